Background: an optimization exercise with open tools, aiming at small area, a short achievable clock period and few clock cycles per item. Do not read the settings as production practice. RTL that was checked went through simulation tests only; none was proved equivalent to the original. Order is by start time. A run may have started before the one above it ended, and the first run may already hold edits. Not every run is shown, and edits may drop behaviour that the tests do not exercise. The RTL of runs 4 to 12 and 14 to 16 was laid out without a check of its function.

==> flow/design.v <==
package ukf_pkg;
    localparam int DEPTH_DEF      = 16;
    localparam int KEY_WIDTH_DEF  = 32;
    localparam int DATA_WIDTH_DEF = 32;
    localparam int STATUS_W = 3;
    localparam logic [STATUS_W-1:0] ST_ENQUEUED  = 3'd0;
    localparam logic [STATUS_W-1:0] ST_DUPLICATE = 3'd1;
    localparam logic [STATUS_W-1:0] ST_FULL      = 3'd2;
    localparam logic [STATUS_W-1:0] ST_DEQUEUED  = 3'd3;
    localparam logic [STATUS_W-1:0] ST_EMPTY     = 3'd4;
    localparam logic REQ_ENQUEUE = 1'b0;
    localparam logic REQ_DEQUEUE = 1'b1;
    typedef struct packed {
        logic load;      
        logic scan;      
        logic read;      
        logic commit;    
    } ukf_cmd_t;
    typedef struct packed {
        logic empty;
        logic scan_hit;
        logic scan_last;
        logic out_free;
    } ukf_stat_t;
endpackage
import ukf_pkg::*;
module ukf_ram
#(
    parameter int WIDTH = ukf_pkg::DATA_WIDTH_DEF,
    parameter int DEPTH = ukf_pkg::DEPTH_DEF
)
(
    input  logic                     clk,
    input  logic                     wr_en,
    input  logic [$clog2(DEPTH)-1:0] wr_addr,
    input  logic [WIDTH-1:0]         wr_data,
    input  logic                     rd_en,
    input  logic [$clog2(DEPTH)-1:0] rd_addr,
    output logic [WIDTH-1:0]         rd_data
);
    logic [WIDTH-1:0] mem [DEPTH];
    logic [WIDTH-1:0] rd_data_reg;
    always_ff @(posedge clk)
    begin
        if (wr_en)
        begin
            mem[wr_addr] <= wr_data;
        end
        if (rd_en)
        begin
            rd_data_reg <= mem[rd_addr];
        end
    end
    assign rd_data = rd_data_reg;
endmodule
import ukf_pkg::*;
module ukf_ctrl
(
    input  logic      clk,
    input  logic      rst_n,
    input  logic      s_tvalid,
    output logic      s_tready,
    input  logic      s_tuser,
    input  ukf_pkg::ukf_stat_t stat,
    output ukf_pkg::ukf_cmd_t  cmd
);
    typedef enum logic [3:0] {
        S_IDLE   = 4'b0001,
        S_SCAN   = 4'b0010,
        S_READ   = 4'b0100,
        S_COMMIT = 4'b1000
    } ukf_state_t;
    ukf_state_t state_reg;
    ukf_state_t state_next;
    logic       accept;
    assign s_tready = (state_reg == S_IDLE);
    assign accept   = s_tvalid && s_tready;
    always_comb
    begin
        state_next = state_reg;
        cmd        = '0;
        unique case (state_reg)
            S_IDLE:
            begin
                if (accept)
                begin
                    cmd.load = 1'b1;
                    if (stat.empty)
                    begin
                        state_next = S_COMMIT;
                    end
                    else if (s_tuser == REQ_DEQUEUE)
                    begin
                        state_next = S_READ;
                    end
                    else
                    begin
                        state_next = S_SCAN;
                    end
                end
            end
            S_SCAN:
            begin
                cmd.scan = 1'b1;
                if (stat.scan_hit || stat.scan_last)
                begin
                    state_next = S_COMMIT;
                end
            end
            S_READ:
            begin
                cmd.read   = 1'b1;
                state_next = S_COMMIT;
            end
            S_COMMIT:
            begin
                if (stat.out_free)
                begin
                    cmd.commit = 1'b1;
                    state_next = S_IDLE;
                end
            end
            default:
            begin
                state_next = S_IDLE;
            end
        endcase
    end
    always_ff @(posedge clk or negedge rst_n)
    begin
        if (!rst_n)
        begin
            state_reg <= S_IDLE;
        end
        else
        begin
            state_reg <= state_next;
        end
    end
endmodule
import ukf_pkg::*;
module ukf_dpath
#(
    parameter int DEPTH      = ukf_pkg::DEPTH_DEF,
    parameter int KEY_WIDTH  = ukf_pkg::KEY_WIDTH_DEF,
    parameter int DATA_WIDTH = ukf_pkg::DATA_WIDTH_DEF,
    localparam int OCC_W     = $clog2(DEPTH + 1),
    localparam int IN_W      = ((KEY_WIDTH + DATA_WIDTH + 7) / 8) * 8,
    localparam int OUT_W     = ((OCC_W + KEY_WIDTH + DATA_WIDTH + 7) / 8) * 8
)
(
    input  logic                clk,
    input  logic                rst_n,
    input  ukf_pkg::ukf_cmd_t            cmd,
    output ukf_pkg::ukf_stat_t           stat,
    input  logic [IN_W-1:0]     s_tdata,
    input  logic                s_tuser,
    output logic                m_tvalid,
    input  logic                m_tready,
    output logic [OUT_W-1:0]    m_tdata,
    output logic [ukf_pkg::STATUS_W-1:0] m_tuser
);
    localparam int PTR_W = $clog2(DEPTH);
    localparam int SUM_W = OCC_W + 1;
    function automatic logic [PTR_W-1:0] ring_add(input logic [PTR_W-1:0] base,
                                                  input logic [OCC_W-1:0] off);
        logic [SUM_W-1:0] s;
        s = SUM_W'(base) + SUM_W'(off);
        if (s >= SUM_W'(DEPTH))
        begin
            s = s - SUM_W'(DEPTH);
        end
        ring_add = s[PTR_W-1:0];
    endfunction
    logic                  req_reg;
    logic [KEY_WIDTH-1:0]  key_reg;
    logic [DATA_WIDTH-1:0] data_reg;
    logic [PTR_W-1:0]      head_reg,  head_next;
    logic [PTR_W-1:0]      tail_reg,  tail_next;
    logic [OCC_W-1:0]      count_reg, count_next;
    logic [OCC_W-1:0]      issue_reg, issue_next;
    logic                  cmp_valid_reg, cmp_valid_next;
    logic                  cmp_last_reg,  cmp_last_next;
    logic                  dup_reg,       dup_next;
    logic                  out_valid_reg, out_valid_next;
    logic [STATUS_W-1:0]   out_status_reg, out_status_next;
    logic [OCC_W-1:0]      out_occ_reg,    out_occ_next;
    logic [KEY_WIDTH-1:0]  out_key_reg,    out_key_next;
    logic [DATA_WIDTH-1:0] out_data_reg,   out_data_next;
    logic                  scan_rd;
    logic [PTR_W-1:0]      scan_addr;
    logic                  key_rd_en;
    logic [PTR_W-1:0]      key_rd_addr;
    logic [KEY_WIDTH-1:0]  key_rd_data;
    logic [DATA_WIDTH-1:0] data_rd_data;
    logic                  wr_en;
    logic                  hit;
    logic                  full;
    assign full      = (count_reg == OCC_W'(DEPTH));
    assign scan_rd   = cmd.scan && (issue_reg < count_reg);
    assign scan_addr = ring_add(head_reg, issue_reg);
    assign key_rd_en   = scan_rd || cmd.read;
    assign key_rd_addr = cmd.read ? head_reg : scan_addr;
    assign hit         = cmp_valid_reg && (key_rd_data == key_reg);
    assign stat.empty     = (count_reg == '0);
    assign stat.scan_hit  = hit;
    assign stat.scan_last = cmp_valid_reg && cmp_last_reg;
    assign stat.out_free  = !out_valid_reg || m_tready;
    ukf_ram #(
        .WIDTH (KEY_WIDTH),
        .DEPTH (DEPTH)
    ) u_key_ram (
        .clk     (clk),
        .wr_en   (wr_en),
        .wr_addr (tail_reg),
        .wr_data (key_reg),
        .rd_en   (key_rd_en),
        .rd_addr (key_rd_addr),
        .rd_data (key_rd_data)
    );
    ukf_ram #(
        .WIDTH (DATA_WIDTH),
        .DEPTH (DEPTH)
    ) u_data_ram (
        .clk     (clk),
        .wr_en   (wr_en),
        .wr_addr (tail_reg),
        .wr_data (data_reg),
        .rd_en   (cmd.read),
        .rd_addr (head_reg),
        .rd_data (data_rd_data)
    );
    always_comb
    begin
        head_next       = head_reg;
        tail_next       = tail_reg;
        count_next      = count_reg;
        issue_next      = issue_reg;
        cmp_valid_next  = 1'b0;
        cmp_last_next   = 1'b0;
        dup_next        = dup_reg;
        wr_en           = 1'b0;
        out_status_next = out_status_reg;
        out_occ_next    = out_occ_reg;
        out_key_next    = out_key_reg;
        out_data_next   = out_data_reg;
        out_valid_next  = out_valid_reg && !m_tready;
        if (cmd.load)
        begin
            issue_next = '0;
            dup_next   = 1'b0;
        end
        if (scan_rd)
        begin
            issue_next     = issue_reg + OCC_W'(1);
            cmp_valid_next = 1'b1;
            cmp_last_next  = ((issue_reg + OCC_W'(1)) == count_reg);
        end
        if (cmd.scan && hit)
        begin
            dup_next = 1'b1;
        end
        if (cmd.commit)
        begin
            out_valid_next = 1'b1;
            out_key_next   = '0;
            out_data_next  = '0;
            if (req_reg == REQ_ENQUEUE)
            begin
                if (dup_reg)
                begin
                    out_status_next = ST_DUPLICATE;
                end
                else if (full)
                begin
                    out_status_next = ST_FULL;
                end
                else
                begin
                    wr_en           = 1'b1;
                    tail_next       = ring_add(tail_reg, OCC_W'(1));
                    count_next      = count_reg + OCC_W'(1);
                    out_status_next = ST_ENQUEUED;
                end
            end
            else
            begin
                if (count_reg == '0)
                begin
                    out_status_next = ST_EMPTY;
                end
                else
                begin
                    head_next       = ring_add(head_reg, OCC_W'(1));
                    count_next      = count_reg - OCC_W'(1);
                    out_status_next = ST_DEQUEUED;
                    out_key_next    = key_rd_data;
                    out_data_next   = data_rd_data;
                end
            end
            out_occ_next = count_next;
        end
    end
    always_ff @(posedge clk or negedge rst_n)
    begin
        if (!rst_n)
        begin
            head_reg      <= '0;
            tail_reg      <= '0;
            count_reg     <= '0;
            issue_reg     <= '0;
            cmp_valid_reg <= 1'b0;
            cmp_last_reg  <= 1'b0;
            dup_reg       <= 1'b0;
            out_valid_reg <= 1'b0;
        end
        else
        begin
            head_reg      <= head_next;
            tail_reg      <= tail_next;
            count_reg     <= count_next;
            issue_reg     <= issue_next;
            cmp_valid_reg <= cmp_valid_next;
            cmp_last_reg  <= cmp_last_next;
            dup_reg       <= dup_next;
            out_valid_reg <= out_valid_next;
        end
    end
    always_ff @(posedge clk)
    begin
        if (cmd.load)
        begin
            req_reg  <= s_tuser;
            key_reg  <= s_tdata[KEY_WIDTH-1:0];
            data_reg <= s_tdata[KEY_WIDTH +: DATA_WIDTH];
        end
        out_status_reg <= out_status_next;
        out_occ_reg    <= out_occ_next;
        out_key_reg    <= out_key_next;
        out_data_reg   <= out_data_next;
    end
    assign m_tvalid = out_valid_reg;
    assign m_tuser  = out_status_reg;
    assign m_tdata  = OUT_W'({out_data_reg, out_key_reg, out_occ_reg});
endmodule
import ukf_pkg::*;
module unique_key_fifo_unit
#(
    parameter int DEPTH      = ukf_pkg::DEPTH_DEF,
    parameter int KEY_WIDTH  = ukf_pkg::KEY_WIDTH_DEF,
    parameter int DATA_WIDTH = ukf_pkg::DATA_WIDTH_DEF,
    localparam int OCC_W     = $clog2(DEPTH + 1),
    localparam int IN_W      = ((KEY_WIDTH + DATA_WIDTH + 7) / 8) * 8,
    localparam int OUT_W     = ((OCC_W + KEY_WIDTH + DATA_WIDTH + 7) / 8) * 8
)
(
    input  logic                clk,
    input  logic                rst_n,
    input  logic                s_tvalid,
    output logic                s_tready,
    input  logic [IN_W-1:0]     s_tdata,    
    input  logic                s_tuser,    
    output logic                m_tvalid,
    input  logic                m_tready,
    output logic [OUT_W-1:0]    m_tdata,    
    output logic [ukf_pkg::STATUS_W-1:0] m_tuser     
);
    ukf_pkg::ukf_cmd_t  cmd;
    ukf_pkg::ukf_stat_t stat;
    ukf_ctrl u_ctrl (
        .clk      (clk),
        .rst_n    (rst_n),
        .s_tvalid (s_tvalid),
        .s_tready (s_tready),
        .s_tuser  (s_tuser),
        .stat     (stat),
        .cmd      (cmd)
    );
    ukf_dpath #(
        .DEPTH      (DEPTH),
        .KEY_WIDTH  (KEY_WIDTH),
        .DATA_WIDTH (DATA_WIDTH)
    ) u_dpath (
        .clk      (clk),
        .rst_n    (rst_n),
        .cmd      (cmd),
        .stat     (stat),
        .s_tdata  (s_tdata),
        .s_tuser  (s_tuser),
        .m_tvalid (m_tvalid),
        .m_tready (m_tready),
        .m_tdata  (m_tdata),
        .m_tuser  (m_tuser)
    );
endmodule
==> flow/run.sh <==
#!/bin/bash
# synth_recipe.tcl (not shown) runs the flow's synth.tcl, then flattens the netlist and writes it again
# the make line also repeats each setting of config.mk as NAME=value (left out here)
make -C /OpenROAD-flow-scripts/flow DESIGN_CONFIG=/design/flow/config.mk WORK_HOME=/design/flow/orfs CLKGATE_MAP_FILE= SYNTH_SCRIPT=/design/flow/synth_recipe.tcl finish
==> flow/config.mk <==
export PLATFORM = sky130hd
export DESIGN_NAME = unique_key_fifo_unit
export DESIGN_NICKNAME = unique_key_fifo_unit
export VERILOG_FILES = /design/flow/design.v
export SDC_FILE = /design/flow/constraint.sdc
export NUM_CORES = 4
export LEC_CHECK = 0
export CAP_MARGIN = 20
export CORE_MARGIN = 2
export CORE_UTILIZATION = 40
export SLEW_MARGIN = 20
==> flow/constraint.sdc <==
create_clock -name core_clock -period 6.0 [get_ports {clk}]
set_input_delay 1.2000 -clock core_clock [delete_from_list [all_inputs] [get_ports {clk}]]
set_output_delay 1.2000 -clock core_clock [all_outputs]
set_load 0.01 [all_outputs]
==> impl_metrics.json, run 1 <==
{
  "slowest_stage": "and2_4",
  "drc": 0,
  "antenna_found_initial": 5,
  "r2r_slack_ns": 1.77,
  "placed_area_um2": 51880,
  "synth-xor-area-share_pct": 0.9007,
  "cap_violations": 0,
  "cts_setup_buffers": 0,
  "r2r-end": "u_dpath.u_key_ram.mem[8][1]",
  "via_per_inst": 5.415,
  "syn_avg_cell_area_um2": 18.33,
  "grt_max_degree": 148,
  "clockBufferDepth": 3,
  "synth_fa_ha_area_share_pct": 0.4786,
  "gr-total-overflow": 0,
  "placementRows": 127,
  "initial_core_util_pct": 40.42,
  "skew_ns": 0.02927,
  "min_period_over_period_pct": 70.81,
  "synth_compound_gate_area_share_pct": 4.452,
  "synth-seq-cells": 1251,
  "synthMuxAreaShare_pct": 11.39,
  "whs_endpoint": "u_dpath.out_data_reg[26]",
  "worstRegToRegCells": 8,
  "hold_viol": 0,
  "layout-drive-gt1-share_pct": 13.63,
  "grt_pass1_vias": 25570,
  "post-dp-hpwl_um": 63400,
  "worstMarginPinSlew_ns": 1.143,
  "hold_path.class": "reg -> reg",
  "synth_area_leaders": "edfxtp_1 (76%), mux2i_1 (4.8%), mux4_2 (3.0%)",
  "fmax_ghz": 0.2354,
  "io_buffers": 142,
  "yosysWarnings": 3,
  "critPathKind": "in -> reg",
  "slew_headroom_pct": 23.82,
  "cts_hold_buf": 0,
  "synth_top_cell_area_share_pct": 75.66,
  "synth_cell_types": 53,
  "critPathMostFrequentCell": "nand2_1",
  "fin_area_um2": 56100,
  "finalNetCount": 2921,
  "finalSetupViolCount": 0,
  "cts_buffers": 131,
  "grt_pass1_wl_um": 166300,
  "cts_resized": 0,
  "wl_per_cell_um": 24.74,
  "async_flop_share_pct": 2.078,
  "slowest_delay_ns": 0.87,
  "clock_latency_ns": 0.73,
  "synth_top_cell_by_area": "edfxtp_1",
  "drt-initial-drc-count": 2084,
  "num_vias": 24590,
  "n_fill_cell": 10020,
  "hold_depth": 1,
  "yosysSeqAreaShare_pct": 77.00,
  "synth.most_common_cell": "edfxtp_1",
  "cp_max_fo": 47,
  "regToRegStartpoint": "u_dpath.count_reg[1]",
  "fin_crit_ns": 4.249,
  "report.final.slew_viol_count": 0,
  "routed_wl_um": 112300,
  "die_h_um": 352.6,
  "critPathArrivalTime_ns": 4.67,
  "clockRootBuffer": "clkbuf_16",
  "ios": 146,
  "path_cells": "clkdlybuf4s50_1 -> nand2b_1 -> nand2_1 -> inv_4 -> nand2_1 -> nor3b_1 -> and2_4 -> buf_4",
  "antenna_left": 0,
  "area_growth_pct": 15.37,
  "track_usage_pct": 17.86,
  "synth_common_cells": "edfxtp_1 (1225), mux2i_1 (234), nand2_1 (200), o211ai_1 (130), mux2_1 (80)",
  "crit_path_end_kind": "flip-flop",
  "status": "timing/DRC/antenna clean",
  "die-area_um2": 124400,
  "core_area_um2": 120300,
  "cts_sinks": 1251,
  "start_kind": "input pin",
  "synthesis.area_um2": 48620,
  "rsz0062_at_grt": "false",
  "holdCritStartpoint": "u_dpath.u_data_ram.rd_data_reg[26]",
  "clkSlewWorstSetupHoldPaths_ns": 0.05,
  "place.gp.congestion": 0.7705,
  "synth_edf_count": 1225,
  "synth_flop_cell": "edfxtp_1",
  "critPathRequiredTime_ns": 6.42,
  "cts_tree": "done",
  "die_w_um": 352.6,
  "synth-simple-area-share_pct": 3.878,
  "cts_htree_levels": 4,
  "synth_comb_area_leader": "multiplexers",
  "reg_top3": "u_dpath.u_data_ram.mem (512), u_dpath.u_key_ram.mem (512)",
  "dr.pass1.iters": 5,
  "syn_inst": 2653
}
layout by cell type, fill, tap and decap left out, types with 38 or more instances in the layout:
master | Yosys | routed
a21oi_1 | 38 | 38
and3_1 | 67 | 67
buf_4 | 3 | 40
clkbuf_16 | 0 | 137
clkdlybuf4s50_1 | 0 | 142
edfxtp_1 | 1225 | 1225
mux2_1 | 80 | 80
mux2_2 | 74 | 74
mux2i_1 | 234 | 234
mux4_2 | 64 | 64
nand2_1 | 200 | 199
nand4_1 | 40 | 40
o211ai_1 | 130 | 130
o21ai_0 | 70 | 70
xnor2_1 | 41 | 41
metrics by stage:
stage	TNS, ns	hold WS [ns]	utilization, %	worst slack (ns)	instances
after detailed placement	0	0.5400	43.13	0.9737	4311
final	0	0.5449	46.63	1.751	4541
after global routing	0	0.5551	46.63	1.582	4540
after global placement	0	0.5158	43.13	1.153	4311
after CTS	0	0.5448	46.59	1.747	4538
after floorplan	-248.71	0.4967	-	-0.9715	2655
cells by family (layout without fill, tap and decap cells):
kind of cell             after synthesis  in the layout
flip-flops                          1251           1251
AO/OA/AOI/OAI                        319            319
buffers and inverters                170            443
other                                  1              4
XOR/XNOR                              50             50
AND/OR/NAND/NOR                      391            391
multiplexers                         453            453
adder cells (fa/ha/maj)               18             18
worst max-delay path, delay by kind of cell:
kind / cells / cell delay (ns)
buffers and inverters: 3 / 1.18
and+or+nand+nor: 5 / 2.23
layout make-up:
cell class,count,area (um^2),area share [%]
Sequential cell,1251,37440,66.75
Multi-Input combinational cell,1234,10430,18.58
Clock buffer,165,3573,6.370
Tap cell,1612,2017,3.596
Timing Repair Buffer,193,1949,3.475
Clock inverter,62,593.1,1.057
Inverter,23,91.34,0.1628
Antenna cell,1,2.502,0.004461
worst max-delay path by stage:
stage,startpoint,end,depth (start not counted)
2_1_floorplan,m_tready,u_dpath.u_data_ram.mem[0][0],5
3_3_place_gp,m_tready,u_dpath.u_key_ram.mem[8][0],8
3_5_place_dp,m_tready,u_dpath.u_key_ram.mem[8][17],8
4_1_cts,m_tready,u_dpath.u_key_ram.mem[8][1],8
5_1_grt,u_ctrl.state_reg[1],u_dpath.u_key_ram.mem[8][1],7
6_report,m_tready,u_dpath.u_key_ram.mem[8][1],8
per-layer routing:
layer	vias up	routed length, um	global-route usage, %
li1	10920	-	-
met5	-	0	0
met1	12790	48790	24.12
met4	0	2223	5.239
met3	165	5783	2.763
met2	716	55540	29.91
Testbench counts, summed over its fixed seeds: cycles 145,417, items 19,200.
Power of run 1 is not shown: the default activity estimate is doubtful for this run.
==> run 2: changes to the inputs <==
==> flow/design.v (replaced) <==
package ukf_pkg;
    localparam int DEPTH_DEF      = 16;
    localparam int KEY_WIDTH_DEF  = 32;
    localparam int DATA_WIDTH_DEF = 32;
    localparam int STATUS_W = 3;
    localparam logic [STATUS_W-1:0] ST_ENQUEUED  = 3'd0;
    localparam logic [STATUS_W-1:0] ST_DUPLICATE = 3'd1;
    localparam logic [STATUS_W-1:0] ST_FULL      = 3'd2;
    localparam logic [STATUS_W-1:0] ST_DEQUEUED  = 3'd3;
    localparam logic [STATUS_W-1:0] ST_EMPTY     = 3'd4;
    localparam logic REQ_ENQUEUE = 1'b0;
    localparam logic REQ_DEQUEUE = 1'b1;
    typedef struct packed {
        logic load;      
        logic scan;      
        logic read;      
        logic commit;    
    } ukf_cmd_t;
    typedef struct packed {
        logic empty;
        logic scan_hit;
        logic scan_last;
        logic out_free;
    } ukf_stat_t;
endpackage
import ukf_pkg::*;
module ukf_dpath
#(
    parameter int DEPTH      = ukf_pkg::DEPTH_DEF,
    parameter int KEY_WIDTH  = ukf_pkg::KEY_WIDTH_DEF,
    parameter int DATA_WIDTH = ukf_pkg::DATA_WIDTH_DEF,
    localparam int OCC_W     = $clog2(DEPTH + 1),
    localparam int IN_W      = ((KEY_WIDTH + DATA_WIDTH + 7) / 8) * 8,
    localparam int OUT_W     = ((OCC_W + KEY_WIDTH + DATA_WIDTH + 7) / 8) * 8
)
(
    input  logic                clk,
    input  logic                rst_n,
    input  logic                s_tvalid,
    output logic                s_tready,
    input  logic [IN_W-1:0]     s_tdata,
    input  logic                s_tuser,
    output logic                m_tvalid,
    input  logic                m_tready,
    output logic [OUT_W-1:0]    m_tdata,
    output logic [ukf_pkg::STATUS_W-1:0] m_tuser
);
    localparam int PTR_W = $clog2(DEPTH);
    localparam int ENT_W = KEY_WIDTH + DATA_WIDTH;
    logic                  in_valid;
    logic                  in_req;
    logic [KEY_WIDTH-1:0]  in_key;
    logic [DATA_WIDTH-1:0] in_data;
    logic [DEPTH-1:0]      valid;
    logic [PTR_W-1:0]      head;
    logic [PTR_W-1:0]      tail;
    logic [OCC_W-1:0]      count;
    logic [KEY_WIDTH-1:0]  key_mem  [DEPTH];
    logic [DATA_WIDTH-1:0] data_mem [DEPTH];
    logic                  skid_valid;
    logic [STATUS_W-1:0]   skid_status;
    logic [OCC_W-1:0]      skid_occ;
    logic [PTR_W-1:0]      skid_ptr;
    logic                  out_valid;
    logic [STATUS_W-1:0]   out_status;
    logic [OCC_W-1:0]      out_occ;
    logic [ENT_W-1:0]      out_ent;
    logic                  full;
    logic                  empty;
    logic                  fire;
    logic                  wr_en;
    logic [DEPTH-1:0]      match;
    logic                  dup;
    logic                  enq_ok;
    logic                  deq_ok;
    logic [STATUS_W-1:0]   p_status;
    logic [OCC_W-1:0]      p_occ;
    logic                  out_load;
    logic [PTR_W-1:0]      rd_ptr;
    logic                  rd_take;
    logic [ENT_W-1:0]      rd_ent;
    assign full     = (count == OCC_W'(DEPTH));
    assign empty    = (count == '0);
    assign s_tready = !skid_valid;
    assign fire     = in_valid && !skid_valid;
    assign wr_en    = in_valid && (in_req == REQ_ENQUEUE) && !skid_valid && !full;
    always_comb
    begin
        for (int i = 0; i < DEPTH; i++)
        begin
            match[i] = valid[i] && (key_mem[i] == in_key);
        end
    end
    assign dup    = |match;
    assign enq_ok = fire && (in_req == REQ_ENQUEUE) && !dup && !full;
    assign deq_ok = fire && (in_req == REQ_DEQUEUE) && !empty;
    always_comb
    begin
        if (in_req == REQ_ENQUEUE)
        begin
            p_status = dup ? ST_DUPLICATE : (full ? ST_FULL : ST_ENQUEUED);
        end
        else
        begin
            p_status = empty ? ST_EMPTY : ST_DEQUEUED;
        end
        if (enq_ok)
        begin
            p_occ = count + OCC_W'(1);
        end
        else if (deq_ok)
        begin
            p_occ = count - OCC_W'(1);
        end
        else
        begin
            p_occ = count;
        end
    end
    assign out_load = !out_valid || m_tready;
    assign rd_ptr   = skid_valid ? skid_ptr : head;
    assign rd_take  = skid_valid ? (skid_status == ST_DEQUEUED) : deq_ok;
    assign rd_ent   = rd_take ? {data_mem[rd_ptr], key_mem[rd_ptr]} : '0;
    always_ff @(posedge clk)
    begin
        if (s_tready)
        begin
            in_req  <= s_tuser;
            in_key  <= s_tdata[KEY_WIDTH-1:0];
            in_data <= s_tdata[KEY_WIDTH +: DATA_WIDTH];
        end
        if (wr_en)
        begin
            key_mem[tail]  <= in_key;
            data_mem[tail] <= in_data;
        end
        if (fire && !out_load)
        begin
            skid_status <= p_status;
            skid_occ    <= p_occ;
            skid_ptr    <= head;
        end
        if (out_load)
        begin
            out_status <= skid_valid ? skid_status : p_status;
            out_occ    <= skid_valid ? skid_occ : p_occ;
            out_ent    <= rd_ent;
        end
    end
    always_ff @(posedge clk or negedge rst_n)
    begin
        if (!rst_n)
        begin
            in_valid   <= 1'b0;
            valid      <= '0;
            head       <= '0;
            tail       <= '0;
            count      <= '0;
            skid_valid <= 1'b0;
            out_valid  <= 1'b0;
        end
        else
        begin
            if (s_tready)
            begin
                in_valid <= s_tvalid;
            end
            if (enq_ok)
            begin
                valid[tail] <= 1'b1;
                tail        <= tail + PTR_W'(1);
            end
            if (deq_ok)
            begin
                valid[head] <= 1'b0;
                head        <= head + PTR_W'(1);
            end
            count <= p_occ;
            if (out_load)
            begin
                out_valid  <= skid_valid || fire;
                skid_valid <= 1'b0;
            end
            else if (fire)
            begin
                skid_valid <= 1'b1;
            end
        end
    end
    assign m_tvalid = out_valid;
    assign m_tuser  = out_status;
    assign m_tdata  = OUT_W'({out_ent, out_occ});
endmodule
import ukf_pkg::*;
module unique_key_fifo_unit
#(
    parameter int DEPTH      = ukf_pkg::DEPTH_DEF,
    parameter int KEY_WIDTH  = ukf_pkg::KEY_WIDTH_DEF,
    parameter int DATA_WIDTH = ukf_pkg::DATA_WIDTH_DEF,
    localparam int OCC_W     = $clog2(DEPTH + 1),
    localparam int IN_W      = ((KEY_WIDTH + DATA_WIDTH + 7) / 8) * 8,
    localparam int OUT_W     = ((OCC_W + KEY_WIDTH + DATA_WIDTH + 7) / 8) * 8
)
(
    input  logic                clk,
    input  logic                rst_n,
    input  logic                s_tvalid,
    output logic                s_tready,
    input  logic [IN_W-1:0]     s_tdata,
    input  logic                s_tuser,
    output logic                m_tvalid,
    input  logic                m_tready,
    output logic [OUT_W-1:0]    m_tdata,
    output logic [ukf_pkg::STATUS_W-1:0] m_tuser
);
    ukf_dpath #(
        .DEPTH      (DEPTH),
        .KEY_WIDTH  (KEY_WIDTH),
        .DATA_WIDTH (DATA_WIDTH)
    ) u_dpath (
        .clk      (clk),
        .rst_n    (rst_n),
        .s_tvalid (s_tvalid),
        .s_tready (s_tready),
        .s_tdata  (s_tdata),
        .s_tuser  (s_tuser),
        .m_tvalid (m_tvalid),
        .m_tready (m_tready),
        .m_tdata  (m_tdata),
        .m_tuser  (m_tuser)
    );
endmodule
==> run 2 against run 1 <==
  * Cell count rose by 7.0%
  * Die area up 7.2%
  * Critical path depth increased by 1
  * Clock-buffer cell count decreased by 9
  * Via count up 15%
  * Flip-flop and latch count shrank 46
  * Fmax shrank 8.4%
  * Still clean
  * Synthesized area is 7.2% higher
  * Hold slack better by 0.0065 ns
  * Global-route usage up 8.3 points
  * Synthesized cell count is 6.4% higher
==> impl_metrics.json, run 2 <==
{
  "status": "timing/DRC/antenna clean",
  "cap_violations": 0,
  "crit_family": "simple AND/OR/NAND/NOR gates",
  "via_per_inst": 5.810,
  "worstMarginPinSlew_ns": 1.240,
  "wl_per_cell_um": 35.78,
  "synth-seq-cells": 1205,
  "cts_buffers": 135,
  "grt_pass1_wl_um": 236500,
  "gr-total-overflow": 0,
  "cts_setup_buffers": 0,
  "layout-drive-gt1-share_pct": 18.30,
  "synth_cell_types": 52,
  "synth_edf_count": 1173,
  "critPathKind": "reg -> reg",
  "cts_tree": "done",
  "synth_area_leaders": "edfxtp_1 (68%), mux4_2 (11%), xor2_1 (8.3%)",
  "die-area_um2": 133300,
  "cts_hold_buf": 0,
  "dr.pass1.iters": 5,
  "finalNetCount": 3097,
  "holdCritStartpoint": "u_dpath.in_valid",
  "die_h_um": 365.0,
  "report.final.slew_viol_count": 0,
  "synth.most_common_cell": "edfxtp_1",
  "cts_htree_levels": 4,
  "synth_flop_cell": "edfxtp_1",
  "hold_path.class": "reg -> reg",
  "final.setup.tns_ns": 0,
  "synth_top_cell_by_area": "edfxtp_1",
  "final_common_cell": "edfxtp_1",
  "cts_resized": 0,
  "final_util_pct": 46.17,
  "min_period_over_period_pct": 77.28,
  "path_cells": "buf_4 -> xor2_1 -> nor4_1 -> nand4_1 -> nor3_1 -> or4_1 -> or4_1 -> nor2_1 -> o311ai_0",
  "fin_crit_ns": 4.637,
  "crit_path_end_kind": "flip-flop",
  "post-dp-hpwl_um": 116700,
  "rsz0062_at_grt": "false",
  "clockRootBuffer": "clkbuf_16",
  "fmax_ghz": 0.2157,
  "critPathRequiredTime_ns": 6.47,
  "synth_common_cells": "edfxtp_1 (1173), xor2_1 (497), mux4_2 (256), a211oi_1 (129), nor4_1 (114)",
  "yosysSeqAreaShare_pct": 69.09,
  "yosysWarnings": 1,
  "cp_max_fo": 17,
  "critPathArrivalTime_ns": 5.11,
  "drt-initial-drc-count": 3998,
  "whs_endpoint": "u_dpath.out_valid",
  "routed_wl_um": 173800,
  "critPathMostFrequentCell": "or4_1",
  "area_growth_pct": 14.65,
  "r2r_slack_ns": 1.36,
  "slew_headroom_pct": 16.58,
  "syn_avg_cell_area_um2": 18.48,
  "placementRows": 132,
  "reg_top3": "u_dpath.data_mem (512), u_dpath.key_mem (512), u_dpath.out_ent (64)",
  "crit_buf_inv": 1,
  "slowest_delay_ns": 1.08,
  "skew_ns": 0.03112,
  "antenna_left": 0,
  "core_area_um2": 129500,
  "initial_core_util_pct": 40.27,
  "die_w_um": 365.0,
  "io_buffers": 142,
  "drc": 0,
  "slowest_stage": "edfxtp_1",
  "async_flop_share_pct": 2.656,
  "hold_depth": 2,
  "regToRegStartpoint": "u_dpath.in_key[12]",
  "antenna_found_initial": 11,
  "track_usage_pct": 26.12,
  "num_vias": 28230,
  "cts_sinks": 1205,
  "hold_viol": 0,
  "clkSlewWorstSetupHoldPaths_ns": 0.06,
  "start_kind": "flip-flop",
  "place.gp.congestion": 1.037,
  "r2r-end": "u_dpath.out_occ[4]",
  "final_cell_mix": "edfxtp_1 (1173), xor2_1 (497), mux4_2 (256)",
  "worstRegToRegCells": 9,
  "clockBufferDepth": 3,
  "syn_inst": 2822,
  "grt_pass1_vias": 28120,
  "synth_top_cell_area_share_pct": 67.56,
  "grt_max_degree": 103,
  "clock_latency_ns": 0.78,
  "ios": 146,
  "finalSetupViolCount": 0,
  "synthesis.area_um2": 52140
}
==> run 2: cell types whose count changed in the layout (fill, tap and decap cells not counted), moves of 73 or more <==
| cell | change |
|---|---|
| xor2_1 | +488 |
| mux4_2 | +192 |
| nand2_1 | -177 |
| mux2i_1 | -168 |
| o211ai_1 | -128 |
| a211oi_1 | +126 |
| nor4_1 | +110 |
| mux2_1 | -80 |
| mux2_2 | -73 |
==> run 2: layer usage <==
| metal | share of wire [%] | GRT usage [%] |
|---|---|---|
| met2 | 47 | 41.22 |
| met1 | 44 | 37.04 |
| met3 | 6.3 | 4.634 |
| met4 | 3.0 | 7.988 |
| met5 | 0.033 | 0 |
==> run 2: worst min-delay path: cells and delay by family, from the launching register on <==
kind | cells | cell delay [ns]
simple gates | 2 | 0.13
flops | 1 | 0.38
==> run 2: cell type report <==
class                      count  area, um^2
tap                         1742        2180
antenna                        1       2.502
sequential                  1205       36020
inverter                      12       47.55
fill                       11080       69710
multi-input combinational   1426       14910
clock inverter                81       773.2
clock buffer                 156        3478
timing repair buffer         235        2367
==> run 2: cell families after synthesis <==
logic type	Yosys count	synth area share (%)
flops	1205	69.09
xor+xnor	524	8.831
simple gates	367	4.015
mux	327	12.42
buf+inv	193	2.666
compound gates	192	2.654
fa+ha+maj	13	0.3120
other cells	1	0.007192
==> run 2: metrics by stage <==
| stage | worst slack, ns | cell area, um^2 | hold slack, ns | cells |
|---|---|---|---|---|
| after floorplan | 0.6938 | 52150 | 0.4231 | 2824 |
| after global placement | 1.417 | 55440 | 0.5363 | 4617 |
| after detailed placement | 1.488 | 55490 | 0.5254 | 4619 |
| after CTS | 1.480 | 59740 | 0.5524 | 4856 |
| after global routing | 1.245 | 59780 | 0.5998 | 4857 |
| final | 1.363 | 59780 | 0.5514 | 4858 |
==> run 2: how the worst max path moves through the flow <==
stage | start | end | slack, ns | cells after the start
floorplan | u_dpath.skid_valid | u_dpath.data_mem[4][0] | 0.69 | 8
global route | u_dpath.in_key[12] | u_dpath.skid_occ[3] | 1.24 | 9
global placement | u_dpath.in_key[28] | u_dpath.out_occ[4] | 1.42 | 9
CTS | u_dpath.in_key[12] | u_dpath.out_occ[4] | 1.48 | 9
detailed placement | u_dpath.in_key[12] | u_dpath.out_occ[4] | 1.49 | 9
finish | u_dpath.in_key[12] | u_dpath.out_occ[4] | 1.36 | 9
Testbench counts for the RTL of run 2, summed over its fixed seeds: cycles 19,216, items 19,200.
Power of run 2 is not shown: the default activity estimate is doubtful for this run.
==> run 3: changes to the inputs <==
--- a/flow/config.mk
+++ b/flow/config.mk
@@ -6,6 +6,8 @@
 export NUM_CORES = 4
 export LEC_CHECK = 0
+export ABC_CLOCK_PERIOD_IN_PS = 2500
 export CAP_MARGIN = 20
 export CORE_MARGIN = 2
 export CORE_UTILIZATION = 40
+export SETUP_SLACK_MARGIN = 3.5
 export SLEW_MARGIN = 20
==> run 3 against run 2 <==
  * Flip-flop and latch count stayed put
  * Synthesized cell count unchanged
  * Still clean
  * Critical path depth did not move
  * Design area up 24%
  * Synthesized area unchanged
  * Routed wire length is 28% higher
  * Hold slack improved by 0.019 ns
  * Via count rose by 19%
  * Worst setup slack better by 1.2 ns
  * Clock-buffer cell count rose by 1
  * Cell count grew 13%
  * Critical path type unchanged
  * Non-clock buffer count up 581
==> impl_metrics.json, run 3 <==
{
  "cp_max_fo": 11,
  "async_flop_share_pct": 2.656,
  "synth_cell_types": 52,
  "via_per_inst": 6.122,
  "ios": 146,
  "hold_path.class": "reg -> reg",
  "antenna_found_initial": 9,
  "antenna_left": 0,
  "synth-seq-cells": 1205,
  "drc": 0,
  "hold_viol": 0,
  "synth.most_common_cell": "edfxtp_1",
  "finalNetCount": 3702,
  "routed_wl_um": 221900,
  "yosysWarnings": 1,
  "critPathKind": "reg -> reg",
  "rsz0062_at_grt": "true",
  "crit_path_end_kind": "flip-flop",
  "final_cell_mix": "edfxtp_1 (1173), xor2_1 (326), mux4_2 (256)",
  "drt-initial-drc-count": 5097,
  "die-area_um2": 133300,
  "final_common_cell": "edfxtp_1",
  "critPathArrivalTime_ns": 4.00,
  "cts_buffers": 135,
  "io_buffers": 142,
  "post-dp-hpwl_um": 113400,
  "track_usage_pct": 32.57,
  "placementRows": 132,
  "layout-drive-gt1-share_pct": 45.34,
  "gr-total-overflow": 0,
  "yosysSeqAreaShare_pct": 69.09,
  "skew_ns": 0.05894,
  "report.final.slew_viol_count": 0,
  "cts_sinks": 1205,
  "clkSlewWorstSetupHoldPaths_ns": 0.06,
  "clock_latency_ns": 0.81,
  "synth_area_leaders": "edfxtp_1 (68%), mux4_2 (11%), xor2_1 (8.3%)",
  "fmax_ghz": 0.2923,
  "place_inst": 4631,
  "area_growth_pct": 41.71,
  "slew_headroom_pct": 21.97,
  "num_vias": 33460,
  "clockBufferDepth": 3,
  "core_area_um2": 129500,
  "grt_pass1_vias": 32650,
  "grt_max_degree": 55,
  "min_period_over_period_pct": 57.02,
  "synthesis.area_um2": 52140,
  "cts_hold_buf": 0,
  "status": "timing/DRC/antenna clean",
  "n_fill_cell": 9600,
  "clockRootBuffer": "clkbuf_16",
  "place.gp.congestion": 0.9653,
  "syn_avg_cell_area_um2": 18.48,
  "start_kind": "flip-flop",
  "dr.pass1.iters": 6,
  "fin_crit_ns": 3.421,
  "worstMarginPinSlew_ns": 1.160,
  "grt_pass1_wl_um": 288800,
  "reg_top3": "u_dpath.data_mem (512), u_dpath.key_mem (512), u_dpath.out_ent (64)",
  "synth_top_cell_area_share_pct": 67.56,
  "finalSetupViolCount": 0,
  "die_h_um": 365.0,
  "synth_edf_count": 1173,
  "final_cell_count_no_fill": 5466,
  "synth_common_cells": "edfxtp_1 (1173), xor2_1 (497), mux4_2 (256), a211oi_1 (129), nor4_1 (114)",
  "die_w_um": 365.0,
  "cts_tree": "done",
  "synth_flop_cell": "edfxtp_1",
  "critPathRequiredTime_ns": 6.58,
  "wl_per_cell_um": 40.59,
  "syn_inst": 2822,
  "initial_core_util_pct": 40.27,
  "cap_violations": 0,
  "cts_htree_levels": 4,
  "synth_top_cell_by_area": "edfxtp_1",
  "final.setup.tns_ns": 0
}
-- run 3: cell type report --
class / count / area [um^2] / area share [%]
antenna: 1 / 2.502 / 0.003387
multi-input combinational: 1450 / 19060 / 25.80
timing repair buffer: 816 / 12110 / 16.39
tap: 1742 / 2180 / 2.950
inverter: 12 / 48.80 / 0.06604
clock buffer: 157 / 3513 / 4.755
sequential: 1205 / 36030 / 48.76
clock inverter: 83 / 944.7 / 1.279
-- run 3: worst paths after layout --
kind	from	to	slack [ns]	cells past startpoint
min reg2reg	u_dpath.skid_status[2]	u_dpath.out_status[2]	0.57	2
min	u_dpath.skid_status[2]	u_dpath.out_status[2]	0.57	2
max in group asynchronous	rst_n	u_dpath.head[0]	4.78	2
min in group asynchronous	rst_n	u_dpath.valid[0]	0.84	2
max	u_dpath.in_key[12]	u_dpath.skid_occ[3]	2.58	9
max reg2reg	u_dpath.in_key[12]	u_dpath.skid_occ[3]	2.58	9
-- run 3: cells by family (layout without fill, tap and decap cells) --
group,after synthesis,in the layout,synth area share (%)
AND/OR/NAND/NOR,367,391,4.015
XOR/XNOR,524,524,8.831
AO/OA/AOI/OAI,192,192,2.654
other,1,4,0.007192
buffers and inverters,193,1068,2.666
multiplexers,327,327,12.42
flip-flops,1205,1205,69.09
adder cells (fa/ha/maj),13,13,0.3120
-- run 3: through the flow --
step	setup WS, ns	utilization (%)	hold WS, ns	area [um^2]
floorplan	2.882	-	0.4231	52420
global placement	1.481	42.89	0.5466	55530
detailed placement	1.747	42.97	0.5552	55640
CTS	2.670	54.99	0.5568	71200
global route	2.565	57.06	0.6018	73880
finish	2.579	57.06	0.5700	73890
-- run 3: what timing repair did --
item | in CTS | in global routing
pin swaps | 145 | 82
setup buffers | 377 | 75
gates cloned | 112 | 30
endpoints found under the setup margin | 1205 | 1185
gates resized for setup | 1168 | 227
-- run 3: worst max-delay path: stages (launching register included) --
cell and delay (ns):
edfxtp_1 0.42, buf_12 0.18, xor2_1 0.49, nor4_1 0.10, nand3_1 0.15, nor3_2 0.10
or4_4 0.58, or4_4 0.59, or4_4 0.45, o211ai_1 0.13
-- run 3: metal layers --
metal	GRT usage [%]	vias up	wire length (um)
met5	0	-	35
met4	17.77	6	15550
met3	8.639	555	23680
met2	49.83	2394	101300
met1	42.53	17720	81300
li1	-	12790	-
Power of run 3 is not shown: the default activity estimate is doubtful for this run.
==> run 4: changes to the inputs <==
--- a/flow/design.v
+++ b/flow/design.v
@@ -58,5 +58,5 @@
     logic [KEY_WIDTH-1:0]  key_mem  [DEPTH];
     logic [DATA_WIDTH-1:0] data_mem [DEPTH];
-    logic                  skid_valid;
+    logic                  skid_valid;      
     logic [STATUS_W-1:0]   skid_status;
     logic [OCC_W-1:0]      skid_occ;
@@ -70,5 +70,7 @@
     logic                  fire;
     logic                  wr_en;
-    logic [DEPTH-1:0]      match;
+    logic [DEPTH-1:0]      match_reg;
+    logic [DEPTH-1:0]      match_in;
+    logic [KEY_WIDTH-1:0]  s_key;
     logic                  dup;
     logic                  enq_ok;
@@ -76,4 +78,9 @@
     logic [STATUS_W-1:0]   p_status;
     logic [OCC_W-1:0]      p_occ;
+    logic [OCC_W-1:0]      occ_enq;
+    logic [OCC_W-1:0]      occ_deq;
+    logic [STATUS_W-1:0]   st_enq;
+    logic [STATUS_W-1:0]   st_deq;
+    logic                  ready_reg;
     logic                  out_load;
     logic [PTR_W-1:0]      rd_ptr;
@@ -82,38 +89,40 @@
     assign full     = (count == OCC_W'(DEPTH));
     assign empty    = (count == '0);
-    assign s_tready = !skid_valid;
+    assign s_tready = ready_reg;
     assign fire     = in_valid && !skid_valid;
     assign wr_en    = in_valid && (in_req == REQ_ENQUEUE) && !skid_valid && !full;
+    assign s_key = s_tdata[KEY_WIDTH-1:0];
     always_comb
     begin
         for (int i = 0; i < DEPTH; i++)
         begin
-            match[i] = valid[i] && (key_mem[i] == in_key);
-        end
-    end
-    assign dup    = |match;
+            if (wr_en && (tail == PTR_W'(i)))
+            begin
+                match_in[i] = (in_key == s_key);
+            end
+            else
+            begin
+                match_in[i] = (key_mem[i] == s_key);
+            end
+        end
+    end
+    assign dup    = |(match_reg & valid);
     assign enq_ok = fire && (in_req == REQ_ENQUEUE) && !dup && !full;
     assign deq_ok = fire && (in_req == REQ_DEQUEUE) && !empty;
+    assign occ_enq = full  ? count : count + OCC_W'(1);
+    assign occ_deq = empty ? count : count - OCC_W'(1);
+    assign st_enq  = full  ? ST_FULL : ST_ENQUEUED;
+    assign st_deq  = empty ? ST_EMPTY : ST_DEQUEUED;
     always_comb
     begin
-        if (in_req == REQ_ENQUEUE)
-        begin
-            p_status = dup ? ST_DUPLICATE : (full ? ST_FULL : ST_ENQUEUED);
+        if (in_req == REQ_DEQUEUE)
+        begin
+            p_status = st_deq;
+            p_occ    = fire ? occ_deq : count;
         end
         else
         begin
-            p_status = empty ? ST_EMPTY : ST_DEQUEUED;
-        end
-        if (enq_ok)
-        begin
-            p_occ = count + OCC_W'(1);
-        end
-        else if (deq_ok)
-        begin
-            p_occ = count - OCC_W'(1);
-        end
-        else
-        begin
-            p_occ = count;
+            p_status = dup ? ST_DUPLICATE : st_enq;
+            p_occ    = (fire && !dup) ? occ_enq : count;
         end
     end
@@ -127,5 +136,6 @@
         begin
             in_req  <= s_tuser;
-            in_key  <= s_tdata[KEY_WIDTH-1:0];
+            in_key  <= s_key;
+            match_reg <= match_in;
             in_data <= s_tdata[KEY_WIDTH +: DATA_WIDTH];
         end
@@ -158,4 +168,5 @@
             count      <= '0;
             skid_valid <= 1'b0;
+            ready_reg  <= 1'b1;
             out_valid  <= 1'b0;
         end
@@ -181,8 +192,10 @@
                 out_valid  <= skid_valid || fire;
                 skid_valid <= 1'b0;
+                ready_reg  <= 1'b1;
             end
             else if (fire)
             begin
                 skid_valid <= 1'b1;
+                ready_reg  <= 1'b0;
             end
         end
--- a/flow/config.mk
+++ b/flow/config.mk
@@ -6,8 +6,6 @@
 export NUM_CORES = 4
 export LEC_CHECK = 0
-export ABC_CLOCK_PERIOD_IN_PS = 2500
 export CAP_MARGIN = 20
 export CORE_MARGIN = 2
 export CORE_UTILIZATION = 40
-export SETUP_SLACK_MARGIN = 3.5
 export SLEW_MARGIN = 20
==> run 4 against run 3 <==
  * Core utilization fell by 10 points
  * Clock-buffer cell count rose by 14
  * Die area rose by 1.5%
  * Routed wire length fell by 12%
  * Synthesized cell count rose by 22%
  * Critical path depth fell by 2
  * First-iteration DRC count rose by 1.4%
  * Hold slack got worse by 0.090 ns
  * Largest cell class unchanged
==> impl_metrics.json, run 4 <==
{
  "final_cell_mix": "edfxtp_1 (1189), xnor2_1 (551), nand2_1 (459)",
  "routed_wl_um": 194400,
  "slowest_delay_ns": 0.88,
  "dr.pass1.iters": 5,
  "grt_pass1_wl_um": 264600,
  "clkSlewWorstSetupHoldPaths_ns": 0.06,
  "final_common_cell": "edfxtp_1",
  "wl_per_cell_um": 35.48,
  "initial_core_util_pct": 40.25,
  "multiInputGateArea_um2": 15510,
  "grt_max_degree": 97,
  "layout-drive-gt1-share_pct": 13.52,
  "die_h_um": 367.7,
  "crit_family": "buffers and inverters",
  "synth-seq-cells": 1222,
  "die_w_um": 367.7,
  "gr-total-overflow": 0,
  "finalSetupViolCount": 0,
  "ios": 146,
  "crit_buf_inv": 2,
  "rsz0062_at_grt": "false",
  "async_flop_share_pct": 2.700,
  "hold_viol": 0,
  "cts_tree": "done",
  "hold_path.class": "in -> async",
  "drc": 0,
  "grt_pass1_vias": 31080,
  "cp_max_fo": 16,
  "core_area_um2": 131500,
  "skew_ns": 0.05535,
  "synth.most_common_cell": "edfxtp_1",
  "synth_common_cells": "edfxtp_1 (1189), xnor2_1 (551), nand2_1 (459), nand4_1 (185), nand3_1 (183)",
  "synth_edf_count": 1189,
  "status": "timing/DRC/antenna clean",
  "fmax_ghz": 0.2617,
  "n_fill_cell": 11430,
  "critPathRequiredTime_ns": 6.62,
  "area_growth_pct": 15.96,
  "synthesis.area_um2": 52910,
  "fin_crit_ns": 3.821,
  "regArea_um2": 36540,
  "syn_avg_cell_area_um2": 15.43,
  "placementRows": 133,
  "cts_setup_buffers": 0,
  "cts_sinks": 1222,
  "drt-initial-drc-count": 5168,
  "final.setup.tns_ns": 0,
  "via_per_inst": 6.053,
  "synth_cell_types": 64,
  "crit_path_end_kind": "flip-flop",
  "clockBufferDepth": 3,
  "synth_top_cell_by_area": "edfxtp_1",
  "critPathKind": "in -> reg",
  "cts_htree_levels": 4,
  "min_period_over_period_pct": 63.68,
  "antenna_found_initial": 16,
  "antenna_left": 0,
  "track_usage_pct": 28.46,
  "num_vias": 33160,
  "syn_inst": 3430,
  "slowest_stage": "clkdlybuf4s50_1",
  "cts_resized": 0,
  "synth_flop_cell": "edfxtp_1",
  "clockRootBuffer": "clkbuf_16",
  "yosysSeqAreaShare_pct": 69.04,
  "report.final.slew_viol_count": 0,
  "start_kind": "input pin",
  "synth_area_leaders": "edfxtp_1 (67%), xnor2_1 (9.1%), mux4_2 (6.3%)",
  "cap_violations": 0,
  "yosysWarnings": 1,
  "worstMarginPinSlew_ns": 1.112,
  "cts_hold_buf": 0,
  "slew_headroom_pct": 25.65,
  "place.gp.congestion": 1.095,
  "final_util_pct": 46.67,
  "synth_top_cell_area_share_pct": 67.48,
  "finalNetCount": 3707,
  "cts_buffers": 137,
  "reg_top3": "u_dpath.data_mem (512), u_dpath.key_mem (512), u_dpath.out_ent (64)",
  "die-area_um2": 135200,
  "post-dp-hpwl_um": 130000,
  "path_cells": "clkdlybuf4s50_1 -> buf_4 -> xnor2_1 -> nand4_1 -> nor4_1 -> nand2_1 -> mux2i_1",
  "clock_latency_ns": 0.82,
  "io_buffers": 142,
  "critPathArrivalTime_ns": 4.44
}
==> run 4: changes by cell type after synthesis, sizes merged, moves of 36 or more <==
| cell | delta |
|---|---|
| o211ai | +47 |
| xnor2 | +526 |
| nand2 | +438 |
| a32oi | +63 |
| nor4 | -77 |
| a211oi | -126 |
| nand3 | +141 |
| mux4 | -109 |
| nand4 | +166 |
| xor2 | -491 |
| nor2b | -66 |
| mux2i | -36 |
==> run 4: layer usage <==
layer	vias to the layer above	global-route usage (%)	routed length, um
li1	13560	-	-
met1	17240	39.69	79730
met2	1948	43.13	88070
met3	393	6.491	17840
met4	20	11.62	8618
met5	-	0	134
==> run 4: final cells by class <==
class,count,area share [%]
Timing Repair Buffer,271,4.460
Inverter,15,0.09584
Multi-Input combinational cell,1979,25.27
Antenna cell,3,0.01224
Clock buffer,171,5.830
Tap cell,1755,3.579
Clock inverter,63,1.205
Sequential cell,1222,59.54
==> run 4: final timing paths <==
path / from / endpoint / slack, ns / cells after the start
max in group asynchronous: rst_n / u_dpath.tail[2] / 4.97 / 1
min in group core_clock: u_dpath.in_key[23] / u_dpath.key_mem[3][23] / 0.50 / 0
worst max register to register: u_dpath.count[0] / u_dpath.out_ent[0] / 2.24 / 8
worst min register to register: u_dpath.in_key[23] / u_dpath.key_mem[3][23] / 0.50 / 0
worst min-delay path: rst_n / u_dpath.count[3] / 0.48 / 1
worst max-delay path: s_tdata[0] / u_dpath.match_reg[14] / 2.18 / 7
==> run 4: kinds of logic after synthesis <==
family          after synthesis  synth area share (%)
other cells                   1              0.007087
buf+inv                     231                 2.071
flops                      1222                 69.04
compound gates              252                 3.519
simple gates                965                 8.749
mux                         188                 7.080
xor+xnor                    559                 9.253
fa+ha+maj                    12                0.2837
==> run 4: metrics by stage <==
stage	area (um^2)	hold WS (ns)	std cells	setup WS, ns
2_1_floorplan	52940	0.4231	3432	1.177
3_3_place_gp	56970	0.4647	5239	1.325
3_5_place_dp	57030	0.4729	5242	1.503
4_1_cts	61350	0.4781	5476	2.212
5_1_grt	61350	0.5162	5476	2.098
6_report	61360	0.4800	5479	2.179
Power of run 4 is not shown: the default activity estimate is doubtful for this run.
==> run 5: changes to the inputs <==
--- a/flow/config.mk
+++ b/flow/config.mk
@@ -9,3 +9,4 @@
 export CORE_MARGIN = 2
 export CORE_UTILIZATION = 40
+export SETUP_SLACK_MARGIN = 3.3
 export SLEW_MARGIN = 20
==> run 5 against run 4 <==
  * Highest routed layer unchanged
  * Register-to-register slack improved by 0.86 ns
  * Routed wire length increased by 5.8%
  * Largest cell class unchanged
  * Core utilization increased by 1.5 points
  * Sequential share of layout area decreased by 1.8 points
  * Design area increased by 3.2%
  * Flip-flop and latch count unchanged
  * Clock-buffer cell count increased by 8
  * Clock skew decreased by 0.023 ns
  * Still clean on timing, DRC and antenna
  * Cell count increased by 1.4%
  * Via count increased by 3.1%
  * First-iteration DRC count increased by 2.6%
  * Synthesized area unchanged
==> impl_metrics.json, run 5 <==
{
  "die_w_um": 367.7,
  "critPathKind": "reg -> out",
  "cts_tree": "done",
  "io_buffers": 142,
  "post-dp-hpwl_um": 124800,
  "hold_viol": 0,
  "synth_top_cell_area_share_pct": 67.48,
  "critPathRequiredTime_ns": 4.80,
  "final_cell_count_no_fill": 5557,
  "clockRootBuffer": "clkbuf_16",
  "drt-initial-drc-count": 5302,
  "cts_htree_levels": 4,
  "num_vias": 34170,
  "yosysWarnings": 1,
  "clkSlewWorstSetupHoldPaths_ns": 0.05,
  "core_area_um2": 131500,
  "worstMarginPinSlew_ns": 0.9234,
  "area_growth_pct": 19.61,
  "start_kind": "flip-flop",
  "syn_inst": 3430,
  "syn_avg_cell_area_um2": 15.43,
  "fmax_ghz": 0.3436,
  "synth_edf_count": 1189,
  "die_h_um": 367.7,
  "synth_cell_types": 64,
  "place_inst": 5213,
  "synth.most_common_cell": "edfxtp_1",
  "yosysSeqAreaShare_pct": 69.04,
  "skew_ns": 0.03268,
  "crit_family": "flip-flops",
  "timing.hold.ws_ns": 0.5140,
  "wl_per_cell_um": 37.01,
  "initial_core_util_pct": 40.25,
  "grt_pass1_wl_um": 273100,
  "drc": 0,
  "critPathArrivalTime_ns": 1.71,
  "placementRows": 133,
  "synth_area_leaders": "edfxtp_1 (67%), xnor2_1 (9.1%), mux4_2 (6.3%)",
  "track_usage_pct": 29.47,
  "grt_pass1_vias": 31800,
  "crit_path_end_kind": "output pin",
  "min_period_over_period_pct": 48.50,
  "slowest_stage": "dfstp_4",
  "synth_top_cell_by_area": "edfxtp_1",
  "routed_wl_um": 205700,
  "synth-seq-cells": 1222,
  "async_flop_share_pct": 2.700,
  "fin_crit_ns": 2.910,
  "slew_headroom_pct": 38.00,
  "cts_buffers": 137,
  "antenna_found_initial": 9,
  "die-area_um2": 135200,
  "cp_max_fo": 2,
  "path_cells": "buf_6",
  "hold_path.class": "in -> async",
  "synth_common_cells": "edfxtp_1 (1189), xnor2_1 (551), nand2_1 (459), nand4_1 (185), nand3_1 (183)",
  "regToRegStartpoint": "u_dpath.head[1]",
  "grt_max_degree": 97,
  "ios": 146,
  "slowest_delay_ns": 0.75,
  "layout-drive-gt1-share_pct": 17.84,
  "finalNetCount": 3774,
  "crit_buf_inv": 1,
  "finalSetupViolCount": 0,
  "via_per_inst": 6.150,
  "gr-total-overflow": 0,
  "final_common_cell": "edfxtp_1",
  "clockBufferDepth": 3,
  "dr.pass1.iters": 6,
  "synthesis.area_um2": 52910,
  "n_fill_cell": 11210,
  "antenna_left": 0,
  "cts_sinks": 1222,
  "clock_latency_ns": 0.80,
  "status": "timing/DRC/antenna clean",
  "final_cell_mix": "edfxtp_1 (1189), xnor2_1 (507), nand2_1 (451)",
  "cap_violations": 0,
  "synth_flop_cell": "edfxtp_1",
  "place.gp.congestion": 1.096,
  "report.final.slew_viol_count": 0,
  "rsz0062_at_grt": "true",
  "reg_top3": "u_dpath.data_mem (512), u_dpath.key_mem (512), u_dpath.out_ent (64)",
  "startpoint": "u_dpath.ready_reg",
  "final.setup.tns_ns": 0
}
-- run 5: through the flow --
step	cell area, um^2	setup slack, ns	utilization [%]
after floorplan	53080	2.284	-
after global placement	56700	1.680	43.13
after detailed placement	56700	1.655	43.13
after CTS	62470	3.021	47.52
after global routing	63290	3.050	48.14
final	63290	3.090	48.14
-- run 5: cells by family after synthesis --
kind of cell | after synthesis | share of synthesized area [%]
flops | 1222 | 69.04
simple gates | 965 | 8.749
xor+xnor | 559 | 9.253
compound gates | 252 | 3.519
buf+inv | 231 | 2.071
mux | 188 | 7.080
fa+ha+maj | 12 | 0.2837
other cells | 1 | 0.007087
-- run 5: repair_timing --
| action | CTS | global route |
|---|---|---|
| endpoints found under the setup margin | 1190 | 652 |
| resized for setup | 275 | 97 |
| hold buffers | 0 | 0 |
| setup buffers | 48 | 19 |
| gates cloned | 17 | 12 |
| pin swaps | 19 | 15 |
| endpoints found under the hold margin | 0 | 0 |
-- run 5: cell type report --
class	count	area, um^2	area share [%]
Antenna cell	2	5.005	0.007907
Clock buffer	179	3659	5.780
Clock inverter	67	664.4	1.050
Inverter	15	58.81	0.09291
Multi-Input combinational cell	1984	16190	25.58
Sequential cell	1222	36540	57.73
Tap cell	1755	2196	3.469
Timing Repair Buffer	333	3980	6.288
-- run 5: worst paths after layout --
kind,endpoint,slack (ns),cells after the start
min in group core_clock,u_dpath.out_occ[0],0.55,1
worst min-delay path,u_dpath.count[2],0.51,1
max in group asynchronous,u_dpath.head[1],4.85,1
worst min register to register,u_dpath.out_occ[0],0.55,1
worst max-delay path,s_tready,3.09,1
worst max register to register,u_dpath.out_ent[31],3.10,6
-- run 5: per-layer routing --
layer / track usage (%) / share of wire, %
met2: 44.23 / 45
met3: 6.534 / 11
met4: 12.57 / 4.9
met1: 41.39 / 40
met5: 0 / 0.011
Power of run 5 is not shown: the default activity estimate is doubtful for this run.
==> run 6: changes to the inputs <==
--- a/flow/config.mk
+++ b/flow/config.mk
@@ -11,2 +11,3 @@
 export SETUP_SLACK_MARGIN = 3.3
 export SLEW_MARGIN = 20
+export TNS_END_PERCENT = 5
==> run 6 against run 5 <==
  * Worst setup slack worse by 0.046 ns
  * Synthesized area stayed put
  * Global-route usage is 0.49 points lower
  * First-iteration DRC count is 4.6% lower
  * Routed wire length is 2.3% lower
  * Fmax is 1.6% lower
  * Design area is 0.18% lower
==> impl_metrics.json, run 6 <==
{
  "min_period_over_period_pct": 49.27,
  "via_per_inst": 6.061,
  "antenna_found_initial": 13,
  "cts_tree": "done",
  "die_h_um": 367.7,
  "place.gp.congestion": 1.050,
  "reg_top3": "u_dpath.data_mem (512), u_dpath.key_mem (512), u_dpath.out_ent (64)",
  "async_flop_share_pct": 2.700,
  "io_buffers": 142,
  "final_cell_mix": "edfxtp_1 (1189), xnor2_1 (508), nand2_1 (451)",
  "drt-initial-drc-count": 5056,
  "report.final.slew_viol_count": 0,
  "synth_edf_count": 1189,
  "post-dp-hpwl_um": 127000,
  "final.setup.tns_ns": 0,
  "cts_sinks": 1222,
  "r2r_slack_ns": 3.08,
  "die_w_um": 367.7,
  "wl_per_cell_um": 36.08,
  "routed_wl_um": 200800,
  "syn_inst": 3430,
  "r2r-end": "u_dpath.out_ent[6]",
  "yosysSeqAreaShare_pct": 69.04,
  "slowest_delay_ns": 0.58,
  "critPathRequiredTime_ns": 6.65,
  "path_cells": "clkdlybuf4s50_1 -> buf_6 -> xnor2_1 -> nand4_1 -> nor4_1 -> nand2_1 -> mux2i_1",
  "core_area_um2": 131500,
  "critPathArrivalTime_ns": 3.61,
  "placementRows": 133,
  "synth_cell_types": 64,
  "antenna_left": 0,
  "synth-seq-cells": 1222,
  "track_usage_pct": 28.98,
  "rsz0062_at_grt": "true",
  "drc": 0,
  "clockRootBuffer": "clkbuf_16",
  "yosysWarnings": 1,
  "final_common_cell": "edfxtp_1",
  "finalSetupViolCount": 0,
  "clockBufferDepth": 3,
  "finalNetCount": 3783,
  "startpoint": "s_tdata[9]",
  "synthesis.area_um2": 52910,
  "critPathKind": "in -> reg",
  "num_vias": 33740,
  "slowest_stage": "clkdlybuf4s50_1",
  "grt_pass1_vias": 31710,
  "regToRegStartpoint": "u_dpath.head[1]",
  "cts_buffers": 136,
  "skew_ns": 0.06646,
  "grt_pass1_wl_um": 269100,
  "synth.most_common_cell": "edfxtp_1",
  "die-area_um2": 135200,
  "grt_max_degree": 88,
  "worstRegToRegCells": 6,
  "clkSlewWorstSetupHoldPaths_ns": 0.06,
  "dr.pass1.iters": 5,
  "synth_top_cell_area_share_pct": 67.48,
  "start_kind": "input pin",
  "status": "timing/DRC/antenna clean",
  "syn_avg_cell_area_um2": 15.43,
  "cp_max_fo": 17,
  "crit_path_end_kind": "flip-flop",
  "synth_common_cells": "edfxtp_1 (1189), xnor2_1 (551), nand2_1 (459), nand4_1 (185), nand3_1 (183)",
  "cap_violations": 0,
  "gr-total-overflow": 0,
  "synth_top_cell_by_area": "edfxtp_1",
  "cts_htree_levels": 4,
  "clock_latency_ns": 0.81,
  "hold_path.class": "in -> async",
  "hold_viol": 0,
  "fin_crit_ns": 2.956,
  "layout-drive-gt1-share_pct": 17.59,
  "endpoint": "u_dpath.match_reg[11]",
  "worstMarginPinSlew_ns": 1.010,
  "synth_flop_cell": "edfxtp_1",
  "area_growth_pct": 19.39,
  "ios": 146,
  "synth_area_leaders": "edfxtp_1 (67%), xnor2_1 (9.1%), mux4_2 (6.3%)",
  "slew_headroom_pct": 32.17,
  "initial_core_util_pct": 40.25,
  "fmax_ghz": 0.3382
}
[run 6: cell counts after synthesis]
Identical to the previous run, type by type.
[run 6: through the flow]
step	utilization (%)	hold slack, ns	area, um^2	instances	setup WS, ns
4_1_cts	47.40	0.4793	62310	5535	3.037
6_report	48.06	0.4959	63180	5567	3.044
3_5_place_dp	43.24	0.5263	56840	5231	1.452
2_1_floorplan	-	0.4231	53080	3432	2.284
3_3_place_gp	43.24	0.5286	56840	5231	1.508
5_1_grt	48.05	0.5443	63170	5564	3.046
[run 6: what timing repair did]
item                                    4_1_cts  5_1_grt
setup buffers                                51       22
hold buffers                                  0        0
endpoints found under the setup margin     1201     1052
resized for setup                            73      114
pin swaps                                    16       13
gates cloned                                  9        6
[run 6: metal layers]
layer	global-route usage, %	up-vias	routed length (um)
li1	-	13730	-
met1	40.76	17600	81290
met2	43.35	2016	89930
met3	6.572	381	19980
met4	12.28	14	9560
met5	0	-	91
[run 6: kinds of logic after synthesis]
logic type | share of synthesized area, %
AO/OA/AOI/OAI | 3.519
XOR/XNOR | 9.253
adder cells (fa/ha/maj) | 0.2837
buffers and inverters | 2.071
flip-flops | 69.04
multiplexers | 7.080
other | 0.007087
AND/OR/NAND/NOR | 8.749
[run 6: worst min-delay path by stage]
stage | start | to | slack, ns | cells after the start
5_1_grt | rst_n | u_dpath.count[2] | 0.54 | 1
2_1_floorplan | u_dpath.head[2] | u_dpath.skid_ptr[2] | 0.42 | 0
3_5_place_dp | u_dpath.valid[9] | u_dpath.valid[9] | 0.53 | 1
4_1_cts | rst_n | u_dpath.count[2] | 0.48 | 1
3_3_place_gp | u_dpath.valid[9] | u_dpath.valid[9] | 0.53 | 1
6_report | rst_n | u_dpath.count[2] | 0.50 | 1
[run 6: area by class of cell]
class | count | area, um^2
well taps | 1755 | 2196
inverters | 15 | 58.81
diodes | 4 | 10.01
repair buffers | 345 | 3850
flip-flops and latches | 1222 | 36540
fillers | 11260 | 68290
clock inverters | 81 | 878.3
clock buffers | 163 | 3547
multi-input cells | 1982 | 16090
[run 6: worst max-delay path, delay by kind of cell]
kind / cells / cell delay, ns
buf+inv: 2 / 0.87
xor+xnor: 1 / 0.53
simple gates: 3 / 0.86
mux: 1 / 0.15
Power of run 6 is not shown: the default activity estimate is doubtful for this run.
==> run 7: changes to the inputs <==
--- a/flow/design.v
+++ b/flow/design.v
@@ -53,5 +53,5 @@
     logic [DATA_WIDTH-1:0] in_data;
     logic [DEPTH-1:0]      valid;
-    logic [PTR_W-1:0]      head;
+    logic [DEPTH-1:0]      head_oh;         
     logic [PTR_W-1:0]      tail;
     logic [OCC_W-1:0]      count;
@@ -61,5 +61,4 @@
     logic [STATUS_W-1:0]   skid_status;
     logic [OCC_W-1:0]      skid_occ;
-    logic [PTR_W-1:0]      skid_ptr;
     logic                  out_valid;
     logic [STATUS_W-1:0]   out_status;
@@ -84,6 +83,5 @@
     logic                  ready_reg;
     logic                  out_load;
-    logic [PTR_W-1:0]      rd_ptr;
-    logic                  rd_take;
+    logic [DEPTH-1:0]      rd_sel;
     logic [ENT_W-1:0]      rd_ent;
     assign full     = (count == OCC_W'(DEPTH));
@@ -128,10 +126,26 @@
     end
     assign out_load = !out_valid || m_tready;
-    assign rd_ptr   = skid_valid ? skid_ptr : head;
-    assign rd_take  = skid_valid ? (skid_status == ST_DEQUEUED) : deq_ok;
-    assign rd_ent   = rd_take ? {data_mem[rd_ptr], key_mem[rd_ptr]} : '0;
+    always_comb
+    begin
+        for (int i = 0; i < DEPTH; i++)
+        begin
+            if (skid_valid)
+            begin
+                rd_sel[i] = (skid_status == ST_DEQUEUED) && head_oh[(i + 1) % DEPTH];
+            end
+            else
+            begin
+                rd_sel[i] = deq_ok && head_oh[i];
+            end
+        end
+        rd_ent = '0;
+        for (int i = 0; i < DEPTH; i++)
+        begin
+            rd_ent = rd_ent | ({ENT_W{rd_sel[i]}} & {data_mem[i], key_mem[i]});
+        end
+    end
     always_ff @(posedge clk)
     begin
-        if (s_tready)
+        if (!skid_valid)
         begin
             in_req  <= s_tuser;
@@ -149,5 +163,4 @@
             skid_status <= p_status;
             skid_occ    <= p_occ;
-            skid_ptr    <= head;
         end
         if (out_load)
@@ -164,5 +177,5 @@
             in_valid   <= 1'b0;
             valid      <= '0;
-            head       <= '0;
+            head_oh    <= DEPTH'(1);
             tail       <= '0;
             count      <= '0;
@@ -173,5 +186,5 @@
         else
         begin
-            if (s_tready)
+            if (!skid_valid)
             begin
                 in_valid <= s_tvalid;
@@ -184,6 +197,6 @@
             if (deq_ok)
             begin
-                valid[head] <= 1'b0;
-                head        <= head + PTR_W'(1);
+                valid   <= valid & ~head_oh;
+                head_oh <= {head_oh[DEPTH-2:0], head_oh[DEPTH-1]};
             end
             count <= p_occ;
--- a/flow/config.mk
+++ b/flow/config.mk
@@ -11,3 +11,2 @@
 export SETUP_SLACK_MARGIN = 3.3
 export SLEW_MARGIN = 20
-export TNS_END_PERCENT = 5
==> run 7 against run 6 <==
  * Routed wire length increased by 17%
  * Hold slack got worse by 0.012 ns
  * Register-to-register slack got worse by 0.20 ns
  * Flip-flop and latch count increased by 8
  * Via count increased by 4.6%
  * First-iteration DRC count increased by 40%
  * Sequential share of layout area decreased by 1.9 points
  * Fmax decreased by 5.2%
  * Clock skew decreased by 0.032 ns
  * Die area decreased by 4.2%
  * Global-route usage increased by 6.5 points
  * Worst setup slack got worse by 0.16 ns
==> impl_metrics.json, run 7 <==
{
  "crit_path_end_kind": "flip-flop",
  "slowest_delay_ns": 0.50,
  "die-area_um2": 129600,
  "cts_htree_levels": 4,
  "drt-initial-drc-count": 7077,
  "fmax_ghz": 0.3207,
  "yosysWarnings": 1,
  "worstMarginPinSlew_ns": 1.142,
  "io_buffers": 142,
  "synth_area_leaders": "edfxtp_1 (70%), xnor2_1 (9.5%), a22o_1 (4.8%)",
  "synth_flop_cell": "edfxtp_1",
  "wl_per_cell_um": 44.71,
  "ios": 146,
  "antenna_left": 0,
  "report.final.slew_viol_count": 0,
  "critPathRequiredTime_ns": 6.37,
  "routed_wl_um": 235500,
  "critPathMostFrequentCell": "buf_12",
  "multiInputGateArea_um2": 15870,
  "finalNetCount": 3584,
  "cap_violations": 0,
  "clockRootBuffer": "clkbuf_16",
  "clock_latency_ns": 0.82,
  "drc": 0,
  "critPathArrivalTime_ns": 3.49,
  "cts_tree": "done",
  "worstRegToRegCells": 12,
  "path_cells": "inv_2 -> ha_4 -> nor4b_4 -> nor3b_4 -> buf_12 -> buf_6 -> buf_12 -> a22o_4 -> buf_12 -> a22o_1 -> a221oi_2 -> nand4_1",
  "track_usage_pct": 35.46,
  "start_kind": "flip-flop",
  "synth-seq-cells": 1230,
  "grt_pass1_wl_um": 305000,
  "final_common_cell": "edfxtp_1",
  "hold_path.class": "in -> async",
  "reg_top3": "u_dpath.data_mem (512), u_dpath.key_mem (512), u_dpath.out_ent (64)",
  "cts_hold_buf": 0,
  "crit_buf_inv": 5,
  "cts_buffers": 134,
  "hold_viol": 0,
  "place.gp.congestion": 1.109,
  "cts_sinks": 1230,
  "final_cell_mix": "edfxtp_1 (1185), xnor2_1 (475), a22o_1 (254)",
  "cp_num_cells": 12,
  "cp_max_fo": 7,
  "syn_inst": 2975,
  "status": "timing/DRC/antenna clean",
  "via_per_inst": 6.697,
  "synth_top_cell_by_area": "edfxtp_1",
  "finalSetupViolCount": 0,
  "core_area_um2": 125700,
  "regArea_um2": 36720,
  "synth_edf_count": 1185,
  "layout-drive-gt1-share_pct": 29.41,
  "async_flop_share_pct": 3.659,
  "gr-total-overflow": 0,
  "slew_headroom_pct": 23.89,
  "synth_top_cell_area_share_pct": 70.22,
  "skew_ns": 0.03412,
  "synth_cell_types": 44,
  "synth_common_cells": "edfxtp_1 (1185), xnor2_1 (552), a22o_1 (279), nand4_1 (202), a221oi_1 (196)",
  "clockBufferDepth": 3,
  "grt_max_degree": 66,
  "post-dp-hpwl_um": 125300,
  "critPathKind": "reg -> reg",
  "n_fill_cell": 10070,
  "num_vias": 35280,
  "clkSlewWorstSetupHoldPaths_ns": 0.06,
  "die_w_um": 359.9,
  "synthesis.area_um2": 50670,
  "initial_core_util_pct": 40.30,
  "dr.pass1.iters": 8,
  "min_period_over_period_pct": 51.98,
  "slowest_stage": "nand4_1",
  "antenna_found_initial": 22,
  "yosysSeqAreaShare_pct": 72.45,
  "die_h_um": 359.9,
  "syn_avg_cell_area_um2": 17.03,
  "final.setup.tns_ns": 0,
  "grt_pass1_vias": 32250,
  "synth.most_common_cell": "edfxtp_1",
  "crit_family": "simple AND/OR/NAND/NOR gates",
  "placementRows": 130,
  "fin_crit_ns": 3.119,
  "area_growth_pct": 29.50,
  "rsz0062_at_grt": "true"
}
## run 7: cell types whose count changed after synthesis, moves of 39 or more
cell      change
a22o_1      +279
o211ai_1     -49
mux4_2      -147
buf_6        +39
nand2_1     -378
a221oi_2     +64
a32oi_1      -63
a221oi_1    +192
nand3_1     -179
## run 7: metrics by stage
stage	setup slack, ns	instance area [um^2]	std cells	util [%]	hold WS (ns)
3_3_place_gp	1.407	54130	4683	43.05	0.4836
6_report	2.881	65620	5268	52.19	0.4835
4_1_cts	3.029	63660	5180	50.63	0.4784
5_1_grt	2.865	65600	5258	52.17	0.5100
2_1_floorplan	2.930	50790	2977	-	0.4537
3_5_place_dp	1.367	54150	4684	43.07	0.4881
## run 7: layer usage
layer	GRT usage, %	vias to the layer above	part of all wire (%)
met5	0	-	0.065
met4	21.79	24	7.6
met3	12.75	717	15
met2	50.22	3160	41
met1	46.38	18070	36
li1	-	13310	-
## run 7: final timing paths
path	from	to	slack [ns]
setup / recovery	u_dpath.count[0]	u_dpath.out_ent[17]	2.88
hold / removal	rst_n	u_dpath.skid_valid	0.48
setup reg to reg	u_dpath.count[0]	u_dpath.out_ent[17]	2.88
hold reg to reg	u_dpath.valid[2]	u_dpath.valid[2]	0.51
max in group asynchronous	rst_n	u_dpath.tail[0]	5.05
min in group core_clock	u_dpath.valid[2]	u_dpath.valid[2]	0.51
## run 7: cells by family (layout without fill, tap and decap cells)
family	after synthesis	count (layout)	synth area share, %
xor gates and xnor gates	552	552	9.541
buffers and inverters	204	791	2.373
muxes	23	23	0.4592
adders and majority gates	10	10	0.2469
AOI/OAI and AO/OA	575	610	10.66
other	1	13	0.007400
DFF	1230	1230	72.45
and+or+nand+nor	380	389	4.269
## run 7: final cells by class
cell class | count | share of cell area [%]
Antenna cell | 10 | 0.03813
Clock buffer | 172 | 5.342
Clock inverter | 67 | 1.195
Inverter | 9 | 0.05720
Multi-Input combinational cell | 1587 | 24.19
Sequential cell | 1230 | 55.95
Tap cell | 1650 | 3.146
Timing Repair Buffer | 543 | 10.08
## run 7: timing repair
action,CTS,global route
setup endpoints to repair,997,814
resized for setup,644,193
endpoints found under the hold margin,0,0
cloned,66,3
setup buffers,191,75
pin swaps,114,106
Power of run 7 is not shown: the default activity estimate is doubtful for this run.
==> run 8: changes to the inputs <==
--- a/flow/design.v
+++ b/flow/design.v
@@ -81,11 +81,13 @@
     logic [STATUS_W-1:0]   st_enq;
     logic [STATUS_W-1:0]   st_deq;
-    logic                  ready_reg;
+    logic                  busy_reg;
     logic                  out_load;
     logic [DEPTH-1:0]      rd_sel;
+    logic                  rd_take;
+    logic [ENT_W-1:0]      rd_raw;
     logic [ENT_W-1:0]      rd_ent;
     assign full     = (count == OCC_W'(DEPTH));
     assign empty    = (count == '0);
-    assign s_tready = ready_reg;
+    assign s_tready = !busy_reg;
     assign fire     = in_valid && !skid_valid;
     assign wr_en    = in_valid && (in_req == REQ_ENQUEUE) && !skid_valid && !full;
@@ -126,23 +128,18 @@
     end
     assign out_load = !out_valid || m_tready;
+    assign rd_take = skid_valid ? (skid_status == ST_DEQUEUED) : deq_ok;
     always_comb
     begin
         for (int i = 0; i < DEPTH; i++)
         begin
-            if (skid_valid)
-            begin
-                rd_sel[i] = (skid_status == ST_DEQUEUED) && head_oh[(i + 1) % DEPTH];
-            end
-            else
-            begin
-                rd_sel[i] = deq_ok && head_oh[i];
-            end
-        end
-        rd_ent = '0;
+            rd_sel[i] = skid_valid ? head_oh[(i + 1) % DEPTH] : head_oh[i];
+        end
+        rd_raw = '0;
         for (int i = 0; i < DEPTH; i++)
         begin
-            rd_ent = rd_ent | ({ENT_W{rd_sel[i]}} & {data_mem[i], key_mem[i]});
-        end
-    end
+            rd_raw = rd_raw | ({ENT_W{rd_sel[i]}} & {data_mem[i], key_mem[i]});
+        end
+    end
+    assign rd_ent = rd_take ? rd_raw : '0;
     always_ff @(posedge clk)
     begin
@@ -181,5 +178,5 @@
             count      <= '0;
             skid_valid <= 1'b0;
-            ready_reg  <= 1'b1;
+            busy_reg   <= 1'b0;
             out_valid  <= 1'b0;
         end
@@ -205,10 +202,10 @@
                 out_valid  <= skid_valid || fire;
                 skid_valid <= 1'b0;
-                ready_reg  <= 1'b1;
+                busy_reg   <= 1'b0;
             end
             else if (fire)
             begin
                 skid_valid <= 1'b1;
-                ready_reg  <= 1'b0;
+                busy_reg   <= 1'b1;
             end
         end
==> run 8 against run 7 <==
  * Still clean
  * Die area up 0.35%
  * Via count up 1.7%
  * Worst setup slack better by 0.31 ns
  * Non-clock buffer count down 166
  * Cell count up 0.23%
  * Critical endpoint is now u_dpath.match_reg[1]
  * Highest routed layer unchanged
==> impl_metrics.json, run 8 <==
{
  "post-dp-hpwl_um": 129800,
  "worstRegToRegCells": 9,
  "synth_top_cell_area_share_pct": 69.97,
  "final_cell_mix": "edfxtp_1 (1185), xnor2_1 (516), a22oi_1 (202)",
  "synth_area_leaders": "edfxtp_1 (70%), xnor2_1 (9.5%), a221oi_1 (3.6%)",
  "track_usage_pct": 33.91,
  "slowest_stage": "nor4_4",
  "cts_hold_buf": 0,
  "use_met3_pct": 10.61,
  "die_h_um": 360.6,
  "grt_max_degree": 66,
  "critPathRequiredTime_ns": 6.62,
  "slowest_delay_ns": 0.54,
  "drc": 0,
  "syn_inst": 3187,
  "synth_cell_types": 52,
  "core_area_um2": 125900,
  "min_period_over_period_pct": 46.75,
  "cts_htree_levels": 4,
  "initial_core_util_pct": 40.39,
  "clockRootBuffer": "clkbuf_16",
  "via_per_inst": 6.794,
  "finalNetCount": 3596,
  "die_w_um": 360.6,
  "fin_area_um2": 62250,
  "final.setup.tns_ns": 0,
  "layout-drive-gt1-share_pct": 18.22,
  "yosysWarnings": 1,
  "r2r_slack_ns": 3.23,
  "fin_crit_ns": 2.805,
  "grt_pass1_wl_um": 296200,
  "clkSlewWorstSetupHoldPaths_ns": 0.06,
  "final_common_cell": "edfxtp_1",
  "cts_sinks": 1229,
  "area_growth_pct": 22.41,
  "pre_cts_ws_ns": 1.748,
  "path_cells": "clkdlybuf4s50_1 -> buf_12 -> xnor2_1 -> nand4_1 -> nor4_4 -> nand2_1 -> mux2i_1",
  "die-area_um2": 130000,
  "critPathKind": "in -> reg",
  "hold_viol": 0,
  "synth_flop_cell": "edfxtp_1",
  "syn_avg_cell_area_um2": 15.96,
  "drt-initial-drc-count": 7001,
  "cts_buffers": 133,
  "gr-total-overflow": 0,
  "report.final.slew_viol_count": 0,
  "placed_area_um2": 54690,
  "num_vias": 35870,
  "slew_headroom_pct": 29.23,
  "cap_violations": 0,
  "dr.pass1.iters": 10,
  "crit_family": "simple AND/OR/NAND/NOR gates",
  "async_flop_share_pct": 3.580,
  "grt_pass1_vias": 32610,
  "antenna_found_initial": 19,
  "clockBufferDepth": 3,
  "cts_tree": "done",
  "synth_edf_count": 1185,
  "place.gp.congestion": 1.084,
  "finalSetupViolCount": 0,
  "rsz0062_at_grt": "true",
  "synth.most_common_cell": "edfxtp_1",
  "synth_common_cells": "edfxtp_1 (1185), xnor2_1 (550), a221oi_1 (210), a22oi_1 (202), a22o_1 (152)",
  "setup_ws_ns": 3.195,
  "yosysSeqAreaShare_pct": 72.14,
  "wl_per_cell_um": 43.09,
  "reg_top3": "u_dpath.data_mem (512), u_dpath.key_mem (512), u_dpath.out_ent (64)",
  "crit_path_end_kind": "flip-flop",
  "synth-seq-cells": 1229,
  "start_kind": "input pin",
  "worstMarginPinSlew_ns": 1.054,
  "critPathArrivalTime_ns": 3.42,
  "cp_num_cells": 7,
  "io_buffers": 142,
  "clock_latency_ns": 0.80,
  "startpoint": "s_tdata[17]",
  "antenna_left": 0,
  "gr-usage-met2_pct": 48.19,
  "ios": 146,
  "placementRows": 130,
  "status": "timing/DRC/antenna clean",
  "n_fill_cell": 10530,
  "skew_ns": 0.03347,
  "synth_top_cell_by_area": "edfxtp_1",
  "hold_path.class": "in -> async",
  "fmax_ghz": 0.3565,
  "top_usage_layer": "met2",
  "routed_wl_um": 227500,
  "crit_buf_inv": 2,
  "synthesis.area_um2": 50850,
  "endpoint": "u_dpath.match_reg[1]",
  "regToRegStartpoint": "u_dpath.skid_valid",
  "r2r-end": "u_dpath.out_ent[17]",
  "met1_usage_pct": 45.89,
  "cp_max_fo": 14
}
## run 8: changes by cell type in the layout (fill, tap and decap cells not counted), moves of 49 or more
cell / before / now
a221oi_1: 37 / 170
buf_12: 102 / 39
a22o_4: 57 / 1
a221oi_2: 202 / 38
and3_1: 0 / 55
a31oi_1: 2 / 51
a22oi_1: 0 / 202
nand4_1: 202 / 138
a22o_1: 254 / 151
## run 8: how the worst min path moves through the flow
stage	from	to	slack, ns	cells past startpoint
after global routing	rst_n	u_dpath.count[1]	0.44	1
after global placement	u_dpath.valid[9]	u_dpath.valid[9]	0.48	2
after CTS	u_dpath.valid[9]	u_dpath.valid[9]	0.51	2
after floorplan	u_dpath.valid[2]	u_dpath.valid[2]	0.45	2
final	rst_n	u_dpath.count[3]	0.41	1
after detailed placement	u_dpath.valid[1]	u_dpath.valid[1]	0.49	2
## run 8: repair_timing
action                      CTS  global route
setup endpoints to repair  1140           389
gates cloned                 34             8
gates resized for setup     307           118
pin swaps                    18            23
setup buffers                73            41
## run 8: kinds of logic after synthesis
kind of cell,Yosys count,synth area share (%)
AO/OA/AOI/OAI,709,11.03
XOR/XNOR,553,9.524
adder cells (fa/ha/maj),7,0.1722
buffers and inverters,222,1.764
other,1,0.007374
multiplexers,39,0.8218
AND/OR/NAND/NOR,427,4.535
flip-flops,1229,72.14
## run 8: routing by layer
metal	part of all wire, %	vias to the layer above	wire, um
li1	-	13530	-
met5	0.053	-	120
met4	6.7	20	15220
met3	14	695	32430
met2	42	3394	95250
met1	37	18240	84490
## run 8: stage by stage
stage / instances / hold slack [ns] / util (%)
after floorplan: 3189 / 0.4489 / -
after global placement: 4878 / 0.4816 / 43.43
after detailed placement: 4879 / 0.4916 / 43.44
after CTS: 5224 / 0.5078 / 48.56
after global routing: 5274 / 0.4449 / 49.44
final: 5280 / 0.4140 / 49.45
## run 8: area by class of cell
| cell class | instances | area, um^2 | area share [%] |
|---|---|---|---|
| sequential | 1229 | 36700 | 58.96 |
| multi-input combinational | 1770 | 15090 | 24.25 |
| timing repair buffer | 377 | 4011 | 6.444 |
| clock buffer | 170 | 3541 | 5.688 |
| tap | 1650 | 2064 | 3.316 |
| clock inverter | 68 | 782.0 | 1.256 |
| inverter | 9 | 41.29 | 0.06633 |
| antenna | 7 | 17.52 | 0.02814 |
## run 8: worst reg2reg max path, cell delays in order (launching register included)
cell,delay [ns]
dfrtp_4,0.54
buf_12,0.19
buf_16,0.17
buf_12,0.16
mux2_8,0.37
buf_12,0.17
a22o_1,0.25
a221oi_1,0.20
and3_1,0.27
a31oi_4,0.16
Power of run 8 is not shown: the default activity estimate is doubtful for this run.
==> run 9: changes to the inputs <==
--- a/flow/design.v
+++ b/flow/design.v
@@ -198,14 +198,13 @@
             end
             count <= p_occ;
+            busy_reg <= !m_tready && (busy_reg || (in_valid && out_valid));
             if (out_load)
             begin
                 out_valid  <= skid_valid || fire;
                 skid_valid <= 1'b0;
-                busy_reg   <= 1'b0;
             end
             else if (fire)
             begin
                 skid_valid <= 1'b1;
-                busy_reg   <= 1'b1;
             end
         end
==> run 9 against run 8 <==
  * Still clean
  * Flip-flop and latch count increased by 1
  * Fmax down 1.1%
  * Core utilization down 1.1 points
  * Sequential share of layout area up 0.79 points
  * Worst setup slack worse by 0.030 ns
  * Routed wire length decreased by 2.4%
  * Cell count fell by 0.72%
  * Global-route usage fell by 1.0 points
  * Largest cell class unchanged
==> impl_metrics.json, run 9 <==
{
  "cts_htree_levels": 4,
  "finalSetupViolCount": 0,
  "synth.most_common_cell": "edfxtp_1",
  "syn_inst": 3213,
  "drt-initial-drc-count": 7101,
  "cts_tree": "done",
  "cts_buffers": 132,
  "synth_common_cells": "edfxtp_1 (1185), xnor2_1 (547), a22oi_1 (213), a221oi_1 (207), a22o_1 (164)",
  "die-area_um2": 130500,
  "regArea_um2": 36720,
  "synth-seq-cells": 1230,
  "cts_sinks": 1230,
  "critPathKind": "reg -> reg",
  "synth_flop_cell": "edfxtp_1",
  "grt_pass1_wl_um": 290000,
  "placed_area_um2": 54800,
  "status": "timing/DRC/antenna clean",
  "fin_crit_ns": 2.835,
  "synth-xor-area-share_pct": 9.470,
  "yosysWarnings": 1,
  "synth_top_cell_by_area": "edfxtp_1",
  "yosysSeqAreaShare_pct": 71.91,
  "cap_violations": 0,
  "clkSlewWorstSetupHoldPaths_ns": 0.06,
  "met1_usage_pct": 45.61,
  "synthesis.area_um2": 51050,
  "clockBufferDepth": 3,
  "synth_compound_gate_area_share_pct": 11.04,
  "area_growth_pct": 20.40,
  "critPathRequiredTime_ns": 6.55,
  "track_usage_pct": 32.91,
  "crit_buf_inv": 2,
  "async_flop_share_pct": 3.659,
  "slowest_delay_ns": 0.63,
  "synth_top_cell_area_share_pct": 69.70,
  "clock_latency_ns": 0.80,
  "rsz0062_at_grt": "true",
  "gr-usage-met2_pct": 47.10,
  "path_cells": "buf_4 -> mux2_2 -> buf_6 -> a22oi_1 -> and3_1 -> a31oi_2",
  "antenna_found_initial": 10,
  "fmax_ghz": 0.3527,
  "critPathArrivalTime_ns": 3.39,
  "crit_path_end_kind": "flip-flop",
  "synth_cell_types": 57,
  "place.gp.congestion": 1.128,
  "synth_comb_area_leader": "compound AO/OA/AOI/OAI gates",
  "num_vias": 35260,
  "cp_max_fo": 22,
  "n_fill_cell": 10650,
  "drc": 0,
  "grt_max_degree": 66,
  "routed_wl_um": 222100,
  "reg_top3": "u_dpath.data_mem (512), u_dpath.key_mem (512), u_dpath.out_ent (64)",
  "die_h_um": 361.2,
  "final.setup.tns_ns": 0,
  "use_met3_pct": 9.277,
  "multiInputGateArea_um2": 14730,
  "final_cell_mix": "edfxtp_1 (1185), xnor2_1 (505), a22oi_1 (213)",
  "slew_headroom_pct": 39.14,
  "final_common_cell": "edfxtp_1",
  "min_period_over_period_pct": 47.25,
  "grt_pass1_vias": 32210,
  "skew_ns": 0.03220,
  "layout-drive-gt1-share_pct": 15.84,
  "initial_core_util_pct": 40.19,
  "crit_family": "buffers and inverters",
  "synth_fa_ha_area_share_pct": 0.1961,
  "cts_hold_buf": 0,
  "hold_viol": 0,
  "synth_area_leaders": "edfxtp_1 (70%), xnor2_1 (9.4%), a221oi_1 (3.6%)",
  "start_kind": "flip-flop",
  "placementRows": 131,
  "post-dp-hpwl_um": 126500,
  "finalNetCount": 3555,
  "hold_path.class": "in -> async",
  "synthMuxAreaShare_pct": 0.8162,
  "report.final.slew_viol_count": 0,
  "dr.pass1.iters": 6,
  "via_per_inst": 6.726,
  "gr-total-overflow": 0,
  "syn_avg_cell_area_um2": 15.89,
  "core_area_um2": 127000,
  "wl_per_cell_um": 42.37,
  "die_w_um": 361.2,
  "synth_edf_count": 1185,
  "synth-simple-area-share_pct": 4.676,
  "worstMarginPinSlew_ns": 0.9064,
  "slowest_stage": "dfrtp_1",
  "clockRootBuffer": "clkbuf_16",
  "top_usage_layer": "met2",
  "antenna_left": 0,
  "fin_area_um2": 61470,
  "io_buffers": 142,
  "ios": 146
}
## run 9: per-layer routing
metal  part of all wire, %  wire, um
met2                    42     93100
met1                    37     81980
met4                   6.5     14490
met5                 0.060       133
met3                    15     32380
## run 9: per-stage QoR
stage          instances  setup WS, ns  hold WS [ns]  util, %
6_report            5242         3.165        0.4128    48.39
5_1_grt             5238         3.178        0.4552    48.38
4_1_cts             5209         3.247        0.5055    47.88
3_5_place_dp        4895         1.506        0.4914    43.14
3_3_place_gp        4892         1.426        0.4803    43.09
2_1_floorplan       3215         2.406        0.4487        -
## run 9: worst paths after layout
check | startpoint | end | slack (ns) | depth (start not counted)
max in group asynchronous | rst_n | u_dpath.head_oh[15] | 5.07 | 1
worst min register to register | u_dpath.busy_reg | u_dpath.busy_reg | 0.52 | 2
worst max-delay path | u_dpath.head_oh[6] | u_dpath.out_ent[11] | 3.16 | 6
min in group core_clock | u_dpath.busy_reg | u_dpath.busy_reg | 0.52 | 2
worst min-delay path | rst_n | u_dpath.count[3] | 0.41 | 1
worst max register to register | u_dpath.head_oh[6] | u_dpath.out_ent[11] | 3.16 | 6
## run 9: cell families after synthesis
logic type	Yosys count
AOI/OAI and AO/OA	710
DFF	1230
buffers and inverters	233
and+or+nand+nor	440
xor gates and xnor gates	552
muxes	39
adders and majority gates	8
other	1
## run 9: worst register-to-register path: stages (launching register included)
cell     delay, ns
dfrtp_1       0.63
buf_4         0.51
mux2_2        0.34
buf_6         0.33
a22oi_1       0.20
and3_1        0.21
a31oi_2       0.39
## run 9: final cells by class
cell class	count	area share, %
antenna	6	0.02443
clock buffer	159	5.657
clock inverter	71	1.168
inverter	11	0.08957
multi-input combinational	1772	23.96
sequential	1230	59.75
tap	1662	3.383
timing repair buffer	331	5.966
## run 9: timing repair
action / in CTS / in global routing
gates resized for setup: 278 / 82
setup endpoints to repair: 1260 / 469
setup buffers: 59 / 20
cloned: 25 / 7
pin swaps: 15 / 9
Power of run 9 is not shown: the default activity estimate is doubtful for this run.
==> run 10: changes to the inputs <==
--- a/flow/config.mk
+++ b/flow/config.mk
@@ -8,5 +8,7 @@
 export CAP_MARGIN = 20
 export CORE_MARGIN = 2
-export CORE_UTILIZATION = 40
+export CORE_UTILIZATION = 60
+export CTS_CLUSTER_DIAMETER = 60
+export CTS_CLUSTER_SIZE = 30
 export SETUP_SLACK_MARGIN = 3.3
 export SLEW_MARGIN = 20
==> run 10 against run 9 <==
  * Non-clock buffer count rose by 105
  * Synthesized cell count did not move
  * Still clean on timing, DRC and antenna
  * Die area fell by 33%
  * Flip-flop and latch count did not move
  * Via count rose by 3.3%
  * Routed wire length fell by 4.8%
  * Synthesized area did not move
  * Clock-buffer cell count fell by 76
  * Cell count fell by 9.9%
  * Global-route usage rose by 14 points
  * Sequential share of layout area rose by 0.22 points
==> impl_metrics.json, run 10 <==
{
  "final_cell_mix": "edfxtp_1 (1185), xnor2_1 (442), a22oi_1 (211)",
  "final_util_pct": 72.94,
  "synth_cell_types": 57,
  "synth_area_leaders": "edfxtp_1 (70%), xnor2_1 (9.4%), a221oi_1 (3.6%)",
  "critPathArrivalTime_ns": 3.24,
  "status": "timing/DRC/antenna clean",
  "hold_viol": 0,
  "clkSlewWorstSetupHoldPaths_ns": 0.09,
  "fmax_ghz": 0.3570,
  "finalSetupViolCount": 0,
  "syn_inst": 3213,
  "synth-seq-cells": 1230,
  "synth_flop_cell": "edfxtp_1",
  "syn_avg_cell_area_um2": 15.89,
  "wl_per_cell_um": 44.76,
  "synth.most_common_cell": "edfxtp_1",
  "yosysWarnings": 1,
  "cts_sinks": 1230,
  "antenna_left": 0,
  "placementRows": 106,
  "core_area_um2": 83950,
  "synth_edf_count": 1185,
  "grt_max_degree": 66,
  "die_h_um": 295.7,
  "num_vias": 36420,
  "gr-total-overflow": 0,
  "area_growth_pct": 19.95,
  "setup_ws_ns": 3.199,
  "synth_top_cell_area_share_pct": 69.70,
  "n_fill_cell": 5110,
  "r2r_slack_ns": 3.20,
  "yosysSeqAreaShare_pct": 71.91,
  "crit_path_end_kind": "flip-flop",
  "cts_htree_levels": 3,
  "hold_path.class": "reg -> reg",
  "clockBufferDepth": 3,
  "ios": 146,
  "start_kind": "flip-flop",
  "drc": 0,
  "initial_core_util_pct": 60.81,
  "synth_top_cell_by_area": "edfxtp_1",
  "cp_max_fo": 32,
  "async_flop_share_pct": 3.659,
  "holdCritStartpoint": "u_dpath.valid[0]",
  "routed_wl_um": 211500,
  "synthesis.area_um2": 51050,
  "worstMarginPinSlew_ns": 0.8530,
  "cts_tree": "done",
  "place.gp.congestion": 1.137,
  "drt-initial-drc-count": 8007,
  "pre_cts_ws_ns": 1.665,
  "fin_crit_ns": 2.801,
  "min_period_over_period_pct": 46.68,
  "cap_violations": 0,
  "final_common_cell": "edfxtp_1",
  "reg_top3": "u_dpath.data_mem (512), u_dpath.key_mem (512), u_dpath.out_ent (64)",
  "clock_latency_ns": 0.71,
  "clockRootBuffer": "clkbuf_16",
  "layout-drive-gt1-share_pct": 19.07,
  "grt_pass1_wl_um": 277800,
  "io_buffers": 142,
  "startpoint": "u_dpath.skid_valid",
  "grt_pass1_vias": 32870,
  "rsz0062_at_grt": "true",
  "final.setup.tns_ns": 0,
  "finalNetCount": 3595,
  "skew_ns": 0.07170,
  "cts_buffers": 81,
  "slew_headroom_pct": 42.72,
  "regToRegStartpoint": "u_dpath.skid_valid",
  "via_per_inst": 7.707,
  "critPathRequiredTime_ns": 6.44,
  "report.final.slew_viol_count": 0,
  "synth_common_cells": "edfxtp_1 (1185), xnor2_1 (547), a22oi_1 (213), a221oi_1 (207), a22o_1 (164)",
  "post-dp-hpwl_um": 126800,
  "die_w_um": 295.7,
  "track_usage_pct": 47.36,
  "cts_hold_buf": 0,
  "dr.pass1.iters": 6,
  "die-area_um2": 87430,
  "antenna_found_initial": 15,
  "critPathKind": "reg -> reg"
}
run 10: cell counts after synthesis:
No cell type changed its count.
run 10: logic make-up after synthesis:
| kind of cell | synth area share (%) |
|---|---|
| AND/OR/NAND/NOR | 4.676 |
| multiplexers | 0.8162 |
| other | 0.007346 |
| AO/OA/AOI/OAI | 11.04 |
| buffers and inverters | 1.882 |
| adder cells (fa/ha/maj) | 0.1961 |
| XOR/XNOR | 9.470 |
| flip-flops | 71.91 |
run 10: worst paths after layout:
check | depth (start not counted) | end
min in group asynchronous | 1 | u_dpath.count[4]
max reg2reg | 6 | u_dpath.out_ent[25]
min | 2 | u_dpath.valid[0]
max | 6 | u_dpath.out_ent[25]
min reg2reg | 2 | u_dpath.valid[0]
max in group asynchronous | 1 | u_dpath.head_oh[13]
run 10: worst max-delay path: stages (launching register included):
cell	delay (ns)
dfrtp_4	0.59
buf_6	0.20
nor2b_2	0.33
nand3_4	0.30
o31a_4	0.29
buf_16	0.21
a31oi_4	0.48
run 10: layout make-up:
type                    count  area (um^2)  area share [%]
diodes                      5        12.51         0.02043
clock buffers              83         2034           3.323
clock inverters            68         1065           1.739
inverters                  11        43.79         0.07152
multi-input cells        1758        15280           24.95
flip-flops and latches   1230        36720           59.97
well taps                1134         1419           2.317
repair buffers            436         4662           7.614
run 10: layer usage:
layer	GRT usage [%]	up-vias	share of wire, %
met5	0	-	0.074
met4	22.64	20	6.4
met3	15.90	676	18
met2	68.12	4140	43
met1	65.49	18070	33
li1	-	13510	-
run 10: repair_timing:
action                                 4_1_cts  5_1_grt
pin swaps                                   38       37
endpoints found under the hold margin        0        0
cloned                                      12        9
resized for setup                          361      124
setup buffers                               79       74
setup endpoints to repair                 1212      371
run 10: per-stage QoR:
stage          hold slack (ns)  instances  instance area [um^2]
2_1_floorplan           0.4487       3215                 51250
3_3_place_gp            0.4800       4395                 54230
3_5_place_dp            0.4894       4395                 54240
4_1_cts                 0.5147       4637                 59780
5_1_grt                 0.5323       4720                 61220
6_report                0.5187       4725                 61230
Power of run 10 is not shown: the default activity estimate is doubtful for this run.
==> run 11: changes to the inputs <==
--- a/flow/design.v
+++ b/flow/design.v
@@ -71,4 +71,10 @@
     logic [DEPTH-1:0]      match_reg;
     logic [DEPTH-1:0]      match_in;
+    logic [DEPTH-1:0]      match_eff;
+    logic [DEPTH-1:0]      last_oh;
+    logic                  byp_hit_in;
+    logic                  byp_hit;
+    logic                  byp_en;
+    logic                  rd_back;         
     logic [KEY_WIDTH-1:0]  s_key;
     logic                  dup;
@@ -97,15 +103,12 @@
         for (int i = 0; i < DEPTH; i++)
         begin
-            if (wr_en && (tail == PTR_W'(i)))
-            begin
-                match_in[i] = (in_key == s_key);
-            end
-            else
-            begin
-                match_in[i] = (key_mem[i] == s_key);
-            end
-        end
-    end
-    assign dup    = |(match_reg & valid);
+            match_in[i] = (key_mem[i] == s_key);
+            last_oh[i]  = (tail == PTR_W'((i + 1) % DEPTH));
+        end
+    end
+    assign byp_hit_in = (in_key == s_key);
+    assign match_eff  = byp_en ? ((match_reg & ~last_oh) | (last_oh & {DEPTH{byp_hit}}))
+                               : match_reg;
+    assign dup        = |(match_eff & valid);
     assign enq_ok = fire && (in_req == REQ_ENQUEUE) && !dup && !full;
     assign deq_ok = fire && (in_req == REQ_DEQUEUE) && !empty;
@@ -133,5 +136,5 @@
         for (int i = 0; i < DEPTH; i++)
         begin
-            rd_sel[i] = skid_valid ? head_oh[(i + 1) % DEPTH] : head_oh[i];
+            rd_sel[i] = rd_back ? head_oh[(i + 1) % DEPTH] : head_oh[i];
         end
         rd_raw = '0;
@@ -149,4 +152,6 @@
             in_key  <= s_key;
             match_reg <= match_in;
+            byp_hit   <= byp_hit_in;
+            byp_en    <= enq_ok;
             in_data <= s_tdata[KEY_WIDTH +: DATA_WIDTH];
         end
@@ -179,4 +184,5 @@
             skid_valid <= 1'b0;
             busy_reg   <= 1'b0;
+            rd_back    <= 1'b0;
             out_valid  <= 1'b0;
         end
@@ -199,4 +205,5 @@
             count <= p_occ;
             busy_reg <= !m_tready && (busy_reg || (in_valid && out_valid));
+            rd_back  <= !m_tready && out_valid && (rd_back || in_valid);
             if (out_load)
             begin
--- a/flow/config.mk
+++ b/flow/config.mk
@@ -8,7 +8,5 @@
 export CAP_MARGIN = 20
 export CORE_MARGIN = 2
-export CORE_UTILIZATION = 60
-export CTS_CLUSTER_DIAMETER = 60
-export CTS_CLUSTER_SIZE = 30
+export CORE_UTILIZATION = 40
 export SETUP_SLACK_MARGIN = 3.3
 export SLEW_MARGIN = 20
==> run 11 against run 10 <==
  * Still clean
  * First-iteration DRC count is 15% lower
  * Flip-flop and latch count grew 3
  * Cell count grew 10%
  * Global-route usage is 16 points lower
  * Critical path depth unchanged
  * Clock-buffer cell count increased by 91
  * Core utilization decreased by 24 points
  * Worst setup slack lost 0.064 ns
  * Fmax down 2.2%
  * Die area grew 48%
  * Non-clock buffer count shrank 91
==> impl_metrics.json, run 11 <==
{
  "synth_top_cell_area_share_pct": 70.45,
  "wl_met3_um": 31480,
  "ios": 146,
  "crit_path_end_kind": "flip-flop",
  "hold_depth": 2,
  "async_flop_share_pct": 3.731,
  "fin_crit_ns": 2.865,
  "finalSetupViolCount": 0,
  "status": "timing/DRC/antenna clean",
  "critPathArrivalTime_ns": 3.49,
  "placementRows": 130,
  "clockBufferDepth": 3,
  "clockRootBuffer": "clkbuf_16",
  "synth_area_leaders": "edfxtp_1 (70%), xor2_1 (9.4%), a22o_1 (3.3%)",
  "routed_wl_um": 212700,
  "yosysWarnings": 1,
  "gr-total-overflow": 0,
  "post-dp-hpwl_um": 113700,
  "min_period_over_period_pct": 47.74,
  "synth_top_cell_by_area": "edfxtp_1",
  "worstRegToRegCells": 11,
  "synth-seq-cells": 1233,
  "worstMarginPinSlew_ns": 1.216,
  "yosysSeqAreaShare_pct": 72.73,
  "synthesis.area_um2": 50590,
  "slew_headroom_pct": 18.66,
  "hold_path.class": "reg -> reg",
  "cts_htree_levels": 4,
  "reg_top3": "u_dpath.data_mem (512), u_dpath.key_mem (512), u_dpath.out_ent (64)",
  "fmax_ghz": 0.3491,
  "clkSlewWorstSetupHoldPaths_ns": 0.06,
  "cts_tree": "done",
  "synth_cell_types": 54,
  "final_common_cell": "edfxtp_1",
  "cts_hold_buf": 0,
  "critPathRequiredTime_ns": 6.62,
  "timing.hold.ws_ns": 0.5057,
  "syn_avg_cell_area_um2": 16.20,
  "critPathKind": "in -> reg",
  "initial_core_util_pct": 40.29,
  "grt_pass1_vias": 31880,
  "via_per_inst": 6.666,
  "wl_met2_um": 88650,
  "antenna_left": 0,
  "hold_viol": 0,
  "dr.pass1.iters": 7,
  "report.final.slew_viol_count": 0,
  "skew_ns": 0.03502,
  "syn_inst": 3124,
  "synth_common_cells": "edfxtp_1 (1187), xor2_1 (545), a22o_1 (189), a221oi_1 (185), a22oi_1 (146)",
  "start_kind": "input pin",
  "top_layer": "met5",
  "io_buffers": 142,
  "cap_violations": 0,
  "final.setup.tns_ns": 0,
  "core_area_um2": 125600,
  "rsz0062_at_grt": "true",
  "drt-met1-wl_um": 75910,
  "finalNetCount": 3516,
  "clock_latency_ns": 0.78,
  "final_util_pct": 48.64,
  "drc": 0,
  "final_cell_mix": "edfxtp_1 (1187), xor2_1 (545), a22o_1 (189)",
  "grt_max_degree": 56,
  "antenna_found_initial": 20,
  "area_growth_pct": 20.71,
  "place.gp.congestion": 1.109,
  "die_h_um": 359.6,
  "grt_pass1_wl_um": 280800,
  "wl_per_cell_um": 40.94,
  "die-area_um2": 129300,
  "cp_max_fo": 18,
  "synth.most_common_cell": "edfxtp_1",
  "num_vias": 34640,
  "layout-drive-gt1-share_pct": 16.58,
  "die_w_um": 359.6,
  "synth_flop_cell": "edfxtp_1",
  "drt-initial-drc-count": 6836,
  "synth_edf_count": 1187,
  "cts_sinks": 1233,
  "cts_buffers": 136,
  "track_usage_pct": 31.86
}
-- run 11: path summary, 6_finish.rpt --
check                                      start  slack, ns                     to
worst max-delay path                  s_tdata[1]       3.14   u_dpath.match_reg[4]
worst min-delay path            u_dpath.busy_reg       0.51       u_dpath.busy_reg
worst max register to register   u_dpath.tail[1]       3.20  u_dpath.out_status[0]
worst min register to register  u_dpath.busy_reg       0.51       u_dpath.busy_reg
max in group asynchronous                  rst_n       4.93        u_dpath.tail[3]
min in group asynchronous                  rst_n       0.55        u_dpath.tail[2]
-- run 11: per-layer routing --
| layer | GRT usage (%) | vias up |
|---|---|---|
| li1 | - | 13200 |
| met1 | 41.29 | 17500 |
| met2 | 45.12 | 3170 |
| met3 | 11.58 | 744 |
| met4 | 20.37 | 28 |
| met5 | 0 | - |
-- run 11: worst max-delay path: stages --
cell,delay (ns)
clkdlybuf4s50_1,0.46
buf_4,0.35
xor2_1,0.13
nor4_1,0.78
nand4_1,0.34
nor2_1,0.19
-- run 11: cell families (layout without fill, tap and decap cells) --
family                     after synthesis  after routing  synth area share [%]
AOI/OAI and AO/OA                      630            630                 10.15
xor gates and xnor gates               547            547                 9.469
adders and majority gates                8              8                0.1979
buffers and inverters                  221            597                 1.753
DFF                                   1233           1233                 72.73
muxes                                   36             55                0.7617
other                                    1              8              0.007412
and+or+nand+nor                        448            468                 4.934
-- run 11: repair_timing --
item,4_1_cts,5_1_grt
resized for setup,313,50
gates cloned,38,4
setup buffers,88,24
pin swaps,14,19
setup endpoints to repair,1229,926
endpoints found under the hold margin,0,0
-- run 11: metrics by stage --
| stage | setup slack [ns] | std cells | area, um^2 |
|---|---|---|---|
| global placement | 1.592 | 4796 | 54100 |
| finish | 3.135 | 5196 | 61070 |
| detailed placement | 1.722 | 4797 | 54130 |
| floorplan | 3.168 | 3126 | 50690 |
| global route | 3.113 | 5194 | 61070 |
| CTS | 3.237 | 5163 | 60580 |
-- run 11: layout make-up --
type / instances / area, um^2
fill: 10570 / 64500
sequential: 1233 / 36820
multi-input combinational: 1711 / 14350
clock buffer: 174 / 3672
timing repair buffer: 345 / 3457
tap: 1650 / 2064
clock inverter: 66 / 616.8
inverter: 12 / 80.08
antenna: 5 / 12.51
Power of run 11 is not shown: the default activity estimate is doubtful for this run.
==> run 12: changes to the inputs <==
--- a/flow/design.v
+++ b/flow/design.v
@@ -54,5 +54,5 @@
     logic [DEPTH-1:0]      valid;
     logic [DEPTH-1:0]      head_oh;         
-    logic [PTR_W-1:0]      tail;
+    logic [DEPTH-1:0]      tail_oh;         
     logic [OCC_W-1:0]      count;
     logic [KEY_WIDTH-1:0]  key_mem  [DEPTH];
@@ -71,10 +71,11 @@
     logic [DEPTH-1:0]      match_reg;
     logic [DEPTH-1:0]      match_in;
-    logic [DEPTH-1:0]      match_eff;
-    logic [DEPTH-1:0]      last_oh;
+    logic [DEPTH-1:0]      byp_oh;
     logic                  byp_hit_in;
     logic                  byp_hit;
     logic                  byp_en;
-    logic                  rd_back;         
+    logic [DEPTH-1:0]      rd_oh;           
+    logic [DEPTH-1:0]      head_oh_next;
+    logic                  skid_next;
     logic [KEY_WIDTH-1:0]  s_key;
     logic                  dup;
@@ -89,5 +90,4 @@
     logic                  busy_reg;
     logic                  out_load;
-    logic [DEPTH-1:0]      rd_sel;
     logic                  rd_take;
     logic [ENT_W-1:0]      rd_raw;
@@ -104,11 +104,9 @@
         begin
             match_in[i] = (key_mem[i] == s_key);
-            last_oh[i]  = (tail == PTR_W'((i + 1) % DEPTH));
         end
     end
     assign byp_hit_in = (in_key == s_key);
-    assign match_eff  = byp_en ? ((match_reg & ~last_oh) | (last_oh & {DEPTH{byp_hit}}))
-                               : match_reg;
-    assign dup        = |(match_eff & valid);
+    assign byp_oh     = {tail_oh[0], tail_oh[DEPTH-1:1]};
+    assign dup        = (byp_en && byp_hit) || |(match_reg & valid & ~(byp_oh & {DEPTH{byp_en}}));
     assign enq_ok = fire && (in_req == REQ_ENQUEUE) && !dup && !full;
     assign deq_ok = fire && (in_req == REQ_DEQUEUE) && !empty;
@@ -131,20 +129,26 @@
     end
     assign out_load = !out_valid || m_tready;
-    assign rd_take = skid_valid ? (skid_status == ST_DEQUEUED) : deq_ok;
+    assign skid_next = out_valid && !m_tready && (skid_valid || in_valid);
+    assign rd_take   = skid_valid ? (skid_status == ST_DEQUEUED) : deq_ok;
     always_comb
     begin
-        for (int i = 0; i < DEPTH; i++)
-        begin
-            rd_sel[i] = rd_back ? head_oh[(i + 1) % DEPTH] : head_oh[i];
-        end
         rd_raw = '0;
         for (int i = 0; i < DEPTH; i++)
         begin
-            rd_raw = rd_raw | ({ENT_W{rd_sel[i]}} & {data_mem[i], key_mem[i]});
+            rd_raw = rd_raw | ({ENT_W{rd_oh[i]}} & {data_mem[i], key_mem[i]});
         end
     end
     assign rd_ent = rd_take ? rd_raw : '0;
+    assign head_oh_next = deq_ok ? {head_oh[DEPTH-2:0], head_oh[DEPTH-1]} : head_oh;
     always_ff @(posedge clk)
     begin
+        if (!skid_next)
+        begin
+            rd_oh <= head_oh_next;
+        end
+        else if (!skid_valid)
+        begin
+            rd_oh <= head_oh;
+        end
         if (!skid_valid)
         begin
@@ -156,8 +160,11 @@
             in_data <= s_tdata[KEY_WIDTH +: DATA_WIDTH];
         end
-        if (wr_en)
-        begin
-            key_mem[tail]  <= in_key;
-            data_mem[tail] <= in_data;
+        for (int i = 0; i < DEPTH; i++)
+        begin
+            if (wr_en && tail_oh[i])
+            begin
+                key_mem[i]  <= in_key;
+                data_mem[i] <= in_data;
+            end
         end
         if (fire && !out_load)
@@ -180,9 +187,8 @@
             valid      <= '0;
             head_oh    <= DEPTH'(1);
-            tail       <= '0;
+            tail_oh    <= DEPTH'(1);
             count      <= '0;
             skid_valid <= 1'b0;
             busy_reg   <= 1'b0;
-            rd_back    <= 1'b0;
             out_valid  <= 1'b0;
         end
@@ -195,15 +201,14 @@
             if (enq_ok)
             begin
-                valid[tail] <= 1'b1;
-                tail        <= tail + PTR_W'(1);
+                valid   <= valid | tail_oh;
+                tail_oh <= {tail_oh[DEPTH-2:0], tail_oh[DEPTH-1]};
             end
             if (deq_ok)
             begin
                 valid   <= valid & ~head_oh;
-                head_oh <= {head_oh[DEPTH-2:0], head_oh[DEPTH-1]};
+                head_oh <= head_oh_next;
             end
             count <= p_occ;
             busy_reg <= !m_tready && (busy_reg || (in_valid && out_valid));
-            rd_back  <= !m_tready && out_valid && (rd_back || in_valid);
             if (out_load)
             begin
--- a/flow/config.mk
+++ b/flow/config.mk
@@ -8,5 +8,7 @@
 export CAP_MARGIN = 20
 export CORE_MARGIN = 2
-export CORE_UTILIZATION = 40
+export CORE_UTILIZATION = 60
+export CTS_CLUSTER_DIAMETER = 60
+export CTS_CLUSTER_SIZE = 30
 export SETUP_SLACK_MARGIN = 3.3
 export SLEW_MARGIN = 20
==> run 12 against run 11 <==
  * Die area fell by 32%
  * Hold slack worse by 0.0012 ns
  * Sequential share of layout area up 3.3 points
  * Routed wire length is 3.6% lower
  * First-iteration DRC count up 8.7%
  * Via count about the same
  * Register-to-register slack got worse by 0.06 ns
  * Non-clock buffer count is 25 lower
  * Global-route usage is 15 points higher
  * Highest routed layer unchanged
==> impl_metrics.json, run 12 <==
{
  "status": "timing/DRC/antenna clean",
  "track_usage_pct": 46.94,
  "die_w_um": 295.5,
  "cp_max_fo": 18,
  "cts_hold_buf": 0,
  "area_growth_pct": 15.92,
  "dr.pass1.iters": 9,
  "critPathKind": "in -> reg",
  "endpoint": "u_dpath.match_reg[4]",
  "via_per_inst": 7.611,
  "timing.hold.ws_ns": 0.5045,
  "wl_per_cell_um": 45.04,
  "reg_top3": "u_dpath.data_mem (512), u_dpath.key_mem (512), u_dpath.out_ent (64)",
  "io_buffers": 142,
  "placementRows": 106,
  "synth_cell_types": 57,
  "final_common_cell": "edfxtp_1",
  "die_h_um": 295.5,
  "startpoint": "s_tdata[30]",
  "synth_flop_cell": "edfxtp_1",
  "hold_path.class": "reg -> reg",
  "start_kind": "input pin",
  "r2r_slack_ns": 3.14,
  "place.gp.congestion": 1.139,
  "r2r-end": "u_dpath.out_ent[18]",
  "finalNetCount": 3410,
  "cts_tree": "done",
  "clock_latency_ns": 0.70,
  "synth_top_cell_area_share_pct": 70.83,
  "post-dp-hpwl_um": 117000,
  "grt_max_degree": 58,
  "die-area_um2": 87350,
  "slowest_stage": "xor2_1",
  "crit_path_end_kind": "flip-flop",
  "critPathArrivalTime_ns": 3.32,
  "rsz0062_at_grt": "true",
  "syn_avg_cell_area_um2": 16.41,
  "use_met3_pct": 18.25,
  "grt_pass1_vias": 31670,
  "regToRegStartpoint": "u_dpath.rd_oh[8]",
  "antenna_found_initial": 23,
  "grt_pass1_wl_um": 272700,
  "synth.most_common_cell": "edfxtp_1",
  "min_period_over_period_pct": 48.08,
  "skew_ns": 0.03675,
  "gr-total-overflow": 0,
  "clockBufferDepth": 3,
  "synth_edf_count": 1203,
  "synth-seq-cells": 1260,
  "ios": 146,
  "drt-initial-drc-count": 7428,
  "clkSlewWorstSetupHoldPaths_ns": 0.08,
  "num_vias": 34660,
  "syn_inst": 3108,
  "antenna_left": 0,
  "met1_usage_pct": 61.82,
  "fmax_ghz": 0.3467,
  "synthesis.area_um2": 51000,
  "fin_crit_ns": 2.885,
  "yosysWarnings": 3,
  "report.final.slew_viol_count": 0,
  "synth_common_cells": "edfxtp_1 (1203), xor2_1 (544), a22o_1 (207), a221oi_1 (194), clkbuf_1 (161)",
  "cts_sinks": 1260,
  "synth_area_leaders": "edfxtp_1 (71%), xor2_1 (9.3%), a22o_1 (3.6%)",
  "gr-usage-met2_pct": 66.52,
  "synth_top_cell_by_area": "edfxtp_1",
  "cap_violations": 0,
  "critPathRequiredTime_ns": 6.43,
  "worstMarginPinSlew_ns": 1.325,
  "final.setup.tns_ns": 0,
  "top_usage_layer": "met2",
  "cts_buffers": 86,
  "slowest_delay_ns": 1.07,
  "routed_wl_um": 205100,
  "hold_viol": 0,
  "path_cells": "clkdlybuf4s15_2 -> xor2_1 -> nor4_4 -> nand4_1 -> nor2_1",
  "core_area_um2": 83950,
  "holdCritStartpoint": "u_dpath.head_oh[14]",
  "initial_core_util_pct": 60.75,
  "yosysSeqAreaShare_pct": 73.64,
  "slew_headroom_pct": 11.36,
  "finalSetupViolCount": 0,
  "drc": 0,
  "async_flop_share_pct": 4.524,
  "final_cell_mix": "edfxtp_1 (1203), xor2_1 (540), a22o_1 (207)",
  "layout-drive-gt1-share_pct": 14.81,
  "cts_htree_levels": 3,
  "worstRegToRegCells": 4,
  "clockRootBuffer": "clkbuf_16"
}
[run 12: changes by cell type in the layout (fill, tap and decap cells not counted), sizes merged, moves of 22 or more]
| cell | delta |
|---|---|
| nand2 | -22 |
| and2 | +24 |
| buf | -26 |
| inv | +28 |
| clkinv | -25 |
| clkbuf | -82 |
[run 12: how the worst min path moves through the flow]
stage	end	slack [ns]	cells past startpoint
2_1_floorplan	u_dpath.valid[10]	0.46	1
3_3_place_gp	u_dpath.busy_reg	0.48	2
3_5_place_dp	u_dpath.valid[12]	0.48	1
4_1_cts	u_dpath.valid[14]	0.50	1
5_1_grt	u_dpath.valid[10]	0.53	1
6_report	u_dpath.valid[14]	0.50	1
[run 12: worst max-delay path, delay by kind of cell]
| family | cells | cell delay, ns |
|---|---|---|
| XOR/XNOR | 1 | 1.07 |
| buffers and inverters | 1 | 0.57 |
| AND/OR/NAND/NOR | 3 | 0.46 |
[run 12: per-stage QoR]
stage	area (um^2)	util [%]	worst slack (ns)	instances
floorplan	51160	-	2.939	3110
global placement	53930	64.24	1.211	4268
detailed placement	53930	64.24	1.674	4268
CTS	58510	69.70	3.133	4523
global route	59100	70.39	3.010	4546
finish	59120	70.42	3.115	4554
[run 12: logic make-up after synthesis]
family                     count (synthesis)  synth area share [%]
DFF                                     1260                 73.64
AOI/OAI and AO/OA                        650                 10.31
xor gates and xnor gates                 546                 9.377
and+or+nand+nor                          415                 4.551
buffers and inverters                    213                 1.614
muxes                                     21                0.4588
adders and majority gates                  2               0.04906
other                                      1              0.007353
[run 12: layer usage]
| metal | wire [um] | share of wire (%) |
|---|---|---|
| met4 | 16260 | 7.9 |
| met2 | 86070 | 42 |
| met1 | 68270 | 33 |
| met3 | 34240 | 17 |
| met5 | 279 | 0.14 |
[run 12: final cells by class]
class,count,area (um^2)
Sequential cell,1260,37570
Timing Repair Buffer,320,3405
Clock inverter,70,996.0
Clock buffer,89,2206
Antenna cell,10,25.02
Tap cell,1134,1419
Fill cell,5530,24840
Multi-Input combinational cell,1662,13450
Inverter,9,41.29
[run 12: what timing repair did]
action,in CTS,in global routing
pin swaps,19,10
cloned,27,7
endpoints found under the setup margin,1328,523
setup buffers,69,14
resized for setup,222,60
Power of run 12 is not shown: the default activity estimate is doubtful for this run.
==> run 13: changes to the inputs <==
--- a/flow/design.v
+++ b/flow/design.v
@@ -54,5 +54,5 @@
     logic [DEPTH-1:0]      valid;
     logic [DEPTH-1:0]      head_oh;         
-    logic [DEPTH-1:0]      tail_oh;         
+    logic [PTR_W-1:0]      tail;
     logic [OCC_W-1:0]      count;
     logic [KEY_WIDTH-1:0]  key_mem  [DEPTH];
@@ -71,5 +71,6 @@
     logic [DEPTH-1:0]      match_reg;
     logic [DEPTH-1:0]      match_in;
-    logic [DEPTH-1:0]      byp_oh;
+    logic [DEPTH-1:0]      match_eff;
+    logic [DEPTH-1:0]      last_oh;
     logic                  byp_hit_in;
     logic                  byp_hit;
@@ -104,9 +105,11 @@
         begin
             match_in[i] = (key_mem[i] == s_key);
+            last_oh[i]  = (tail == PTR_W'((i + 1) % DEPTH));
         end
     end
     assign byp_hit_in = (in_key == s_key);
-    assign byp_oh     = {tail_oh[0], tail_oh[DEPTH-1:1]};
-    assign dup        = (byp_en && byp_hit) || |(match_reg & valid & ~(byp_oh & {DEPTH{byp_en}}));
+    assign match_eff  = byp_en ? ((match_reg & ~last_oh) | (last_oh & {DEPTH{byp_hit}}))
+                               : match_reg;
+    assign dup        = |(match_eff & valid);
     assign enq_ok = fire && (in_req == REQ_ENQUEUE) && !dup && !full;
     assign deq_ok = fire && (in_req == REQ_DEQUEUE) && !empty;
@@ -160,11 +163,8 @@
             in_data <= s_tdata[KEY_WIDTH +: DATA_WIDTH];
         end
-        for (int i = 0; i < DEPTH; i++)
-        begin
-            if (wr_en && tail_oh[i])
-            begin
-                key_mem[i]  <= in_key;
-                data_mem[i] <= in_data;
-            end
+        if (wr_en)
+        begin
+            key_mem[tail]  <= in_key;
+            data_mem[tail] <= in_data;
         end
         if (fire && !out_load)
@@ -187,5 +187,5 @@
             valid      <= '0;
             head_oh    <= DEPTH'(1);
-            tail_oh    <= DEPTH'(1);
+            tail       <= '0;
             count      <= '0;
             skid_valid <= 1'b0;
@@ -201,6 +201,6 @@
             if (enq_ok)
             begin
-                valid   <= valid | tail_oh;
-                tail_oh <= {tail_oh[DEPTH-2:0], tail_oh[DEPTH-1]};
+                valid[tail] <= 1'b1;
+                tail        <= tail + PTR_W'(1);
             end
             if (deq_ok)
==> run 13 against run 12 <==
  * Still clean
  * Global-route usage is 3.8 points lower
  * Die area is 0.16% lower
  * Worst setup slack better by 0.024 ns
  * Sequential share of layout area is 0.32 points higher
  * Largest cell class unchanged
==> impl_metrics.json, run 13 <==
{
  "hold_viol": 0,
  "cts_tree": "done",
  "worstMarginPinSlew_ns": 0.9515,
  "synthMuxAreaShare_pct": 0.3932,
  "synth_edf_count": 1203,
  "clockBufferDepth": 3,
  "r2r-end": "u_dpath.out_ent[16]",
  "die-area_um2": 87210,
  "synth_flop_cell": "edfxtp_1",
  "track_usage_pct": 43.16,
  "critPathMostFrequentCell": "buf_4",
  "grt_pass1_wl_um": 255200,
  "synth.most_common_cell": "edfxtp_1",
  "skew_ns": 0.04069,
  "top_layer": "met5",
  "slowest_stage": "buf_4",
  "synth_area_leaders": "edfxtp_1 (71%), xor2_1 (9.4%), a22o_1 (3.4%)",
  "drt-met1-wl_um": 67060,
  "hold_path.class": "reg -> reg",
  "wl_per_cell_um": 41.97,
  "synth-simple-area-share_pct": 4.730,
  "routed_wl_um": 189300,
  "cp_max_fo": 35,
  "ios": 146,
  "wl_met3_um": 27660,
  "n_fill_cell": 5574,
  "report.final.slew_viol_count": 0,
  "die_h_um": 295.3,
  "fmax_ghz": 0.3496,
  "critPathArrivalTime_ns": 3.30,
  "wl_met2_um": 82420,
  "critPathKind": "reg -> reg",
  "synthesis.area_um2": 50920,
  "initial_core_util_pct": 60.75,
  "yosysSeqAreaShare_pct": 73.16,
  "antenna_found_initial": 12,
  "synth_comb_area_leader": "compound AO/OA/AOI/OAI gates",
  "io_buffers": 142,
  "via_per_inst": 7.401,
  "whs_endpoint": "u_dpath.head_oh[0]",
  "grt_pass1_vias": 30630,
  "cts_sinks": 1248,
  "synth_top_cell_area_share_pct": 70.95,
  "pre_cts_ws_ns": 1.862,
  "rsz0062_at_grt": "true",
  "synth_common_cells": "edfxtp_1 (1203), xor2_1 (545), a22o_1 (199), a221oi_1 (194), clkbuf_1 (158)",
  "synth_compound_gate_area_share_pct": 10.40,
  "clockRootBuffer": "clkbuf_16",
  "path_cells": "buf_4 -> buf_4 -> a22oi_1 -> and3_1 -> a31oi_1",
  "clock_latency_ns": 0.71,
  "slowest_delay_ns": 0.68,
  "dr.pass1.iters": 6,
  "slew_headroom_pct": 36.35,
  "cts_hold_buf": 0,
  "final_cell_mix": "edfxtp_1 (1203), xor2_1 (540), a22o_1 (199)",
  "core_area_um2": 83820,
  "gr-total-overflow": 0,
  "num_vias": 33390,
  "finalSetupViolCount": 0,
  "syn_avg_cell_area_um2": 16.27,
  "worstRegToRegCells": 5,
  "final.setup.tns_ns": 0,
  "status": "timing/DRC/antenna clean",
  "final_common_cell": "edfxtp_1",
  "place.gp.congestion": 1.193,
  "holdCritStartpoint": "u_dpath.head_oh[0]",
  "drt-initial-drc-count": 6759,
  "cap_violations": 0,
  "yosysWarnings": 1,
  "min_period_over_period_pct": 47.68,
  "hold_depth": 2,
  "start_kind": "flip-flop",
  "crit_path_end_kind": "flip-flop",
  "synth_fa_ha_area_share_pct": 0.1966,
  "syn_inst": 3130,
  "async_flop_share_pct": 3.606,
  "r2r_slack_ns": 3.14,
  "reg_top3": "u_dpath.data_mem (512), u_dpath.key_mem (512), u_dpath.out_ent (64)",
  "fin_crit_ns": 2.861,
  "cts_buffers": 84,
  "critPathRequiredTime_ns": 6.44,
  "placementRows": 106,
  "synth_top_cell_by_area": "edfxtp_1",
  "clkSlewWorstSetupHoldPaths_ns": 0.09,
  "setup_ws_ns": 3.139,
  "finalNetCount": 3379,
  "synth_cell_types": 55,
  "post-dp-hpwl_um": 114200,
  "regToRegStartpoint": "u_dpath.rd_oh[11]",
  "die_w_um": 295.3,
  "area_growth_pct": 14.58,
  "final_util_pct": 69.60,
  "grt_max_degree": 65,
  "synth-seq-cells": 1248,
  "antenna_left": 0,
  "layout-drive-gt1-share_pct": 12.83,
  "cts_htree_levels": 3,
  "synth-xor-area-share_pct": 9.443,
  "drc": 0
}
-- run 13: changes by cell type after synthesis, sizes merged, moves of 7 or more --
cell,previous run,this run
a22o,207,199
mux2i,2,14
a32o,3,10
nand4b,0,8
mux2,19,5
and2,21,2
a21oi,11,4
nor2,43,65
dfrtp,55,44
nor3,4,11
nand2,76,98
-- run 13: logic make-up (layout without fill, tap and decap cells) --
family,Yosys count,after routing
flops,1248,1248
compound gates,645,645
xor+xnor,549,549
simple gates,441,441
buf+inv,219,461
mux,19,19
fa+ha+maj,8,8
other cells,1,6
-- run 13: metrics by stage --
| stage | hold WS [ns] | area (um^2) | std cells |
|---|---|---|---|
| 2_1_floorplan | 0.4625 | 51090 | 3132 |
| 3_3_place_gp | 0.4805 | 54030 | 4294 |
| 3_5_place_dp | 0.4886 | 54050 | 4295 |
| 4_1_cts | 0.5020 | 58050 | 4498 |
| 5_1_grt | 0.5360 | 58330 | 4508 |
| 6_report | 0.5032 | 58340 | 4511 |
-- run 13: area by class of cell --
type / instances / area (um^2) / share of cell area [%]
clock inverter: 70 / 965.9 / 1.656
inverter: 12 / 56.30 / 0.09651
antenna: 3 / 7.507 / 0.01287
sequential: 1248 / 37270 / 63.87
timing repair buffer: 291 / 2877 / 4.930
tap: 1134 / 1419 / 2.432
multi-input combinational: 1665 / 13590 / 23.30
clock buffer: 88 / 2160 / 3.702
-- run 13: worst max-delay path by stage --
stage	start	end	cells after the start	slack [ns]
2_1_floorplan	u_dpath.skid_valid	u_dpath.data_mem[0][0]	5	1.93
3_3_place_gp	s_tdata[17]	u_dpath.match_reg[5]	5	1.35
3_5_place_dp	s_tdata[1]	u_dpath.match_reg[6]	5	1.86
4_1_cts	u_dpath.tail[0]	u_dpath.valid[8]	9	3.26
5_1_grt	u_dpath.tail[0]	u_dpath.out_occ[4]	9	3.15
6_report	u_dpath.rd_oh[11]	u_dpath.out_ent[16]	5	3.14
-- run 13: critical path: cells and delay by family, from the launching register on --
kind | cells | cell delay (ns)
flip-flops | 1 | 0.33
AO/OA/AOI/OAI | 2 | 0.60
AND/OR/NAND/NOR | 1 | 0.25
buffers and inverters | 2 | 1.28
-- run 13: per-layer routing --
metal / track usage, % / vias up
met2: 62.55 / 3131
met4: 21.79 / 14
met1: 60.30 / 16810
li1: - / 12870
met5: 0 / -
met3: 12.30 / 564
-- run 13: repair_timing --
action,in CTS,in global routing
cloned,3,2
pin swaps,16,7
setup endpoints to repair,1207,447
gates resized for setup,186,39
setup buffers,42,8
Testbench counts for the RTL of run 13, summed over its fixed seeds: cycles 19,216, items 19,200.
Power of run 13 is not shown: the default activity estimate is doubtful for this run.
==> run 14: changes to the inputs <==
--- a/flow/design.v
+++ b/flow/design.v
@@ -54,5 +54,5 @@
     logic [DEPTH-1:0]      valid;
     logic [DEPTH-1:0]      head_oh;         
-    logic [PTR_W-1:0]      tail;
+    logic [DEPTH-1:0]      tail_oh;         
     logic [OCC_W-1:0]      count;
     logic [KEY_WIDTH-1:0]  key_mem  [DEPTH];
@@ -71,6 +71,5 @@
     logic [DEPTH-1:0]      match_reg;
     logic [DEPTH-1:0]      match_in;
-    logic [DEPTH-1:0]      match_eff;
-    logic [DEPTH-1:0]      last_oh;
+    logic [DEPTH-1:0]      byp_oh;
     logic                  byp_hit_in;
     logic                  byp_hit;
@@ -105,11 +104,9 @@
         begin
             match_in[i] = (key_mem[i] == s_key);
-            last_oh[i]  = (tail == PTR_W'((i + 1) % DEPTH));
         end
     end
     assign byp_hit_in = (in_key == s_key);
-    assign match_eff  = byp_en ? ((match_reg & ~last_oh) | (last_oh & {DEPTH{byp_hit}}))
-                               : match_reg;
-    assign dup        = |(match_eff & valid);
+    assign byp_oh     = {tail_oh[0], tail_oh[DEPTH-1:1]};
+    assign dup        = (byp_en && byp_hit) || |(match_reg & valid & ~(byp_oh & {DEPTH{byp_en}}));
     assign enq_ok = fire && (in_req == REQ_ENQUEUE) && !dup && !full;
     assign deq_ok = fire && (in_req == REQ_DEQUEUE) && !empty;
@@ -163,10 +160,13 @@
             in_data <= s_tdata[KEY_WIDTH +: DATA_WIDTH];
         end
-        if (wr_en)
-        begin
-            key_mem[tail]  <= in_key;
-            data_mem[tail] <= in_data;
-        end
-        if (fire && !out_load)
+        for (int i = 0; i < DEPTH; i++)
+        begin
+            if (wr_en && tail_oh[i])
+            begin
+                key_mem[i]  <= in_key;
+                data_mem[i] <= in_data;
+            end
+        end
+        if (fire)
         begin
             skid_status <= p_status;
@@ -187,5 +187,5 @@
             valid      <= '0;
             head_oh    <= DEPTH'(1);
-            tail       <= '0;
+            tail_oh    <= DEPTH'(1);
             count      <= '0;
             skid_valid <= 1'b0;
@@ -201,6 +201,6 @@
             if (enq_ok)
             begin
-                valid[tail] <= 1'b1;
-                tail        <= tail + PTR_W'(1);
+                valid   <= valid | tail_oh;
+                tail_oh <= {tail_oh[DEPTH-2:0], tail_oh[DEPTH-1]};
             end
             if (deq_ok)
==> run 14 against run 13 <==
  * Cell count down 0.20%
  * Core utilization rose by 0.29 points
  * Clock skew increased by 0.0049 ns
  * Critical path depth decreased by 2
  * Critical path type is now in -> reg
==> impl_metrics.json, run 14 <==
{
  "status": "timing/DRC/antenna clean",
  "die_w_um": 295.3,
  "syn_avg_cell_area_um2": 16.45,
  "reg_top3": "u_dpath.data_mem (512), u_dpath.key_mem (512), u_dpath.out_ent (64)",
  "path_cells": "clkdlybuf4s50_1 -> nor2b_4 -> clkinvlp_2",
  "finalNetCount": 3365,
  "finalSetupViolCount": 0,
  "clockRootBuffer": "clkbuf_16",
  "r2r_slack_ns": 3.23,
  "core_area_um2": 83820,
  "report.final.slew_viol_count": 0,
  "placementRows": 106,
  "die_h_um": 295.3,
  "synth-seq-cells": 1260,
  "area_growth_pct": 15.04,
  "final.setup.tns_ns": 0,
  "drt-initial-drc-count": 6640,
  "fin_crit_ns": 2.914,
  "synthesis.area_um2": 50930,
  "cts_sinks": 1260,
  "critPathKind": "in -> reg",
  "antenna_left": 0,
  "critPathArrivalTime_ns": 3.08,
  "synth.most_common_cell": "edfxtp_1",
  "die-area_um2": 87230,
  "start_kind": "input pin",
  "rsz0062_at_grt": "true",
  "async_flop_share_pct": 4.524,
  "worstMarginPinSlew_ns": 1.150,
  "dr.pass1.iters": 8,
  "yosysWarnings": 3,
  "final_common_cell": "edfxtp_1",
  "drc": 0,
  "track_usage_pct": 44.11,
  "layout-drive-gt1-share_pct": 13.37,
  "slew_headroom_pct": 23.09,
  "clockBufferDepth": 3,
  "skew_ns": 0.04559,
  "cts_tree": "done",
  "hold_viol": 0,
  "wl_per_cell_um": 43.02,
  "crit_path_end_kind": "flip-flop",
  "ios": 146,
  "grt_max_degree": 65,
  "place.gp.congestion": 1.191,
  "routed_wl_um": 193700,
  "synth_top_cell_by_area": "edfxtp_1",
  "cap_violations": 0,
  "clkSlewWorstSetupHoldPaths_ns": 0.08,
  "num_vias": 33390,
  "gr-total-overflow": 0,
  "synth_top_cell_area_share_pct": 70.93,
  "syn_inst": 3096,
  "yosysSeqAreaShare_pct": 73.74,
  "initial_core_util_pct": 60.76,
  "fmax_ghz": 0.3431,
  "synth_edf_count": 1203,
  "cp_max_fo": 10,
  "grt_pass1_wl_um": 258700,
  "synth_area_leaders": "edfxtp_1 (71%), xor2_1 (9.4%), a22o_1 (3.6%)",
  "synth_common_cells": "edfxtp_1 (1203), xor2_1 (544), a22o_1 (207), a221oi_1 (193), clkbuf_1 (143)",
  "antenna_found_initial": 11,
  "cts_buffers": 86,
  "clock_latency_ns": 0.71,
  "cts_hold_buf": 0,
  "slowest_delay_ns": 0.91,
  "crit_buf_inv": 2,
  "min_period_over_period_pct": 48.57,
  "synth_cell_types": 53,
  "crit_family": "buffers and inverters",
  "slowest_stage": "clkinvlp_2",
  "via_per_inst": 7.416,
  "synth_flop_cell": "edfxtp_1",
  "cts_htree_levels": 3,
  "grt_pass1_vias": 30710,
  "critPathRequiredTime_ns": 6.17,
  "post-dp-hpwl_um": 114600,
  "io_buffers": 142,
  "hold_path.class": "reg -> reg",
  "final_cell_mix": "edfxtp_1 (1203), xor2_1 (539), a22o_1 (207)"
}
run 14: changes by cell type after synthesis, moves of 10 or more:
cell | before | now
and2_1 | 2 | 16
mux2_2 | 2 | 18
a32o_1 | 10 | 0
mux2i_1 | 14 | 3
nor2_1 | 64 | 48
dfrtp_1 | 44 | 55
clkbuf_1 | 158 | 143
nand2_1 | 98 | 75
run 14: cells by family after synthesis:
family          share of synthesized area [%]
simple gates                            4.321
mux                                    0.4570
fa+ha+maj                             0.04913
other cells                          0.007363
xor+xnor                                9.422
buf+inv                                 1.661
compound gates                          10.35
flops                                   73.74
run 14: layout make-up:
class	count	area, um^2
Timing Repair Buffer	295	2997
Fill cell	5555	25230
Sequential cell	1260	37560
Clock inverter	71	1160
Clock buffer	89	2173
Inverter	13	62.56
Multi-Input combinational cell	1636	13200
Tap cell	1134	1419
Timing Repair inverter	2	10.01
Antenna cell	2	5.005
run 14: metrics by stage:
stage                     std cells  utilization [%]  hold slack [ns]  setup slack [ns]  instance area (um^2)
after global routing           4500            69.89           0.5350             3.116                 58580
after CTS                      4478            69.30           0.5181             3.058                 58090
after floorplan                3098                -           0.4602             2.972                 51080
after detailed placement       4267            64.24           0.4958             1.591                 53850
after global placement         4266            64.22           0.4811            0.9788                 53830
final                          4502            69.89           0.5199             3.086                 58590
run 14: final timing paths:
check / startpoint / endpoint / cells past startpoint
min in group asynchronous: rst_n / u_dpath.busy_reg / 2
setup / recovery: m_tready / u_dpath.out_ent[22] / 3
hold / removal: u_dpath.valid[1] / u_dpath.valid[1] / 1
setup reg to reg: u_dpath.rd_oh[14] / u_dpath.out_ent[25] / 6
max in group asynchronous: rst_n / u_dpath.skid_valid / 2
hold reg to reg: u_dpath.valid[1] / u_dpath.valid[1] / 1
run 14: worst register-to-register path, cell delays in order, from the launching register on:
cell	delay, ns
edfxtp_1	0.35
buf_6	0.48
buf_4	0.71
a22o_1	0.27
a221oi_1	0.06
and3_1	0.22
a31oi_1	0.40
run 14: layer usage:
| layer | track usage, % | vias to the layer above | wire length, um |
|---|---|---|---|
| li1 | - | 12790 | - |
| met1 | 60.84 | 16730 | 67440 |
| met2 | 63.31 | 3221 | 82470 |
| met3 | 12.91 | 630 | 29800 |
| met4 | 24.87 | 14 | 13900 |
| met5 | 0 | - | 93 |
run 14: repair_timing:
action	4_1_cts	5_1_grt
setup buffers	38	19
pin swaps	11	4
endpoints found under the setup margin	1325	486
gates resized for setup	214	52
cloned	13	2
Power of run 14 is not shown: the default activity estimate is doubtful for this run.
==> run 15: changes to the inputs <==
--- a/flow/config.mk
+++ b/flow/config.mk
@@ -11,4 +11,4 @@
 export CTS_CLUSTER_DIAMETER = 60
 export CTS_CLUSTER_SIZE = 30
-export SETUP_SLACK_MARGIN = 3.3
+export SETUP_SLACK_MARGIN = 3.5
 export SLEW_MARGIN = 20
==> run 15 against run 14 <==
  * First-iteration DRC count grew 11%
  * Flip-flop and latch count is the same
  * Routed wire length grew 2.0%
  * Synthesized area is the same
  * Critical path type is now reg -> reg
  * Critical endpoint is now u_dpath.out_occ[3]
==> impl_metrics.json, run 15 <==
{
  "skew_ns": 0.04207,
  "antenna_left": 0,
  "hold_depth": 2,
  "die_w_um": 295.3,
  "clockBufferDepth": 3,
  "synth.most_common_cell": "edfxtp_1",
  "fin_crit_ns": 2.751,
  "dr.pass1.iters": 8,
  "cts_sinks": 1260,
  "synth_edf_count": 1203,
  "clock_latency_ns": 0.71,
  "cts_htree_levels": 3,
  "cts_buffers": 85,
  "layout-drive-gt1-share_pct": 18.38,
  "crit_path_end_kind": "flip-flop",
  "drc": 0,
  "gr-total-overflow": 0,
  "critPathArrivalTime_ns": 3.17,
  "initial_core_util_pct": 60.76,
  "holdCritStartpoint": "u_dpath.head_oh[0]",
  "synthesis.area_um2": 50930,
  "placementRows": 106,
  "reg_top3": "u_dpath.data_mem (512), u_dpath.key_mem (512), u_dpath.out_ent (64)",
  "finalNetCount": 3425,
  "start_kind": "flip-flop",
  "io_buffers": 142,
  "min_period_over_period_pct": 45.86,
  "cp_max_fo": 5,
  "hold_path.class": "reg -> reg",
  "grt_pass1_vias": 31240,
  "cap_violations": 0,
  "multiInputGateArea_um2": 13850,
  "synth_area_leaders": "edfxtp_1 (71%), xor2_1 (9.4%), a22o_1 (3.6%)",
  "async_flop_share_pct": 4.524,
  "die-area_um2": 87230,
  "rsz0062_at_grt": "true",
  "status": "timing/DRC/antenna clean",
  "syn_inst": 3096,
  "r2r-end": "u_dpath.out_occ[3]",
  "yosysWarnings": 3,
  "yosysSeqAreaShare_pct": 73.74,
  "area_growth_pct": 17.16,
  "ios": 146,
  "post-dp-hpwl_um": 112600,
  "worstRegToRegCells": 8,
  "clkSlewWorstSetupHoldPaths_ns": 0.08,
  "core_area_um2": 83820,
  "num_vias": 33790,
  "r2r_slack_ns": 3.25,
  "synth_top_cell_area_share_pct": 70.93,
  "final_cell_mix": "edfxtp_1 (1203), xor2_1 (524), a22o_1 (207)",
  "final_common_cell": "edfxtp_1",
  "regArea_um2": 37560,
  "synth_cell_types": 53,
  "slew_headroom_pct": 31.61,
  "track_usage_pct": 45.29,
  "clockRootBuffer": "clkbuf_16",
  "fmax_ghz": 0.3634,
  "synth-seq-cells": 1260,
  "cts_tree": "done",
  "antenna_found_initial": 12,
  "grt_pass1_wl_um": 264600,
  "grt_max_degree": 65,
  "place.gp.congestion": 1.087,
  "synth_top_cell_by_area": "edfxtp_1",
  "critPathRequiredTime_ns": 6.42,
  "whs_endpoint": "u_dpath.head_oh[0]",
  "synth_common_cells": "edfxtp_1 (1203), xor2_1 (544), a22o_1 (207), a221oi_1 (193), clkbuf_1 (143)",
  "finalSetupViolCount": 0,
  "syn_avg_cell_area_um2": 16.45,
  "wl_per_cell_um": 43.31,
  "n_fill_cell": 5357,
  "drt-initial-drc-count": 7393,
  "worstMarginPinSlew_ns": 1.026,
  "final.setup.tns_ns": 0,
  "report.final.slew_viol_count": 0,
  "via_per_inst": 7.404,
  "synth_flop_cell": "edfxtp_1",
  "hold_viol": 0,
  "critPathKind": "reg -> reg",
  "die_h_um": 295.3,
  "regToRegStartpoint": "u_dpath.match_reg[7]",
  "routed_wl_um": 197700
}
run 15: worst max-delay path by stage:
stage	start	to	slack, ns	depth (start not counted)
after global placement	s_tdata[30]	u_dpath.match_reg[10]	1.53	5
after floorplan	u_dpath.skid_valid	u_dpath.data_mem[1][0]	2.97	6
final	u_dpath.match_reg[7]	u_dpath.out_occ[3]	3.25	8
after global routing	u_dpath.match_reg[7]	u_dpath.out_occ[3]	3.22	8
after CTS	u_dpath.match_reg[9]	u_dpath.out_occ[3]	3.37	8
after detailed placement	s_tdata[27]	u_dpath.match_reg[1]	1.64	5
run 15: final cells by class:
cell class,count,share of cell area [%]
diodes,3,0.01258
well taps,1134,2.378
flip-flops and latches,1260,62.94
clock buffers,90,3.632
repair buffers,348,5.848
inverters,13,0.1111
clock inverters,70,1.860
multi-input cells,1646,23.21
run 15: worst max-delay path: stages, from the launching register on:
cell and delay [ns]:
edfxtp_1 0.50, a222oi_1 0.44, nand4_1 0.20, o32ai_2 0.25, nand4_1 0.17, buf_6 0.17
or3_4 0.37, xnor2_2 0.14, o221a_1 0.25
run 15: cells by family (layout without fill, tap and decap cells):
logic type / Yosys count / in the layout / synth area share, %
AND/OR/NAND/NOR: 399 / 420 / 4.321
XOR/XNOR: 547 / 547 / 9.422
multiplexers: 21 / 21 / 0.4570
other: 1 / 6 / 0.007363
AO/OA/AOI/OAI: 652 / 653 / 10.35
buffers and inverters: 214 / 521 / 1.661
flip-flops: 1260 / 1260 / 73.74
adder cells (fa/ha/maj): 2 / 2 / 0.04913
run 15: timing repair:
item / CTS / global route
pin swaps: 20 / 21
gates cloned: 25 / 2
setup buffers: 74 / 35
gates resized for setup: 493 / 110
endpoints found under the setup margin: 1295 / 564
hold buffers: 0 / 0
run 15: layer usage:
layer	global-route usage, %	wire (um)	vias to the layer above
met5	0	142	-
met4	25.27	14230	16
met3	14.88	30890	585
met2	65.02	84400	3290
met1	61.41	68000	16990
li1	-	-	12910
run 15: through the flow:
step / setup slack, ns / instance area, um^2 / util [%] / cells / hold slack (ns)
3_5_place_dp: 1.635 / 53880 / 64.28 / 4265 / 0.4908
3_3_place_gp: 1.527 / 53840 / 64.23 / 4263 / 0.4802
2_1_floorplan: 2.972 / 51180 / - / 3098 / 0.4602
6_report: 3.249 / 59670 / 71.19 / 4564 / 0.4985
5_1_grt: 3.218 / 59660 / 71.18 / 4561 / 0.5219
4_1_cts: 3.368 / 58960 / 70.34 / 4524 / 0.5027
Power of run 15 is not shown: the default activity estimate is doubtful for this run.
==> run 16: changes to the inputs <==
--- a/flow/design.v
+++ b/flow/design.v
@@ -85,4 +85,6 @@
     logic [OCC_W-1:0]      p_occ;
     logic [OCC_W-1:0]      occ_enq;
+    logic [OCC_W-1:0]      count_p1;
+    logic [OCC_W-1:0]      count_m1;
     logic [OCC_W-1:0]      occ_deq;
     logic [STATUS_W-1:0]   st_enq;
@@ -111,6 +113,6 @@
     assign enq_ok = fire && (in_req == REQ_ENQUEUE) && !dup && !full;
     assign deq_ok = fire && (in_req == REQ_DEQUEUE) && !empty;
-    assign occ_enq = full  ? count : count + OCC_W'(1);
-    assign occ_deq = empty ? count : count - OCC_W'(1);
+    assign occ_enq = full  ? count : count_p1;
+    assign occ_deq = empty ? count : count_m1;
     assign st_enq  = full  ? ST_FULL : ST_ENQUEUED;
     assign st_deq  = empty ? ST_EMPTY : ST_DEQUEUED;
@@ -141,14 +143,21 @@
     assign rd_ent = rd_take ? rd_raw : '0;
     assign head_oh_next = deq_ok ? {head_oh[DEPTH-2:0], head_oh[DEPTH-1]} : head_oh;
+    always_ff @(posedge clk or negedge rst_n)
+    begin
+        if (!rst_n)
+        begin
+            rd_oh <= DEPTH'(1);
+        end
+        else if (!skid_next)
+        begin
+            rd_oh <= head_oh_next;
+        end
+        else if (!skid_valid)
+        begin
+            rd_oh <= head_oh;
+        end
+    end
     always_ff @(posedge clk)
     begin
-        if (!skid_next)
-        begin
-            rd_oh <= head_oh_next;
-        end
-        else if (!skid_valid)
-        begin
-            rd_oh <= head_oh;
-        end
         if (!skid_valid)
         begin
@@ -189,4 +198,6 @@
             tail_oh    <= DEPTH'(1);
             count      <= '0;
+            count_p1   <= OCC_W'(1);
+            count_m1   <= '1;
             skid_valid <= 1'b0;
             busy_reg   <= 1'b0;
@@ -210,4 +221,14 @@
             end
             count <= p_occ;
+            if (enq_ok)
+            begin
+                count_p1 <= count_p1 + OCC_W'(1);
+                count_m1 <= count;
+            end
+            else if (deq_ok)
+            begin
+                count_p1 <= count;
+                count_m1 <= count_m1 - OCC_W'(1);
+            end
             busy_reg <= !m_tready && (busy_reg || (in_valid && out_valid));
             if (out_load)
==> run 16 against run 15 <==
  * Critical path depth is 4 lower
  * Via count is 4.5% higher
  * Routed wire length is 4.5% higher
  * Worst setup slack better by 0.15 ns
  * Non-clock buffer count is 3 higher
  * Cell count is 1.5% higher
  * Sequential share of layout area is 0.14 points higher
  * Die area is 1.2% higher
  * Design area is 0.43% higher
==> impl_metrics.json, run 16 <==
{
  "status": "timing/DRC/antenna clean",
  "cp_num_cells": 4,
  "endpoint": "u_dpath.out_ent[9]",
  "hold_viol": 0,
  "drc": 0,
  "cts_sinks": 1270,
  "die-area_um2": 88270,
  "ios": 146,
  "path_cells": "buf_4 -> a221oi_1 -> and3_1 -> a31oi_1",
  "worstMarginPinSlew_ns": 1.037,
  "io_buffers": 142,
  "synth_area_leaders": "edfxtp_1 (69%), xor2_1 (9.2%), dfrtp_1 (3.6%)",
  "startpoint": "u_dpath.rd_oh[6]",
  "report.final.slew_viol_count": 0,
  "synth_top_cell_area_share_pct": 69.15,
  "critPathRequiredTime_ns": 6.41,
  "initial_core_util_pct": 60.54,
  "yosysSeqAreaShare_pct": 73.20,
  "routed_wl_um": 206600,
  "dr.pass1.iters": 6,
  "num_vias": 35320,
  "synth_edf_count": 1187,
  "finalSetupViolCount": 0,
  "worstRegToRegCells": 4,
  "clockBufferDepth": 3,
  "area_growth_pct": 16.26,
  "via_per_inst": 7.621,
  "cts_htree_levels": 3,
  "holdCritStartpoint": "u_dpath.valid[6]",
  "crit_path_end_kind": "flip-flop",
  "setup_ws_ns": 3.400,
  "regToRegStartpoint": "u_dpath.rd_oh[6]",
  "slowest_delay_ns": 0.77,
  "synth-seq-cells": 1270,
  "regArea_um2": 37800,
  "critPathArrivalTime_ns": 3.02,
  "wl_per_cell_um": 44.59,
  "drt-initial-drc-count": 7638,
  "finalNetCount": 3483,
  "n_fill_cell": 5525,
  "clkSlewWorstSetupHoldPaths_ns": 0.10,
  "grt_pass1_wl_um": 274600,
  "cp_max_fo": 25,
  "pre_cts_ws_ns": 1.745,
  "yosysWarnings": 3,
  "slowest_stage": "dfrtp_4",
  "final.setup.tns_ns": 0,
  "synth.most_common_cell": "edfxtp_1",
  "track_usage_pct": 45.82,
  "synth_cell_types": 56,
  "start_kind": "flip-flop",
  "place_inst": 4322,
  "fin_crit_ns": 2.600,
  "min_period_over_period_pct": 43.34,
  "grt_max_degree": 84,
  "slew_headroom_pct": 30.89,
  "cts_tree": "done",
  "hold_path.class": "reg -> reg",
  "placementRows": 107,
  "synth_common_cells": "edfxtp_1 (1187), xor2_1 (544), a22o_1 (209), a221oi_1 (194), clkbuf_1 (160)",
  "final_cell_mix": "edfxtp_1 (1187), xor2_1 (529), a22o_1 (209)",
  "crit_buf_inv": 1,
  "grt_pass1_vias": 32220,
  "reg_top3": "u_dpath.data_mem (512), u_dpath.key_mem (512), u_dpath.out_ent (64)",
  "final_common_cell": "edfxtp_1",
  "layout-drive-gt1-share_pct": 19.28,
  "syn_inst": 3151,
  "clockRootBuffer": "clkbuf_16",
  "final_cell_count_no_fill": 4634,
  "skew_ns": 0.04491,
  "antenna_found_initial": 15,
  "critPathKind": "reg -> reg",
  "async_flop_share_pct": 6.535,
  "gr-total-overflow": 0,
  "synthesis.area_um2": 51540,
  "syn_avg_cell_area_um2": 16.36,
  "core_area_um2": 85150,
  "fmax_ghz": 0.3846,
  "multiInputGateArea_um2": 13990,
  "die_h_um": 297.1,
  "r2r_slack_ns": 3.40,
  "cts_buffers": 87,
  "r2r-end": "u_dpath.out_ent[9]",
  "rsz0062_at_grt": "true",
  "fin_area_um2": 59930,
  "antenna_left": 0,
  "cap_violations": 0,
  "post-dp-hpwl_um": 115300,
  "placed_area_um2": 54410,
  "clock_latency_ns": 0.71,
  "synth_flop_cell": "edfxtp_1",
  "synth_top_cell_by_area": "edfxtp_1",
  "place.gp.congestion": 1.105,
  "crit_family": "flip-flops",
  "die_w_um": 297.1
}
[run 16: changes by cell type in the layout (fill, tap and decap cells not counted), sizes merged, moves of 12 or more]
cell,previous run,this run
and2,35,47
inv,41,69
a31oi,81,67
a21oi,12,32
dfrtp,55,74
o21ai,8,20
mux2i,3,18
edfxtp,1203,1187
nand2,76,42
a31o,0,16
nor2,48,35
[run 16: logic make-up (layout without fill, tap and decap cells)]
logic type / Yosys count / count (layout) / synth area share (%)
and+or+nand+nor: 358 / 387 / 4.017
AOI/OAI and AO/OA: 700 / 700 / 10.88
adders and majority gates: 2 / 2 / 0.04854
xor gates and xnor gates: 545 / 545 / 9.261
muxes: 37 / 37 / 0.7646
buffers and inverters: 238 / 541 / 1.818
DFF: 1270 / 1270 / 73.20
other: 1 / 8 / 0.007275
[run 16: cell type report]
class	count	share of cell area, %
Antenna cell	5	0.02088
Clock buffer	88	3.675
Clock inverter	74	1.756
Inverter	28	0.1921
Multi-Input combinational cell	1674	23.35
Sequential cell	1270	63.08
Tap cell	1144	2.389
Timing Repair Buffer	351	5.541
[run 16: worst reg2reg max path, delay by kind of cell, from the launching register on]
family          cells  cell delay (ns)
compound gates      2             0.70
buf+inv             1             0.57
flops               1             0.77
simple gates        1             0.28
[run 16: worst min-delay path by stage]
stage,endpoint,slack (ns),depth (start not counted)
2_1_floorplan,u_dpath.valid[14],0.45,1
3_3_place_gp,u_dpath.valid[0],0.47,1
3_5_place_dp,u_dpath.valid[6],0.48,1
4_1_cts,u_dpath.valid[6],0.50,1
5_1_grt,u_dpath.valid[1],0.52,1
6_report,u_dpath.valid[6],0.50,1
[run 16: timing repair]
action,in CTS,in global routing
pin swaps,38,23
gates resized for setup,466,95
setup buffers,78,34
hold buffers,0,0
gates cloned,29,4
endpoints found under the setup margin,1251,280
[run 16: layer usage]
metal	vias up	wire length (um)	track usage [%]	part of all wire, %
met5	-	97	0	0.047
met4	14	14370	24.70	7.0
met3	722	32970	14.73	16
met2	3726	88020	65.62	43
met1	17690	71190	62.87	34
li1	13160	-	-	-
[run 16: through the flow]
step | utilization (%) | hold WS, ns
2_1_floorplan | - | 0.4523
3_3_place_gp | 63.90 | 0.4739
3_5_place_dp | 63.90 | 0.4798
4_1_cts | 69.72 | 0.4997
5_1_grt | 70.36 | 0.5210
6_report | 70.38 | 0.5042
Power of run 16 is not shown: the default activity estimate is doubtful for this run.
==> run 17: changes to the inputs <==
--- a/flow/design.v
+++ b/flow/design.v
@@ -85,6 +85,4 @@
     logic [OCC_W-1:0]      p_occ;
     logic [OCC_W-1:0]      occ_enq;
-    logic [OCC_W-1:0]      count_p1;
-    logic [OCC_W-1:0]      count_m1;
     logic [OCC_W-1:0]      occ_deq;
     logic [STATUS_W-1:0]   st_enq;
@@ -113,6 +111,6 @@
     assign enq_ok = fire && (in_req == REQ_ENQUEUE) && !dup && !full;
     assign deq_ok = fire && (in_req == REQ_DEQUEUE) && !empty;
-    assign occ_enq = full  ? count : count_p1;
-    assign occ_deq = empty ? count : count_m1;
+    assign occ_enq = full  ? count : count + OCC_W'(1);
+    assign occ_deq = empty ? count : count - OCC_W'(1);
     assign st_enq  = full  ? ST_FULL : ST_ENQUEUED;
     assign st_deq  = empty ? ST_EMPTY : ST_DEQUEUED;
@@ -198,6 +196,4 @@
             tail_oh    <= DEPTH'(1);
             count      <= '0;
-            count_p1   <= OCC_W'(1);
-            count_m1   <= '1;
             skid_valid <= 1'b0;
             busy_reg   <= 1'b0;
@@ -221,14 +217,4 @@
             end
             count <= p_occ;
-            if (enq_ok)
-            begin
-                count_p1 <= count_p1 + OCC_W'(1);
-                count_m1 <= count;
-            end
-            else if (deq_ok)
-            begin
-                count_p1 <= count;
-                count_m1 <= count_m1 - OCC_W'(1);
-            end
             busy_reg <= !m_tready && (busy_reg || (in_valid && out_valid));
             if (out_load)
==> run 17 against run 16 <==
  * Hold slack better by 0.0023 ns
  * Synthesized cell count down 0.70%
  * Cell count is 0.65% lower
  * Critical path type is now in -> reg
  * Critical endpoint is now u_dpath.match_reg[4]
==> impl_metrics.json, run 17 <==
{
  "status": "timing/DRC/antenna clean",
  "placementRows": 107,
  "finalSetupViolCount": 0,
  "synth_area_leaders": "edfxtp_1 (70%), xor2_1 (9.3%), a22o_1 (3.5%)",
  "synth-seq-cells": 1260,
  "synth_cell_types": 57,
  "initial_core_util_pct": 60.29,
  "post-dp-hpwl_um": 120800,
  "skew_ns": 0.05864,
  "final.setup.tns_ns": 0,
  "ios": 146,
  "synth.most_common_cell": "edfxtp_1",
  "crit_buf_inv": 2,
  "hold_viol": 0,
  "grt_max_degree": 74,
  "gr-total-overflow": 0,
  "critPathKind": "in -> reg",
  "io_buffers": 142,
  "min_period_over_period_pct": 43.32,
  "drt-initial-drc-count": 6720,
  "hold_path.class": "reg -> reg",
  "die-area_um2": 87500,
  "cts_htree_levels": 3,
  "yosysSeqAreaShare_pct": 73.35,
  "finalNetCount": 3446,
  "wl_per_cell_um": 44.94,
  "fin_crit_ns": 2.599,
  "drc": 0,
  "via_per_inst": 7.506,
  "clkSlewWorstSetupHoldPaths_ns": 0.09,
  "antenna_left": 0,
  "place.gp.congestion": 1.135,
  "rsz0062_at_grt": "true",
  "critPathRequiredTime_ns": 6.58,
  "crit_family": "simple AND/OR/NAND/NOR gates",
  "syn_avg_cell_area_um2": 16.33,
  "clockBufferDepth": 3,
  "synthesis.area_um2": 51090,
  "report.final.slew_viol_count": 0,
  "core_area_um2": 84750,
  "layout-drive-gt1-share_pct": 18.28,
  "critPathArrivalTime_ns": 3.18,
  "die_w_um": 295.8,
  "grt_pass1_vias": 31560,
  "clockRootBuffer": "clkbuf_16",
  "die_h_um": 295.8,
  "cts_buffers": 91,
  "worstMarginPinSlew_ns": 1.199,
  "cap_violations": 0,
  "yosysWarnings": 3,
  "synth_edf_count": 1187,
  "reg_top3": "u_dpath.data_mem (512), u_dpath.key_mem (512), u_dpath.out_ent (64)",
  "async_flop_share_pct": 5.794,
  "slowest_delay_ns": 0.52,
  "crit_path_end_kind": "flip-flop",
  "final_util_pct": 70.36,
  "cts_sinks": 1260,
  "track_usage_pct": 47.44,
  "synth_common_cells": "edfxtp_1 (1187), xor2_1 (544), a22o_1 (207), a221oi_1 (193), nor4_1 (138)",
  "grt_pass1_wl_um": 274900,
  "slew_headroom_pct": 19.81,
  "path_cells": "clkdlybuf4s15_2 -> buf_4 -> xor2_1 -> nor4_2 -> nand4_1 -> nor2_1",
  "synth_top_cell_area_share_pct": 69.77,
  "start_kind": "input pin",
  "cts_tree": "done",
  "syn_inst": 3129,
  "final_common_cell": "edfxtp_1",
  "clock_latency_ns": 0.74,
  "dr.pass1.iters": 6,
  "routed_wl_um": 206900,
  "n_fill_cell": 5467,
  "antenna_found_initial": 9,
  "cp_max_fo": 11,
  "area_growth_pct": 16.71,
  "fmax_ghz": 0.3847,
  "synth_flop_cell": "edfxtp_1",
  "final_cell_mix": "edfxtp_1 (1187), xor2_1 (528), a22o_1 (207)",
  "synth_top_cell_by_area": "edfxtp_1",
  "num_vias": 34560,
  "slowest_stage": "nand4_1"
}
==> run 17: cell types whose count changed after synthesis, sizes merged, moves of 17 or more <==
cell,previous run,this run
nand3,6,23
buf,50,82
mux2i,18,1
nand2,42,75
clkbuf,160,124
inv,28,10
==> run 17: worst paths after layout <==
path	end	cells past startpoint	slack (ns)	start
max	u_dpath.match_reg[4]	6	3.40	s_tdata[10]
min	u_dpath.valid[6]	1	0.51	u_dpath.valid[6]
max reg2reg	u_dpath.out_ent[17]	5	3.45	u_dpath.rd_oh[7]
min reg2reg	u_dpath.valid[6]	1	0.51	u_dpath.valid[6]
max in group asynchronous	u_dpath.rd_oh[2]	2	4.58	rst_n
min in group asynchronous	u_dpath.rd_oh[13]	2	0.68	rst_n
==> run 17: timing repair <==
| item | in CTS | in global routing |
|---|---|---|
| setup buffers | 75 | 28 |
| hold buffers | 0 | 0 |
| cloned | 26 | 0 |
| setup endpoints to repair | 1296 | 710 |
| resized for setup | 492 | 56 |
| pin swaps | 21 | 15 |
==> run 17: per-stage QoR <==
stage                     std cells  hold WS [ns]  area [um^2]  setup slack [ns]
final                          4604        0.5066        59630             3.401
after global placement         4296        0.4783        53930             1.425
after detailed placement       4297        0.4868        53980             1.519
after floorplan                3131        0.4545        51290             3.122
after CTS                      4568        0.5062        59090             3.422
after global routing           4596        0.5158        59610             3.404
==> run 17: final cells by class <==
cell class	count	area [um^2]	share of cell area [%]
Timing Repair Buffer	334	3252	5.454
Timing Repair inverter	1	7.507	0.01259
Inverter	10	52.55	0.08813
Clock buffer	94	2288	3.838
Tap cell	1144	1431	2.400
Multi-Input combinational cell	1677	13810	23.17
Antenna cell	8	20.02	0.03357
Sequential cell	1260	37540	62.96
Clock inverter	76	1219	2.044
==> run 17: per-layer routing <==
layer / vias to the layer above / GRT usage, % / part of all wire [%]
li1: 13000 / - / -
met5: - / 0 / 0.10
met3: 769 / 14.77 / 15
met1: 17290 / 62.60 / 34
met2: 3493 / 67.98 / 43
met4: 8 / 31.99 / 8.7
==> run 17: cells by family (layout without fill, tap and decap cells) <==
group / Yosys count / in the layout / synth area share (%)
AND/OR/NAND/NOR: 421 / 442 / 4.631
adder cells (fa/ha/maj): 2 / 2 / 0.04897
AO/OA/AOI/OAI: 664 / 665 / 10.37
multiplexers: 19 / 19 / 0.4163
buffers and inverters: 216 / 515 / 1.817
XOR/XNOR: 546 / 546 / 9.360
flip-flops: 1260 / 1260 / 73.35
other: 1 / 11 / 0.007340
==> run 17: worst register-to-register path: cells and delay by family, from the launching register on <==
kind,cells,cell delay (ns)
AND/OR/NAND/NOR,1,0.25
flip-flops,1,0.64
buffers and inverters,1,0.41
AO/OA/AOI/OAI,3,0.98
Testbench counts for the RTL of run 17, summed over its fixed seeds: cycles 19,216, items 19,200.
Power of run 17 is not shown: the default activity estimate is doubtful for this run.

port drivers added, routing unchanged:
The results above use ideal ports. As a check the final layouts listed here were re-extracted and re-timed, cells and wires unchanged.
Step 1 (the two cells are an assumption about what drives the block):
set clk [get_ports {clk}]
set_driving_cell -lib_cell sky130_fd_sc_hd__clkbuf_16 $clk
set_driving_cell -lib_cell sky130_fd_sc_hd__buf_2 [delete_from_list [all_inputs] $clk]
Step 2 also shifts input and output timing later by t, the mid clock arrival at the registers, as if the neighbouring blocks saw the same clock.
a / b / c = ideal / step 1 / step 2; a / b = the first two.
run	t (ns)	setup slack, ns	worst setup path after step 2
run 1	0.785	1.751 / 1.772 / 1.005	input to register
run 2	0.834	1.363 / 1.363 / 1.363	register to register
run 3	0.850	2.579 / 2.579 / 2.579	register to register
run 4	0.870	2.179 / 2.197 / 1.327	input to register
run 5	0.853	3.090 / 3.016 / 2.360	input to register
run 6	0.859	3.044 / 3.037 / 2.237	input to register
run 7	0.885	2.881 / 2.881 / 2.374	input to register
run 8	0.865	3.195 / 3.179 / 2.388	input to register
run 9	0.861	3.165 / 3.165 / 2.337	input to register
run 10	0.748	3.199 / 3.199 / 2.507	input to register
run 11	0.831	3.135 / 3.166 / 2.334	input to register
run 12	0.759	3.115 / 3.143 / 2.407	input to register
run 13	0.758	3.139 / 3.139 / 2.469	input to register
run 14	0.766	3.086 / 3.131 / 2.365	input to register
run 15	0.758	3.249 / 3.249 / 2.669	input to register
run 16	0.758	3.400 / 3.389 / 2.688	input to register
run 17	0.787	3.401 / 3.349 / 2.615	input to register
After both steps setup and hold are still met in every run listed. The setup slack of run 4, which loses most, moves by +0.018 ns with the drivers and by -0.852 ns with both steps.
